What follows belongs to an exercise in optimizing a design on an open flow for small area and a short achievable clock period; a production flow would make more cautious choices.
In this exercise RTL edits were held to simulation tests only and were not proved equivalent to the original.
Runs are listed by start time; runs that overlapped did not see each other's results, and the first one shown may already differ from the original design.
The series may have gaps, and a smaller design here may also do less where the tests do not look.
Power is estimated from default activity; no workload was simulated.

`flow/run.sh`:
```
#!/bin/bash
# synth_recipe.tcl (not shown) runs the flow's synth.tcl, then flattens the netlist and writes it again
# the make line also repeats each setting of config.mk as NAME=value (left out here)
make -C /OpenROAD-flow-scripts/flow DESIGN_CONFIG=/design/flow/config.mk WORK_HOME=/design/flow/orfs CLKGATE_MAP_FILE= SYNTH_SCRIPT=/design/flow/synth_recipe.tcl finish
```
`flow/config.mk`:
```
export PLATFORM = sky130hd
export DESIGN_NAME = maf_rr_scheduler
export DESIGN_NICKNAME = maf_rr_scheduler
export VERILOG_FILES = /design/flow/design.v
export SDC_FILE = /design/flow/constraint.sdc
export NUM_CORES = 4
export LEC_CHECK = 0
export CAP_MARGIN = 20
export CORE_MARGIN = 2
export CORE_UTILIZATION = 40
export SLEW_MARGIN = 20
```
`flow/constraint.sdc`:
```
create_clock -name core_clock -period 17.0 [get_ports {clk}]
set_input_delay 3.4000 -clock core_clock [delete_from_list [all_inputs] [get_ports {clk}]]
set_output_delay 3.4000 -clock core_clock [all_outputs]
set_load 0.01 [all_outputs]
```
`flow/design.v`:
```
module maf_rr_scheduler #(
  parameter int NCH        = 4,
  parameter int N          = 15,
  parameter int DATA_WIDTH = 10
) (
  input  logic                         clk,
  input  logic                         rst,
  input  logic [NCH-1:0]               in_valid,
  input  logic [NCH*DATA_WIDTH-1:0]    in_data,
  output logic [NCH-1:0]               in_ready,
  input  logic [NCH-1:0]               clr,
  output logic                         out_valid,
  input  logic                         out_ready,
  output logic signed [DATA_WIDTH-1:0] out_data,
  output logic [$clog2(NCH)-1:0]       out_ch,
  output logic                         out_primed
);
  localparam int CHW = $clog2(NCH);
  localparam int WPW = $clog2(N);
  localparam int FW  = $clog2(N + 1);
  localparam int SW  = DATA_WIDTH + $clog2(N);
  localparam logic signed [SW:0] N_DIV = N[SW:0];
  logic [NCH-1:0][N-1:0][DATA_WIDTH-1:0] hist_q, hist_d;
  logic [NCH-1:0][SW-1:0]                sum_q,  sum_d;
  logic [NCH-1:0][WPW-1:0]               wp_q,   wp_d;
  logic [NCH-1:0][FW-1:0]                fill_q, fill_d;
  logic [CHW-1:0]               last_q, last_d;
  logic                         out_valid_q, out_valid_d;
  logic signed [DATA_WIDTH-1:0] out_data_q,  out_data_d;
  logic [CHW-1:0]               out_ch_q,    out_ch_d;
  logic                         out_primed_q, out_primed_d;
  logic [NCH-1:0]               eligible;
  logic [CHW-1:0]               grant;
  logic                         grant_found;
  logic                         accept;
  logic [CHW-1:0]               idx;
  logic signed [DATA_WIDTH-1:0] din, old;
  logic signed [SW-1:0]         din_ext, old_ext, new_sum;
  logic signed [SW:0]           sum_wide, quot;
  assign eligible = in_valid & ~clr;
  always_comb begin : arbiter
    idx         = '0;
    grant       = '0;
    grant_found = 1'b0;
    for (int k = 1; k <= NCH; k++) begin
      idx = CHW'((int'(last_q) + k) % NCH);
      if (!grant_found && eligible[idx]) begin
        grant_found = 1'b1;
        grant       = idx;
      end
    end
    accept = grant_found && (!out_valid_q || out_ready) && !rst;
    in_ready = '0;
    if (accept) in_ready[grant] = 1'b1;
  end
  always_comb begin : datapath
    din      = in_data[grant*DATA_WIDTH +: DATA_WIDTH];
    old      = hist_q[grant][wp_q[grant]];
    din_ext  = {{(SW-DATA_WIDTH){din[DATA_WIDTH-1]}}, din};
    old_ext  = {{(SW-DATA_WIDTH){old[DATA_WIDTH-1]}}, old};
    new_sum  = sum_q[grant] - old_ext + din_ext;
    sum_wide = {new_sum[SW-1], new_sum};
    quot     = sum_wide / N_DIV;
  end
  always_comb begin : next_state
    hist_d       = hist_q;
    sum_d        = sum_q;
    wp_d         = wp_q;
    fill_d       = fill_q;
    last_d       = last_q;
    out_valid_d  = out_valid_q;
    out_data_d   = out_data_q;
    out_ch_d     = out_ch_q;
    out_primed_d = out_primed_q;
    for (int i = 0; i < NCH; i++) begin
      if (clr[i]) begin
        hist_d[i] = '0;
        sum_d[i]  = '0;
        wp_d[i]   = '0;
        fill_d[i] = '0;
      end
    end
    if (accept) begin
      hist_d[grant][wp_q[grant]] = din;
      sum_d[grant]  = new_sum;
      wp_d[grant]   = (wp_q[grant] == WPW'(N - 1)) ? '0 : wp_q[grant] + 1'b1;
      fill_d[grant] = (fill_q[grant] < FW'(N)) ? fill_q[grant] + 1'b1 : fill_q[grant];
      last_d        = grant;
      out_valid_d   = 1'b1;
      out_data_d    = quot[DATA_WIDTH-1:0];
      out_ch_d      = grant;
      out_primed_d  = (fill_q[grant] >= FW'(N - 1));
    end else if (out_valid_q && out_ready) begin
      out_valid_d = 1'b0;
    end
  end
  always_ff @(posedge clk or posedge rst) begin
    if (rst) begin
      hist_q       <= '0;
      sum_q        <= '0;
      wp_q         <= '0;
      fill_q       <= '0;
      last_q       <= CHW'(NCH - 1);
      out_valid_q  <= 1'b0;
      out_data_q   <= '0;
      out_ch_q     <= '0;
      out_primed_q <= 1'b0;
    end else begin
      hist_q       <= hist_d;
      sum_q        <= sum_d;
      wp_q         <= wp_d;
      fill_q       <= fill_d;
      last_q       <= last_d;
      out_valid_q  <= out_valid_d;
      out_data_q   <= out_data_d;
      out_ch_q     <= out_ch_d;
      out_primed_q <= out_primed_d;
    end
  end
  assign out_valid  = out_valid_q;
  assign out_data   = out_data_q;
  assign out_ch     = out_ch_q;
  assign out_primed = out_primed_q;
endmodule
```
==> flow_summary.json, run 1 <==
{
  "status": "complete, no violations",
  "critPathMostFrequentCell": "ha_1",
  "syn_inst": 5170,
  "grtUsageTotal_pct": 34.4,
  "yosys-top-cells-area": "dfrtp_1, mux4_2, mux2i_1",
  "dieWidth_um": 361,
  "cts_hold_buf": 0,
  "clockRootBuffer": "clkbuf_16",
  "fin_skew_ns": 0.0280,
  "grt.overflow.total": 0,
  "min_path_type": "flip-flop to flip-flop",
  "worst_ep_arrival_time_ns": 16.92,
  "endpoint_kind": "flip-flop",
  "synth.distinct_cells": 109,
  "wl_mm": 229,
  "cp_num_buf_inv": 11,
  "grt_max_degree": 154,
  "numCtsBuffers": 86,
  "drt-initial-drc-count": 6711,
  "rsz0062_at_grt": "no",
  "drive_gt1_share_pct": 21.2,
  "slowest_stage": "mux4_2",
  "fillers": 11800,
  "die_h_um": 361,
  "syn_area_sq_um": 51000,
  "num_rows": 131,
  "fmax_mhz": 61.2,
  "slew_viol_final": 0,
  "dieArea_sq_um": 130000,
  "antenna_found_initial": 8,
  "crit_family": "compound AO/OA/AOI/OAI gates",
  "synth-edff-count": 0,
  "drc": 0,
  "yosys.area_share.simple_pct": 12.4,
  "synthTopCellsByCount": "nand2_1, dfrtp_1, a21oi_1, mux4_2, o21ai_0",
  "critPathKind": "input port to flip-flop",
  "numPortBuffers": 68,
  "grt_pass1_wl_mm": 332,
  "tns_ns": 0,
  "syn-num-nets": 5279,
  "vias": 48700,
  "yosysMostFrequentCell": "nand2_1",
  "postRouteAntennaNets": 0,
  "setup_viol": 0,
  "fin_crit_sh_pct": 96.2,
  "cts_buffer_depth": 3,
  "worst-path-max-fanout": 17,
  "hold_viol_final": 0,
  "worst_pin_slew_ns": 1.26,
  "hpwl_mm": 160,
  "cp.required_ns": 17.57,
  "cap_violations": 0,
  "syn_avg_cell_area_sq_um": 9.87,
  "period_needed_ns": 16.35,
  "cp-start-kind": "input port",
  "critPathMaxStageDelay_ns": 0.65,
  "grt_pass1_vias": 46100,
  "dr.pass1.iters": 8,
  "gp_congestion": 1.03,
  "synth_seq_cells": 704,
  "ys_seq_area_share_pct": 34.5,
  "synthMuxAreaShare_pct": 25.7,
  "nets": 5441,
  "synth_compound_area_share_pct": 21.2,
  "cts_sinks": 704,
  "initial_core_util_pct": 40.2,
  "cts_tree": "built",
  "synth-async-reset-ratio_pct": 100,
  "wl_per_cell_um": 32.4,
  "clk_latency_ns": 0.71,
  "synthAdderAreaFrac_pct": 1.67,
  "ys.flop_type": "dfrtp_1",
  "htree_num_levels": 3,
  "core_area_sq_um": 127000,
  "clk_pin_slew_ns": 0.06,
  "io_pins": 69,
  "synth_comb_area_leader": "multiplexers",
  "synthXorXnorAreaFrac_pct": 0.859,
  "instances_no_fill": 7066,
  "placed_cells": 6895,
  "synth_top_cell_area_share_pct": 34.4,
  "yosys_warnings": 1,
  "max-slew-margin-rel_pct": 15.9,
  "drt-vias-per-instance": 6.89,
  "yosysTopAreaCell": "dfrtp_1",
  "syn_to_final_growth_pct": 16.5
}
[sequential cells by signal, summed over array words and instances (netlist names)]
| register | cells |
|---|---|
| fill_q | 16 |
| out_valid_q | 1 |
| sum_q | 56 |
| hist_q | 600 |
| out_primed_q | 1 |
| out_data_q | 10 |
| wp_q | 16 |
| out_ch_q | 2 |
| last_q | 2 |
[final timing paths]
check	startpoint	endpoint	slack, ns	depth (start not counted)
max	in_valid[1]	out_data_q[6]	0.65	56
min	hist_q[232]	hist_q[232]	0.48	2
max reg2reg	last_q[0]	out_data_q[6]	3.26	55
min reg2reg	hist_q[232]	hist_q[232]	0.48	2
max in group asynchronous	rst	hist_q[345]	10.61	5
min in group asynchronous	rst	sum_q[55]	3.25	2
[area by class of cell]
type                       instances  area, sq um  share of cell area [%]
multi-input combinational       3993        32100                    54.1
clock buffer                     119         2450                    4.12
timing repair buffer             494         4480                    7.55
antenna                            6         15.0                  0.0253
tap                             1662         2080                    3.50
inverter                          53          208                   0.350
sequential                       704        17600                    29.7
clock inverter                    35          445                   0.750
[metal layers]
| metal | track usage, % | up-vias | part of all wire (%) |
|---|---|---|---|
| met5 | 0 | - | 0.024 |
| met4 | 17.8 | 8 | 6.0 |
| met3 | 11.0 | 696 | 12 |
| met2 | 48.3 | 3351 | 42 |
| met1 | 47.4 | 24500 | 40 |
| li1 | - | 20100 | - |
[cell usage in the layout, fill, tap and decap left out, types with 40 or more instances in the layout]
cell	n
buf_12	45
inv_1	49
mux2i_1	328
nor3_1	46
clkbuf_16	87
buf_4	380
clkdlybuf4s50_1	64
a21oi_1	461
and3_1	41
a31oi_1	48
nand2_1	837
ha_1	42
a211oi_1	111
a22o_1	355
nand3_1	115
dfrtp_1	702
and2_1	40
nor2_1	252
o21ai_0	389
mux4_2	429
[per-stage QoR]
step	area [sq um]	worst slack [ns]	hold WS, ns	util (%)
after global placement	56200	-0.315	0.459	44.3
after detailed placement	56200	-0.337	0.469	44.3
after CTS	59100	0.382	0.481	46.6
after floorplan	51100	0.00727	0.444	-
after global routing	59400	0.000961	0.499	46.8
final	59400	0.651	0.478	46.8
[timing repair]
item	4_1_cts	5_1_grt
setup endpoints to repair	0	6
resized for setup	0	29
setup buffers	0	9
hold endpoints to repair	0	0
[tightest hold or removal path: stages, from the launching register on]
cell,delay (ns)
dfrtp_1,0.34
nand2_1,0.04
o21ai_0,0.06
[cells by family (layout without fill, tap and decap cells)]
logic type / Yosys count / in the layout
compound gates: 1635 / 1635
xor+xnor: 50 / 50
fa+ha+maj: 59 / 59
buf+inv: 473 / 701
flops: 704 / 704
mux: 774 / 774
other cells: 0 / 6
simple gates: 1475 / 1475
Power of run 1 is left out: the tool's default activity adds up to more than one toggle a clock period on the data nets, which glitch-free logic cannot reach.
==> inputs of run 2 (changes only) <==
==> flow/design.v (replaced) <==
module maf_rr_scheduler (
  input  logic        clk,
  input  logic        rst,
  input  logic [3:0]  in_valid,
  input  logic [39:0] in_data,
  output logic [3:0]  in_ready,
  input  logic [3:0]  clr,
  output logic        out_valid,
  input  logic        out_ready,
  output logic [9:0]  out_data,
  output logic [1:0]  out_ch,
  output logic        out_primed
);
  logic [3:0][14:0][9:0] hist_q;
  logic [3:0][13:0]      rs_q;
  logic [3:0][3:0]       fill_q;
  logic [1:0]            last_q;
  logic        out_valid_q;
  logic [9:0]  out_data_q;
  logic [1:0]  out_ch_q;
  logic        out_primed_q;
  logic [3:0] elig, gnt;
  logic [1:0] grant;
  logic       found, accept;
  assign elig  = in_valid & ~clr;
  assign found = |elig;
  always_comb begin
    gnt = 4'b0000;
    case (last_q)
      2'd0: gnt = elig[1] ? 4'b0010 : elig[2] ? 4'b0100 : elig[3] ? 4'b1000 : elig[0] ? 4'b0001 : 4'b0000;
      2'd1: gnt = elig[2] ? 4'b0100 : elig[3] ? 4'b1000 : elig[0] ? 4'b0001 : elig[1] ? 4'b0010 : 4'b0000;
      2'd2: gnt = elig[3] ? 4'b1000 : elig[0] ? 4'b0001 : elig[1] ? 4'b0010 : elig[2] ? 4'b0100 : 4'b0000;
      default: gnt = elig[0] ? 4'b0001 : elig[1] ? 4'b0010 : elig[2] ? 4'b0100 : elig[3] ? 4'b1000 : 4'b0000;
    endcase
  end
  assign grant    = {gnt[3] | gnt[2], gnt[3] | gnt[1]};
  assign accept   = found && (!out_valid_q || out_ready) && !rst;
  assign in_ready = accept ? gnt : 4'b0000;
  logic signed [9:0]  din;
  logic signed [13:0] rs_g, x, rs_new;
  logic signed [9:0]  nxt_old;
  logic               primed;
  logic signed [9:0]  quot;
  always_comb begin
    din     = '0;
    rs_g    = '0;
    nxt_old = '0;
    primed  = 1'b0;
    for (int i = 0; i < 4; i++) begin
      if (gnt[i]) begin
        din     = in_data[10*i +: 10];
        rs_g    = rs_q[i];
        nxt_old = hist_q[i][13];
        primed  = fill_q[i][3] & fill_q[i][2] & fill_q[i][1];
      end
    end
  end
  assign x      = rs_g + {{4{din[9]}}, din};
  assign rs_new = x - (primed ? {{4{nxt_old[9]}}, nxt_old} : 14'sd0);
  assign quot   = 10'(x / 14'sd15);
  always_ff @(posedge clk) begin
    for (int i = 0; i < 4; i++)
      if (accept && gnt[i])
        hist_q[i] <= {hist_q[i][13:0], din};
  end
  always_ff @(posedge clk or posedge rst) begin
    if (rst) begin
      rs_q         <= '0;
      fill_q       <= '0;
      last_q       <= 2'd3;
      out_valid_q  <= 1'b0;
      out_data_q   <= '0;
      out_ch_q     <= '0;
      out_primed_q <= 1'b0;
    end else begin
      for (int i = 0; i < 4; i++) begin
        if (clr[i]) begin
          rs_q[i]   <= '0;
          fill_q[i] <= '0;
        end else if (accept && gnt[i]) begin
          rs_q[i]   <= rs_new;
          if (fill_q[i] != 4'd15) fill_q[i] <= fill_q[i] + 4'd1;
        end
      end
      if (accept) begin
        last_q       <= grant;
        out_valid_q  <= 1'b1;
        out_data_q   <= quot;
        out_ch_q     <= grant;
        out_primed_q <= primed;
      end else if (out_ready) begin
        out_valid_q  <= 1'b0;
      end
    end
  end
  assign out_valid  = out_valid_q;
  assign out_data   = out_data_q;
  assign out_ch     = out_ch_q;
  assign out_primed = out_primed_q;
endmodule
==> run 2 against run 1 <==
- non-clock buffer count shrank 405
- first-iteration DRC count down 79%
- final area down 51%
- worst setup slack improved by 1.3 ns
- via count fell by 73%
- critical path type unchanged
- area after synthesis fell by 51%
- maximum frequency increased by 8.6%
- still clean
- routed wire length down 78%
- count of clock-buffer cells in the layout decreased by 39
- synthesized cell count down 70%
- flip-flop and latch count fell by 56
==> flow_summary.json, run 2 <==
{
  "status": "complete, no violations",
  "largestRegisters": "hist_q x560, rs_q x56, fill_q x16",
  "drive_gt1_share_pct": 11.4,
  "synth-async-reset-ratio_pct": 13.6,
  "hpwl_mm": 32.0,
  "ys_seq_area_share_pct": 76.0,
  "final_cell_mix": "edfxtp_1, nand2_1, dfrtp_1",
  "yosys_warnings": 1,
  "drt-initial-drc-count": 1406,
  "cts_hold_buf": 0,
  "critPathKind": "input port to flip-flop",
  "postRouteAntennaNets": 0,
  "syn-num-nets": 1640,
  "io_pins": 69,
  "cp.required_ns": 17.47,
  "drt-vias-per-instance": 5.27,
  "slew_viol_final": 0,
  "dr.pass1.iters": 6,
  "antenna_found_initial": 2,
  "cts_buffer_depth": 3,
  "top_layer": "met4",
  "period_needed_ns": 15.06,
  "fin_skew_ns": 0.0223,
  "fin_crit_sh_pct": 88.6,
  "syn_area_sq_um": 25000,
  "vias": 13400,
  "cts_sinks": 648,
  "clockRootBuffer": "clkbuf_16",
  "dieArea_sq_um": 64600,
  "yosys-top-cells-area": "edfxtp_1, dfrtp_1, nand3b_1",
  "worst-path-max-fanout": 19,
  "hold_viol_final": 0,
  "num_rows": 91,
  "synthTopCellsByCount": "edfxtp_1, nand2_1, dfrtp_1, o21ai_0, nor2_1",
  "grtUsageTotal_pct": 15.5,
  "tns_ns": 0,
  "cap_violations": 0,
  "clk_latency_ns": 0.60,
  "core_area_sq_um": 61800,
  "leakagePower_uw": 0.00986,
  "endpoint_kind": "flip-flop",
  "grt_max_degree": 75,
  "synth-edff-count": 560,
  "cp-start-kind": "input port",
  "n_antenna_cell": 0,
  "grt_pass1_vias": 13300,
  "setup_viol": 0,
  "layout_commonest_cell": "edfxtp_1",
  "post_cts_resized": 0,
  "fin_util_pct": 46.8,
  "fmax_mhz": 66.4,
  "nets": 1738,
  "numPortBuffers": 68,
  "wl_met3_mm": 3.22,
  "wl_mm": 49.4,
  "clk_pin_slew_ns": 0.06,
  "power.density_nw_per_um2": 176,
  "met2_length_mm": 21.6,
  "die_h_um": 254,
  "slowest_stage": "a222oi_1",
  "syn_inst": 1554,
  "wl_met1_mm": 23.5,
  "grt_pass1_wl_mm": 76.1,
  "grt.overflow.total": 0,
  "htree_num_levels": 3,
  "yosysMostFrequentCell": "edfxtp_1",
  "cts_setup_buffers": 0,
  "synth_top_cell_area_share_pct": 67.2,
  "drc": 0,
  "max-slew-margin-rel_pct": 25.3,
  "yosysTopAreaCell": "edfxtp_1",
  "synth.distinct_cells": 104,
  "dieWidth_um": 254,
  "wl_per_cell_um": 19.5,
  "reg2reg_slack_ns": 5.45,
  "worst_pin_slew_ns": 1.11,
  "min_path_type": "flip-flop to flip-flop",
  "numCtsBuffers": 67,
  "ys.flop_type": "edfxtp_1",
  "vdd_drop_max_v": 0.000211,
  "cts_tree": "built",
  "initial_core_util_pct": 40.5,
  "syn_avg_cell_area_sq_um": 16.1,
  "syn_to_final_growth_pct": 15.6,
  "synth_seq_cells": 648,
  "top_register": "hist_q",
  "critPathMaxStageDelay_ns": 0.97,
  "largest_reg_flops": 560,
  "worst_ep_arrival_time_ns": 15.53,
  "gp_congestion": 0.868,
  "rsz0062_at_grt": "no"
}
run 2: cell count changes in the layout (fill, tap and decap cells not counted), sizes merged, moves of 357 or more:
cell,previous run,this run
nand2,842,105
dfrtp,702,86
edfxtp,0,560
a21oi,483,51
mux4,429,0
buf,429,21
a22o,359,2
run 2: final cells by class:
cell class,count,area (sq um)
tap,837,1050
multi-input combinational,811,5640
sequential,648,19000
timing repair buffer,89,836
fill,5264,32900
clock buffer,80,1780
inverter,35,153
clock inverter,36,464
run 2: per-stage QoR:
stage | power (uW) | hold WS [ns] | setup slack (ns) | instances | cell area (sq um)
2_1_floorplan | 3220 | 0.400 | 5.51 | 1554 | 25000
3_3_place_gp | 3610 | 0.400 | 1.90 | 2419 | 26700
3_5_place_dp | 3640 | 0.405 | 1.45 | 2419 | 26700
4_1_cts | 5130 | 0.400 | 2.07 | 2535 | 28900
5_1_grt | 5380 | 0.403 | 1.04 | 2536 | 28900
6_report | 5110 | 0.395 | 1.94 | 2536 | 28900
run 2: power breakdown:
group          internal (uW)  switching [uW]  total, uW
logic                    657            1150       1810
clock network            889             587       1480
registers               1800            25.8       1820
run 2: cells by family after synthesis:
family	count (synthesis)	share of synthesized area, %
muxes	10	0.475
AOI/OAI and AO/OA	343	10.2
adders and majority gates	35	1.81
xor gates and xnor gates	51	1.93
and+or+nand+nor	372	8.02
DFF	648	76.0
buffers and inverters	95	1.61
run 2: layer usage:
metal | vias to the layer above | GRT usage [%]
li1 | 6242 | -
met1 | 6674 | 22.6
met2 | 361 | 22.8
met3 | 77 | 3.75
met4 | 0 | 4.97
met5 | - | 0
run 2: path summary, 6_finish.rpt:
check                            start            end  cells past startpoint
setup reg to reg             last_q[1]  out_data_q[2]                     37
hold / removal             hist_q[204]    hist_q[214]                      0
setup / recovery                clr[3]  out_data_q[2]                     38
hold reg to reg            hist_q[204]    hist_q[214]                      0
min in group asynchronous          rst    out_ch_q[1]                      2
max in group asynchronous          rst       rs_q[15]                      3
run 2: critical path: cells and delay by family:
| kind | cells | cell delay [ns] |
|---|---|---|
| and+or+nand+nor | 10 | 3.32 |
| adders and majority gates | 3 | 0.93 |
| buffers and inverters | 4 | 1.44 |
| AOI/OAI and AO/OA | 19 | 5.79 |
| xor gates and xnor gates | 2 | 0.61 |
==> inputs of run 3 (changes only) <==
==> flow/design.v (replaced) <==
module maf_rr_scheduler (
  input  logic        clk,
  input  logic        rst,
  input  logic [3:0]  in_valid,
  input  logic [39:0] in_data,
  output logic [3:0]  in_ready,
  input  logic [3:0]  clr,
  output logic        out_valid,
  input  logic        out_ready,
  output logic [9:0]  out_data,
  output logic [1:0]  out_ch,
  output logic        out_primed
);
  localparam logic [9:0] Q0 = 10'd477;
  localparam logic [3:0] R0 = 4'd13;
  function automatic logic [19:0] cadd10(input logic [9:0] a, input logic [9:0] b);
    logic [9:0] g, p, gg, pp, gn, pn, s0, s1;
    g  = a & b;
    p  = a ^ b;
    gg = g;
    pp = p;
    for (int d = 1; d < 10; d = d * 2) begin
      for (int i = 0; i < 10; i++) begin
        if (i >= d) begin
          gn[i] = gg[i] | (pp[i] & gg[i-d]);
          pn[i] = pp[i] & pp[i-d];
        end else begin
          gn[i] = gg[i];
          pn[i] = pp[i];
        end
      end
      gg = gn;
      pp = pn;
    end
    s0[0] = p[0];
    s1[0] = ~p[0];
    for (int i = 1; i < 10; i++) begin
      s0[i] = p[i] ^ gg[i-1];
      s1[i] = p[i] ^ (gg[i-1] | pp[i-1]);
    end
    cadd10 = {s1, s0};
  endfunction
  function automatic logic [15:0] incdec8(input logic [7:0] x);
    logic [7:0] ci, bi;
    ci[0] = 1'b1;
    bi[0] = 1'b1;
    for (int i = 1; i < 8; i++) begin
      ci[i] = ci[i-1] & x[i-1];
      bi[i] = bi[i-1] & ~x[i-1];
    end
    incdec8 = {x ^ bi, x ^ ci};
  endfunction
  function automatic logic [19:0] csa10(input logic [9:0] a, input logic [9:0] b,
                                        input logic [9:0] c);
    logic [9:0] s, k;
    s = a ^ b ^ c;
    k = (a & b) | (a & c) | (b & c);
    csa10 = {k[8:0], 1'b0, s};
  endfunction
  logic [3:0][13:0][9:0] hist_q;
  logic [3:0][9:0]       q_q;
  logic [3:0][3:0]       r_q;
  logic [3:0][3:0]       fill_q;
  logic [1:0]            last_q;
  logic        out_valid_q;
  logic [9:0]  out_data_q;
  logic [1:0]  out_ch_q;
  logic        out_primed_q;
  logic [3:0] elig, gnt;
  logic [1:0] grant;
  logic       found, accept;
  assign elig  = in_valid & ~clr;
  assign found = |elig;
  always_comb begin
    case (last_q)
      2'd0:    gnt = elig[1] ? 4'b0010 : elig[2] ? 4'b0100 : elig[3] ? 4'b1000 : elig[0] ? 4'b0001 : 4'b0000;
      2'd1:    gnt = elig[2] ? 4'b0100 : elig[3] ? 4'b1000 : elig[0] ? 4'b0001 : elig[1] ? 4'b0010 : 4'b0000;
      2'd2:    gnt = elig[3] ? 4'b1000 : elig[0] ? 4'b0001 : elig[1] ? 4'b0010 : elig[2] ? 4'b0100 : 4'b0000;
      default: gnt = elig[0] ? 4'b0001 : elig[1] ? 4'b0010 : elig[2] ? 4'b0100 : elig[3] ? 4'b1000 : 4'b0000;
    endcase
  end
  assign grant    = {gnt[3] | gnt[2], gnt[3] | gnt[1]};
  assign accept   = found && (!out_valid_q || out_ready) && !rst;
  assign in_ready = accept ? gnt : 4'b0000;
  logic [3:0][9:0] samp, oldc;
  logic [3:0]      prim;
  logic [9:0]  din, oldu, q_g;
  logic [3:0]  r_g;
  logic        primed;
  always_comb begin
    for (int i = 0; i < 4; i++) begin
      samp[i] = in_data[10*i +: 10] ^ 10'h200;
      prim[i] = fill_q[i][3] & fill_q[i][2] & fill_q[i][1];
      oldc[i] = prim[i] ? hist_q[i][13] : 10'd512;
    end
    din    = '0;
    q_g    = '0;
    r_g    = '0;
    oldu   = '0;
    primed = 1'b0;
    for (int i = 0; i < 4; i++) begin
      din    = din    | (gnt[i] ? samp[i] : 10'd0);
      q_g    = q_g    | (gnt[i] ? q_q[i]  : 10'd0);
      r_g    = r_g    | (gnt[i] ? r_q[i]  : 4'd0);
      oldu   = oldu   | (gnt[i] ? oldc[i] : 10'd0);
      primed = primed | (gnt[i] & prim[i]);
    end
  end
  logic [5:0] t, po;
  logic [1:0] ft;
  logic       nz;
  logic signed [6:0] w;
  logic signed [2:0] fw;
  logic [3:0] mw;
  assign t  = r_g + din[3:0] + din[7:4] + din[9:8];
  assign po = oldu[3:0] + oldu[7:4] + oldu[9:8];
  assign w  = {1'b0, t} - {1'b0, po};
  always_comb begin
    ft = (t >= 6'd45) ? 2'd3 : (t >= 6'd30) ? 2'd2 : (t >= 6'd15) ? 2'd1 : 2'd0;
    nz = !(t == 6'd0 || t == 6'd15 || t == 6'd30 || t == 6'd45);
    if      (w >= 7'sd45)  begin fw =  3'sd3; mw = 4'(w - 7'sd45); end
    else if (w >= 7'sd30)  begin fw =  3'sd2; mw = 4'(w - 7'sd30); end
    else if (w >= 7'sd15)  begin fw =  3'sd1; mw = 4'(w - 7'sd15); end
    else if (w >= 7'sd0)   begin fw =  3'sd0; mw = 4'(w); end
    else if (w >= -7'sd15) begin fw = -3'sd1; mw = 4'(w + 7'sd15); end
    else if (w >= -7'sd30) begin fw = -3'sd2; mw = 4'(w + 7'sd30); end
    else                   begin fw = -3'sd3; mw = 4'(w + 7'sd45); end
  end
  logic [19:0] csa_a, add_a, add_n2, csa_n1, csa_n2;
  logic [9:0]  a, a1, y0, y1, quot;
  assign csa_a = csa10(q_g, {4'b0, din[9:4]}, {8'b0, din[9:8]});
  assign add_a = cadd10(csa_a[9:0], csa_a[19:10]);
  assign a     = add_a[9:0];
  logic [2:0] lo0, lo1;
  logic [7:0] hi, hi1;
  logic [15:0] id_a;
  assign hi   = a[9:2];
  assign id_a = incdec8(hi);
  assign hi1  = id_a[7:0];
  assign lo0  = {1'b0, a[1:0]} + {1'b0, ft};
  assign lo1  = {1'b0, a[1:0]} + {1'b0, ft} + 3'd1;
  assign y0   = {lo0[2] ? hi1 : hi, lo0[1:0]};
  assign y1   = {lo1[2] ? hi1 : hi, lo1[1:0]};
  assign quot = ((!y0[9] && nz) ? y1 : y0) ^ 10'h200;
  logic [19:0] csa_n3;
  logic [9:0]  sn;
  logic [6:0]  shi;
  logic [15:0] id_n;
  logic signed [4:0] lsum;
  logic [9:0]  q_new;
  assign csa_n1 = csa10(q_g, {4'b0, din[9:4]}, {8'b0, din[9:8]});
  assign csa_n2 = csa10(csa_n1[9:0], csa_n1[19:10], ~{4'b0, oldu[9:4]});
  assign csa_n3 = csa10(csa_n2[9:0], csa_n2[19:10], ~{8'b0, oldu[9:8]});
  assign add_n2 = cadd10(csa_n3[9:0], csa_n3[19:10]);
  assign sn   = add_n2[9:0];
  assign shi  = sn[9:3];
  assign id_n = incdec8({1'b0, shi});
  assign lsum = {2'b0, sn[2:0]} + {{2{fw[2]}}, fw} + 5'd2;
  always_comb begin
    if (lsum < 0)       q_new = {id_n[14:8], lsum[2:0]};
    else if (lsum >= 8) q_new = {id_n[6:0],  lsum[2:0]};
    else                q_new = {shi,        lsum[2:0]};
  end
  always_ff @(posedge clk) begin
    for (int i = 0; i < 4; i++)
      if (accept && gnt[i])
        hist_q[i] <= {hist_q[i][12:0], samp[i]};
  end
  always_ff @(posedge clk or posedge rst) begin
    if (rst) begin
      for (int i = 0; i < 4; i++) begin
        q_q[i] <= Q0;
        r_q[i] <= R0;
      end
      fill_q       <= '0;
      last_q       <= 2'd3;
      out_valid_q  <= 1'b0;
      out_data_q   <= '0;
      out_ch_q     <= '0;
      out_primed_q <= 1'b0;
    end else begin
      for (int i = 0; i < 4; i++) begin
        if (clr[i]) begin
          q_q[i]    <= Q0;
          r_q[i]    <= R0;
          fill_q[i] <= '0;
        end else if (accept && gnt[i]) begin
          q_q[i]    <= q_new;
          r_q[i]    <= mw;
          if (fill_q[i] != 4'd15) fill_q[i] <= fill_q[i] + 4'd1;
        end
      end
      if (accept) begin
        last_q       <= grant;
        out_valid_q  <= 1'b1;
        out_data_q   <= quot;
        out_ch_q     <= grant;
        out_primed_q <= primed;
      end else if (out_ready) begin
        out_valid_q  <= 1'b0;
      end
    end
  end
  assign out_valid  = out_valid_q;
  assign out_data   = out_data_q;
  assign out_ch     = out_ch_q;
  assign out_primed = out_primed_q;
endmodule
==> run 3 against run 2 <==
- die area decreased by 1.1%
- worst hold slack improved by 0.016 ns
- utilization shrank 0.14 points
- register-to-register slack better by 1.7 ns
- area after synthesis fell by 1.1%
- maximum frequency rose by 12%
- flip-flop and latch count did not move
- highest routed layer unchanged
- worst setup slack better by 1.6 ns
- global-route usage is essentially flat
- count of clock-buffer cells in the layout rose by 2
- final area fell by 0.84%
- critical path depth down 5
==> flow_summary.json, run 3 <==
{
  "grtUsageTotal_pct": 15.5,
  "cts_buffer_depth": 3,
  "endpoint_kind": "flip-flop",
  "post_cts_resized": 0,
  "fin_skew_ns": 0.0175,
  "status": "complete, no violations",
  "numPortBuffers": 68,
  "fmax_mhz": 74.4,
  "clk_pin_slew_ns": 0.06,
  "ys.flop_type": "edfxtp_1",
  "drc": 0,
  "min_path_type": "flip-flop to flip-flop",
  "dr.pass1.iters": 8,
  "gp_congestion": 0.828,
  "synth-edff-count": 560,
  "io_pins": 69,
  "clk_latency_ns": 0.59,
  "numCtsBuffers": 67,
  "fillers": 5269,
  "wl_mm": 48.3,
  "final_cell_mix": "edfxtp_1, o21ai_0, nand2_1",
  "hold_viol_final": 0,
  "yosysMostFrequentCell": "edfxtp_1",
  "synth_seq_cells": 648,
  "max-slew-margin-rel_pct": 29.9,
  "postRouteAntennaNets": 0,
  "tns_ns": 0,
  "n_antenna_cell": 0,
  "htree_num_levels": 3,
  "die_h_um": 253,
  "worst_pin_slew_ns": 1.05,
  "reg2reg_slack_ns": 7.14,
  "slew_viol_final": 0,
  "cts_tree": "built",
  "syn_avg_cell_area_sq_um": 16.8,
  "hpwl_mm": 31.1,
  "largest_reg_flops": 560,
  "slowest_stage": "clkdlybuf4s50_1",
  "drive_gt1_share_pct": 11.2,
  "cts_sinks": 648,
  "rsz0062_at_grt": "no",
  "drt-initial-drc-count": 1124,
  "clockRootBuffer": "clkbuf_16",
  "worst-path-max-fanout": 27,
  "grt_pass1_wl_mm": 74.2,
  "cts_hold_buf": 0,
  "syn_to_final_growth_pct": 15.8,
  "synth_top_cell_area_share_pct": 67.9,
  "period_needed_ns": 13.44,
  "grt_max_degree": 89,
  "wl_per_cell_um": 19.9,
  "synth-async-reset-ratio_pct": 13.6,
  "synthTopCellsByCount": "edfxtp_1, o21ai_0, nand2_1, ha_1, inv_1",
  "cp-start-kind": "input port",
  "critPathKind": "input port to flip-flop",
  "drt-vias-per-instance": 5.18,
  "worst_ep_arrival_time_ns": 13.87,
  "critPathMostFrequentCell": "fa_1",
  "syn-num-nets": 1633,
  "syn_inst": 1474,
  "core_area_sq_um": 61500,
  "cp_num_buf_inv": 6,
  "nets": 1748,
  "crit_family": "adder cells",
  "layout_commonest_cell": "edfxtp_1",
  "cts_setup_buffers": 0,
  "largestRegisters": "hist_q x560, q_q x40",
  "num_rows": 91,
  "synth.distinct_cells": 84,
  "dieArea_sq_um": 63900,
  "fin_hold_ws_ns": 0.412,
  "setup_viol": 0,
  "cap_violations": 0,
  "cp.required_ns": 17.43,
  "top_register": "hist_q",
  "syn_area_sq_um": 24800,
  "yosys-top-cells-area": "edfxtp_1, dfrtp_1, dfstp_2",
  "grt_pass1_vias": 12700,
  "grt.overflow.total": 0,
  "vias": 12600,
  "yosysTopAreaCell": "edfxtp_1",
  "dieWidth_um": 253,
  "ys_seq_area_share_pct": 77.0,
  "initial_core_util_pct": 40.3,
  "fin_crit_sh_pct": 79.1,
  "yosys_warnings": 1,
  "critPathMaxStageDelay_ns": 0.92,
  "antenna_found_initial": 0
}
-- run 3: routing by layer --
metal  vias to the layer above  share of wire (%)  GRT usage, %
met5                         -                  0             0
met4                         0                4.2          7.93
met3                        90                5.2          2.73
met2                       358                 48          24.8
met1                      6316                 43          20.4
li1                       5842                  -             -
-- run 3: logic make-up after synthesis --
group | Yosys count | share of synthesized area (%)
flip-flops | 648 | 77.0
AND/OR/NAND/NOR | 273 | 5.56
AO/OA/AOI/OAI | 271 | 7.39
buffers and inverters | 128 | 2.04
adder cells (fa/ha/maj) | 109 | 6.16
XOR/XNOR | 37 | 1.54
multiplexers | 8 | 0.323
-- run 3: cell type report --
class	instances	area, sq um	area share (%)
Sequential cell	648	19100	66.5
Multi-Input combinational cell	698	5230	18.2
Clock buffer	82	1770	6.18
Tap cell	790	988	3.44
Timing Repair Buffer	86	820	2.86
Clock inverter	40	468	1.63
Inverter	88	352	1.23
-- run 3: worst paths after layout --
path / from / endpoint / cells past startpoint
hold / removal: hist_q[284] / hist_q[294] / 0
max in group asynchronous: rst / r_q[1] / 3
setup / recovery: clr[1] / q_q[29] / 33
min in group asynchronous: rst / fill_q[14] / 3
hold reg to reg: hist_q[284] / hist_q[294] / 0
setup reg to reg: last_q[0] / q_q[29] / 31
-- run 3: stage by stage --
step | util, % | instances | cell area [sq um] | setup WS [ns]
floorplan | - | 1474 | 24800 | 4.92
global placement | 43.0 | 2310 | 26500 | 3.20
detailed placement | 43.0 | 2310 | 26500 | 2.99
CTS | 46.7 | 2432 | 28700 | 3.60
global route | 46.7 | 2432 | 28700 | 2.80
finish | 46.7 | 2432 | 28700 | 3.56
Power of run 3 is not shown: the default activity estimate is doubtful for this run.
==> inputs of run 4 (changes only) <==
--- a/flow/config.mk
+++ b/flow/config.mk
@@ -8,4 +8,5 @@
 export CAP_MARGIN = 20
 export CORE_MARGIN = 2
 export CORE_UTILIZATION = 40
+export SETUP_SLACK_MARGIN = 5
 export SLEW_MARGIN = 20
==> run 4 against run 3 <==
- still clean
- register-to-register slack better by 0.92 ns
- area after synthesis stayed put
- final area is 0.73% higher
- critical path depth is 2 lower
- worst hold slack worse by 0.0086 ns
- critical path type unchanged
==> flow_summary.json, run 4 <==
{
  "status": "complete, no violations",
  "drc": 0,
  "grt_use_met1_pct": 20.3,
  "fin_crit_sh_pct": 68.5,
  "final_cell_mix": "edfxtp_1, nand2_1, o21ai_0",
  "grt_pass1_vias": 12600,
  "fin_hold_ws_ns": 0.403,
  "ys.flop_type": "edfxtp_1",
  "globalRouteMet2Util_pct": 25.0,
  "syn-num-nets": 1633,
  "layout_commonest_cell": "edfxtp_1",
  "clockRootBuffer": "clkbuf_16",
  "syn_avg_cell_area_sq_um": 16.8,
  "gp_congestion": 0.835,
  "grt.overflow.total": 0,
  "top_register": "hist_q",
  "wl_per_cell_um": 19.8,
  "dp_slack_ns": 3.00,
  "syn_area_sq_um": 24800,
  "die_h_um": 253,
  "antenna_found_initial": 0,
  "syn_to_final_growth_pct": 16.7,
  "dieWidth_um": 253,
  "setup_slack_ns": 5.35,
  "fin_util_pct": 47.0,
  "fmax_mhz": 85.9,
  "numPortBuffers": 68,
  "critPathMostFrequentCell": "fa_1",
  "largestRegisters": "hist_q x560, q_q x40",
  "dieArea_sq_um": 63900,
  "drive_gt1_share_pct": 13.1,
  "setup_viol": 0,
  "vias": 12600,
  "dr.pass1.iters": 8,
  "synthTopCellsByCount": "edfxtp_1, o21ai_0, nand2_1, ha_1, inv_1",
  "yosysMostFrequentCell": "edfxtp_1",
  "drt-initial-drc-count": 943,
  "yosys-top-cells-area": "edfxtp_1, dfrtp_1, dfstp_2",
  "synth-edff-count": 560,
  "ys_seq_area_share_pct": 77.0,
  "hpwl_mm": 30.5,
  "synth_seq_cells": 648,
  "fin_skew_ns": 0.0306,
  "io_pins": 69,
  "clk_latency_ns": 0.60,
  "hp-start": "hist_q[18]",
  "timing.rr.start": "last_q[1]",
  "drt-vias-per-instance": 5.16,
  "min_path_type": "flip-flop to flip-flop",
  "slowest_stage": "fa_2",
  "cp-start-kind": "input port",
  "htree_num_levels": 3,
  "period_needed_ns": 11.65,
  "synth-async-reset-ratio_pct": 13.6,
  "initial_core_util_pct": 40.3,
  "cts_hold_buf": 0,
  "crit_start": "in_valid[1]",
  "n_antenna_cell": 0,
  "worst-path-max-fanout": 27,
  "worst_pin_slew_ns": 1.11,
  "largest_reg_flops": 560,
  "critPathKind": "input port to flip-flop",
  "num_rows": 91,
  "cp.required_ns": 17.44,
  "numCtsBuffers": 68,
  "worst_ep_arrival_time_ns": 12.09,
  "rsz0062_at_grt": "no",
  "nets": 1763,
  "grt_pass1_wl_mm": 73.1,
  "max-slew-margin-rel_pct": 25.9,
  "endpoint_kind": "flip-flop",
  "wl_mm": 48.5,
  "grt_max_degree": 89,
  "postRouteAntennaNets": 0,
  "busiest_layer": "met2",
  "slew_viol_final": 0,
  "use_met3_pct": 2.67,
  "synth.distinct_cells": 84,
  "hold_viol_final": 0,
  "critPathMaxStageDelay_ns": 0.65,
  "yosysTopAreaCell": "edfxtp_1",
  "clk_pin_slew_ns": 0.06,
  "syn_inst": 1474,
  "cts_buffer_depth": 3,
  "cts_sinks": 648,
  "cts_tree": "built",
  "cap_violations": 0,
  "tns_ns": 0,
  "grtUsageTotal_pct": 15.2,
  "yosys_warnings": 1,
  "core_area_sq_um": 61500,
  "synth_top_cell_area_share_pct": 67.9
}
## run 4: repair_timing
item	4_1_cts	5_1_grt
pin swaps	2	7
resized for setup	23	17
gates cloned	0	1
setup buffers	2	13
hold endpoints to repair	0	0
setup endpoints to repair	32	28
## run 4: final timing paths
check / endpoint / slack [ns] / cells after the start
max in group asynchronous: out_primed_q / 13.00 / 3
min in group asynchronous: out_ch_q[1] / 3.44 / 3
setup / recovery: q_q[9] / 5.35 / 31
hold / removal: hist_q[28] / 0.40 / 0
setup reg to reg: q_q[9] / 8.06 / 30
hold reg to reg: hist_q[28] / 0.40 / 0
## run 4: critical path, delay by kind of cell
family                   cells  cell delay (ns)
AO/OA/AOI/OAI                9             2.02
XOR/XNOR                     3             0.63
adder cells (fa/ha/maj)     10             4.17
buffers and inverters        5             1.13
multiplexers                 1             0.15
AND/OR/NAND/NOR              3             0.60
## run 4: per-layer routing
layer	share of wire (%)	vias up	wire, um
li1	-	5869	-
met1	44	6328	21300
met2	48	354	23500
met3	5.2	77	2500
met4	2.5	0	1200
met5	0	-	0
## run 4: final cells by class
class / instances / area, sq um
sequential: 648 / 19100
tap: 790 / 988
fill: 5258 / 32600
timing repair buffer: 99 / 910
multi-input combinational: 699 / 5350
inverter: 88 / 352
clock buffer: 80 / 1810
clock inverter: 41 / 428
## run 4: kinds of logic after synthesis
family                   count (synthesis)  share of synthesized area (%)
multiplexers                             8                          0.323
XOR/XNOR                                37                           1.54
AND/OR/NAND/NOR                        273                           5.56
adder cells (fa/ha/maj)                109                           6.16
AO/OA/AOI/OAI                          271                           7.39
buffers and inverters                  128                           2.04
flip-flops                             648                           77.0
## run 4: stage by stage
step | std cells | cell area (sq um)
2_1_floorplan | 1474 | 24800
3_3_place_gp | 2308 | 26400
3_5_place_dp | 2308 | 26400
4_1_cts | 2431 | 28800
5_1_grt | 2445 | 28900
6_report | 2445 | 28900
Power of run 4 is not shown: the default activity estimate is doubtful for this run.
==> inputs of run 5 (changes only) <==
==> flow/flow/run.sh (new file) <==
#!/bin/bash
# Standard layout, with repair_timing aiming for a larger setup slack so the
# achieved clock period (not just the 17 ns target) is optimised.
set -euo pipefail
bash standard.sh SETUP_SLACK_MARGIN=10 finish > standard.log 2>&1
==> flow/standard.sh (new file) <==
#!/bin/bash
# synth_recipe.tcl (not shown) runs the flow's synth.tcl, then flattens the netlist and writes it again
# the make line also repeats each setting of config.mk as NAME=value (left out here)
make -C /OpenROAD-flow-scripts/flow DESIGN_CONFIG=/design/flow/config.mk WORK_HOME=/design/flow/orfs CLKGATE_MAP_FILE= SYNTH_SCRIPT=/design/flow/synth_recipe.tcl "${@:-finish}"
--- a/flow/config.mk
+++ b/flow/config.mk
@@ -8,5 +8,4 @@
 export CAP_MARGIN = 20
 export CORE_MARGIN = 2
 export CORE_UTILIZATION = 40
-export SETUP_SLACK_MARGIN = 5
 export SLEW_MARGIN = 20
removed: flow/run.sh
==> run 5 against run 4 <==
- critical path depth grew 4
- count of clock-buffer cells in the layout is the same
- area after synthesis is the same
- final cell count grew 6.6%
- routed wire length grew 18%
- via count grew 8.5%
- still clean on timing, DRC and antenna
- critical path type unchanged
- worst setup slack gained 1.5 ns
- register-to-register slack gained 0.90 ns
- die area is the same
==> flow_summary.json, run 5 <==
{
  "status": "complete, no violations",
  "htree_num_levels": 3,
  "min_path_type": "flip-flop to flip-flop",
  "clk_pin_slew_ns": 0.06,
  "drt-vias-per-instance": 5.26,
  "cts_hold_buf": 0,
  "syn_to_final_growth_pct": 27.6,
  "worst_pin_slew_ns": 0.988,
  "yosysMostFrequentCell": "edfxtp_1",
  "yosysTopAreaCell": "edfxtp_1",
  "setup_viol": 0,
  "clk_latency_ns": 0.61,
  "hpwl_mm": 32.4,
  "grt_pass1_wl_mm": 84.3,
  "worst-path-max-fanout": 5,
  "crit_family": "adder cells",
  "yosys-top-cells-area": "edfxtp_1, dfrtp_1, dfstp_2",
  "synth_seq_cells": 648,
  "drc": 0,
  "core_area_sq_um": 61500,
  "syn_avg_cell_area_sq_um": 16.8,
  "cp.required_ns": 17.48,
  "largest_reg_flops": 560,
  "synth_top_cell_area_share_pct": 67.9,
  "critPathMostFrequentCell": "buf_6",
  "worst_ep_arrival_time_ns": 10.68,
  "die_h_um": 253,
  "grt.overflow.total": 0,
  "num_rows": 91,
  "cts_tree": "built",
  "ys.flop_type": "edfxtp_1",
  "hold_viol_final": 0,
  "rsz0062_at_grt": "yes",
  "synth-async-reset-ratio_pct": 13.6,
  "ys_seq_area_share_pct": 77.0,
  "synthTopCellsByCount": "edfxtp_1, o21ai_0, nand2_1, ha_1, inv_1",
  "n_antenna_cell": 0,
  "final_cell_mix": "edfxtp_1, buf_4, nand2_1",
  "grt_max_degree": 79,
  "fin_skew_ns": 0.0243,
  "layout_commonest_cell": "edfxtp_1",
  "io_pins": 69,
  "syn_area_sq_um": 24800,
  "antenna_found_initial": 1,
  "grtUsageTotal_pct": 17.8,
  "syn_inst": 1474,
  "slowest_stage": "a222oi_1",
  "vias": 13700,
  "critPathMaxStageDelay_ns": 0.68,
  "nets": 1925,
  "drive_gt1_share_pct": 28.6,
  "slew_viol_final": 0,
  "max-slew-margin-rel_pct": 34.1,
  "endpoint_kind": "flip-flop",
  "cts_buffer_depth": 3,
  "grt_pass1_vias": 13700,
  "gp_congestion": 0.858,
  "critPathKind": "input port to flip-flop",
  "cp-start-kind": "input port",
  "tns_ns": 0,
  "postRouteAntennaNets": 0,
  "largestRegisters": "hist_q x560, q_q x40",
  "period_needed_ns": 10.19,
  "cp_num_buf_inv": 7,
  "initial_core_util_pct": 40.3,
  "yosys_warnings": 1,
  "synth.distinct_cells": 84,
  "dieWidth_um": 253,
  "numPortBuffers": 68,
  "wl_mm": 57.1,
  "syn-num-nets": 1633,
  "fmax_mhz": 98.1,
  "cap_violations": 0,
  "drt-initial-drc-count": 1217,
  "fin_hold_ws_ns": 0.403,
  "dr.pass1.iters": 6,
  "fillers": 5093,
  "fin_util_pct": 51.4,
  "wl_per_cell_um": 21.9,
  "numCtsBuffers": 67,
  "cts_sinks": 648,
  "fin_crit_sh_pct": 60.0,
  "dieArea_sq_um": 63900,
  "clockRootBuffer": "clkbuf_16",
  "top_register": "hist_q",
  "synth-edff-count": 560
}
run 5: per-layer routing:
layer / track usage [%] / vias up / part of all wire (%)
met3: 3.33 / 118 / 5.9
li1: - / 6195 / -
met4: 7.47 / 0 / 3.9
met5: 0 / - / 0
met2: 29.6 / 462 / 48
met1: 23.2 / 6926 / 42
run 5: area by class of cell:
cell class | instances | area (sq um) | area share (%)
Sequential cell | 648 | 19100 | 60.4
Multi-Input combinational cell | 703 | 6380 | 20.2
Timing Repair Buffer | 248 | 2470 | 7.82
Clock buffer | 80 | 1740 | 5.49
Tap cell | 790 | 988 | 3.13
Clock inverter | 40 | 419 | 1.33
Inverter | 88 | 414 | 1.31
Timing Repair inverter | 10 | 116 | 0.368
run 5: repair_timing:
item	in CTS	in global routing
pin swaps	68	86
setup endpoints to repair	403	70
gates resized for setup	224	99
cloned	18	3
setup buffers	103	55
run 5: final timing paths:
kind	from	end	slack, ns	cells past startpoint
worst min-delay path	hist_q[266]	hist_q[276]	0.40	0
worst max register to register	last_q[1]	q_q[9]	8.96	34
max in group asynchronous	rst	out_data_q[8]	12.81	3
worst min register to register	hist_q[266]	hist_q[276]	0.40	0
min in group asynchronous	rst	fill_q[15]	3.06	2
worst max-delay path	clr[3]	q_q[9]	6.81	35
run 5: cell families (layout without fill, tap and decap cells):
kind of cell	Yosys count	count (layout)	synth area share [%]
DFF	648	648	77.0
and+or+nand+nor	273	277	5.56
AOI/OAI and AO/OA	271	272	7.39
buffers and inverters	128	466	2.04
adders and majority gates	109	109	6.16
xor gates and xnor gates	37	37	1.54
muxes	8	8	0.323
run 5: through the flow:
| stage | setup slack, ns | cell area (sq um) | std cells |
|---|---|---|---|
| after CTS | 6.80 | 30800 | 2549 |
| after floorplan | 6.67 | 25300 | 1474 |
| after global routing | 6.58 | 31600 | 2607 |
| after detailed placement | 3.92 | 26800 | 2308 |
| after global placement | 3.66 | 26800 | 2305 |
| final | 6.81 | 31600 | 2607 |
Power of run 5 is not shown: default switching activity piles up to over one toggle a cycle in this logic, so the estimate is an artifact.
==> inputs of run 6 (changes only) <==
==> flow/run.sh (new file) <==
#!/bin/bash
# synth_recipe.tcl (not shown) runs the flow's synth.tcl, then flattens the netlist and writes it again
# the make line also repeats each setting of config.mk as NAME=value (left out here)
make -C /OpenROAD-flow-scripts/flow DESIGN_CONFIG=/design/flow/config.mk WORK_HOME=/design/flow/orfs CLKGATE_MAP_FILE= SYNTH_SCRIPT=/design/flow/synth_recipe.tcl finish
--- a/flow/config.mk
+++ b/flow/config.mk
@@ -8,4 +8,7 @@
 export CAP_MARGIN = 20
 export CORE_MARGIN = 2
 export CORE_UTILIZATION = 40
+export CTS_BUF_LIST = sky130_fd_sc_hd__clkbuf_4 sky130_fd_sc_hd__clkbuf_8
+export CTS_CLUSTER_SIZE = 40
+export SETUP_SLACK_MARGIN = 5
 export SLEW_MARGIN = 20
removed: flow/flow/run.sh
removed: flow/standard.sh
==> run 6 against run 5 <==
- non-clock buffer count down 159
- highest routed layer unchanged
- critical endpoint unchanged
- sequential share of layout area grew 6.2 points
- critical path depth fell by 4
- still clean on timing, DRC and antenna
==> flow_summary.json, run 6 <==
{
  "yosys-top-cells-area": "edfxtp_1, dfrtp_1, dfstp_2",
  "rr_worst_depth": 30,
  "yosys.area_share.simple_pct": 5.56,
  "worst_pin_slew_ns": 1.07,
  "wl_per_cell_um": 19.4,
  "syn_inst": 1474,
  "grt.overflow.total": 0,
  "wl_mm": 48.4,
  "grtUsageTotal_pct": 15.3,
  "reg2reg_slack_ns": 7.95,
  "syn_avg_cell_area_sq_um": 16.8,
  "max-slew-margin-rel_pct": 28.7,
  "largest_reg_flops": 560,
  "synth-edff-count": 560,
  "drc": 0,
  "ys.flop_type": "edfxtp_1",
  "synth_comb_area_leader": "compound AO/OA/AOI/OAI gates",
  "synthAdderAreaFrac_pct": 6.16,
  "numCtsBuffers": 100,
  "drive_gt1_share_pct": 15.7,
  "synth_seq_cells": 648,
  "n_antenna_cell": 0,
  "yosys_warnings": 1,
  "grt_pass1_vias": 12900,
  "cts_sinks": 648,
  "fin_crit_sh_pct": 68.7,
  "clockRootBuffer": "clkbuf_8",
  "fin_area_sq_um": 28600,
  "min_path_type": "flip-flop to flip-flop",
  "htree_num_levels": 3,
  "synthXorXnorAreaFrac_pct": 1.54,
  "cp.required_ns": 17.51,
  "slowest_stage": "fa_2",
  "num_rows": 91,
  "worst-path-max-fanout": 27,
  "cap_violations": 0,
  "r2r-end": "q_q[9]",
  "status": "complete, no violations",
  "synth_compound_area_share_pct": 7.39,
  "io_pins": 69,
  "dieWidth_um": 253,
  "postRouteAntennaNets": 0,
  "cts_tree": "built",
  "dr.pass1.iters": 5,
  "rsz0062_at_grt": "yes",
  "synthMuxAreaShare_pct": 0.323,
  "drt-initial-drc-count": 947,
  "cts_buffer_depth": 3,
  "die_h_um": 253,
  "worst_ep_arrival_time_ns": 12.19,
  "antenna_found_initial": 0,
  "grt_pass1_wl_mm": 73.7,
  "synth-async-reset-ratio_pct": 13.6,
  "nets": 1784,
  "clk_pin_slew_ns": 0.06,
  "fmax_mhz": 85.6,
  "numPortBuffers": 68,
  "cts_hold_buf": 0,
  "critPathMaxStageDelay_ns": 0.67,
  "largestRegisters": "hist_q x560, q_q x40",
  "top_register": "hist_q",
  "synth.distinct_cells": 84,
  "critPathMostFrequentCell": "fa_1",
  "core_area_sq_um": 61500,
  "cp-start-kind": "input port",
  "fin_util_pct": 46.6,
  "critPathKind": "input port to flip-flop",
  "syn-num-nets": 1633,
  "crit_start": "in_valid[1]",
  "detailed_place.area_sq_um": 26400,
  "fin_skew_ns": 0.0233,
  "hold_viol_final": 0,
  "clk_latency_ns": 0.67,
  "period_needed_ns": 11.68,
  "vias": 12700,
  "final_cell_mix": "edfxtp_1, clkbuf_8, nand2_1",
  "drt-vias-per-instance": 5.09,
  "gp_congestion": 0.835,
  "syn_area_sq_um": 24800,
  "hold_depth": 0,
  "initial_core_util_pct": 40.3,
  "tns_ns": 0,
  "layout_commonest_cell": "edfxtp_1",
  "syn_to_final_growth_pct": 15.6,
  "dieArea_sq_um": 63900,
  "endpoint_kind": "flip-flop",
  "hpwl_mm": 30.5,
  "ys_seq_area_share_pct": 77.0,
  "yosysTopAreaCell": "edfxtp_1",
  "grt_max_degree": 89,
  "synthTopCellsByCount": "edfxtp_1, o21ai_0, nand2_1, ha_1, inv_1",
  "yosysMostFrequentCell": "edfxtp_1",
  "setup_viol": 0,
  "timing.rr.start": "last_q[1]",
  "slew_viol_final": 0,
  "synth_top_cell_area_share_pct": 67.9,
  "endpoint": "q_q[9]"
}
==> run 6: cell counts after synthesis <==
Identical to the previous run, type by type.
==> run 6: worst min-delay path by stage <==
stage | startpoint | end | slack, ns
2_1_floorplan | hist_q[90] | hist_q[100] | 0.40
3_3_place_gp | hist_q[307] | hist_q[317] | 0.40
3_5_place_dp | hist_q[110] | hist_q[120] | 0.40
4_1_cts | hist_q[153] | hist_q[163] | 0.39
5_1_grt | hist_q[153] | hist_q[163] | 0.41
6_report | hist_q[290] | hist_q[300] | 0.40
==> run 6: timing repair <==
action	4_1_cts	5_1_grt
endpoints found under the setup margin	29	28
setup buffers	1	4
pin swaps	2	4
resized for setup	21	14
==> run 6: area by class of cell <==
type	instances	area, sq um
fillers	5283	32800
multi-input cells	698	5330
well taps	790	988
clock inverters	34	283
inverters	88	352
clock buffers	146	1780
flip-flops and latches	648	19100
repair buffers	89	841
==> run 6: critical path, delay by kind of cell <==
| family | cells | cell delay (ns) |
|---|---|---|
| muxes | 1 | 0.15 |
| and+or+nand+nor | 3 | 0.58 |
| buffers and inverters | 5 | 1.12 |
| AOI/OAI and AO/OA | 9 | 2.02 |
| xor gates and xnor gates | 3 | 0.62 |
| adders and majority gates | 10 | 4.29 |
==> run 6: metrics by stage <==
| stage | std cells | setup WS [ns] | hold slack, ns |
|---|---|---|---|
| 3_3_place_gp | 2308 | 3.25 | 0.400 |
| 5_1_grt | 2493 | 4.93 | 0.415 |
| 6_report | 2493 | 5.32 | 0.401 |
| 2_1_floorplan | 1474 | 5.70 | 0.400 |
| 3_5_place_dp | 2308 | 3.00 | 0.405 |
| 4_1_cts | 2489 | 5.02 | 0.394 |
==> run 6: per-layer routing <==
metal  wire [um]  vias up  global-route usage [%]
li1            -     5911                       -
met1       21500     6343                    20.1
met2       23200      329                    25.0
met3        2320       99                    3.26
met4        1430        0                    6.29
met5           0        -                       0
==> run 6: cells by family (layout without fill, tap and decap cells) <==
logic type | after synthesis | in the layout
compound gates | 271 | 271
xor+xnor | 37 | 37
fa+ha+maj | 109 | 109
buf+inv | 128 | 357
flops | 648 | 648
mux | 8 | 8
simple gates | 273 | 273
Power of run 6 is not shown: the default activity estimate is doubtful for this run.
==> inputs of run 7 (changes only) <==
==> flow/design.v (replaced) <==
module maf_rr_scheduler (
  input  logic        clk,
  input  logic        rst,
  input  logic [3:0]  in_valid,
  input  logic [39:0] in_data,
  output logic [3:0]  in_ready,
  input  logic [3:0]  clr,
  output logic        out_valid,
  input  logic        out_ready,
  output logic [9:0]  out_data,
  output logic [1:0]  out_ch,
  output logic        out_primed
);
  localparam logic [9:0] Q0 = 10'd477;
  localparam logic [6:0] R0 = 7'd13;
  function automatic logic [19:0] cadd10(input logic [9:0] a, input logic [9:0] b);
    logic [9:0] g, p, gg, pp, s0, s1;
    g  = a & b;
    p  = a ^ b;
    gg = g;
    pp = p;
    for (int l = 0; l < 4; l++) begin
      for (int i = 0; i < 10; i++) begin
        if (((i >> l) & 1) == 1) begin
          gg[i] = gg[i] | (pp[i] & gg[((i >> l) << l) - 1]);
          pp[i] = pp[i] & pp[((i >> l) << l) - 1];
        end
      end
    end
    s0[0] = p[0];
    s1[0] = ~p[0];
    for (int i = 1; i < 10; i++) begin
      s0[i] = p[i] ^ gg[i-1];
      s1[i] = p[i] ^ (gg[i-1] | pp[i-1]);
    end
    cadd10 = {s1, s0};
  endfunction
  function automatic logic [19:0] csa10(input logic [9:0] a, input logic [9:0] b,
                                        input logic [9:0] c, input logic ci);
    logic [9:0] s, k;
    s = a ^ b ^ c;
    k = (a & b) | (a & c) | (b & c);
    csa10 = {k[8:0], ci, s};
  endfunction
  function automatic logic [15:0] incdec8(input logic [7:0] x);
    logic [7:0] ci, bi;
    ci[0] = 1'b1;
    bi[0] = 1'b1;
    for (int i = 1; i < 8; i++) begin
      ci[i] = ci[i-1] & x[i-1];
      bi[i] = bi[i-1] & ~x[i-1];
    end
    incdec8 = {x ^ bi, x ^ ci};
  endfunction
  logic [3:0][13:0][9:0] hist_q;
  logic [3:0][9:0]       q_q;
  logic [3:0][6:0]       r_q;
  logic [3:0][3:0]       fill_q;
  logic [1:0]            last_q;
  logic        out_valid_q;
  logic [9:0]  out_data_q;
  logic [1:0]  out_ch_q;
  logic        out_primed_q;
  logic [3:0] elig, gnt;
  logic [1:0] grant;
  logic       found, accept;
  assign elig  = in_valid & ~clr;
  assign found = |elig;
  always_comb begin
    case (last_q)
      2'd0:    gnt = elig[1] ? 4'b0010 : elig[2] ? 4'b0100 : elig[3] ? 4'b1000 : elig[0] ? 4'b0001 : 4'b0000;
      2'd1:    gnt = elig[2] ? 4'b0100 : elig[3] ? 4'b1000 : elig[0] ? 4'b0001 : elig[1] ? 4'b0010 : 4'b0000;
      2'd2:    gnt = elig[3] ? 4'b1000 : elig[0] ? 4'b0001 : elig[1] ? 4'b0010 : elig[2] ? 4'b0100 : 4'b0000;
      default: gnt = elig[0] ? 4'b0001 : elig[1] ? 4'b0010 : elig[2] ? 4'b0100 : elig[3] ? 4'b1000 : 4'b0000;
    endcase
  end
  assign grant    = {gnt[3] | gnt[2], gnt[3] | gnt[1]};
  assign accept   = found && (!out_valid_q || out_ready) && !rst;
  assign in_ready = accept ? gnt : 4'b0000;
  logic [3:0][9:0] samp, oldc;
  logic [3:0][6:0] rrc;
  logic [3:0]      prim;
  always_comb begin
    for (int i = 0; i < 4; i++) begin
      samp[i] = in_data[10*i +: 10] ^ 10'h200;
      prim[i] = fill_q[i][3] & fill_q[i][2] & fill_q[i][1];
      oldc[i] = prim[i] ? hist_q[i][13] : 10'd512;
      rrc[i]  = {{4{r_q[i][6]}}, r_q[i][6:4]} + {3'b0, r_q[i][3:0]};
    end
  end
  logic [9:0] din, q_g, o_g;
  logic [2:0] rh_g;
  logic [6:0] rr_g;
  logic       primed;
  always_comb begin
    din    = '0;
    q_g    = '0;
    rh_g   = '0;
    rr_g   = '0;
    o_g    = '0;
    primed = 1'b0;
    for (int i = 0; i < 4; i++) begin
      din    = din    | (gnt[i] ? samp[i]          : 10'd0);
      q_g    = q_g    | (gnt[i] ? q_q[i]           : 10'd0);
      rh_g   = rh_g   | (gnt[i] ? r_q[i][6:4]      : 3'd0);
      rr_g   = rr_g   | (gnt[i] ? rrc[i]           : 7'd0);
      o_g    = o_g    | (gnt[i] ? oldc[i]          : 10'd0);
      primed = primed | (gnt[i] & prim[i]);
    end
  end
  logic [19:0] cs_d, cs_t, ad_t, ad_r;
  logic [6:0]  t, po, r_new;
  assign cs_d  = csa10({6'b0, din[3:0]}, {6'b0, din[7:4]}, {8'b0, din[9:8]}, 1'b0);
  assign cs_t  = csa10(cs_d[9:0], cs_d[19:10], {{3{rr_g[6]}}, rr_g}, 1'b0);
  assign ad_t  = cadd10(cs_t[9:0], cs_t[19:10]);
  assign po    = {3'b0, o_g[3:0]} + {3'b0, o_g[7:4]} + {5'b0, o_g[9:8]};
  assign ad_r  = cadd10({3'b0, t}, {3'b111, ~po});
  assign t     = ad_t[6:0];
  assign r_new = ad_r[16:10];
  logic [19:0] cs_a1, cs_a, ad_a;
  logic [9:0]  a, y0, y1, quot;
  logic [2:0]  ft;
  logic        nz;
  logic [7:0]  ahi;
  logic [15:0] id_a;
  logic [3:0]  lo0, lo1;
  assign cs_a1 = csa10(q_g, {{7{rh_g[2]}}, rh_g}, {4'b0, din[9:4]}, 1'b0);
  assign cs_a  = csa10(cs_a1[9:0], cs_a1[19:10], {8'b0, din[9:8]}, 1'b0);
  assign ad_a  = cadd10(cs_a[9:0], cs_a[19:10]);
  assign a     = ad_a[9:0];
  always_comb begin
    if (t[6])              ft = 3'b111;
    else if (t >= 7'd45)   ft = 3'd3;
    else if (t >= 7'd30)   ft = 3'd2;
    else if (t >= 7'd15)   ft = 3'd1;
    else                   ft = 3'd0;
    nz = !(t == 7'd0 || t == 7'd15 || t == 7'd30 || t == 7'd45);
  end
  assign ahi  = a[9:2];
  assign id_a = incdec8(ahi);
  assign lo0  = {2'b0, a[1:0]} + {ft[2], ft};
  assign lo1  = {2'b0, a[1:0]} + {ft[2], ft} + 4'd1;
  assign y0   = {lo0[3] ? id_a[15:8] : lo0[2] ? id_a[7:0] : ahi, lo0[1:0]};
  assign y1   = {lo1[3] ? id_a[15:8] : lo1[2] ? id_a[7:0] : ahi, lo1[1:0]};
  assign quot = ((!y0[9] && nz) ? y1 : y0) ^ 10'h200;
  logic [19:0] cs_n1, cs_n2, ad_n;
  logic [9:0]  q_new;
  assign cs_n1 = csa10(cs_a[9:0], cs_a[19:10], ~{4'b0, o_g[9:4]}, 1'b1);
  assign cs_n2 = csa10(cs_n1[9:0], cs_n1[19:10], ~{8'b0, o_g[9:8]}, 1'b1);
  assign ad_n  = cadd10(cs_n2[9:0], cs_n2[19:10]);
  assign q_new = ad_n[9:0];
  always_ff @(posedge clk) begin
    for (int i = 0; i < 4; i++)
      if (accept && gnt[i])
        hist_q[i] <= {hist_q[i][12:0], samp[i]};
  end
  always_ff @(posedge clk or posedge rst) begin
    if (rst) begin
      for (int i = 0; i < 4; i++) begin
        q_q[i] <= Q0;
        r_q[i] <= R0;
      end
      fill_q       <= '0;
      last_q       <= 2'd3;
      out_valid_q  <= 1'b0;
      out_data_q   <= '0;
      out_ch_q     <= '0;
      out_primed_q <= 1'b0;
    end else begin
      for (int i = 0; i < 4; i++) begin
        if (clr[i]) begin
          q_q[i]    <= Q0;
          r_q[i]    <= R0;
          fill_q[i] <= '0;
        end else if (accept && gnt[i]) begin
          q_q[i]    <= q_new;
          r_q[i]    <= r_new;
          if (fill_q[i] != 4'd15) fill_q[i] <= fill_q[i] + 4'd1;
        end
      end
      if (accept) begin
        last_q       <= grant;
        out_valid_q  <= 1'b1;
        out_data_q   <= quot;
        out_ch_q     <= grant;
        out_primed_q <= primed;
      end else if (out_ready) begin
        out_valid_q  <= 1'b0;
      end
    end
  end
  assign out_valid  = out_valid_q;
  assign out_data   = out_data_q;
  assign out_ch     = out_ch_q;
  assign out_primed = out_primed_q;
endmodule
==> flow/flow/run.sh (new file) <==
#!/bin/bash
# Standard layout, with repair_timing aiming for a larger setup slack so the
# achieved clock period (not just the 17 ns target) is optimised.
set -euo pipefail
bash standard.sh SETUP_SLACK_MARGIN=10 finish > standard.log 2>&1
==> flow/standard.sh (new file) <==
#!/bin/bash
# synth_recipe.tcl (not shown) runs the flow's synth.tcl, then flattens the netlist and writes it again
# the make line also repeats each setting of config.mk as NAME=value (left out here)
make -C /OpenROAD-flow-scripts/flow DESIGN_CONFIG=/design/flow/config.mk WORK_HOME=/design/flow/orfs CLKGATE_MAP_FILE= SYNTH_SCRIPT=/design/flow/synth_recipe.tcl "${@:-finish}"
--- a/flow/config.mk
+++ b/flow/config.mk
@@ -8,7 +8,4 @@
 export CAP_MARGIN = 20
 export CORE_MARGIN = 2
 export CORE_UTILIZATION = 40
-export CTS_BUF_LIST = sky130_fd_sc_hd__clkbuf_4 sky130_fd_sc_hd__clkbuf_8
-export CTS_CLUSTER_SIZE = 40
-export SETUP_SLACK_MARGIN = 5
 export SLEW_MARGIN = 20
removed: flow/run.sh
==> run 7 against run 6 <==
- first-iteration DRC count rose by 13%
- critical endpoint is now out_data_q[9]
- die area increased by 3.1%
- critical path depth decreased by 4
- maximum frequency grew 23%
- clock skew is 0.0073 ns higher
- still clean on timing, DRC and antenna
- synthesized cell count is 5.6% higher
- flip-flop and latch count rose by 12
- sequential share of layout area shrank 5.9 points
==> flow_summary.json, run 7 <==
{
  "status": "complete, no violations",
  "grt_pass1_vias": 13500,
  "worst-path-max-fanout": 8,
  "slowest_stage": "a222oi_1",
  "fmax_mhz": 105,
  "drc": 0,
  "drive_gt1_share_pct": 25.2,
  "syn-num-nets": 1739,
  "clk_pin_slew_ns": 0.06,
  "numPortBuffers": 68,
  "wl_met3_mm": 2.79,
  "cts_buffer_depth": 3,
  "synth_seq_cells": 660,
  "cts_sinks": 660,
  "nets": 1974,
  "rr_worst_depth": 25,
  "r2r-end": "out_data_q[9]",
  "hold_viol_final": 0,
  "cp-start-kind": "input port",
  "dieWidth_um": 257,
  "reg2reg_slack_ns": 9.91,
  "synth_top_cell_area_share_pct": 65.8,
  "yosysTopAreaCell": "edfxtp_1",
  "top_layer": "met5",
  "setup_viol": 0,
  "fin_hold_ws_ns": 0.405,
  "min_path_type": "flip-flop to flip-flop",
  "yosys_warnings": 1,
  "postRouteAntennaNets": 0,
  "dieArea_sq_um": 65900,
  "cp.required_ns": 17.47,
  "synth-edff-count": 560,
  "wl_mm": 55.0,
  "antenna_found_initial": 2,
  "critPathMaxStageDelay_ns": 0.64,
  "cts_tree": "built",
  "worst_ep_arrival_time_ns": 10.00,
  "critPathKind": "input port to flip-flop",
  "syn_inst": 1556,
  "fillers": 5298,
  "slew_viol_final": 0,
  "die_h_um": 257,
  "grt_max_degree": 81,
  "num_rows": 92,
  "htree_num_levels": 3,
  "yosys-top-cells-area": "edfxtp_1, dfrtp_1, ha_1",
  "tns_ns": 0,
  "hold_depth": 0,
  "cts_hold_buf": 0,
  "grt.overflow.total": 0,
  "ys_seq_area_share_pct": 75.8,
  "drt-vias-per-instance": 5.13,
  "regArea_sq_um": 19400,
  "drt-initial-drc-count": 1067,
  "initial_core_util_pct": 40.5,
  "fin_skew_ns": 0.0306,
  "max-slew-margin-rel_pct": 32.2,
  "wl_met1_mm": 23.5,
  "ys.flop_type": "edfxtp_1",
  "endpoint_kind": "flip-flop",
  "grt_pass1_wl_mm": 81.2,
  "syn_to_final_growth_pct": 25.1,
  "grtUsageTotal_pct": 16.3,
  "clk_latency_ns": 0.60,
  "gp_congestion": 0.827,
  "clockRootBuffer": "clkbuf_16",
  "hpwl_mm": 33.5,
  "syn_area_sq_um": 25500,
  "top_register": "hist_q",
  "wl_per_cell_um": 20.4,
  "crit_family": "compound AO/OA/AOI/OAI gates",
  "layout_commonest_cell": "edfxtp_1",
  "io_pins": 69,
  "timing.rr.start": "last_q[0]",
  "multiInputGateArea_sq_um": 6600,
  "yosysMostFrequentCell": "edfxtp_1",
  "worst_pin_slew_ns": 1.02,
  "dr.pass1.iters": 8,
  "met2_length_mm": 26.6,
  "critPathMostFrequentCell": "fa_2",
  "cap_violations": 0,
  "largest_reg_flops": 560,
  "whs_endpoint": "hist_q[467]",
  "rsz0062_at_grt": "yes",
  "hp-start": "hist_q[457]",
  "numCtsBuffers": 68,
  "core_area_sq_um": 63100,
  "synth-async-reset-ratio_pct": 15.2,
  "vias": 13800,
  "cp_num_buf_inv": 4,
  "period_needed_ns": 9.52,
  "final_cell_mix": "edfxtp_1, inv_1, nand2_1",
  "fin_crit_sh_pct": 56.0,
  "largestRegisters": "hist_q x560, q_q x40, r_q x28",
  "syn_avg_cell_area_sq_um": 16.4,
  "synthTopCellsByCount": "edfxtp_1, o21ai_0, inv_1, nand2_1, ha_1",
  "synth.distinct_cells": 66
}
## run 7: cell types whose count changed after synthesis, sizes merged, moves of 10 or more
cell,previous run,this run
dfrtp,46,58
fa,22,35
ha,86,97
inv,85,114
o211ai,13,0
o21ai,109,144
or3,4,14
## run 7: worst max path at each step
stage / from / to / depth (start not counted)
finish: in_valid[3] / out_data_q[9] / 27
global route: in_valid[1] / out_data_q[9] / 26
CTS: clr[1] / out_data_q[9] / 26
detailed placement: clr[0] / out_data_q[7] / 26
global placement: clr[0] / out_data_q[8] / 26
floorplan: clr[1] / out_data_q[9] / 30
## run 7: logic make-up after synthesis
logic type / after synthesis / synth area share [%]
flops: 660 / 75.8
compound gates: 281 / 6.92
fa+ha+maj: 132 / 7.49
buf+inv: 157 / 2.34
xor+xnor: 43 / 1.56
simple gates: 272 / 5.42
mux: 11 / 0.431
## run 7: layer usage
layer	global-route usage, %	vias to the layer above
met5	0	-
met4	6.78	2
met3	2.67	115
met2	26.4	416
met1	21.9	6957
li1	-	6306
## run 7: what timing repair did
item | in CTS | in global routing
setup buffers | 56 | 50
pin swaps | 68 | 84
endpoints found under the setup margin | 394 | 74
cloned | 8 | 6
gates resized for setup | 157 | 130
## run 7: area by class of cell
class / instances / share of cell area, %
antenna: 1 / 0.00783
clock buffer: 82 / 5.55
clock inverter: 41 / 1.65
inverter: 115 / 1.48
multi-input combinational: 742 / 20.7
sequential: 660 / 60.6
tap: 846 / 3.31
timing repair buffer: 201 / 6.55
timing repair inverter: 3 / 0.137
## run 7: stage by stage
step           worst slack (ns)  util [%]  instances  cell area [sq um]
6_report                   7.48      50.6       2691              31900
5_1_grt                    7.30      50.6       2690              31900
4_1_cts                    7.55      49.1       2634              31000
3_5_place_dp               5.10      43.7       2447              27500
3_3_place_gp               5.24      43.7       2447              27500
2_1_floorplan              7.58         -       1556              25900
Power of run 7 is not shown: the default activity estimate is doubtful for this run.
==> inputs of run 8 (changes only) <==
==> flow/design.v (replaced) <==
module maf_rr_scheduler (
  input  logic        clk,
  input  logic        rst,
  input  logic [3:0]  in_valid,
  input  logic [39:0] in_data,
  output logic [3:0]  in_ready,
  input  logic [3:0]  clr,
  output logic        out_valid,
  input  logic        out_ready,
  output logic [9:0]  out_data,
  output logic [1:0]  out_ch,
  output logic        out_primed
);
  localparam logic [9:0] Q0 = 10'd477;
  localparam logic [6:0] R0 = 7'd13;
  function automatic logic [19:0] cadd10(input logic [9:0] a, input logic [9:0] b);
    logic [9:0] g, p, gg, pp, s0, s1;
    g  = a & b;
    p  = a ^ b;
    gg = g;
    pp = p;
    for (int l = 0; l < 4; l++) begin
      for (int i = 0; i < 10; i++) begin
        if (((i >> l) & 1) == 1) begin
          gg[i] = gg[i] | (pp[i] & gg[((i >> l) << l) - 1]);
          pp[i] = pp[i] & pp[((i >> l) << l) - 1];
        end
      end
    end
    s0[0] = p[0];
    s1[0] = ~p[0];
    for (int i = 1; i < 10; i++) begin
      s0[i] = p[i] ^ gg[i-1];
      s1[i] = p[i] ^ (gg[i-1] | pp[i-1]);
    end
    cadd10 = {s1, s0};
  endfunction
  function automatic logic [19:0] csa10(input logic [9:0] a, input logic [9:0] b,
                                        input logic [9:0] c, input logic ci);
    logic [9:0] s, k;
    s = a ^ b ^ c;
    k = (a & b) | (a & c) | (b & c);
    csa10 = {k[8:0], ci, s};
  endfunction
  function automatic logic [15:0] incdec8(input logic [7:0] x);
    logic [7:0] ci, bi;
    ci[0] = 1'b1;
    bi[0] = 1'b1;
    for (int i = 1; i < 8; i++) begin
      ci[i] = ci[i-1] & x[i-1];
      bi[i] = bi[i-1] & ~x[i-1];
    end
    incdec8 = {x ^ bi, x ^ ci};
  endfunction
  logic [3:0][13:0][9:0] hist_q;
  logic [3:0][9:0]       q_q;
  logic [3:0][6:0]       r_q;
  logic [3:0][3:0]       fill_q;
  logic [1:0]            last_q;
  logic [3:0]            lasth_q;    
  logic        out_valid_q;
  logic [9:0]  out_data_q;
  logic [1:0]  out_ch_q;
  logic        out_primed_q;
  logic [3:0] elig, gnt;
  logic [1:0] grant;
  logic       found, space, take, accept;
  assign elig  = in_valid & ~clr;
  assign found = |elig;
  always_comb begin
    case (last_q)
      2'd0:    gnt = elig[1] ? 4'b0010 : elig[2] ? 4'b0100 : elig[3] ? 4'b1000 : elig[0] ? 4'b0001 : 4'b0000;
      2'd1:    gnt = elig[2] ? 4'b0100 : elig[3] ? 4'b1000 : elig[0] ? 4'b0001 : elig[1] ? 4'b0010 : 4'b0000;
      2'd2:    gnt = elig[3] ? 4'b1000 : elig[0] ? 4'b0001 : elig[1] ? 4'b0010 : elig[2] ? 4'b0100 : 4'b0000;
      default: gnt = elig[0] ? 4'b0001 : elig[1] ? 4'b0010 : elig[2] ? 4'b0100 : elig[3] ? 4'b1000 : 4'b0000;
    endcase
  end
  assign grant    = {gnt[3] | gnt[2], gnt[3] | gnt[1]};
  assign space    = !out_valid_q || out_ready;
  assign take     = found && space;
  assign accept   = take && !rst;
  always_comb begin
    for (int i = 0; i < 4; i++) begin
      logic blk;
      blk = 1'b0;
      for (int j = 0; j < 4; j++)
        for (int l = 0; l < 4; l++)
          if (j != i && ((j - l + 3) % 4) < ((i - l + 3) % 4))
            blk = blk | (elig[j] & lasth_q[l]);
      in_ready[i] = elig[i] & !blk & space & !rst;
    end
  end
  logic [3:0][9:0] samp, oldc, q_e;
  logic [3:0][6:0] r_e, rr, dd;
  logic [3:0][5:0] sd, po;
  logic [3:0]      prim, empty;
  always_comb begin
    for (int i = 0; i < 4; i++) begin
      samp[i]  = in_data[10*i +: 10] ^ 10'h200;
      prim[i]  = fill_q[i][3] & fill_q[i][2] & fill_q[i][1];
      empty[i] = fill_q[i] == 4'd0;
      q_e[i]   = empty[i] ? Q0 : q_q[i];
      r_e[i]   = empty[i] ? R0 : r_q[i];
      oldc[i]  = prim[i] ? hist_q[i][13] : 10'd512;
      rr[i]    = {{4{r_e[i][6]}}, r_e[i][6:4]} + {3'b0, r_e[i][3:0]};
      po[i]    = {2'b0, oldc[i][3:0]} + {2'b0, oldc[i][7:4]} + {4'b0, oldc[i][9:8]};
      dd[i]    = {1'b0, samp[i][9:4]} + {5'b0, samp[i][9:8]};
      sd[i]    = {2'b0, samp[i][3:0]} + {2'b0, samp[i][7:4]} + {4'b0, samp[i][9:8]};
    end
  end
  logic [9:0] q_g;
  logic [5:0] ob_g, po_g, sd_g;
  logic [6:0] rr_g, dd_g;
  logic [2:0] rh_g;
  logic       primed;
  always_comb begin
    q_g    = '0;
    rh_g   = '0;
    ob_g   = '0;
    po_g   = '0;
    rr_g   = '0;
    dd_g   = '0;
    sd_g   = '0;
    primed = 1'b0;
    for (int i = 0; i < 4; i++) begin
      q_g    = q_g    | (gnt[i] ? q_e[i]          : 10'd0);
      rh_g   = rh_g   | (gnt[i] ? r_e[i][6:4]     : 3'd0);
      ob_g   = ob_g   | (gnt[i] ? oldc[i][9:4]    : 6'd0);
      po_g   = po_g   | (gnt[i] ? po[i]           : 6'd0);
      rr_g   = rr_g   | (gnt[i] ? rr[i]           : 7'd0);
      dd_g   = dd_g   | (gnt[i] ? dd[i]           : 7'd0);
      sd_g   = sd_g   | (gnt[i] ? sd[i]           : 6'd0);
      primed = primed | (gnt[i] & prim[i]);
    end
  end
  logic [19:0] ad_t, cs_r, ad_r, cs_a, ad_a, cs_n1, cs_n2, ad_n;
  logic [6:0]  t, r_new;
  logic [9:0]  a, q_new;
  assign ad_t  = cadd10({3'b0, rr_g}, {4'b0, sd_g});
  assign t     = ad_t[6:0];
  assign cs_r  = csa10({3'b0, rr_g}, {4'b0, sd_g}, ~{4'b0, po_g}, 1'b1);
  assign ad_r  = cadd10(cs_r[9:0], cs_r[19:10]);
  assign r_new = ad_r[6:0];
  assign cs_a  = csa10(q_g, {{7{rh_g[2]}}, rh_g}, {3'b0, dd_g}, 1'b0);
  assign ad_a  = cadd10(cs_a[9:0], cs_a[19:10]);
  assign a     = ad_a[9:0];
  assign cs_n1 = csa10(cs_a[9:0], cs_a[19:10], ~{4'b0, ob_g}, 1'b1);
  assign cs_n2 = csa10(cs_n1[9:0], cs_n1[19:10], ~{8'b0, ob_g[5:4]}, 1'b1);
  assign ad_n  = cadd10(cs_n2[9:0], cs_n2[19:10]);
  assign q_new = ad_n[9:0];
  logic [2:0]       ft;
  logic             nz;
  logic [6:0]       ahi;
  logic [15:0]      id_a;
  logic [5:0][9:0]  cand;
  logic [9:0]       y, quot;
  always_comb begin
    if (t[6])              ft = 3'b111;
    else if (t >= 7'd45)   ft = 3'd3;
    else if (t >= 7'd30)   ft = 3'd2;
    else if (t >= 7'd15)   ft = 3'd1;
    else                   ft = 3'd0;
    nz = !(t == 7'd0 || t == 7'd15 || t == 7'd30 || t == 7'd45);
  end
  assign ahi  = a[9:3];
  assign id_a = incdec8({1'b0, ahi});
  always_comb begin
    logic [4:0] lo;
    for (int j = 0; j < 6; j++) begin
      lo = {2'b0, a[2:0]} + 5'(j) - 5'd1;
      if (lo[4])      cand[j] = {id_a[14:8], lo[2:0]};
      else if (lo[3]) cand[j] = {id_a[6:0],  lo[2:0]};
      else            cand[j] = {ahi,        lo[2:0]};
    end
    y = cand[1];
    for (int f = -1; f <= 3; f++) begin
      if (ft == 3'(f))
        y = (nz && !cand[f+1][9]) ? cand[f+2] : cand[f+1];
    end
  end
  assign quot = y ^ 10'h200;
  always_ff @(posedge clk) begin
    for (int i = 0; i < 4; i++)
      if (take && gnt[i]) begin
        hist_q[i] <= {hist_q[i][12:0], samp[i]};
        q_q[i]    <= q_new;
        r_q[i]    <= r_new;
      end
  end
  always_ff @(posedge clk or posedge rst) begin
    if (rst) begin
      fill_q       <= '0;
      last_q       <= 2'd3;
      lasth_q      <= 4'b1000;
      out_valid_q  <= 1'b0;
      out_data_q   <= '0;
      out_ch_q     <= '0;
      out_primed_q <= 1'b0;
    end else begin
      for (int i = 0; i < 4; i++) begin
        if (clr[i])
          fill_q[i] <= '0;
        else if (take && gnt[i] && fill_q[i] != 4'd15)
          fill_q[i] <= fill_q[i] + 4'd1;
      end
      if (take) begin
        last_q       <= grant;
        lasth_q      <= gnt;
        out_valid_q  <= 1'b1;
        out_data_q   <= quot;
        out_ch_q     <= grant;
        out_primed_q <= primed;
      end else if (out_ready) begin
        out_valid_q  <= 1'b0;
      end
    end
  end
  assign out_valid  = out_valid_q;
  assign out_data   = out_data_q;
  assign out_ch     = out_ch_q;
  assign out_primed = out_primed_q;
endmodule
==> flow/flow/run.sh (replaced) <==
#!/bin/bash
# Standard layout (standard.sh, unchanged synthesis), with:
#  - repair_timing aiming for a larger setup slack, so the achieved clock
#    period (not just the 17 ns target) is optimised;
#  - port buffers of a plain buf_2 cell (the resizer still sizes them).
set -euo pipefail
bash standard.sh SETUP_SLACK_MARGIN=10 "BUFFER_PORTS_ARGS=-buffer_cell sky130_fd_sc_hd__buf_2" finish > standard.log 2>&1
==> run 8 against run 7 <==
- die area is 9.2% higher
- area after synthesis up 9.3%
- maximum frequency is 16% higher
- via count grew 9.2%
- final area is 6.3% higher
- first-iteration DRC count is 22% higher
- register-to-register slack gained 0.57 ns
- final cell count increased by 9.6%
- global-route usage up 0.27 points
- synthesized cell count up 12%
- worst setup slack better by 1.3 ns
- largest cell class unchanged
- highest routed layer unchanged
==> flow_summary.json, run 8 <==
{
  "nets": 2207,
  "syn_avg_cell_area_sq_um": 16.1,
  "slowest_stage": "fa_2",
  "rsz0062_at_grt": "yes",
  "drt-initial-drc-count": 1305,
  "yosysMostFrequentCell": "edfxtp_1",
  "vdd_drop_max_v": 0.0000989,
  "initial_core_util_pct": 40.6,
  "numPortBuffers": 68,
  "fin_crit_sh_pct": 48.3,
  "grtUsageTotal_pct": 16.6,
  "hpwl_mm": 37.6,
  "critPathMaxStageDelay_ns": 0.60,
  "cts_sinks": 664,
  "layout_commonest_cell": "edfxtp_1",
  "drc": 0,
  "instances_no_fill": 2948,
  "globalRouteMet2Util_pct": 26.5,
  "placed_cells": 2721,
  "postRouteAntennaNets": 0,
  "syn_inst": 1738,
  "vias": 15100,
  "tns_ns": 0,
  "yosys.area_share.simple_pct": 5.90,
  "synth_comb_area_leader": "adder cells",
  "cp-start-kind": "input port",
  "crit_family": "compound AO/OA/AOI/OAI gates",
  "wl_per_cell_um": 20.0,
  "grt_pass1_vias": 15300,
  "synthAdderAreaFrac_pct": 10.4,
  "worst_ep_arrival_time_ns": 8.70,
  "cap_violations": 0,
  "antenna_found_initial": 2,
  "yosysTopAreaCell": "edfxtp_1",
  "drive_gt1_share_pct": 23.6,
  "numCtsBuffers": 71,
  "ys.flop_type": "edfxtp_1",
  "cts_tree": "built",
  "period_needed_ns": 8.21,
  "worst-path-max-fanout": 8,
  "clockRootBuffer": "clkbuf_16",
  "syn_area_sq_um": 27900,
  "min_path_type": "flip-flop to flip-flop",
  "final_cell_mix": "edfxtp_1, inv_1, ha_1",
  "grt_use_met1_pct": 22.6,
  "critPathKind": "input port to flip-flop",
  "synth_seq_cells": 664,
  "setup_viol": 0,
  "status": "complete, no violations",
  "clk_pin_slew_ns": 0.06,
  "clk_latency_ns": 0.63,
  "cts_buffer_depth": 3,
  "grt.overflow.total": 0,
  "die_h_um": 268,
  "slew_viol_final": 0,
  "endpoint_kind": "flip-flop",
  "htree_num_levels": 3,
  "busiest_layer": "met2",
  "use_met3_pct": 3.07,
  "yosys_warnings": 1,
  "synth_compound_area_share_pct": 6.92,
  "grt_pass1_wl_mm": 89.0,
  "core_area_sq_um": 68800,
  "cts_hold_buf": 0,
  "dieArea_sq_um": 72000,
  "num_rows": 96,
  "largest_reg_flops": 560,
  "io_pins": 69,
  "dieWidth_um": 268,
  "cp_num_buf_inv": 4,
  "grt_max_degree": 90,
  "power.density_nw_per_um2": 151,
  "drt-vias-per-instance": 5.11,
  "max-slew-margin-rel_pct": 28.8,
  "top_register": "hist_q",
  "wl_mm": 58.8,
  "synthTopCellsByCount": "edfxtp_1, ha_1, inv_1, nor2_1, nand2_1",
  "largestRegisters": "hist_q x560, q_q x40, r_q x28",
  "worst_pin_slew_ns": 1.07,
  "synth_top_cell_area_share_pct": 67.5,
  "yosys-top-cells-area": "edfxtp_1, ha_1, fa_1",
  "n_antenna_cell": 0,
  "fmax_mhz": 122,
  "synth.distinct_cells": 79,
  "synth-async-reset-ratio_pct": 5.42,
  "leakagePower_uw": 0.0124,
  "fin_skew_ns": 0.0381,
  "synthXorXnorAreaFrac_pct": 2.93,
  "dr.pass1.iters": 7,
  "ys_seq_area_share_pct": 70.8,
  "synthMuxAreaShare_pct": 0.883,
  "syn_to_final_growth_pct": 21.5,
  "synth-edff-count": 628,
  "hold_viol_final": 0,
  "syn-num-nets": 1982,
  "gp_congestion": 0.866,
  "cp.required_ns": 17.49
}
run 8: changes by cell type after synthesis, moves of 24 or more:
cell      before  now
dfstp_2       42    3
a21oi_1       30   54
fa_1          35   64
xnor2_1       22   53
nor2_1        45   85
dfrtp_1       58   33
o21ai_0      141   43
nand2_1      101   74
edfxtp_1     560  628
ha_1          97  129
and2_1         5   43
run 8: cells by family (layout without fill, tap and decap cells):
logic type	after synthesis	in the layout
and+or+nand+nor	326	326
xor gates and xnor gates	90	90
muxes	24	24
AOI/OAI and AO/OA	278	278
DFF	664	664
buffers and inverters	163	442
adders and majority gates	193	193
run 8: metal layers:
metal / up-vias / part of all wire, %
met5: - / 0.044
met4: 4 / 3.0
met3: 106 / 6.0
met2: 405 / 47
met1: 7627 / 44
li1: 6922 / -
run 8: metrics by stage:
stage	utilization [%]	cell area, sq um	total power (uW)	worst slack, ns	hold slack (ns)
after detailed placement	43.2	29800	3260	7.28	0.405
after floorplan	-	28300	2920	8.56	0.400
after global routing	49.3	33900	5380	8.63	0.409
after CTS	48.5	33400	5050	8.78	0.398
final	49.3	33900	5130	8.79	0.401
after global placement	43.2	29800	3240	7.39	0.400
run 8: final timing paths:
check / depth (start not counted) / to / from / slack (ns)
setup / recovery: 26 / out_data_q[4] / clr[1] / 8.79
hold / removal: 0 / hist_q[210] / hist_q[200] / 0.40
setup reg to reg: 21 / out_data_q[1] / fill_q[8] / 10.48
hold reg to reg: 0 / hist_q[210] / hist_q[200] / 0.40
max in group asynchronous: 3 / fill_q[10] / rst / 13.70
min in group asynchronous: 3 / fill_q[14] / rst / 2.91
run 8: power breakdown:
| part | total, uW | switching [uW] | internal [uW] |
|---|---|---|---|
| logic | 1570 | 882 | 692 |
| clock network | 1520 | 639 | 881 |
| registers | 2040 | 32.5 | 2000 |
| total | 5130 | 1550 | 3580 |
run 8: worst reg2reg max path: cells and delay by family, from the launching register on:
kind,cells,cell delay [ns]
buffers and inverters,3,0.32
and+or+nand+nor,8,3.16
adders and majority gates,3,1.01
xor gates and xnor gates,1,0.24
DFF,1,0.42
AOI/OAI and AO/OA,6,1.30
run 8: final cells by class:
cell class,instances,area (sq um)
sequential,664,19800
clock buffer,80,1830
fill,5728,34900
tap,931,1160
timing repair buffer,190,1590
inverter,125,475
multi-input combinational,911,8610
clock inverter,47,505
run 8: repair_timing:
item | 4_1_cts | 5_1_grt
setup endpoints to repair | 58 | 54
resized for setup | 129 | 68
gates cloned | 5 | 1
setup buffers | 65 | 29
pin swaps | 81 | 67
==> inputs of run 9 (changes only) <==
--- a/flow/config.mk
+++ b/flow/config.mk
@@ -7,5 +7,8 @@
 export LEC_CHECK = 0
 export CAP_MARGIN = 20
 export CORE_MARGIN = 2
-export CORE_UTILIZATION = 40
+export CORE_UTILIZATION = 65
+export CTS_BUF_LIST = sky130_fd_sc_hd__clkbuf_16
+export CTS_CLUSTER_DIAMETER = 120
+export CTS_CLUSTER_SIZE = 24
 export SLEW_MARGIN = 20
==> run 9 against run 8 <==
- still clean
- maximum frequency down 1.4%
- die area down 38%
- flip-flop and latch count unchanged
- final area down 7.0%
- combinational power down 4%
- synthesized cell count unchanged
- clock power down 48%
- via count down 1.8%
- first-iteration DRC count up 23%
- final cell count down 17%
==> flow_summary.json, run 9 <==
{
  "syn_area_sq_um": 27900,
  "syn_to_final_growth_pct": 13.0,
  "tns_ns": 0,
  "cts_sinks": 664,
  "fmax_mhz": 120,
  "die_h_um": 211,
  "cp-start-kind": "input port",
  "instances_no_fill": 2458,
  "top_register": "hist_q",
  "drc": 0,
  "gp_congestion": 0.855,
  "setup_slack_ns": 8.67,
  "yosysTopAreaCell": "edfxtp_1",
  "synth_seq_cells": 664,
  "status": "complete, no violations",
  "synth-async-reset-ratio_pct": 5.42,
  "critPathKind": "input port to flip-flop",
  "rsz0062_at_grt": "yes",
  "grt_max_degree": 94,
  "htree_num_levels": 1,
  "hold_viol_final": 0,
  "setup_viol": 0,
  "worst_pin_slew_ns": 1.15,
  "yosys_warnings": 1,
  "drt-vias-per-instance": 6.02,
  "initial_core_util_pct": 66.3,
  "syn_avg_cell_area_sq_um": 16.1,
  "dr.pass1.iters": 6,
  "fillers": 2511,
  "dieArea_sq_um": 44600,
  "period_needed_ns": 8.33,
  "synth-edff-count": 628,
  "clk_pin_slew_ns": 0.10,
  "hpwl_mm": 36.3,
  "cap_violations": 0,
  "wl_mm": 55.5,
  "numPortBuffers": 68,
  "power_uw": 4340,
  "dieWidth_um": 211,
  "cts_buffer_depth": 3,
  "synthTopCellsByCount": "edfxtp_1, ha_1, inv_1, nor2_1, nand2_1",
  "num_rows": 75,
  "grtUsageTotal_pct": 25.2,
  "grt_pass1_vias": 14800,
  "synth.distinct_cells": 79,
  "yosys-top-cells-area": "edfxtp_1, ha_1, fa_1",
  "placed_cells": 2328,
  "vdd_drop_max_v": 0.0000854,
  "final_cell_mix": "edfxtp_1, inv_1, ha_1",
  "syn_inst": 1738,
  "largestRegisters": "hist_q x560, q_q x40, r_q x28",
  "cp.required_ns": 17.37,
  "ys.flop_type": "edfxtp_1",
  "antenna_found_initial": 2,
  "core_area_sq_um": 42100,
  "ys_seq_area_share_pct": 70.8,
  "wl_per_cell_um": 22.6,
  "worst_ep_arrival_time_ns": 8.70,
  "worst-path-max-fanout": 6,
  "cts_tree": "built",
  "clk_latency_ns": 0.64,
  "drive_gt1_share_pct": 19.2,
  "synth_top_cell_area_share_pct": 67.5,
  "endpoint_kind": "flip-flop",
  "numCtsBuffers": 31,
  "power.density_nw_per_um2": 137,
  "yosysMostFrequentCell": "edfxtp_1",
  "cts_hold_buf": 0,
  "fin_skew_ns": 0.0386,
  "syn-num-nets": 1982,
  "layout_commonest_cell": "edfxtp_1",
  "grt.overflow.total": 0,
  "grt_pass1_wl_mm": 83.6,
  "dp_slack_ns": 7.37,
  "nets": 2152,
  "min_path_type": "flip-flop to flip-flop",
  "n_antenna_cell": 0,
  "slew_viol_final": 0,
  "max-slew-margin-rel_pct": 23.1,
  "vias": 14800,
  "fin_crit_sh_pct": 49.0,
  "drt-initial-drc-count": 1603,
  "leakagePower_uw": 0.0116,
  "postRouteAntennaNets": 0,
  "clockRootBuffer": "clkbuf_16",
  "largest_reg_flops": 560,
  "io_pins": 69
}
==> run 9: cell counts after synthesis <==
Identical to the previous run, type by type.
==> run 9: kinds of logic (layout without fill, tap and decap cells) <==
| logic type | after synthesis | count (layout) | share of synthesized area [%] |
|---|---|---|---|
| AOI/OAI and AO/OA | 278 | 278 | 6.92 |
| xor gates and xnor gates | 90 | 90 | 2.93 |
| adders and majority gates | 193 | 193 | 10.4 |
| buffers and inverters | 163 | 344 | 2.25 |
| DFF | 664 | 664 | 70.8 |
| muxes | 24 | 24 | 0.883 |
| and+or+nand+nor | 326 | 326 | 5.90 |
==> run 9: per-layer routing <==
metal / share of wire, % / up-vias / global-route usage [%]
li1: - / 6752 / -
met1: 41 / 7373 / 35.3
met2: 48 / 549 / 41.5
met3: 7.2 / 112 / 3.98
met4: 3.2 / 4 / 7.60
met5: 0.050 / - / 0
==> run 9: critical path, stage by stage <==
cell	delay, ns
buf_8	0.10
or3b_4	0.42
a21oi_4	0.21
buf_6	0.13
a211oi_4	0.03
buf_6	0.15
buf_4	0.14
buf_6	0.13
nand3_2	0.07
nand3_2	0.11
a21oi_4	0.17
fa_1	0.48
fa_1	0.51
fa_1	0.56
inv_2	0.04
fa_2	0.36
a21o_1	0.17
a21oi_2	0.15
o21bai_1	0.09
a21oi_2	0.17
nor2b_2	0.07
o21a_1	0.21
nor2_2	0.13
fa_2	0.23
xor2_2	0.19
xnor2_2	0.11
xnor2_2	0.16
==> run 9: cell type report <==
cell class                 count  area [sq um]  share of cell area (%)
multi-input combinational    911          8450                    26.7
tap                          539           674                    2.14
clock inverter                13          68.8                   0.218
timing repair buffer         175          1370                    4.34
sequential                   664         19800                    62.6
clock buffer                  31           776                    2.46
inverter                     125           477                    1.51
==> run 9: final timing paths <==
kind / startpoint / to / slack (ns) / cells after the start
min reg2reg: hist_q[89] / hist_q[99] / 0.39 / 0
max: clr[1] / q_q[29] / 8.67 / 27
min: hist_q[89] / hist_q[99] / 0.39 / 0
max in group asynchronous: rst / lasth_q[3] / 13.75 / 3
min in group asynchronous: rst / fill_q[10] / 2.88 / 3
max reg2reg: fill_q[9] / out_data_q[3] / 10.63 / 21
==> run 9: what timing repair did <==
item,in CTS,in global routing
endpoints found under the setup margin,54,58
setup buffers,53,29
cloned,4,0
gates resized for setup,92,69
pin swaps,41,58
==> run 9: through the flow <==
step / area (sq um) / hold slack, ns / utilization, %
floorplan: 28300 / 0.400 / -
global placement: 29300 / 0.400 / 69.4
detailed placement: 29300 / 0.405 / 69.4
CTS: 31000 / 0.396 / 73.6
global route: 31600 / 0.408 / 74.9
finish: 31600 / 0.391 / 74.9
==> run 9: power by group <==
part | leakage, uW | internal (uW) | switching (uW)
Clock | 0.000447 | 331 | 457
Sequential | 0.00618 | 2000 | 34.2
Combinational | 0.00496 | 655 | 859
==> inputs of run 10 (changes only) <==
--- a/flow/design.v
+++ b/flow/design.v
@@ -92,7 +92,7 @@
   end
   logic [3:0][9:0] samp, oldc, q_e;
   logic [3:0][6:0] r_e, rr, dd;
-  logic [3:0][5:0] sd, po;
+  logic [3:0][5:0] sd;
   logic [3:0]      prim, empty;
   always_comb begin
     for (int i = 0; i < 4; i++) begin
@@ -103,21 +103,19 @@
       r_e[i]   = empty[i] ? R0 : r_q[i];
       oldc[i]  = prim[i] ? hist_q[i][13] : 10'd512;
       rr[i]    = {{4{r_e[i][6]}}, r_e[i][6:4]} + {3'b0, r_e[i][3:0]};
-      po[i]    = {2'b0, oldc[i][3:0]} + {2'b0, oldc[i][7:4]} + {4'b0, oldc[i][9:8]};
       dd[i]    = {1'b0, samp[i][9:4]} + {5'b0, samp[i][9:8]};
       sd[i]    = {2'b0, samp[i][3:0]} + {2'b0, samp[i][7:4]} + {4'b0, samp[i][9:8]};
     end
   end
-  logic [9:0] q_g;
-  logic [5:0] ob_g, po_g, sd_g;
+  logic [9:0] q_g, o_g;
+  logic [5:0] sd_g;
   logic [6:0] rr_g, dd_g;
   logic [2:0] rh_g;
   logic       primed;
   always_comb begin
     q_g    = '0;
     rh_g   = '0;
-    ob_g   = '0;
-    po_g   = '0;
+    o_g    = '0;
     rr_g   = '0;
     dd_g   = '0;
     sd_g   = '0;
@@ -125,35 +123,20 @@
     for (int i = 0; i < 4; i++) begin
       q_g    = q_g    | (gnt[i] ? q_e[i]          : 10'd0);
       rh_g   = rh_g   | (gnt[i] ? r_e[i][6:4]     : 3'd0);
-      ob_g   = ob_g   | (gnt[i] ? oldc[i][9:4]    : 6'd0);
-      po_g   = po_g   | (gnt[i] ? po[i]           : 6'd0);
+      o_g    = o_g    | (gnt[i] ? oldc[i]         : 10'd0);
       rr_g   = rr_g   | (gnt[i] ? rr[i]           : 7'd0);
       dd_g   = dd_g   | (gnt[i] ? dd[i]           : 7'd0);
       sd_g   = sd_g   | (gnt[i] ? sd[i]           : 6'd0);
       primed = primed | (gnt[i] & prim[i]);
     end
   end
-  logic [19:0] ad_t, cs_r, ad_r, cs_a, ad_a, cs_n1, cs_n2, ad_n;
-  logic [6:0]  t, r_new;
-  logic [9:0]  a, q_new;
+  logic [19:0] ad_t, cs_r, ad_r, cs_a, cs_y, ad_y, cs_n1, cs_n2, ad_n;
+  logic [6:0]  t, po, r_new;
+  logic [9:0]  y, quot, q_new;
+  logic [2:0]  ft;
+  logic        nz;
   assign ad_t  = cadd10({3'b0, rr_g}, {4'b0, sd_g});
   assign t     = ad_t[6:0];
-  assign cs_r  = csa10({3'b0, rr_g}, {4'b0, sd_g}, ~{4'b0, po_g}, 1'b1);
-  assign ad_r  = cadd10(cs_r[9:0], cs_r[19:10]);
-  assign r_new = ad_r[6:0];
-  assign cs_a  = csa10(q_g, {{7{rh_g[2]}}, rh_g}, {3'b0, dd_g}, 1'b0);
-  assign ad_a  = cadd10(cs_a[9:0], cs_a[19:10]);
-  assign a     = ad_a[9:0];
-  assign cs_n1 = csa10(cs_a[9:0], cs_a[19:10], ~{4'b0, ob_g}, 1'b1);
-  assign cs_n2 = csa10(cs_n1[9:0], cs_n1[19:10], ~{8'b0, ob_g[5:4]}, 1'b1);
-  assign ad_n  = cadd10(cs_n2[9:0], cs_n2[19:10]);
-  assign q_new = ad_n[9:0];
-  logic [2:0]       ft;
-  logic             nz;
-  logic [6:0]       ahi;
-  logic [15:0]      id_a;
-  logic [5:0][9:0]  cand;
-  logic [9:0]       y, quot;
   always_comb begin
     if (t[6])              ft = 3'b111;
     else if (t >= 7'd45)   ft = 3'd3;
@@ -162,23 +145,18 @@
     else                   ft = 3'd0;
     nz = !(t == 7'd0 || t == 7'd15 || t == 7'd30 || t == 7'd45);
   end
-  assign ahi  = a[9:3];
-  assign id_a = incdec8({1'b0, ahi});
-  always_comb begin
-    logic [4:0] lo;
-    for (int j = 0; j < 6; j++) begin
-      lo = {2'b0, a[2:0]} + 5'(j) - 5'd1;
-      if (lo[4])      cand[j] = {id_a[14:8], lo[2:0]};
-      else if (lo[3]) cand[j] = {id_a[6:0],  lo[2:0]};
-      else            cand[j] = {ahi,        lo[2:0]};
-    end
-    y = cand[1];
-    for (int f = -1; f <= 3; f++) begin
-      if (ft == 3'(f))
-        y = (nz && !cand[f+1][9]) ? cand[f+2] : cand[f+1];
-    end
-  end
-  assign quot = y ^ 10'h200;
+  assign cs_a  = csa10(q_g, {{7{rh_g[2]}}, rh_g}, {3'b0, dd_g}, 1'b0);
+  assign cs_y  = csa10(cs_a[9:0], cs_a[19:10], {{7{ft[2]}}, ft}, 1'b0);
+  assign ad_y  = cadd10(cs_y[9:0], cs_y[19:10]);
+  assign y     = (nz && !ad_y[9]) ? ad_y[19:10] : ad_y[9:0];
+  assign quot  = y ^ 10'h200;
+  assign po    = {3'b0, o_g[3:0]} + {3'b0, o_g[7:4]} + {5'b0, o_g[9:8]};
+  assign ad_r  = cadd10({3'b0, t}, {3'b111, ~po});
+  assign r_new = ad_r[16:10];
+  assign cs_n1 = csa10(cs_a[9:0], cs_a[19:10], ~{4'b0, o_g[9:4]}, 1'b1);
+  assign cs_n2 = csa10(cs_n1[9:0], cs_n1[19:10], ~{8'b0, o_g[9:8]}, 1'b1);
+  assign ad_n  = cadd10(cs_n2[9:0], cs_n2[19:10]);
+  assign q_new = ad_n[9:0];
   always_ff @(posedge clk) begin
     for (int i = 0; i < 4; i++)
       if (take && gnt[i]) begin
==> run 10 against run 9 <==
- final cell count decreased by 8.9%
- clock skew fell by 0.014 ns
- critical path depth stayed put
- via count decreased by 13%
- first-iteration DRC count fell by 33%
- combinational power decreased by 34%
- count of clock-buffer cells in the layout did not move
- flip-flop and latch count did not move
- die area shrank 6.0%
- clock power fell by 0.8%
- worst hold slack better by 0.023 ns
- largest power group unchanged
- highest routed layer is now met4
==> flow_summary.json, run 10 <==
{
  "fin_crit_sh_pct": 53.3,
  "num_rows": 73,
  "drive_gt1_share_pct": 17.0,
  "clk_pin_slew_ns": 0.09,
  "min_path_type": "flip-flop to flip-flop",
  "clockPowerShare_pct": 20.5,
  "nets": 1897,
  "numPortBuffers": 68,
  "grt_pass1_vias": 12500,
  "syn_inst": 1535,
  "r2r-end": "out_data_q[2]",
  "vias": 12900,
  "yosysTopAreaCell": "edfxtp_1",
  "crit_start": "in_data[19]",
  "cts_buffer_depth": 3,
  "largest_reg_flops": 560,
  "cts_sinks": 664,
  "drt-initial-drc-count": 1081,
  "leakagePower_uw": 0.0105,
  "core_area_sq_um": 39700,
  "fmax_mhz": 110,
  "cap_violations": 0,
  "setup_viol": 0,
  "power_uw": 3810,
  "endpoint_kind": "flip-flop",
  "antenna_found_initial": 0,
  "globalRouteMet2Util_pct": 37.3,
  "synth-edff-count": 628,
  "p_seq_share_pct": 53.2,
  "p_sw_uw": 1070,
  "grt.overflow.total": 0,
  "hpwl_mm": 33.3,
  "gp_congestion": 0.945,
  "grt_use_met1_pct": 33.3,
  "dr.pass1.iters": 5,
  "p_int_uw": 2740,
  "syn_to_final_growth_pct": 11.6,
  "vdd_drop_max_v": 0.0000904,
  "fin_hold_ws_ns": 0.415,
  "status": "complete, no violations",
  "grtUsageTotal_pct": 23.3,
  "yosysMostFrequentCell": "edfxtp_1",
  "synth-async-reset-ratio_pct": 5.42,
  "fin_skew_ns": 0.0245,
  "synth_top_cell_area_share_pct": 71.9,
  "instances_no_fill": 2240,
  "die_h_um": 205,
  "hold_depth": 0,
  "syn_area_sq_um": 26200,
  "fin_util_pct": 73.6,
  "grt_max_degree": 89,
  "clk_latency_ns": 0.61,
  "rr_worst_depth": 30,
  "endpoint": "out_data_q[2]",
  "dieArea_sq_um": 42000,
  "max-slew-margin-rel_pct": 31.0,
  "ys.flop_type": "edfxtp_1",
  "yosys-top-cells-area": "edfxtp_1, ha_1, fa_1",
  "placed_cells": 2123,
  "yosys_warnings": 1,
  "period_needed_ns": 9.07,
  "critPathKind": "input port to flip-flop",
  "postRouteAntennaNets": 0,
  "synth_seq_cells": 664,
  "rsz0062_at_grt": "yes",
  "worst-path-max-fanout": 6,
  "synth.distinct_cells": 67,
  "timing.rr.start": "fill_q[8]",
  "busiest_layer": "met2",
  "io_pins": 69,
  "cts_tree": "built",
  "final_cell_mix": "edfxtp_1, inv_1, ha_1",
  "top_register": "hist_q",
  "wl_mm": 47.7,
  "clockRootBuffer": "clkbuf_16",
  "syn_avg_cell_area_sq_um": 17.1,
  "syn-num-nets": 1742,
  "tns_ns": 0,
  "grt_pass1_wl_mm": 72.3,
  "fillers": 2485,
  "n_antenna_cell": 0,
  "largestRegisters": "hist_q x560, q_q x40, r_q x28",
  "swShare_pct": 28.0,
  "use_met3_pct": 3.80,
  "worst_ep_arrival_time_ns": 9.55,
  "drt-vias-per-instance": 5.76,
  "slew_viol_final": 0,
  "htree_num_levels": 1,
  "layout_commonest_cell": "edfxtp_1",
  "cp.required_ns": 17.48,
  "dieWidth_um": 205,
  "pwr-share-comb_pct": 26.3,
  "wl_per_cell_um": 21.3,
  "numCtsBuffers": 31,
  "worst_pin_slew_ns": 1.03,
  "hold_viol_final": 0,
  "cp-start-kind": "input port",
  "drc": 0,
  "reg2reg_slack_ns": 9.30,
  "power.density_nw_per_um2": 130,
  "initial_core_util_pct": 66.0,
  "ys_seq_area_share_pct": 75.4,
  "synthTopCellsByCount": "edfxtp_1, inv_1, ha_1, nor2_1, nand2_1"
}
run 10: cell types whose count changed in the layout (fill, tap and decap cells not counted), moves of 13 or more:
cell / delta
buf_6: -17
a21o_1: -19
and2_1: -32
ha_1: -16
mux2i_1: -13
nand3_1: -16
fa_1: -13
run 10: what timing repair did:
item | in CTS | in global routing
endpoints found under the hold margin | 0 | 0
setup buffers | 26 | 32
pin swaps | 26 | 45
setup endpoints to repair | 66 | 66
hold buffers | 0 | 0
gates resized for setup | 40 | 66
gates cloned | 1 | 0
run 10: power groups by stage:
stage | Sequential [uW] | Combinational (uW) | Clock [uW]
4_1_cts | 2030 | 863 | 807
3_5_place_dp | 2060 | 813 | 0
6_report | 2020 | 1000 | 782
5_1_grt | 2030 | 1100 | 857
3_3_place_gp | 2060 | 790 | 0
2_1_floorplan | 2050 | 572 | 0
run 10: area by class of cell:
class	instances	area [sq um]	area share, %
Sequential cell	664	19800	67.5
Clock buffer	31	776	2.65
Clock inverter	27	111	0.381
Timing Repair Buffer	147	1020	3.50
Inverter	120	469	1.60
Multi-Input combinational cell	726	6460	22.1
Tap cell	525	657	2.24
run 10: metrics by stage:
step / cell area, sq um / setup slack, ns
after floorplan: 26500 / 7.54
after global placement: 27500 / 7.01
after detailed placement: 27500 / 6.73
after CTS: 28700 / 7.94
after global routing: 29300 / 7.72
final: 29300 / 7.93
run 10: kinds of logic (layout without fill, tap and decap cells):
group | count (synthesis) | after routing | share of synthesized area [%]
buf+inv | 145 | 325 | 2.09
compound gates | 214 | 214 | 5.66
mux | 6 | 6 | 0.229
fa+ha+maj | 156 | 156 | 8.91
flops | 664 | 664 | 75.4
simple gates | 276 | 276 | 5.21
xor+xnor | 74 | 74 | 2.52
run 10: layer usage:
metal  vias to the layer above  part of all wire (%)
met3                        78                   5.5
li1                       6045                     -
met4                         0                   3.4
met2                       346                    48
met1                      6433                    43
met5                         -                     0
run 10: how the worst min path moves through the flow:
| stage | to | from | slack, ns |
|---|---|---|---|
| 2_1_floorplan | hist_q[100] | hist_q[90] | 0.40 |
| 5_1_grt | hist_q[36] | hist_q[26] | 0.42 |
| 3_5_place_dp | hist_q[117] | hist_q[107] | 0.40 |
| 3_3_place_gp | hist_q[26] | hist_q[16] | 0.40 |
| 4_1_cts | hist_q[474] | hist_q[464] | 0.41 |
| 6_report | hist_q[49] | hist_q[39] | 0.41 |
run 10: worst max-delay path: stages:
cell and delay [ns]:
clkbuf_4 0.14, inv_2 0.05, fa_1 0.51, ha_2 0.20, fa_2 0.45, a221oi_2 0.27
o21ai_1 0.12, ha_1 0.29, a21o_1 0.21, a21oi_4 0.20, o21ai_4 0.09, nand3_2 0.08
and2_4 0.17, clkinvlp_4 0.11, buf_8 0.16, fa_2 0.58, ha_4 0.21, a21o_1 0.19
a21o_1 0.18, a211oi_2 0.27, o21bai_1 0.14, a21oi_2 0.18, xnor3_1 0.28, a2111o_1 0.43
a21bo_1 0.23, nand4_1 0.06, or3b_1 0.34
==> inputs of run 11 (changes only) <==
--- a/flow/design.v
+++ b/flow/design.v
@@ -90,8 +90,8 @@
       in_ready[i] = elig[i] & !blk & space & !rst;
     end
   end
-  logic [3:0][9:0] samp, oldc, q_e;
-  logic [3:0][6:0] r_e, rr, dd;
+  logic [3:0][9:0] samp;
+  logic [3:0][6:0] rr, dd;
   logic [3:0][5:0] sd;
   logic [3:0]      prim, empty;
   always_comb begin
@@ -99,36 +99,39 @@
       samp[i]  = in_data[10*i +: 10] ^ 10'h200;
       prim[i]  = fill_q[i][3] & fill_q[i][2] & fill_q[i][1];
       empty[i] = fill_q[i] == 4'd0;
-      q_e[i]   = empty[i] ? Q0 : q_q[i];
-      r_e[i]   = empty[i] ? R0 : r_q[i];
-      oldc[i]  = prim[i] ? hist_q[i][13] : 10'd512;
-      rr[i]    = {{4{r_e[i][6]}}, r_e[i][6:4]} + {3'b0, r_e[i][3:0]};
+      rr[i]    = empty[i] ? 7'd13 :
+                 {{4{r_q[i][6]}}, r_q[i][6:4]} + {3'b0, r_q[i][3:0]};
       dd[i]    = {1'b0, samp[i][9:4]} + {5'b0, samp[i][9:8]};
       sd[i]    = {2'b0, samp[i][3:0]} + {2'b0, samp[i][7:4]} + {4'b0, samp[i][9:8]};
     end
   end
+  logic [3:0] gq, go;
+  logic       ge, gp;
   logic [9:0] q_g, o_g;
   logic [5:0] sd_g;
   logic [6:0] rr_g, dd_g;
   logic [2:0] rh_g;
   logic       primed;
   always_comb begin
-    q_g    = '0;
-    rh_g   = '0;
-    o_g    = '0;
+    gq     = gnt & ~empty;
+    go     = gnt & prim;
+    ge     = |(gnt & empty);
+    gp     = |(gnt & ~prim);
+    q_g    = ge ? Q0 : 10'd0;
+    rh_g   = ge ? R0[6:4] : 3'd0;
+    o_g    = gp ? 10'd512 : 10'd0;
     rr_g   = '0;
     dd_g   = '0;
     sd_g   = '0;
-    primed = 1'b0;
     for (int i = 0; i < 4; i++) begin
-      q_g    = q_g    | (gnt[i] ? q_e[i]          : 10'd0);
-      rh_g   = rh_g   | (gnt[i] ? r_e[i][6:4]     : 3'd0);
-      o_g    = o_g    | (gnt[i] ? oldc[i]         : 10'd0);
+      q_g    = q_g    | (gq[i]  ? q_q[i]          : 10'd0);
+      rh_g   = rh_g   | (gq[i]  ? r_q[i][6:4]     : 3'd0);
+      o_g    = o_g    | (go[i]  ? hist_q[i][13]   : 10'd0);
       rr_g   = rr_g   | (gnt[i] ? rr[i]           : 7'd0);
       dd_g   = dd_g   | (gnt[i] ? dd[i]           : 7'd0);
       sd_g   = sd_g   | (gnt[i] ? sd[i]           : 6'd0);
-      primed = primed | (gnt[i] & prim[i]);
-    end
+    end
+    primed = |go;
   end
   logic [19:0] ad_t, cs_r, ad_r, cs_a, cs_y, ad_y, cs_n1, cs_n2, ad_n;
   logic [6:0]  t, po, r_new;
==> flow/flow/run.sh (replaced) <==
#!/bin/bash
# Standard layout (standard.sh, unchanged synthesis), with:
#  - repair_timing aiming for a larger setup slack, so the achieved clock
#    period (not just the 17 ns target) is optimised;
#  - port buffers of a plain buf_2 cell (the resizer still sizes them).
set -euo pipefail
bash standard.sh SETUP_SLACK_MARGIN=9 "BUFFER_PORTS_ARGS=-buffer_cell sky130_fd_sc_hd__buf_2" finish > standard.log 2>&1
==> run 11 against run 10 <==
- critical path type unchanged
- synthesized cell count decreased by 3.6%
- count of clock-buffer cells in the layout unchanged
- largest power group unchanged
- maximum frequency increased by 2.1%
- sequential share of layout area increased by 0.28 points
- global-route usage increased by 0.18 points
- still clean
- worst hold slack got worse by 0.0038 ns
- sequential power about the same
==> flow_summary.json, run 11 <==
{
  "status": "complete, no violations",
  "numPortBuffers": 68,
  "grt_use_met1_pct": 34.6,
  "hold_depth": 0,
  "min_path_type": "flip-flop to flip-flop",
  "synthXorXnorAreaFrac_pct": 2.64,
  "yosys.area_share.simple_pct": 4.67,
  "drt-initial-drc-count": 1328,
  "top_register": "hist_q",
  "wl_mm": 47.3,
  "synth_comb_area_leader": "adder cells",
  "grt.overflow.total": 0,
  "synth.distinct_cells": 69,
  "reg2reg_slack_ns": 10.41,
  "io_pins": 69,
  "setup_viol": 0,
  "tns_ns": 0,
  "rsz0062_at_grt": "yes",
  "max-slew-margin-rel_pct": 26.7,
  "cp.required_ns": 17.51,
  "slew_viol_final": 0,
  "synth_seq_cells": 664,
  "endpoint_kind": "flip-flop",
  "grtUsageTotal_pct": 23.5,
  "ys.flop_type": "edfxtp_1",
  "drc": 0,
  "fin_crit_sh_pct": 52.2,
  "fmax_mhz": 113,
  "syn_area_sq_um": 26000,
  "n_antenna_cell": 0,
  "synthMuxAreaShare_pct": 0.270,
  "regArea_sq_um": 19800,
  "wl_per_cell_um": 21.5,
  "num_rows": 73,
  "yosys_warnings": 1,
  "use_met3_pct": 3.86,
  "fin_skew_ns": 0.0298,
  "r2r-end": "out_data_q[2]",
  "hpwl_mm": 31.5,
  "drt-vias-per-instance": 5.72,
  "hold_viol_final": 0,
  "yosys-top-cells-area": "edfxtp_1, ha_1, fa_1",
  "cts_tree": "built",
  "layout_commonest_cell": "edfxtp_1",
  "syn_inst": 1480,
  "drive_gt1_share_pct": 18.2,
  "cts_sinks": 664,
  "yosysMostFrequentCell": "edfxtp_1",
  "syn_to_final_growth_pct": 12.1,
  "fillers": 2437,
  "final_cell_mix": "edfxtp_1, inv_1, ha_1",
  "die_h_um": 204,
  "largestRegisters": "hist_q x560, q_q x40, r_q x28",
  "synth_compound_area_share_pct": 5.42,
  "synth-edff-count": 628,
  "clk_pin_slew_ns": 0.09,
  "grt_pass1_wl_mm": 72.4,
  "dr.pass1.iters": 8,
  "whs_endpoint": "hist_q[161]",
  "power.density_nw_per_um2": 133,
  "worst-path-max-fanout": 4,
  "syn-num-nets": 1687,
  "vdd_drop_max_v": 0.0000864,
  "htree_num_levels": 1,
  "globalRouteMet2Util_pct": 36.9,
  "dieArea_sq_um": 41600,
  "initial_core_util_pct": 65.6,
  "grt_pass1_vias": 12400,
  "antenna_found_initial": 0,
  "syn_avg_cell_area_sq_um": 17.6,
  "period_needed_ns": 8.88,
  "cts_buffer_depth": 3,
  "dieWidth_um": 204,
  "multiInputGateArea_sq_um": 6270,
  "leakagePower_uw": 0.0105,
  "rr_worst_depth": 24,
  "synthTopCellsByCount": "edfxtp_1, inv_1, ha_1, nand2_1, nor2_1",
  "cp-start-kind": "input port",
  "cap_violations": 0,
  "core_area_sq_um": 39600,
  "fin_util_pct": 73.5,
  "nets": 1856,
  "worst_ep_arrival_time_ns": 9.39,
  "busiest_layer": "met2",
  "worst_pin_slew_ns": 1.10,
  "critPathKind": "input port to flip-flop",
  "synth-async-reset-ratio_pct": 5.42,
  "clk_latency_ns": 0.62,
  "postRouteAntennaNets": 0,
  "grt_max_degree": 87,
  "timing.rr.start": "last_q[1]",
  "synthAdderAreaFrac_pct": 8.98,
  "gp_congestion": 0.914,
  "vias": 12600,
  "yosysTopAreaCell": "edfxtp_1",
  "largest_reg_flops": 560,
  "ys_seq_area_share_pct": 76.0,
  "synth_top_cell_area_share_pct": 72.6,
  "hp-start": "hist_q[151]",
  "clockRootBuffer": "clkbuf_16",
  "numCtsBuffers": 31
}
run 11: cell count changes in the layout (fill, tap and decap cells not counted), moves of 6 or more:
cell      delta
nor2_1      -28
nand2_1     +15
o21ai_0     -14
nand2b_1    -10
and2_1       -9
buf_4        +9
o22ai_1      -7
a221o_1      -6
and4_1       -6
run 11: worst max-delay path by stage:
stage	start	to	cells after the start
finish	in_data[5]	out_data_q[2]	24
global placement	clr[3]	out_data_q[8]	25
global route	in_data[25]	out_data_q[9]	30
CTS	in_data[29]	out_data_q[8]	29
floorplan	clr[0]	out_data_q[8]	27
detailed placement	clr[3]	out_data_q[8]	25
run 11: timing repair:
action | in CTS | in global routing
pin swaps | 57 | 40
setup buffers | 56 | 10
gates cloned | 0 | 1
gates resized for setup | 106 | 30
hold buffers | 0 | 0
endpoints found under the setup margin | 62 | 34
run 11: final cells by class:
type / instances / area share, %
Sequential cell: 664 / 67.8
Timing Repair Buffer: 154 / 3.82
Clock buffer: 31 / 2.66
Inverter: 116 / 1.57
Clock inverter: 26 / 0.352
Tap cell: 525 / 2.25
Multi-Input combinational cell: 682 / 21.5
run 11: per-stage QoR:
stage | cells | setup slack [ns] | area [sq um] | hold slack (ns) | total power (uW)
final | 2198 | 8.12 | 29100 | 0.411 | 3880
after global routing | 2198 | 7.97 | 29100 | 0.416 | 4060
after CTS | 2187 | 8.21 | 28900 | 0.413 | 3810
after detailed placement | 2074 | 6.97 | 27200 | 0.405 | 2870
after global placement | 2074 | 7.25 | 27200 | 0.400 | 2850
after floorplan | 1480 | 8.09 | 26100 | 0.400 | 2630
run 11: cells by family (layout without fill, tap and decap cells):
group | Yosys count | count (layout)
xor+xnor | 72 | 72
buf+inv | 135 | 327
mux | 7 | 7
flops | 664 | 664
compound gates | 196 | 196
fa+ha+maj | 156 | 156
simple gates | 250 | 251
run 11: worst max-delay path: stages:
cell and delay [ns]:
buf_6 0.11, fa_1 0.47, ha_2 0.21, fa_2 0.34
xor2_1 0.16, a222oi_1 0.40, o21ai_1 0.20, ha_1 0.36
a21oi_2 0.09, fa_2 0.61, nor3_4 0.06, or3_4 0.43
fa_2 0.59, ha_4 0.14, a21o_1 0.13, a21oi_2 0.07
o21ai_1 0.13, a21o_1 0.17, a21oi_2 0.08, o21bai_2 0.23
xor3_2 0.36, a21boi_0 0.31, nor3_1 0.10, o31ai_1 0.25
run 11: metal layers:
layer,vias up,wire length (um)
met4,0,1440
met3,74,3200
met2,425,21900
met5,-,0
li1,5885,-
met1,6195,20700
run 11: where the power goes:
group / switching [uW] / internal, uW / total, uW
clock network: 458 / 333 / 791
registers: 41.7 / 1990 / 2030
logic: 595 / 463 / 1060
==> inputs of run 12 (changes only) <==
--- a/flow/design.v
+++ b/flow/design.v
@@ -91,9 +91,10 @@
     end
   end
   logic [3:0][9:0] samp;
-  logic [3:0][6:0] rr, dd;
+  logic [3:0][6:0] rr, dd, tc;
   logic [3:0][5:0] sd;
-  logic [3:0]      prim, empty;
+  logic [3:0][2:0] ftc;
+  logic [3:0]      prim, empty, nzc;
   always_comb begin
     for (int i = 0; i < 4; i++) begin
       samp[i]  = in_data[10*i +: 10] ^ 10'h200;
@@ -103,13 +104,21 @@
                  {{4{r_q[i][6]}}, r_q[i][6:4]} + {3'b0, r_q[i][3:0]};
       dd[i]    = {1'b0, samp[i][9:4]} + {5'b0, samp[i][9:8]};
       sd[i]    = {2'b0, samp[i][3:0]} + {2'b0, samp[i][7:4]} + {4'b0, samp[i][9:8]};
+      tc[i]    = rr[i] + {1'b0, sd[i]};
+      if (tc[i][6])              ftc[i] = 3'b111;
+      else if (tc[i] >= 7'd45)   ftc[i] = 3'd3;
+      else if (tc[i] >= 7'd30)   ftc[i] = 3'd2;
+      else if (tc[i] >= 7'd15)   ftc[i] = 3'd1;
+      else                       ftc[i] = 3'd0;
+      nzc[i]   = !(tc[i] == 7'd0 || tc[i] == 7'd15 || tc[i] == 7'd30 || tc[i] == 7'd45);
     end
   end
   logic [3:0] gq, go;
   logic       ge, gp;
   logic [9:0] q_g, o_g;
-  logic [5:0] sd_g;
-  logic [6:0] rr_g, dd_g;
+  logic [6:0] t, dd_g;
+  logic [2:0] ft;
+  logic       nz;
   logic [2:0] rh_g;
   logic       primed;
   always_comb begin
@@ -120,34 +129,24 @@
     q_g    = ge ? Q0 : 10'd0;
     rh_g   = ge ? R0[6:4] : 3'd0;
     o_g    = gp ? 10'd512 : 10'd0;
-    rr_g   = '0;
+    t      = '0;
     dd_g   = '0;
-    sd_g   = '0;
+    ft     = '0;
+    nz     = 1'b0;
     for (int i = 0; i < 4; i++) begin
       q_g    = q_g    | (gq[i]  ? q_q[i]          : 10'd0);
       rh_g   = rh_g   | (gq[i]  ? r_q[i][6:4]     : 3'd0);
       o_g    = o_g    | (go[i]  ? hist_q[i][13]   : 10'd0);
-      rr_g   = rr_g   | (gnt[i] ? rr[i]           : 7'd0);
+      t      = t      | (gnt[i] ? tc[i]           : 7'd0);
       dd_g   = dd_g   | (gnt[i] ? dd[i]           : 7'd0);
-      sd_g   = sd_g   | (gnt[i] ? sd[i]           : 6'd0);
+      ft     = ft     | (gnt[i] ? ftc[i]          : 3'd0);
+      nz     = nz     | (gnt[i] & nzc[i]);
     end
     primed = |go;
   end
-  logic [19:0] ad_t, cs_r, ad_r, cs_a, cs_y, ad_y, cs_n1, cs_n2, ad_n;
-  logic [6:0]  t, po, r_new;
+  logic [19:0] cs_r, ad_r, cs_a, cs_y, ad_y, cs_n1, cs_n2, ad_n;
+  logic [6:0]  po, r_new;
   logic [9:0]  y, quot, q_new;
-  logic [2:0]  ft;
-  logic        nz;
-  assign ad_t  = cadd10({3'b0, rr_g}, {4'b0, sd_g});
-  assign t     = ad_t[6:0];
-  always_comb begin
-    if (t[6])              ft = 3'b111;
-    else if (t >= 7'd45)   ft = 3'd3;
-    else if (t >= 7'd30)   ft = 3'd2;
-    else if (t >= 7'd15)   ft = 3'd1;
-    else                   ft = 3'd0;
-    nz = !(t == 7'd0 || t == 7'd15 || t == 7'd30 || t == 7'd45);
-  end
   assign cs_a  = csa10(q_g, {{7{rh_g[2]}}, rh_g}, {3'b0, dd_g}, 1'b0);
   assign cs_y  = csa10(cs_a[9:0], cs_a[19:10], {{7{ft[2]}}, ft}, 1'b0);
   assign ad_y  = cadd10(cs_y[9:0], cs_y[19:10]);
==> flow/flow/run.sh (replaced) <==
#!/bin/bash
# Standard layout (standard.sh, unchanged synthesis), with:
#  - repair_timing aiming for a larger setup slack, so the achieved clock
#    period (not just the 17 ns target) is optimised;
#  - port buffers of a plain buf_2 cell (the resizer still sizes them).
set -euo pipefail
bash standard.sh SETUP_SLACK_MARGIN=10 "BUFFER_PORTS_ARGS=-buffer_cell sky130_fd_sc_hd__buf_2" finish > standard.log 2>&1
==> run 12 against run 11 <==
- still clean on timing, DRC and antenna
- routed wire length up 19%
- combinational power up 38%
- area after synthesis up 4.5%
- non-clock buffer count up 41
- largest power group unchanged
- highest routed layer unchanged
==> flow_summary.json, run 12 <==
{
  "grt_pass1_vias": 14200,
  "grtUsageTotal_pct": 25.7,
  "fillers": 2385,
  "drt-vias-per-instance": 5.98,
  "drt-initial-drc-count": 1509,
  "use_met3_pct": 3.94,
  "nets": 2096,
  "htree_num_levels": 1,
  "synth-async-reset-ratio_pct": 5.42,
  "synthXorXnorAreaFrac_pct": 2.39,
  "fmax_mhz": 115,
  "core_area_sq_um": 41000,
  "ys.flop_type": "edfxtp_1",
  "ys_seq_area_share_pct": 72.8,
  "detailed_place.area_sq_um": 28500,
  "grt_pass1_wl_mm": 83.5,
  "largestRegisters": "hist_q x560, q_q x40, r_q x28",
  "vdd_drop_max_v": 0.000116,
  "synthAdderAreaFrac_pct": 9.90,
  "fin_area_sq_um": 31100,
  "worst-path-max-fanout": 6,
  "synth_compound_area_share_pct": 6.02,
  "final_cell_mix": "edfxtp_1, inv_1, buf_4",
  "clockRootBuffer": "clkbuf_16",
  "drc": 0,
  "endpoint_kind": "flip-flop",
  "synth.distinct_cells": 77,
  "gp_congestion": 1.03,
  "vias": 14500,
  "numCtsBuffers": 31,
  "yosys-top-cells-area": "edfxtp_1, ha_1, fa_1",
  "grt.overflow.total": 0,
  "slew_viol_final": 0,
  "setup_viol": 0,
  "leakagePower_uw": 0.0116,
  "drive_gt1_share_pct": 22.0,
  "synthTopCellsByCount": "edfxtp_1, inv_1, ha_1, nor2_1, nand2_1",
  "clk_pin_slew_ns": 0.11,
  "yosys_warnings": 1,
  "fin_crit_sh_pct": 51.2,
  "syn_inst": 1662,
  "wl_per_cell_um": 23.1,
  "dr.pass1.iters": 8,
  "synth_top_cell_area_share_pct": 69.4,
  "io_pins": 69,
  "syn-num-nets": 1892,
  "syn_area_sq_um": 27200,
  "busiest_layer": "met2",
  "cap_violations": 0,
  "power.density_nw_per_um2": 139,
  "hpwl_mm": 36.9,
  "dieWidth_um": 208,
  "synthMuxAreaShare_pct": 0.405,
  "syn_avg_cell_area_sq_um": 16.3,
  "dieArea_sq_um": 43400,
  "critPathKind": "input port to flip-flop",
  "synth-edff-count": 628,
  "clk_latency_ns": 0.64,
  "hold_viol_final": 0,
  "rsz0062_at_grt": "yes",
  "cp.required_ns": 17.55,
  "top_register": "hist_q",
  "antenna_found_initial": 1,
  "largest_reg_flops": 560,
  "fin_skew_ns": 0.0333,
  "cts_hold_buf": 0,
  "yosysMostFrequentCell": "edfxtp_1",
  "cts_buffer_depth": 3,
  "grt_use_met1_pct": 36.8,
  "grt_max_degree": 79,
  "globalRouteMet2Util_pct": 42.2,
  "postRouteAntennaNets": 0,
  "max-slew-margin-rel_pct": 31.6,
  "status": "complete, no violations",
  "min_path_type": "flip-flop to flip-flop",
  "worst_pin_slew_ns": 1.03,
  "syn_to_final_growth_pct": 14.6,
  "dp_slack_ns": 7.16,
  "wl_mm": 56.1,
  "cts_tree": "built",
  "synth_comb_area_leader": "adder cells",
  "numPortBuffers": 68,
  "tns_ns": 0,
  "initial_core_util_pct": 66.2,
  "cp-start-kind": "input port",
  "die_h_um": 208,
  "layout_commonest_cell": "edfxtp_1",
  "cts_sinks": 664,
  "num_rows": 74,
  "fin_util_pct": 75.9,
  "yosys.area_share.simple_pct": 5.76,
  "period_needed_ns": 8.70,
  "setup_slack_ns": 8.30,
  "worst_ep_arrival_time_ns": 9.25,
  "yosysTopAreaCell": "edfxtp_1",
  "synth_seq_cells": 664
}
-- run 12: worst paths after layout --
| check | from | slack, ns | end | cells after the start |
|---|---|---|---|---|
| max | in_data[11] | 8.30 | out_data_q[4] | 28 |
| min | hist_q[142] | 0.40 | hist_q[152] | 0 |
| max reg2reg | fill_q[12] | 9.83 | out_data_q[4] | 27 |
| min reg2reg | hist_q[142] | 0.40 | hist_q[152] | 0 |
| max in group asynchronous | rst | 13.38 | last_q[1] | 3 |
| min in group asynchronous | rst | 2.83 | out_data_q[7] | 2 |
-- run 12: layout make-up --
type                            instances  area (sq um)  share of cell area, %
Antenna cell                            1          2.50                0.00804
Timing Repair Buffer                  195          1520                   4.89
Clock inverter                         27           123                  0.394
Inverter                              167           639                   2.05
Sequential cell                       664         19800                   63.5
Clock buffer                           31           776                   2.49
Multi-Input combinational cell        807          7640                   24.6
Tap cell                              532           666                   2.14
-- run 12: repair_timing --
item / in CTS / in global routing
setup buffers: 63 / 46
endpoints found under the setup margin: 74 / 70
gates resized for setup: 127 / 63
cloned: 2 / 1
pin swaps: 84 / 64
-- run 12: logic make-up (layout without fill, tap and decap cells) --
kind of cell               count (synthesis)  count (layout)
and+or+nand+nor                          317             318
AOI/OAI and AO/OA                        226             228
muxes                                     11              11
xor gates and xnor gates                  71              71
DFF                                      664             664
adders and majority gates                179             179
other                                      0               1
buffers and inverters                    194             420
-- run 12: where the power goes --
| part | switching, uW | internal (uW) | total [uW] |
|---|---|---|---|
| registers | 50.8 | 2010 | 2060 |
| clock network | 470 | 336 | 806 |
| logic | 820 | 636 | 1460 |
-- run 12: critical path, cell delays in order --
cell      delay, ns
buf_8          0.10
fa_1           0.55
inv_2          0.04
fa_1           0.47
inv_2          0.08
ha_4           0.13
inv_2          0.04
fa_2           0.42
nand2b_4       0.17
a21oi_4        0.19
xor2_2         0.21
a31oi_1        0.09
a21oi_2        0.18
a21oi_1        0.05
o211ai_1       0.30
fa_2           0.61
ha_4           0.18
a21o_1         0.18
a21o_1         0.16
a21o_1         0.16
a21oi_2        0.16
o21bai_2       0.08
a21o_1         0.17
a21o_1         0.19
a21oi_4        0.16
o22ai_4        0.13
or4_1          0.53
nand3_2        0.09
-- run 12: metrics by stage --
stage	total power [uW]	hold slack [ns]	cells
3_3_place_gp	3130	0.400	2253
2_1_floorplan	2860	0.400	1662
3_5_place_dp	3170	0.405	2253
6_report	4330	0.397	2424
5_1_grt	4530	0.417	2423
4_1_cts	4190	0.403	2376
-- run 12: layer usage --
layer  wire length [um]  vias up
met5                  0        -
met4               1980        0
met3               4150      132
met2              26900      582
met1              23000     7212
li1                   -     6558
==> inputs of run 13 (changes only) <==
--- a/flow/design.v
+++ b/flow/design.v
@@ -91,10 +91,9 @@
     end
   end
   logic [3:0][9:0] samp;
-  logic [3:0][6:0] rr, dd, tc;
+  logic [3:0][6:0] rr, dd;
   logic [3:0][5:0] sd;
-  logic [3:0][2:0] ftc;
-  logic [3:0]      prim, empty, nzc;
+  logic [3:0]      prim, empty;
   always_comb begin
     for (int i = 0; i < 4; i++) begin
       samp[i]  = in_data[10*i +: 10] ^ 10'h200;
@@ -104,21 +103,13 @@
                  {{4{r_q[i][6]}}, r_q[i][6:4]} + {3'b0, r_q[i][3:0]};
       dd[i]    = {1'b0, samp[i][9:4]} + {5'b0, samp[i][9:8]};
       sd[i]    = {2'b0, samp[i][3:0]} + {2'b0, samp[i][7:4]} + {4'b0, samp[i][9:8]};
-      tc[i]    = rr[i] + {1'b0, sd[i]};
-      if (tc[i][6])              ftc[i] = 3'b111;
-      else if (tc[i] >= 7'd45)   ftc[i] = 3'd3;
-      else if (tc[i] >= 7'd30)   ftc[i] = 3'd2;
-      else if (tc[i] >= 7'd15)   ftc[i] = 3'd1;
-      else                       ftc[i] = 3'd0;
-      nzc[i]   = !(tc[i] == 7'd0 || tc[i] == 7'd15 || tc[i] == 7'd30 || tc[i] == 7'd45);
     end
   end
   logic [3:0] gq, go;
   logic       ge, gp;
   logic [9:0] q_g, o_g;
-  logic [6:0] t, dd_g;
-  logic [2:0] ft;
-  logic       nz;
+  logic [5:0] sd_g;
+  logic [6:0] rr_g, dd_g;
   logic [2:0] rh_g;
   logic       primed;
   always_comb begin
@@ -129,28 +120,58 @@
     q_g    = ge ? Q0 : 10'd0;
     rh_g   = ge ? R0[6:4] : 3'd0;
     o_g    = gp ? 10'd512 : 10'd0;
-    t      = '0;
+    rr_g   = '0;
     dd_g   = '0;
-    ft     = '0;
-    nz     = 1'b0;
+    sd_g   = '0;
     for (int i = 0; i < 4; i++) begin
       q_g    = q_g    | (gq[i]  ? q_q[i]          : 10'd0);
       rh_g   = rh_g   | (gq[i]  ? r_q[i][6:4]     : 3'd0);
       o_g    = o_g    | (go[i]  ? hist_q[i][13]   : 10'd0);
-      t      = t      | (gnt[i] ? tc[i]           : 7'd0);
+      rr_g   = rr_g   | (gnt[i] ? rr[i]           : 7'd0);
       dd_g   = dd_g   | (gnt[i] ? dd[i]           : 7'd0);
-      ft     = ft     | (gnt[i] ? ftc[i]          : 3'd0);
-      nz     = nz     | (gnt[i] & nzc[i]);
+      sd_g   = sd_g   | (gnt[i] ? sd[i]           : 6'd0);
     end
     primed = |go;
   end
-  logic [19:0] cs_r, ad_r, cs_a, cs_y, ad_y, cs_n1, cs_n2, ad_n;
-  logic [6:0]  po, r_new;
+  logic [19:0] ad_t, cs_r, ad_r, cs_a, ad_y, cs_n1, cs_n2, ad_n;
+  logic [6:0]  t, po, r_new;
   logic [9:0]  y, quot, q_new;
+  logic        nz;
+  assign ad_t  = cadd10({3'b0, rr_g}, {4'b0, sd_g});
+  assign t     = ad_t[6:0];
+  assign nz = !(t == 7'd0 || t == 7'd15 || t == 7'd30 || t == 7'd45);
+  logic [9:0]      a;
+  logic [7:0]      ah;
+  logic [1:0]      al;
+  logic [15:0]     id_a;
+  logic [7:0]      ahm, ahp;
+  logic [5:0][9:0] cand;
+  logic [4:0]      fo;
   assign cs_a  = csa10(q_g, {{7{rh_g[2]}}, rh_g}, {3'b0, dd_g}, 1'b0);
-  assign cs_y  = csa10(cs_a[9:0], cs_a[19:10], {{7{ft[2]}}, ft}, 1'b0);
-  assign ad_y  = cadd10(cs_y[9:0], cs_y[19:10]);
-  assign y     = (nz && !ad_y[9]) ? ad_y[19:10] : ad_y[9:0];
+  assign ad_y  = cadd10(cs_a[9:0], cs_a[19:10]);
+  assign a     = ad_y[9:0];
+  assign ah    = a[9:2];
+  assign al    = a[1:0];
+  assign id_a  = incdec8(ah);
+  assign ahp   = id_a[7:0];
+  assign ahm   = id_a[15:8];
+  always_comb begin
+    cand[0] = {(al == 2'd0) ? ahm : ah, al - 2'd1};
+    cand[1] = a;
+    cand[2] = {(al == 2'd3) ? ahp : ah, al + 2'd1};
+    cand[3] = {al[1]        ? ahp : ah, ~al[1], al[0]};
+    cand[4] = {(al != 2'd0) ? ahp : ah, al - 2'd1};
+    cand[5] = {ahp, al};
+    fo[0] = t[6];
+    fo[1] = !t[6] && t < 7'd15;
+    fo[2] = !t[6] && t >= 7'd15 && t < 7'd30;
+    fo[3] = !t[6] && t >= 7'd30 && t < 7'd45;
+    fo[4] = !t[6] && t >= 7'd45;
+    y = '0;
+    for (int f = 0; f < 5; f++)
+      if (fo[f])
+        y = y | ((nz && !cand[f][9]) ? cand[f+1] : cand[f]);
+  end
   assign quot  = y ^ 10'h200;
   assign po    = {3'b0, o_g[3:0]} + {3'b0, o_g[7:4]} + {5'b0, o_g[9:8]};
   assign ad_r  = cadd10({3'b0, t}, {3'b111, ~po});
==> flow/flow/run.sh (replaced) <==
#!/bin/bash
# Standard layout (standard.sh, unchanged synthesis), with:
#  - repair_timing aiming for a larger setup slack, so the achieved clock
#    period (not just the 17 ns target) is optimised;
#  - port buffers of a plain buf_2 cell (the resizer still sizes them).
set -euo pipefail
bash standard.sh SETUP_SLACK_MARGIN=9 "BUFFER_PORTS_ARGS=-buffer_cell sky130_fd_sc_hd__buf_2" finish > standard.log 2>&1
==> run 13 against run 12 <==
- utilization is 0.21 points lower
- still clean on timing, DRC and antenna
- critical path depth down 3
- sequential share of layout area increased by 0.47 points
- largest cell class unchanged
- die area shrank 1.1%
- final cell count fell by 3.2%
- highest routed layer unchanged
- worst setup slack improved by 0.40 ns
- clock power decreased by 1%
- final area is 0.73% lower
==> flow_summary.json, run 13 <==
{
  "status": "complete, no violations",
  "timing.rr.start": "last_q[1]",
  "swShare_pct": 30.2,
  "leakagePower_uw": 0.0111,
  "postRouteAntennaNets": 0,
  "io_pins": 69,
  "htree_num_levels": 1,
  "pwr-share-comb_pct": 31.4,
  "cts_buffer_depth": 3,
  "wl_mm": 52.4,
  "synth-async-reset-ratio_pct": 5.42,
  "synth_seq_cells": 664,
  "drt-vias-per-instance": 5.93,
  "dr.pass1.iters": 7,
  "p_int_uw": 2870,
  "period_needed_ns": 8.30,
  "vias": 13900,
  "instances_no_fill": 2347,
  "die_h_um": 207,
  "hp-start": "hist_q[508]",
  "yosysTopAreaCell": "edfxtp_1",
  "dieWidth_um": 207,
  "syn_to_final_growth_pct": 15.1,
  "core_area_sq_um": 40800,
  "worst_pin_slew_ns": 1.13,
  "vdd_drop_max_v": 0.0000983,
  "n_antenna_cell": 0,
  "endpoint_kind": "flip-flop",
  "final_cell_mix": "edfxtp_1, inv_1, buf_4",
  "critPathKind": "input port to flip-flop",
  "nets": 2003,
  "cts_hold_buf": 0,
  "tns_ns": 0,
  "numPortBuffers": 68,
  "top_register": "hist_q",
  "cp-start-kind": "input port",
  "syn_area_sq_um": 26800,
  "yosys-top-cells-area": "edfxtp_1, ha_1, fa_1",
  "cap_violations": 0,
  "fin_crit_sh_pct": 48.8,
  "cts_sinks": 664,
  "grt_max_degree": 100,
  "clockRootBuffer": "clkbuf_16",
  "ys.flop_type": "edfxtp_1",
  "placed_cells": 2168,
  "cts_tree": "built",
  "yosysMostFrequentCell": "edfxtp_1",
  "drive_gt1_share_pct": 23.4,
  "slew_viol_final": 0,
  "largestRegisters": "hist_q x560, q_q x40, r_q x28",
  "synth_top_cell_area_share_pct": 70.2,
  "clk_pin_slew_ns": 0.10,
  "yosys_warnings": 1,
  "clockPowerShare_pct": 19.3,
  "drc": 0,
  "grt_pass1_wl_mm": 78.1,
  "syn_avg_cell_area_sq_um": 17.0,
  "ys_seq_area_share_pct": 73.6,
  "initial_core_util_pct": 65.8,
  "max-slew-margin-rel_pct": 24.9,
  "grtUsageTotal_pct": 24.0,
  "synth.distinct_cells": 94,
  "p_seq_share_pct": 49.3,
  "crit_start": "clr[1]",
  "hold_viol_final": 0,
  "grt.overflow.total": 0,
  "antenna_found_initial": 0,
  "clk_latency_ns": 0.63,
  "min_path_type": "flip-flop to flip-flop",
  "syn_inst": 1578,
  "largest_reg_flops": 560,
  "critPathMaxStageDelay_ns": 0.45,
  "grt_pass1_vias": 13500,
  "slowest_stage": "fa_2",
  "p_sw_uw": 1240,
  "syn-num-nets": 1791,
  "worst-path-max-fanout": 11,
  "cp.required_ns": 17.52,
  "worst_ep_arrival_time_ns": 8.83,
  "wl_per_cell_um": 22.3,
  "setup_viol": 0,
  "fin_skew_ns": 0.0329,
  "drt-initial-drc-count": 1459,
  "fmax_mhz": 120,
  "rsz0062_at_grt": "yes",
  "synth-edff-count": 628,
  "hpwl_mm": 34.5,
  "dieArea_sq_um": 42900,
  "synthTopCellsByCount": "edfxtp_1, ha_1, inv_1, nand2_1, nor2_1",
  "gp_congestion": 0.902,
  "power.density_nw_per_um2": 133,
  "numCtsBuffers": 31,
  "layout_commonest_cell": "edfxtp_1",
  "num_rows": 74
}
[run 13: cell types whose count changed after synthesis, sizes merged, moves of 7 or more]
cell,change
inv,-59
and2,+7
nor2,-37
fa,-14
a22oi,+7
[run 13: cell families (layout without fill, tap and decap cells)]
logic type                 after synthesis  after routing  synth area share [%]
DFF                                    664            664                  73.6
and+or+nand+nor                        266            267                  5.14
buffers and inverters                  139            374                  2.04
AOI/OAI and AO/OA                      264            264                  7.52
xor gates and xnor gates                75             76                  2.55
muxes                                    8              8                 0.308
adders and majority gates              162            162                  8.84
[run 13: routing by layer]
layer  vias to the layer above  routed length (um)  track usage, %
met1                      6862               22100            34.7
met4                         0                1170            5.64
met2                       526               24700            37.7
met3                        84                4480            5.63
met5                         -                   0               0
li1                       6436                   -               -
[run 13: per-stage QoR]
stage	total power (uW)	setup WS (ns)	hold WS (ns)	utilization (%)	cell area (sq um)
2_1_floorplan	2760	8.35	0.400	-	27000
3_3_place_gp	3020	7.11	0.400	68.5	28000
3_5_place_dp	3040	6.91	0.405	68.5	28000
4_1_cts	3960	8.71	0.410	73.1	29900
5_1_grt	4320	8.51	0.415	75.7	30900
6_report	4120	8.70	0.408	75.7	30900
[run 13: worst paths after layout]
path	to	slack, ns	depth (start not counted)
setup / recovery	out_data_q[3]	8.70	25
hold / removal	hist_q[518]	0.41	0
setup reg to reg	out_data_q[3]	10.72	24
hold reg to reg	hist_q[518]	0.41	0
max in group asynchronous	fill_q[0]	13.72	3
min in group asynchronous	lasth_q[1]	2.90	3
[run 13: cell type report]
| type | count | area, sq um |
|---|---|---|
| inverter | 108 | 419 |
| sequential | 664 | 19800 |
| timing repair buffer | 208 | 1610 |
| clock inverter | 27 | 123 |
| multi-input combinational | 777 | 7550 |
| tap | 532 | 666 |
| clock buffer | 31 | 776 |
| fill | 2384 | 9920 |
[run 13: power by group through the flow]
stage	combinational [uW]	clock [uW]	sequential, uW
5_1_grt	1410	864	2040
2_1_floorplan	700	0	2060
3_3_place_gp	960	0	2060
4_1_cts	1110	818	2030
6_report	1290	794	2030
3_5_place_dp	975	0	2070
[run 13: repair_timing]
| item | 4_1_cts | 5_1_grt |
|---|---|---|
| pin swaps | 54 | 77 |
| gates cloned | 1 | 2 |
| resized for setup | 100 | 131 |
| setup buffers | 62 | 56 |
| setup endpoints to repair | 50 | 28 |
[run 13: critical path, delay by kind of cell]
family | cells | cell delay (ns)
AO/OA/AOI/OAI | 12 | 2.72
adder cells (fa/ha/maj) | 3 | 1.02
buffers and inverters | 3 | 0.49
AND/OR/NAND/NOR | 7 | 1.17
==> inputs of run 14 (changes only) <==
--- a/flow/design.v
+++ b/flow/design.v
@@ -133,45 +133,25 @@
     end
     primed = |go;
   end
-  logic [19:0] ad_t, cs_r, ad_r, cs_a, ad_y, cs_n1, cs_n2, ad_n;
+  logic [19:0] ad_t, cs_r, ad_r, cs_a, cs_y, ad_y, cs_n1, cs_n2, ad_n;
   logic [6:0]  t, po, r_new;
   logic [9:0]  y, quot, q_new;
+  logic [2:0]  ft;
   logic        nz;
   assign ad_t  = cadd10({3'b0, rr_g}, {4'b0, sd_g});
   assign t     = ad_t[6:0];
-  assign nz = !(t == 7'd0 || t == 7'd15 || t == 7'd30 || t == 7'd45);
-  logic [9:0]      a;
-  logic [7:0]      ah;
-  logic [1:0]      al;
-  logic [15:0]     id_a;
-  logic [7:0]      ahm, ahp;
-  logic [5:0][9:0] cand;
-  logic [4:0]      fo;
+  always_comb begin
+    if (t[6])              ft = 3'b111;
+    else if (t >= 7'd45)   ft = 3'd3;
+    else if (t >= 7'd30)   ft = 3'd2;
+    else if (t >= 7'd15)   ft = 3'd1;
+    else                   ft = 3'd0;
+    nz = !(t == 7'd0 || t == 7'd15 || t == 7'd30 || t == 7'd45);
+  end
   assign cs_a  = csa10(q_g, {{7{rh_g[2]}}, rh_g}, {3'b0, dd_g}, 1'b0);
-  assign ad_y  = cadd10(cs_a[9:0], cs_a[19:10]);
-  assign a     = ad_y[9:0];
-  assign ah    = a[9:2];
-  assign al    = a[1:0];
-  assign id_a  = incdec8(ah);
-  assign ahp   = id_a[7:0];
-  assign ahm   = id_a[15:8];
-  always_comb begin
-    cand[0] = {(al == 2'd0) ? ahm : ah, al - 2'd1};
-    cand[1] = a;
-    cand[2] = {(al == 2'd3) ? ahp : ah, al + 2'd1};
-    cand[3] = {al[1]        ? ahp : ah, ~al[1], al[0]};
-    cand[4] = {(al != 2'd0) ? ahp : ah, al - 2'd1};
-    cand[5] = {ahp, al};
-    fo[0] = t[6];
-    fo[1] = !t[6] && t < 7'd15;
-    fo[2] = !t[6] && t >= 7'd15 && t < 7'd30;
-    fo[3] = !t[6] && t >= 7'd30 && t < 7'd45;
-    fo[4] = !t[6] && t >= 7'd45;
-    y = '0;
-    for (int f = 0; f < 5; f++)
-      if (fo[f])
-        y = y | ((nz && !cand[f][9]) ? cand[f+1] : cand[f]);
-  end
+  assign cs_y  = csa10(cs_a[9:0], cs_a[19:10], {{7{ft[2]}}, ft}, 1'b0);
+  assign ad_y  = cadd10(cs_y[9:0], cs_y[19:10]);
+  assign y     = (nz && !ad_y[9]) ? ad_y[19:10] : ad_y[9:0];
   assign quot  = y ^ 10'h200;
   assign po    = {3'b0, o_g[3:0]} + {3'b0, o_g[7:4]} + {5'b0, o_g[9:8]};
   assign ad_r  = cadd10({3'b0, t}, {3'b111, ~po});
==> flow/run.sh (new file) <==
#!/bin/bash
# synth_recipe.tcl (not shown) runs the flow's synth.tcl, then flattens the netlist and writes it again
# the make line also repeats each setting of config.mk as NAME=value (left out here)
make -C /OpenROAD-flow-scripts/flow DESIGN_CONFIG=/design/flow/config.mk WORK_HOME=/design/flow/orfs CLKGATE_MAP_FILE= SYNTH_SCRIPT=/design/flow/synth_recipe.tcl finish
--- a/flow/config.mk
+++ b/flow/config.mk
@@ -11,4 +11,5 @@
 export CTS_BUF_LIST = sky130_fd_sc_hd__clkbuf_16
 export CTS_CLUSTER_DIAMETER = 120
 export CTS_CLUSTER_SIZE = 24
+export SETUP_SLACK_MARGIN = 5
 export SLEW_MARGIN = 20
removed: flow/flow/run.sh
removed: flow/standard.sh
==> run 14 against run 13 <==
- count of clock-buffer cells in the layout is the same
- total power down 12%
- flip-flop and latch count did not move
- largest power group unchanged
- sequential power hardly changed
- still clean on timing, DRC and antenna
- die area down 3.1%
- worst hold slack got worse by 0.0016 ns
- utilization decreased by 4.4 points
- worst setup slack got worse by 3.1 ns
- critical path depth increased by 1
- critical path type unchanged
- register-to-register slack worse by 2.1 ns
- clock power down 2.9%
- maximum frequency fell by 27%
==> flow_summary.json, run 14 <==
{
  "period_needed_ns": 11.42,
  "cp-start-kind": "input port",
  "rr_worst_depth": 24,
  "cts_hold_buf": 0,
  "die_h_um": 204,
  "largest_reg_flops": 560,
  "synthXorXnorAreaFrac_pct": 2.64,
  "cts_tree": "built",
  "gp_congestion": 0.905,
  "synthAdderAreaFrac_pct": 8.98,
  "tns_ns": 0,
  "cap_violations": 0,
  "synthTopCellsByCount": "edfxtp_1, inv_1, ha_1, nand2_1, nor2_1",
  "syn_area_sq_um": 26000,
  "timing.rr.start": "last_q[1]",
  "fin_crit_sh_pct": 67.1,
  "p_seq_share_pct": 55.8,
  "ys.flop_type": "edfxtp_1",
  "busiest_layer": "met1",
  "antenna_found_initial": 0,
  "use_met3_pct": 5.40,
  "syn_avg_cell_area_sq_um": 17.6,
  "syn_to_final_growth_pct": 8.76,
  "cts_setup_buffers": 0,
  "instances_no_fill": 2118,
  "reg2reg_slack_ns": 8.64,
  "largestRegisters": "hist_q x560, q_q x40, r_q x28",
  "numPortBuffers": 68,
  "yosys-top-cells-area": "edfxtp_1, ha_1, fa_1",
  "yosys_warnings": 1,
  "initial_core_util_pct": 65.6,
  "grt_pass1_vias": 11900,
  "grt.overflow.total": 0,
  "dieWidth_um": 204,
  "top_register": "hist_q",
  "hpwl_mm": 30.9,
  "worst_pin_slew_ns": 1.10,
  "synth-async-reset-ratio_pct": 5.42,
  "dieArea_sq_um": 41600,
  "syn_inst": 1480,
  "endpoint_kind": "flip-flop",
  "fin_skew_ns": 0.0282,
  "wl_per_cell_um": 20.9,
  "placed_cells": 2073,
  "pwr-share-comb_pct": 23.0,
  "drt-vias-per-instance": 5.69,
  "leakagePower_uw": 0.00994,
  "cp.required_ns": 17.50,
  "num_rows": 73,
  "nets": 1788,
  "slew_viol_final": 0,
  "endpoint": "out_data_q[7]",
  "rsz0062_at_grt": "no",
  "clockRootBuffer": "clkbuf_16",
  "drive_gt1_share_pct": 4.83,
  "grt_pass1_wl_mm": 67.9,
  "setup_viol": 0,
  "worst_ep_arrival_time_ns": 11.91,
  "grt_max_degree": 150,
  "fin_util_pct": 71.3,
  "max-slew-margin-rel_pct": 25.7,
  "p_sw_uw": 992,
  "postRouteAntennaNets": 0,
  "final_cell_mix": "edfxtp_1, inv_1, ha_1",
  "yosysMostFrequentCell": "edfxtp_1",
  "n_antenna_cell": 0,
  "io_pins": 69,
  "synthMuxAreaShare_pct": 0.270,
  "power.density_nw_per_um2": 128,
  "layout_commonest_cell": "edfxtp_1",
  "power_uw": 3630,
  "syn-num-nets": 1687,
  "vdd_drop_max_v": 0.000112,
  "drt-initial-drc-count": 1100,
  "vias": 12100,
  "worst-path-max-fanout": 13,
  "status": "complete, no violations",
  "crit_start": "clr[1]",
  "dr.pass1.iters": 8,
  "min_path_type": "flip-flop to flip-flop",
  "grtUsageTotal_pct": 21.9,
  "fmax_mhz": 87.6,
  "hold_viol_final": 0,
  "p_int_uw": 2630,
  "synth-edff-count": 628,
  "htree_num_levels": 1,
  "synth_seq_cells": 664,
  "synth_comb_area_leader": "adder cells",
  "cts_sinks": 664,
  "swShare_pct": 27.4,
  "clk_pin_slew_ns": 0.11,
  "yosys.area_share.simple_pct": 4.67,
  "wl_mm": 44.3,
  "clk_latency_ns": 0.60,
  "synth_compound_area_share_pct": 5.42,
  "clockPowerShare_pct": 21.3,
  "synth.distinct_cells": 69,
  "r2r-end": "out_data_q[7]",
  "critPathKind": "input port to flip-flop",
  "synth_top_cell_area_share_pct": 72.6,
  "fin_area_sq_um": 28300,
  "cts_buffer_depth": 3,
  "post_cts_resized": 0,
  "detailed_place.area_sq_um": 27400,
  "globalRouteMet2Util_pct": 32.2,
  "ys_seq_area_share_pct": 76.0,
  "grt_use_met1_pct": 32.6,
  "drc": 0,
  "core_area_sq_um": 39600,
  "yosysTopAreaCell": "edfxtp_1",
  "numCtsBuffers": 31
}
-- run 14: how the worst min path moves through the flow --
stage,slack (ns),cells past startpoint,end,start
final,0.41,0,hist_q[279],hist_q[269]
after global routing,0.42,0,hist_q[309],hist_q[299]
after CTS,0.41,0,hist_q[279],hist_q[269]
after detailed placement,0.40,0,hist_q[10],hist_q[0]
after global placement,0.40,0,hist_q[311],hist_q[301]
after floorplan,0.40,0,hist_q[100],hist_q[90]
-- run 14: worst max-delay path, cell delays in order --
cell and delay (ns):
clkdlybuf4s50_1 0.56, nand2b_1 0.36, a21boi_0 0.41, nor2_1 0.09, nand2_1 0.61, o22ai_1 0.22, a221oi_1 0.83, nand4_1 0.28
ha_1 0.38, a21o_1 0.17, a21oi_1 0.31, o21ai_0 0.22, xor2_2 0.70, or3_1 0.24, fa_1 0.46, ha_1 0.25
a21o_1 0.20, a21oi_1 0.25, o21ai_0 0.15, a21o_1 0.23, a21oi_1 0.24, o21bai_1 0.17, xnor3_2 0.46, nor3_1 0.36
nor3_1 0.09, o31ai_1 0.25
-- run 14: cells by family after synthesis --
kind of cell,Yosys count
DFF,664
and+or+nand+nor,250
AOI/OAI and AO/OA,196
adders and majority gates,156
buffers and inverters,135
xor gates and xnor gates,72
muxes,7
-- run 14: power by group through the flow --
stage | Combinational (uW) | Clock, uW | Sequential (uW)
floorplan | 559 | 0 | 2060
global placement | 805 | 0 | 2060
detailed placement | 822 | 0 | 2060
CTS | 829 | 795 | 2020
global route | 937 | 850 | 2030
finish | 833 | 771 | 2020
-- run 14: per-stage QoR --
stage	setup WS [ns]	hold slack, ns
final	5.58	0.406
after global routing	5.14	0.423
after CTS	5.87	0.414
after detailed placement	5.26	0.405
after global placement	5.60	0.400
after floorplan	5.28	0.400
-- run 14: layer usage --
| layer | wire length (um) | vias up | part of all wire (%) |
|---|---|---|---|
| met5 | 68 | - | 0.15 |
| li1 | - | 5727 | - |
| met2 | 19600 | 388 | 44 |
| met3 | 3570 | 59 | 8.0 |
| met4 | 1370 | 2 | 3.1 |
| met1 | 19700 | 5875 | 45 |
-- run 14: final cells by class --
class	count	area, sq um
Clock inverter	14	57.6
Fill cell	2537	11400
Tap cell	525	657
Timing Repair Buffer	87	836
Sequential cell	664	19800
Multi-Input combinational cell	681	5740
Clock buffer	31	776
Inverter	116	440
==> inputs of run 15 (changes only) <==
--- a/flow/design.v
+++ b/flow/design.v
@@ -133,25 +133,45 @@
     end
     primed = |go;
   end
-  logic [19:0] ad_t, cs_r, ad_r, cs_a, cs_y, ad_y, cs_n1, cs_n2, ad_n;
+  logic [19:0] ad_t, cs_r, ad_r, cs_a, ad_y, cs_n1, cs_n2, ad_n;
   logic [6:0]  t, po, r_new;
   logic [9:0]  y, quot, q_new;
-  logic [2:0]  ft;
   logic        nz;
   assign ad_t  = cadd10({3'b0, rr_g}, {4'b0, sd_g});
   assign t     = ad_t[6:0];
-  always_comb begin
-    if (t[6])              ft = 3'b111;
-    else if (t >= 7'd45)   ft = 3'd3;
-    else if (t >= 7'd30)   ft = 3'd2;
-    else if (t >= 7'd15)   ft = 3'd1;
-    else                   ft = 3'd0;
-    nz = !(t == 7'd0 || t == 7'd15 || t == 7'd30 || t == 7'd45);
-  end
+  assign nz = !(t == 7'd0 || t == 7'd15 || t == 7'd30 || t == 7'd45);
+  logic [9:0]      a;
+  logic [7:0]      ah;
+  logic [1:0]      al;
+  logic [15:0]     id_a;
+  logic [7:0]      ahm, ahp;
+  logic [5:0][9:0] cand;
+  logic [4:0]      fo;
   assign cs_a  = csa10(q_g, {{7{rh_g[2]}}, rh_g}, {3'b0, dd_g}, 1'b0);
-  assign cs_y  = csa10(cs_a[9:0], cs_a[19:10], {{7{ft[2]}}, ft}, 1'b0);
-  assign ad_y  = cadd10(cs_y[9:0], cs_y[19:10]);
-  assign y     = (nz && !ad_y[9]) ? ad_y[19:10] : ad_y[9:0];
+  assign ad_y  = cadd10(cs_a[9:0], cs_a[19:10]);
+  assign a     = ad_y[9:0];
+  assign ah    = a[9:2];
+  assign al    = a[1:0];
+  assign id_a  = incdec8(ah);
+  assign ahp   = id_a[7:0];
+  assign ahm   = id_a[15:8];
+  always_comb begin
+    cand[0] = {(al == 2'd0) ? ahm : ah, al - 2'd1};
+    cand[1] = a;
+    cand[2] = {(al == 2'd3) ? ahp : ah, al + 2'd1};
+    cand[3] = {al[1]        ? ahp : ah, ~al[1], al[0]};
+    cand[4] = {(al != 2'd0) ? ahp : ah, al - 2'd1};
+    cand[5] = {ahp, al};
+    fo[0] = t[6];
+    fo[1] = !t[6] && t < 7'd15;
+    fo[2] = !t[6] && t >= 7'd15 && t < 7'd30;
+    fo[3] = !t[6] && t >= 7'd30 && t < 7'd45;
+    fo[4] = !t[6] && t >= 7'd45;
+    y = '0;
+    for (int f = 0; f < 5; f++)
+      if (fo[f])
+        y = y | ((nz && !cand[f][9]) ? cand[f+1] : cand[f]);
+  end
   assign quot  = y ^ 10'h200;
   assign po    = {3'b0, o_g[3:0]} + {3'b0, o_g[7:4]} + {5'b0, o_g[9:8]};
   assign ad_r  = cadd10({3'b0, t}, {3'b111, ~po});
==> flow/flow/run.sh (new file) <==
#!/bin/bash
# Standard layout (standard.sh, unchanged synthesis), with:
#  - repair_timing aiming for a larger setup slack, so the achieved clock
#    period (not just the 17 ns target) is optimised;
#  - port buffers of a plain buf_2 cell (the resizer still sizes them).
set -euo pipefail
bash standard.sh SETUP_SLACK_MARGIN=9 "BUFFER_PORTS_ARGS=-buffer_cell sky130_fd_sc_hd__buf_2" finish > standard.log 2>&1
==> flow/standard.sh (new file) <==
#!/bin/bash
# synth_recipe.tcl (not shown) runs the flow's synth.tcl, then flattens the netlist and writes it again
# the make line also repeats each setting of config.mk as NAME=value (left out here)
make -C /OpenROAD-flow-scripts/flow DESIGN_CONFIG=/design/flow/config.mk WORK_HOME=/design/flow/orfs CLKGATE_MAP_FILE= SYNTH_SCRIPT=/design/flow/synth_recipe.tcl "${@:-finish}"
--- a/flow/config.mk
+++ b/flow/config.mk
@@ -7,9 +7,8 @@
 export LEC_CHECK = 0
 export CAP_MARGIN = 20
 export CORE_MARGIN = 2
-export CORE_UTILIZATION = 65
+export CORE_UTILIZATION = 75
 export CTS_BUF_LIST = sky130_fd_sc_hd__clkbuf_16
 export CTS_CLUSTER_DIAMETER = 120
 export CTS_CLUSTER_SIZE = 24
-export SETUP_SLACK_MARGIN = 5
 export SLEW_MARGIN = 20
removed: flow/run.sh
==> run 15 against run 14 <==
- flip-flop and latch count unchanged
- maximum frequency increased by 31%
- via count increased by 32%
- largest cell class unchanged
- critical path type unchanged
- critical path depth decreased by 1
- sequential share of layout area decreased by 5.3 points
- total power increased by 19%
- still clean
- worst setup slack improved by 2.7 ns
==> flow_summary.json, run 15 <==
{
  "layout_commonest_cell": "edfxtp_1",
  "yosys_warnings": 1,
  "detailed_place.area_sq_um": 27900,
  "clk_latency_ns": 0.67,
  "worst_ep_arrival_time_ns": 9.26,
  "synth_seq_cells": 664,
  "endpoint_kind": "flip-flop",
  "cts_buffer_depth": 3,
  "hp-start": "hist_q[379]",
  "worst_pin_slew_ns": 1.24,
  "ys.flop_type": "edfxtp_1",
  "syn_to_final_growth_pct": 13.9,
  "worst-path-max-fanout": 6,
  "numCtsBuffers": 31,
  "grt.overflow.total": 0,
  "grtUsageTotal_pct": 35.4,
  "drive_gt1_share_pct": 22.6,
  "regArea_sq_um": 19800,
  "synth-edff-count": 628,
  "syn_area_sq_um": 26800,
  "synthTopCellsByCount": "edfxtp_1, ha_1, inv_1, nand2_1, nor2_1",
  "setup_viol": 0,
  "fin_skew_ns": 0.0600,
  "wl_mm": 69.5,
  "num_rows": 69,
  "status": "complete, no violations",
  "whs_endpoint": "hist_q[389]",
  "grt_pass1_vias": 15800,
  "cp_num_buf_inv": 5,
  "fillers": 1424,
  "min_path_type": "flip-flop to flip-flop",
  "synth.distinct_cells": 94,
  "fmax_mhz": 115,
  "io_pins": 69,
  "die_h_um": 193,
  "r2r-end": "q_q[29]",
  "fin_hold_ws_ns": 0.399,
  "fin_util_pct": 86.4,
  "cts_hold_buf": 0,
  "hold_depth": 0,
  "top_register": "hist_q",
  "cp.required_ns": 17.55,
  "cts_sinks": 664,
  "clockRootBuffer": "clkbuf_16",
  "antenna_found_initial": 3,
  "htree_num_levels": 1,
  "final_cell_mix": "edfxtp_1, inv_1, buf_4",
  "syn-num-nets": 1791,
  "critPathKind": "input port to flip-flop",
  "grt_pass1_wl_mm": 97.1,
  "fin_crit_sh_pct": 51.3,
  "slowest_stage": "fa_2",
  "timing.rr.start": "fill_q[0]",
  "reg2reg_slack_ns": 10.16,
  "vias": 15900,
  "largest_reg_flops": 560,
  "vdd_drop_max_v": 0.000109,
  "ys_seq_area_share_pct": 73.6,
  "critPathMaxStageDelay_ns": 0.63,
  "cap_violations": 0,
  "fin_area_sq_um": 30600,
  "syn_avg_cell_area_sq_um": 17.0,
  "largestRegisters": "hist_q x560, q_q x40, r_q x28",
  "slew_viol_final": 0,
  "multiInputGateArea_sq_um": 7430,
  "drc": 0,
  "initial_core_util_pct": 75.8,
  "max-slew-margin-rel_pct": 17.2,
  "tns_ns": 0,
  "drt-vias-per-instance": 6.98,
  "postRouteAntennaNets": 0,
  "dieWidth_um": 193,
  "yosysTopAreaCell": "edfxtp_1",
  "nets": 1999,
  "gp_congestion": 0.932,
  "hold_viol_final": 0,
  "period_needed_ns": 8.72,
  "hpwl_mm": 39.3,
  "yosys-top-cells-area": "edfxtp_1, ha_1, fa_1",
  "dieArea_sq_um": 37300,
  "leakagePower_uw": 0.0111,
  "numPortBuffers": 68,
  "wl_per_cell_um": 30.6,
  "cts_tree": "built",
  "syn_inst": 1578,
  "power.density_nw_per_um2": 141,
  "rr_worst_depth": 24,
  "crit_family": "simple AND/OR/NAND/NOR gates",
  "rsz0062_at_grt": "yes",
  "synth_top_cell_area_share_pct": 70.2,
  "clk_pin_slew_ns": 0.12,
  "synth-async-reset-ratio_pct": 5.42,
  "dr.pass1.iters": 12,
  "yosysMostFrequentCell": "edfxtp_1",
  "core_area_sq_um": 35400,
  "cp-start-kind": "input port",
  "drt-initial-drc-count": 2778,
  "grt_max_degree": 100
}
[run 15: cell count changes after synthesis, sizes merged, moves of 6 or more]
cell / previous run / this run
a222oi: 17 / 24
nand2: 79 / 72
a221oi: 10 / 1
and2: 3 / 11
nor2: 59 / 73
inv: 116 / 108
o221ai: 0 / 6
ha: 105 / 116
o211ai: 2 / 12
a21oi: 37 / 46
buf: 3 / 10
a211oi: 6 / 13
a22oi: 5 / 12
a21o: 20 / 27
[run 15: worst reg2reg max path, delay by kind of cell, from the launching register on]
kind / cells / cell delay [ns]
adders and majority gates: 6 / 2.38
AOI/OAI and AO/OA: 8 / 1.74
and+or+nand+nor: 3 / 1.08
buffers and inverters: 4 / 0.48
xor gates and xnor gates: 3 / 0.48
DFF: 1 / 0.46
[run 15: timing repair]
action	4_1_cts	5_1_grt
gates cloned	2	1
gates resized for setup	115	70
endpoints found under the setup margin	62	31
pin swaps	78	70
setup buffers	65	52
[run 15: final cells by class]
type | count | share of cell area [%]
Inverter | 108 | 1.36
Tap cell | 461 | 1.89
Antenna cell | 2 | 0.0164
Clock inverter | 27 | 0.401
Sequential cell | 664 | 64.6
Timing Repair Buffer | 204 | 4.89
Clock buffer | 31 | 2.54
Multi-Input combinational cell | 777 | 24.3
[run 15: worst max path at each step]
stage	cells past startpoint	endpoint	slack (ns)	start
floorplan	27	out_data_q[3]	8.35	clr[0]
global placement	25	out_data_q[2]	6.98	clr[0]
detailed placement	25	out_data_q[2]	6.94	clr[0]
CTS	28	out_data_q[3]	8.48	in_valid[1]
global route	27	out_data_q[5]	8.24	clr[3]
finish	25	out_data_q[3]	8.28	clr[3]
[run 15: cell families (layout without fill, tap and decap cells)]
family                     after synthesis  count (layout)  synth area share, %
and+or+nand+nor                        266             266                 5.14
AOI/OAI and AO/OA                      264             265                 7.52
adders and majority gates              162             162                 8.84
other                                    0               2                    0
xor gates and xnor gates                75              76                 2.55
DFF                                    664             664                 73.6
muxes                                    8               8                0.308
buffers and inverters                  139             370                 2.04
[run 15: metrics by stage]
stage | power, uW | setup WS [ns] | instances
2_1_floorplan | 2760 | 8.35 | 1578
3_3_place_gp | 3010 | 6.98 | 2094
3_5_place_dp | 3070 | 6.94 | 2094
4_1_cts | 4040 | 8.48 | 2219
5_1_grt | 4420 | 8.24 | 2272
6_report | 4300 | 8.28 | 2274
[run 15: routing by layer]
layer / vias up / wire length (um) / track usage (%)
li1: 6433 / - / -
met5: - / 31 / 0
met4: 4 / 5560 / 21.3
met2: 1287 / 33500 / 57.1
met3: 415 / 8350 / 9.82
met1: 7731 / 22000 / 43.2
[run 15: power by group]
group | leakage, uW | total [uW] | switching (uW) | internal [uW]
combinational | 0.00441 | 1420 | 857 | 564
sequential | 0.00617 | 2040 | 51.8 | 1990
clock | 0.000530 | 841 | 503 | 337
==> inputs of run 16 (changes only) <==
==> flow/flow/run.sh (replaced) <==
#!/bin/bash
# Standard layout (standard.sh, unchanged synthesis), with:
#  - repair_timing aiming for a larger setup slack, so the achieved clock
#    period (not just the 17 ns target) is optimised;
#  - port buffers of a plain buf_2 cell (the resizer still sizes them).
set -euo pipefail
bash standard.sh SETUP_SLACK_MARGIN=10 "BUFFER_PORTS_ARGS=-buffer_cell sky130_fd_sc_hd__buf_2" finish > standard.log 2>&1
--- a/flow/config.mk
+++ b/flow/config.mk
@@ -7,7 +7,7 @@
 export LEC_CHECK = 0
 export CAP_MARGIN = 20
 export CORE_MARGIN = 2
-export CORE_UTILIZATION = 75
+export CORE_UTILIZATION = 65
 export CTS_BUF_LIST = sky130_fd_sc_hd__clkbuf_16
 export CTS_CLUSTER_DIAMETER = 120
 export CTS_CLUSTER_SIZE = 24
==> run 16 against run 15 <==
- flip-flop and latch count unchanged
- register-to-register slack improved by 0.54 ns
- sequential share of layout area fell by 0.85 points
- critical endpoint is now out_data_q[4]
- sequential power about the same
- combinational power is 4% lower
- area after synthesis unchanged
- worst hold slack improved by 0.014 ns
- clock power shrank 3.3%
- largest cell class unchanged
- maximum frequency grew 3.7%
- worst setup slack better by 0.31 ns
==> flow_summary.json, run 16 <==
{
  "grt_pass1_wl_mm": 80.3,
  "placed_cells": 2173,
  "grt_max_degree": 91,
  "hold_viol_final": 0,
  "nets": 2010,
  "wl_mm": 53.3,
  "grt.overflow.total": 0,
  "instances_no_fill": 2354,
  "p_sw_uw": 1290,
  "synth.distinct_cells": 94,
  "dieArea_sq_um": 42900,
  "slew_viol_final": 0,
  "core_area_sq_um": 40800,
  "hpwl_mm": 35.0,
  "vias": 14100,
  "ys_seq_area_share_pct": 73.6,
  "fin_skew_ns": 0.0302,
  "io_pins": 69,
  "die_h_um": 207,
  "drt-vias-per-instance": 6.00,
  "numPortBuffers": 68,
  "cts_buffer_depth": 3,
  "largest_reg_flops": 560,
  "num_rows": 74,
  "pwr-share-comb_pct": 32.6,
  "syn_avg_cell_area_sq_um": 17.0,
  "min_path_type": "flip-flop to flip-flop",
  "worst-path-max-fanout": 9,
  "synth-edff-count": 628,
  "cp.required_ns": 17.55,
  "syn-num-nets": 1791,
  "largestRegisters": "hist_q x560, q_q x40, r_q x28",
  "initial_core_util_pct": 65.8,
  "cts_sinks": 664,
  "rsz0062_at_grt": "yes",
  "fmax_mhz": 119,
  "endpoint_kind": "flip-flop",
  "numCtsBuffers": 31,
  "setup_slack_ns": 8.60,
  "grt_pass1_vias": 13600,
  "drt-initial-drc-count": 1426,
  "power.density_nw_per_um2": 136,
  "top_register": "hist_q",
  "tns_ns": 0,
  "worst_ep_arrival_time_ns": 8.96,
  "drive_gt1_share_pct": 24.4,
  "dr.pass1.iters": 7,
  "n_antenna_cell": 0,
  "vdd_drop_max_v": 0.0000976,
  "clockPowerShare_pct": 19.3,
  "yosys_warnings": 1,
  "reg2reg_slack_ns": 10.70,
  "synth-async-reset-ratio_pct": 5.42,
  "critPathKind": "input port to flip-flop",
  "htree_num_levels": 1,
  "ys.flop_type": "edfxtp_1",
  "worst_pin_slew_ns": 1.12,
  "r2r-end": "out_data_q[4]",
  "p_seq_share_pct": 48.2,
  "synthTopCellsByCount": "edfxtp_1, ha_1, inv_1, nand2_1, nor2_1",
  "yosysTopAreaCell": "edfxtp_1",
  "drc": 0,
  "postRouteAntennaNets": 0,
  "fin_crit_sh_pct": 49.4,
  "clockRootBuffer": "clkbuf_16",
  "yosysMostFrequentCell": "edfxtp_1",
  "period_needed_ns": 8.40,
  "antenna_found_initial": 1,
  "gp_congestion": 0.943,
  "setup_viol": 0,
  "syn_area_sq_um": 26800,
  "grtUsageTotal_pct": 24.6,
  "status": "complete, no violations",
  "dieWidth_um": 207,
  "clk_pin_slew_ns": 0.10,
  "yosys-top-cells-area": "edfxtp_1, ha_1, fa_1",
  "synth_seq_cells": 664,
  "syn_to_final_growth_pct": 15.4,
  "swShare_pct": 30.5,
  "clk_latency_ns": 0.64,
  "layout_commonest_cell": "edfxtp_1",
  "syn_inst": 1578,
  "cap_violations": 0,
  "p_int_uw": 2930,
  "endpoint": "out_data_q[4]",
  "timing.rr.start": "last_q[1]",
  "crit_start": "clr[2]",
  "final_cell_mix": "edfxtp_1, inv_1, buf_4",
  "cp-start-kind": "input port",
  "max-slew-margin-rel_pct": 25.3,
  "dp_slack_ns": 6.94,
  "leakagePower_uw": 0.0112,
  "synth_top_cell_area_share_pct": 70.2,
  "rr_worst_depth": 28,
  "wl_per_cell_um": 22.6,
  "cts_tree": "built"
}
==> run 16: cell counts after synthesis <==
No cell type changed its count.
==> run 16: logic make-up (layout without fill, tap and decap cells) <==
kind of cell	after synthesis	count (layout)	synth area share, %
AO/OA/AOI/OAI	264	264	7.52
XOR/XNOR	75	76	2.55
adder cells (fa/ha/maj)	162	162	8.84
buffers and inverters	139	380	2.04
flip-flops	664	664	73.6
multiplexers	8	8	0.308
AND/OR/NAND/NOR	266	268	5.14
==> run 16: final cells by class <==
type / instances / area (sq um)
Clock buffer: 31 / 776
Timing Repair Buffer: 214 / 1660
Inverter: 108 / 413
Clock inverter: 27 / 145
Tap cell: 532 / 666
Fill cell: 2409 / 9840
Sequential cell: 664 / 19800
Multi-Input combinational cell: 778 / 7570
==> run 16: worst min path at each step <==
stage | start | endpoint | slack (ns) | cells after the start
3_3_place_gp | hist_q[388] | hist_q[398] | 0.40 | 0
6_report | hist_q[239] | hist_q[249] | 0.41 | 0
4_1_cts | hist_q[239] | hist_q[249] | 0.41 | 0
2_1_floorplan | hist_q[90] | hist_q[100] | 0.40 | 0
5_1_grt | hist_q[358] | hist_q[368] | 0.43 | 0
3_5_place_dp | hist_q[2] | hist_q[12] | 0.40 | 0
==> run 16: per-stage QoR <==
stage | util (%) | area [sq um] | power (uW) | hold slack (ns)
3_3_place_gp | 68.7 | 28000 | 3040 | 0.400
4_1_cts | 73.6 | 30000 | 4020 | 0.415
2_1_floorplan | - | 27000 | 2760 | 0.400
3_5_place_dp | 68.7 | 28000 | 3050 | 0.405
6_report | 75.9 | 31000 | 4220 | 0.413
5_1_grt | 75.9 | 31000 | 4410 | 0.427
==> run 16: routing by layer <==
layer	global-route usage (%)	vias up	wire length, um
met3	5.66	89	4460
met5	0	-	0
met4	6.21	0	1440
met1	35.5	7040	22100
li1	-	6441	-
met2	38.9	561	25300
==> run 16: repair_timing <==
item                       4_1_cts  5_1_grt
setup buffers                   64       56
pin swaps                       52       80
cloned                           2        1
gates resized for setup        112      123
setup endpoints to repair       70       66
hold buffers                     0        0
==> run 16: worst max-delay path, cell delays in order <==
cell and delay, ns:
buf_12 0.10, nand2b_4 0.17, o2bb2ai_4 0.26, buf_12 0.15, nor3_1 0.06, buf_4 0.21, buf_4 0.15, a222oi_1 0.37
a21boi_0 0.44, fa_1 0.25, inv_1 0.06, a21o_1 0.15, a21o_1 0.21, fa_2 0.45, xnor2_4 0.15, buf_4 0.17
and4_1 0.22, and2_1 0.19, or2_4 0.29, nor2_2 0.14, a21oi_1 0.09, or4_4 0.46, o311ai_4 0.10, a211oi_4 0.09
buf_4 0.20, or2_1 0.22, a31oi_1 0.18
==> run 16: power by group through the flow <==
stage	Combinational [uW]	Clock, uW	Sequential, uW
after floorplan	703	0	2060
after global placement	974	0	2060
after detailed placement	984	0	2070
after CTS	1150	836	2030
after global routing	1490	882	2040
final	1370	813	2030
==> inputs of run 17 (changes only) <==
==> flow/flow/run.sh (replaced) <==
#!/bin/bash
# Standard layout (standard.sh, unchanged synthesis), with:
#  - repair_timing aiming for a larger setup slack, so the achieved clock
#    period (not just the 17 ns target) is optimised;
#  - port buffers of a plain buf_2 cell (the resizer still sizes them).
set -euo pipefail
bash standard.sh SETUP_SLACK_MARGIN=8 "BUFFER_PORTS_ARGS=-buffer_cell sky130_fd_sc_hd__buf_2" finish > standard.log 2>&1
==> run 17 against run 16 <==
- first-iteration DRC count shrank 13%
- clock skew shrank 0.0045 ns
- final cell count shrank 5.0%
- worst setup slack lost 0.38 ns
- still clean on timing, DRC and antenna
- highest routed layer unchanged
==> flow_summary.json, run 17 <==
{
  "critPathMaxStageDelay_ns": 0.55,
  "synth-async-reset-ratio_pct": 5.42,
  "final_cell_mix": "edfxtp_1, inv_1, ha_1",
  "instances_no_fill": 2237,
  "largestRegisters": "hist_q x560, q_q x40, r_q x28",
  "nets": 1893,
  "n_antenna_cell": 0,
  "placed_cells": 2170,
  "synth_comb_area_leader": "adder cells",
  "slew_viol_final": 0,
  "cp_num_buf_inv": 4,
  "wl_per_cell_um": 22.6,
  "fin_util_pct": 71.3,
  "synth_top_cell_area_share_pct": 70.2,
  "wl_mm": 50.5,
  "swShare_pct": 29.5,
  "numCtsBuffers": 31,
  "clk_pin_slew_ns": 0.12,
  "synth-edff-count": 628,
  "hpwl_mm": 34.6,
  "synth.distinct_cells": 94,
  "grtUsageTotal_pct": 23.5,
  "critPathKind": "input port to flip-flop",
  "grt.overflow.total": 0,
  "vias": 13300,
  "ys.flop_type": "edfxtp_1",
  "p_int_uw": 2730,
  "core_area_sq_um": 40800,
  "period_needed_ns": 8.78,
  "yosys-top-cells-area": "edfxtp_1, ha_1, fa_1",
  "hold_viol_final": 0,
  "synthMuxAreaShare_pct": 0.308,
  "clockRootBuffer": "clkbuf_16",
  "tns_ns": 0,
  "grt_pass1_vias": 13200,
  "syn_avg_cell_area_sq_um": 17.0,
  "yosys_warnings": 1,
  "fmax_mhz": 114,
  "cts_tree": "built",
  "fin_crit_sh_pct": 51.6,
  "yosys.area_share.simple_pct": 5.14,
  "cts_buffer_depth": 3,
  "dieArea_sq_um": 42900,
  "synthTopCellsByCount": "edfxtp_1, ha_1, inv_1, nand2_1, nor2_1",
  "worst-path-max-fanout": 7,
  "leakagePower_uw": 0.0105,
  "cp.required_ns": 17.53,
  "wl_met3_mm": 3.47,
  "layout_commonest_cell": "edfxtp_1",
  "cp-start-kind": "input port",
  "endpoint_kind": "flip-flop",
  "syn_area_sq_um": 26800,
  "worst_ep_arrival_time_ns": 9.31,
  "grt_max_degree": 102,
  "path_cells": "buf_2 > inv_1 > fa_1 > ha_1 > inv_1 > fa_1 > o22a_1 > o221ai_1 > ha_1 > a21o_1 > a21o_1 > fa_1 > or4_1 > a21oi_1 > a2bb2oi_1 > nor2_1 > a21oi_1 > or4_1 > o311ai_2 > a211oi_4 > buf_4 > or2_1 > a31oi_1",
  "drt-initial-drc-count": 1245,
  "synthAdderAreaFrac_pct": 8.84,
  "worst_pin_slew_ns": 1.01,
  "max-slew-margin-rel_pct": 32.1,
  "clockPowerShare_pct": 21.3,
  "setup_viol": 0,
  "fin_skew_ns": 0.0257,
  "cap_violations": 0,
  "largest_reg_flops": 560,
  "wl_met1_mm": 21.5,
  "synth_compound_area_share_pct": 7.52,
  "top_register": "hist_q",
  "cts_sinks": 664,
  "postRouteAntennaNets": 0,
  "syn-num-nets": 1791,
  "min_path_type": "flip-flop to flip-flop",
  "drc": 0,
  "numPortBuffers": 68,
  "gp_congestion": 0.931,
  "dr.pass1.iters": 6,
  "num_rows": 74,
  "ys_seq_area_share_pct": 73.6,
  "p_sw_uw": 1140,
  "rsz0062_at_grt": "no",
  "status": "complete, no violations",
  "yosysMostFrequentCell": "edfxtp_1",
  "die_h_um": 207,
  "crit_family": "adder cells",
  "pwr-share-comb_pct": 26.1,
  "synth_seq_cells": 664,
  "met2_length_mm": 24.3,
  "htree_num_levels": 1,
  "initial_core_util_pct": 65.8,
  "grt_pass1_wl_mm": 76.8,
  "power.density_nw_per_um2": 133,
  "antenna_found_initial": 0,
  "syn_to_final_growth_pct": 8.50,
  "critPathMostFrequentCell": "fa_1",
  "clk_latency_ns": 0.61,
  "slowest_stage": "or4_1",
  "synthXorXnorAreaFrac_pct": 2.55,
  "top_layer": "met4",
  "io_pins": 69,
  "vdd_drop_max_v": 0.000114,
  "dieWidth_um": 207,
  "yosysTopAreaCell": "edfxtp_1",
  "p_seq_share_pct": 52.5,
  "fin_hold_ws_ns": 0.405,
  "drt-vias-per-instance": 5.94,
  "drive_gt1_share_pct": 12.3,
  "syn_inst": 1578
}
-- run 17: what timing repair did --
action / in CTS / in global routing
pin swaps: 0 / 4
endpoints found under the setup margin: 14 / 14
setup buffers: 2 / 6
hold endpoints to repair: 0 / 0
hold buffers: 0 / 0
gates resized for setup: 13 / 28
-- run 17: area by class of cell --
class,count,area (sq um)
tap,532,666
timing repair buffer,100,606
fill,2538,11700
clock inverter,27,159
multi-input combinational,775,6750
inverter,108,415
clock buffer,31,776
sequential,664,19800
-- run 17: metal layers --
metal  global-route usage (%)  vias up
met5                        0        -
met3                     3.86       79
met4                     6.33        0
li1                         -     6195
met1                     34.1     6606
met2                     37.9      410
-- run 17: logic make-up (layout without fill, tap and decap cells) --
logic type / after synthesis / count (layout)
AO/OA/AOI/OAI: 264 / 264
XOR/XNOR: 75 / 75
adder cells (fa/ha/maj): 162 / 162
buffers and inverters: 139 / 266
flip-flops: 664 / 664
multiplexers: 8 / 8
AND/OR/NAND/NOR: 266 / 266
-- run 17: power by group through the flow --
| stage | registers, uW | logic, uW | clock network, uW |
|---|---|---|---|
| after global routing | 2040 | 1130 | 889 |
| after global placement | 2060 | 946 | 0 |
| after floorplan | 2070 | 687 | 0 |
| after detailed placement | 2070 | 962 | 0 |
| after CTS | 2030 | 974 | 841 |
| final | 2030 | 1010 | 825 |
-- run 17: stage by stage --
| stage | cell area, sq um | total power (uW) | setup slack (ns) |
|---|---|---|---|
| floorplan | 26900 | 2750 | 8.11 |
| global placement | 27900 | 3010 | 6.75 |
| detailed placement | 27900 | 3030 | 6.46 |
| CTS | 28900 | 3850 | 8.01 |
| global route | 29100 | 4060 | 8.02 |
| finish | 29100 | 3870 | 8.22 |
-- run 17: path summary, 6_finish.rpt --
check / from / end / slack (ns) / cells after the start
min in group asynchronous: rst / fill_q[9] / 2.91 / 3
max in group asynchronous: rst / last_q[0] / 13.73 / 3
worst max register to register: last_q[1] / out_data_q[4] / 10.45 / 26
worst max-delay path: in_data[29] / out_data_q[4] / 8.22 / 23
worst min-delay path: hist_q[266] / hist_q[276] / 0.40 / 0
worst min register to register: hist_q[266] / hist_q[276] / 0.40 / 0
==> inputs of run 18 (changes only) <==
--- a/flow/design.v
+++ b/flow/design.v
@@ -145,8 +145,6 @@
   logic [1:0]      al;
   logic [15:0]     id_a;
   logic [7:0]      ahm, ahp;
-  logic [5:0][9:0] cand;
-  logic [4:0]      fo;
   assign cs_a  = csa10(q_g, {{7{rh_g[2]}}, rh_g}, {3'b0, dd_g}, 1'b0);
   assign ad_y  = cadd10(cs_a[9:0], cs_a[19:10]);
   assign a     = ad_y[9:0];
@@ -155,22 +153,39 @@
   assign id_a  = incdec8(ah);
   assign ahp   = id_a[7:0];
   assign ahm   = id_a[15:8];
-  always_comb begin
-    cand[0] = {(al == 2'd0) ? ahm : ah, al - 2'd1};
-    cand[1] = a;
-    cand[2] = {(al == 2'd3) ? ahp : ah, al + 2'd1};
-    cand[3] = {al[1]        ? ahp : ah, ~al[1], al[0]};
-    cand[4] = {(al != 2'd0) ? ahp : ah, al - 2'd1};
-    cand[5] = {ahp, al};
+  logic [4:0] fo;
+  logic [5:0] cm, cp;      
+  logic [4:0] sg;          
+  logic [4:0] cr;          
+  logic [5:0] mo;          
+  logic       sm, sp, s0;
+  logic       hm7, hp7;
+  logic [1:0] yl;
+  always_comb begin
     fo[0] = t[6];
     fo[1] = !t[6] && t < 7'd15;
     fo[2] = !t[6] && t >= 7'd15 && t < 7'd30;
     fo[3] = !t[6] && t >= 7'd30 && t < 7'd45;
     fo[4] = !t[6] && t >= 7'd45;
-    y = '0;
-    for (int f = 0; f < 5; f++)
-      if (fo[f])
-        y = y | ((nz && !cand[f][9]) ? cand[f+1] : cand[f]);
+    cm    = {5'b0, al == 2'd0};
+    cp    = {1'b1, al != 2'd0, al[1], al == 2'd3, 2'b00};
+    hm7   = ah[7] ^ ~|ah[6:0];
+    hp7   = ah[7] ^ &ah[6:0];
+    for (int f = 0; f < 5; f++) begin
+      sg[f] = cm[f] ? hm7 : cp[f] ? hp7 : ah[7];
+      cr[f] = nz && !sg[f];
+    end
+    mo[0] = fo[0] && !cr[0];
+    for (int j = 1; j < 5; j++)
+      mo[j] = (fo[j] && !cr[j]) || (fo[j-1] && cr[j-1]);
+    mo[5] = fo[4] && cr[4];
+    sm = |(mo & cm);
+    sp = |(mo & cp);
+    s0 = !sm && !sp;
+    yl = '0;
+    for (int j = 0; j < 6; j++)
+      if (mo[j]) yl = yl | (al + 2'(j - 1));
+    y = {({8{sm}} & ahm) | ({8{sp}} & ahp) | ({8{s0}} & ah), yl};
   end
   assign quot  = y ^ 10'h200;
   assign po    = {3'b0, o_g[3:0]} + {3'b0, o_g[7:4]} + {5'b0, o_g[9:8]};
==> flow/flow/run.sh (replaced) <==
#!/bin/bash
# Standard layout (standard.sh, unchanged synthesis), with:
#  - repair_timing aiming for a larger setup slack, so the achieved clock
#    period (not just the 17 ns target) is optimised;
#  - port buffers of a plain buf_2 cell (the resizer still sizes them).
set -euo pipefail
bash standard.sh SETUP_SLACK_MARGIN=9 "BUFFER_PORTS_ARGS=-buffer_cell sky130_fd_sc_hd__buf_2" finish > standard.log 2>&1
==> run 18 against run 17 <==
- count of clock-buffer cells in the layout unchanged
- flip-flop and latch count unchanged
- utilization increased by 3.6 points
- synthesized cell count decreased by 3.6%
- combinational power increased by about 20%
- final cell count increased by 0.31%
- routed wire length increased by 4.6%
- total power increased by 4.4%
- global-route usage increased by 1.7 points
- first-iteration DRC count increased by 9.6%
- clock power decreased by 3.0%
- register-to-register slack improved by 0.12 ns
- critical path type unchanged
- critical endpoint is now q_q[29]
- largest power group unchanged
==> flow_summary.json, run 18 <==
{
  "crit_start": "in_valid[1]",
  "min_path_type": "flip-flop to flip-flop",
  "critPathMostFrequentCell": "buf_6",
  "clockRootBuffer": "clkbuf_16",
  "drt-vias-per-instance": 6.00,
  "period_needed_ns": 8.42,
  "timing.rr.start": "fill_q[13]",
  "critPathKind": "input port to flip-flop",
  "io_pins": 69,
  "antenna_found_initial": 1,
  "drc": 0,
  "max-slew-margin-rel_pct": 17.4,
  "syn-num-nets": 1734,
  "grt_pass1_vias": 13300,
  "slowest_stage": "fa_2",
  "endpoint_kind": "flip-flop",
  "numCtsBuffers": 31,
  "synth_top_cell_area_share_pct": 71.7,
  "wl_mm": 52.8,
  "n_antenna_cell": 0,
  "top_register": "hist_q",
  "synth-async-reset-ratio_pct": 5.42,
  "dr.pass1.iters": 10,
  "slew_viol_final": 0,
  "grtUsageTotal_pct": 25.2,
  "drt-initial-drc-count": 1365,
  "htree_num_levels": 1,
  "cp_num_buf_inv": 6,
  "cts_tree": "built",
  "clk_latency_ns": 0.63,
  "crit_family": "adder cells",
  "cp-start-kind": "input port",
  "rr_worst_depth": 27,
  "path_depth": 26,
  "setup_viol": 0,
  "leakagePower_uw": 0.0107,
  "synthTopCellsByCount": "edfxtp_1, ha_1, inv_1, nor2_1, nand2_1",
  "worst-path-max-fanout": 5,
  "synth-edff-count": 628,
  "critPathMaxStageDelay_ns": 0.59,
  "dieArea_sq_um": 42100,
  "ys.flop_type": "edfxtp_1",
  "yosys_warnings": 1,
  "drive_gt1_share_pct": 21.0,
  "hold_viol_final": 0,
  "ys_seq_area_share_pct": 75.1,
  "worst_pin_slew_ns": 1.23,
  "tns_ns": 0,
  "fmax_mhz": 119,
  "fin_hold_ws_ns": 0.404,
  "yosysTopAreaCell": "edfxtp_1",
  "clk_pin_slew_ns": 0.09,
  "initial_core_util_pct": 66.1,
  "dieWidth_um": 205,
  "largestRegisters": "hist_q x560, q_q x40, r_q x28",
  "gp_congestion": 0.911,
  "yosys-top-cells-area": "edfxtp_1, ha_1, fa_1",
  "cts_buffer_depth": 3,
  "fin_skew_ns": 0.0369,
  "regArea_sq_um": 19800,
  "rsz0062_at_grt": "yes",
  "status": "complete, no violations",
  "grt_max_degree": 91,
  "nets": 1921,
  "synth.distinct_cells": 75,
  "synth_seq_cells": 664,
  "final_cell_mix": "edfxtp_1, ha_1, inv_1",
  "cap_violations": 0,
  "cp.required_ns": 17.39,
  "r2r-end": "q_q[29]",
  "endpoint": "q_q[29]",
  "numPortBuffers": 68,
  "syn_to_final_growth_pct": 13.4,
  "hpwl_mm": 34.5,
  "fin_util_pct": 74.9,
  "syn_inst": 1521,
  "yosysMostFrequentCell": "edfxtp_1",
  "vdd_drop_max_v": 0.000109,
  "cts_sinks": 664,
  "power.density_nw_per_um2": 135,
  "core_area_sq_um": 39800,
  "multiInputGateArea_sq_um": 6850,
  "wl_per_cell_um": 23.5,
  "fillers": 2420,
  "largest_reg_flops": 560,
  "num_rows": 73,
  "syn_area_sq_um": 26300,
  "grt.overflow.total": 0,
  "vias": 13500,
  "syn_avg_cell_area_sq_um": 17.3,
  "die_h_um": 205,
  "postRouteAntennaNets": 0,
  "fin_crit_sh_pct": 49.5,
  "grt_pass1_wl_mm": 78.7,
  "worst_ep_arrival_time_ns": 8.81,
  "reg2reg_slack_ns": 10.57,
  "layout_commonest_cell": "edfxtp_1"
}
## run 18: metrics by stage
stage	std cells	area [sq um]	power, uW	setup slack (ns)
after floorplan	1521	26500	2690	8.03
after global placement	2107	27500	2960	7.22
after detailed placement	2107	27500	2980	7.01
after CTS	2221	29400	3910	8.68
after global routing	2244	29800	4210	8.38
final	2244	29800	4040	8.58
## run 18: final cells by class
cell class                      instances  area share, %
Tap cell                              525           2.20
Multi-Input combinational cell        736           22.9
Sequential cell                       664           66.2
Clock inverter                         13          0.306
Clock buffer                           31           2.60
Timing Repair Buffer                  173           4.32
Inverter                              101           1.37
Timing Repair inverter                  1         0.0168
## run 18: layer usage
metal / vias up / share of wire, % / track usage (%)
met5: - / 0 / 0
met2: 521 / 49 / 41.5
li1: 6140 / - / -
met1: 6725 / 41 / 36.6
met4: 0 / 2.2 / 6.12
met3: 67 / 7.1 / 3.41
## run 18: cells by family (layout without fill, tap and decap cells)
logic type                 Yosys count  count (layout)  share of synthesized area, %
buffers and inverters              122             319                          1.81
and+or+nand+nor                    271             272                          5.06
DFF                                664             664                          75.1
adders and majority gates          162             162                          9.02
muxes                               11              11                         0.423
xor gates and xnor gates            73              73                          2.49
AOI/OAI and AO/OA                  218             218                          6.07
## run 18: power by group
part	total, uW	internal [uW]	switching (uW)
logic	1210	502	709
registers	2030	1980	41.8
clock network	800	346	454
## run 18: worst min path at each step
| stage | cells after the start | startpoint | to |
|---|---|---|---|
| global route | 0 | hist_q[54] | hist_q[64] |
| CTS | 0 | hist_q[65] | hist_q[75] |
| detailed placement | 0 | hist_q[94] | hist_q[104] |
| global placement | 0 | hist_q[4] | hist_q[14] |
| floorplan | 0 | hist_q[90] | hist_q[100] |
| finish | 0 | hist_q[65] | hist_q[75] |
## run 18: timing repair
item | in CTS | in global routing
pin swaps | 66 | 43
gates resized for setup | 127 | 59
hold buffers | 0 | 0
setup endpoints to repair | 50 | 35
setup buffers | 67 | 22
cloned | 3 | 0
==> inputs of run 19 (changes only) <==
--- a/flow/design.v
+++ b/flow/design.v
@@ -133,7 +133,7 @@
     end
     primed = |go;
   end
-  logic [19:0] ad_t, cs_r, ad_r, cs_a, ad_y, cs_n1, cs_n2, ad_n;
+  logic [19:0] ad_t, cs_r, ad_r, cs_a, ad_y, cs_n1, ad_n;
   logic [6:0]  t, po, r_new;
   logic [9:0]  y, quot, q_new;
   logic        nz;
@@ -191,9 +191,10 @@
   assign po    = {3'b0, o_g[3:0]} + {3'b0, o_g[7:4]} + {5'b0, o_g[9:8]};
   assign ad_r  = cadd10({3'b0, t}, {3'b111, ~po});
   assign r_new = ad_r[16:10];
-  assign cs_n1 = csa10(cs_a[9:0], cs_a[19:10], ~{4'b0, o_g[9:4]}, 1'b1);
-  assign cs_n2 = csa10(cs_n1[9:0], cs_n1[19:10], ~{8'b0, o_g[9:8]}, 1'b1);
-  assign ad_n  = cadd10(cs_n2[9:0], cs_n2[19:10]);
+  logic [6:0] ob;
+  assign ob    = {1'b0, o_g[9:4]} + {5'b0, o_g[9:8]};
+  assign cs_n1 = csa10(cs_a[9:0], cs_a[19:10], ~{3'b0, ob}, 1'b1);
+  assign ad_n  = cadd10(cs_n1[9:0], cs_n1[19:10]);
   assign q_new = ad_n[9:0];
   always_ff @(posedge clk) begin
     for (int i = 0; i < 4; i++)
==> run 19 against run 18 <==
- final cell count increased by 0.53%
- critical path depth increased by 1
- flip-flop and latch count unchanged
- sequential share of layout area barely moved
- global-route usage shrank 1.1 points
- highest routed layer unchanged
- critical path type unchanged
- total power down 8.4%
- via count fell by 1.3%
- register-to-register slack lost 0.37 ns
- still clean
- sequential power fell by 2%
- final area about the same
- maximum frequency is 3.8% lower
==> flow_summary.json, run 19 <==
{
  "use_met3_pct": 4.39,
  "cts_hold_buf": 0,
  "drt-initial-drc-count": 1291,
  "core_area_sq_um": 39700,
  "synth-async-reset-ratio_pct": 5.42,
  "slowest_stage": "fa_1",
  "cts_tree": "built",
  "synth-edff-count": 628,
  "hp-start": "hist_q[16]",
  "whs_endpoint": "hist_q[26]",
  "fin_util_pct": 75.1,
  "synth_seq_cells": 664,
  "fmax_mhz": 114,
  "timing.rr.start": "fill_q[0]",
  "numCtsBuffers": 31,
  "worst-path-max-fanout": 8,
  "vdd_drop_max_v": 0.000113,
  "dr.pass1.iters": 7,
  "worst_pin_slew_ns": 1.14,
  "htree_num_levels": 1,
  "r2r-end": "out_data_q[9]",
  "period_needed_ns": 8.75,
  "antenna_found_initial": 0,
  "final_cell_mix": "edfxtp_1, inv_1, ha_1",
  "syn-num-nets": 1710,
  "fin_area_sq_um": 29800,
  "cts_buffer_depth": 3,
  "multiInputGateArea_sq_um": 6700,
  "clk_latency_ns": 0.61,
  "cp.required_ns": 17.49,
  "rsz0062_at_grt": "yes",
  "drt-vias-per-instance": 5.89,
  "globalRouteMet2Util_pct": 37.7,
  "grtUsageTotal_pct": 24.2,
  "hpwl_mm": 34.0,
  "dp_slack_ns": 6.26,
  "clockRootBuffer": "clkbuf_16",
  "endpoint_kind": "flip-flop",
  "die_h_um": 205,
  "syn_inst": 1503,
  "hold_depth": 0,
  "ys_seq_area_share_pct": 75.4,
  "layout_commonest_cell": "edfxtp_1",
  "min_path_type": "flip-flop to flip-flop",
  "fin_crit_sh_pct": 51.5,
  "yosys-top-cells-area": "edfxtp_1, ha_1, fa_1",
  "reg2reg_slack_ns": 10.20,
  "fin_skew_ns": 0.0340,
  "setup_slack_ns": 8.25,
  "leakagePower_uw": 0.0108,
  "cp_num_buf_inv": 5,
  "worst_ep_arrival_time_ns": 9.24,
  "yosysTopAreaCell": "edfxtp_1",
  "n_antenna_cell": 0,
  "crit_family": "compound AO/OA/AOI/OAI gates",
  "drive_gt1_share_pct": 19.8,
  "ys.flop_type": "edfxtp_1",
  "syn_area_sq_um": 26200,
  "nets": 1913,
  "tns_ns": 0,
  "hold_viol_final": 0,
  "top_register": "hist_q",
  "dieWidth_um": 205,
  "grt_pass1_vias": 13000,
  "io_pins": 69,
  "detailed_place.area_sq_um": 27400,
  "setup_viol": 0,
  "largest_reg_flops": 560,
  "critPathMaxStageDelay_ns": 0.50,
  "syn_to_final_growth_pct": 13.8,
  "wl_mm": 50.3,
  "dieArea_sq_um": 41900,
  "max-slew-margin-rel_pct": 23.5,
  "grt_pass1_wl_mm": 74.8,
  "yosysMostFrequentCell": "edfxtp_1",
  "status": "complete, no violations",
  "yosys_warnings": 1,
  "largestRegisters": "hist_q x560, q_q x40, r_q x28",
  "grt_max_degree": 91,
  "critPathKind": "input port to flip-flop",
  "num_rows": 73,
  "cts_sinks": 664,
  "busiest_layer": "met2",
  "clk_pin_slew_ns": 0.09,
  "cp-start-kind": "input port",
  "regArea_sq_um": 19800,
  "wl_per_cell_um": 22.3,
  "grt_use_met1_pct": 35.6,
  "numPortBuffers": 68,
  "slew_viol_final": 0,
  "synth.distinct_cells": 76,
  "syn_avg_cell_area_sq_um": 17.4,
  "grt.overflow.total": 0,
  "vias": 13300,
  "synthTopCellsByCount": "edfxtp_1, ha_1, inv_1, nand2_1, nor2_1",
  "drc": 0,
  "fillers": 2388,
  "power.density_nw_per_um2": 124,
  "synth_top_cell_area_share_pct": 72.0,
  "rr_worst_depth": 30,
  "cap_violations": 0,
  "postRouteAntennaNets": 0,
  "fin_hold_ws_ns": 0.408,
  "initial_core_util_pct": 65.9,
  "gp_congestion": 0.916
}
==> run 19: routing by layer <==
metal  part of all wire, %  vias up
met5                     0        -
met4                   2.6        0
met3                   7.6       78
met2                    47      480
met1                    43     6580
li1                      -     6140
==> run 19: timing repair <==
action                     in CTS  in global routing
gates cloned                    1                  0
resized for setup              96                 54
setup buffers                  70                 32
hold endpoints to repair        0                  0
pin swaps                      53                 37
setup endpoints to repair      54                 20
==> run 19: cell families (layout without fill, tap and decap cells) <==
family / Yosys count / after routing / share of synthesized area, %
buf+inv: 114 / 342 / 1.70
fa+ha+maj: 156 / 156 / 8.80
xor+xnor: 75 / 75 / 2.51
flops: 664 / 664 / 75.4
mux: 5 / 5 / 0.191
simple gates: 255 / 255 / 4.74
compound gates: 234 / 234 / 6.64
==> run 19: per-stage QoR <==
step / total power [uW] / instances
final: 3700 / 2256
after floorplan: 2530 / 1503
after CTS: 3640 / 2222
after global placement: 2760 / 2093
after global routing: 3860 / 2256
after detailed placement: 2780 / 2093
==> run 19: worst max path at each step <==
stage | from | end | slack, ns | depth (start not counted)
2_1_floorplan | clr[2] | out_data_q[9] | 7.90 | 28
3_3_place_gp | clr[0] | out_data_q[9] | 6.39 | 27
3_5_place_dp | clr[0] | out_data_q[9] | 6.26 | 27
4_1_cts | clr[0] | out_data_q[9] | 8.41 | 27
5_1_grt | clr[0] | out_data_q[9] | 7.98 | 30
6_report | clr[0] | out_data_q[9] | 8.25 | 27
==> run 19: power by group <==
group,internal [uW],total (uW),switching (uW)
Combinational,367,926,559
Sequential,1950,1990,39.4
Clock,334,784,450
Total,2650,3700,1050
==> run 19: layout make-up <==
cell class              instances  area share [%]
flip-flops and latches        664            66.3
multi-input cells             725            22.5
repair buffers                191            4.91
clock buffers                  31            2.60
well taps                     525            2.20
inverters                      93            1.18
clock inverters                27           0.373
==> inputs of run 20 (changes only) <==
--- a/flow/design.v
+++ b/flow/design.v
@@ -59,7 +59,8 @@
   logic [1:0]            last_q;
   logic [3:0]            lasth_q;    
   logic        out_valid_q;
-  logic [9:0]  out_data_q;
+  logic [9:0]  out_a_q;      
+  logic [6:0]  out_t_q;      
   logic [1:0]  out_ch_q;
   logic        out_primed_q;
   logic [3:0] elig, gnt;
@@ -91,7 +92,8 @@
     end
   end
   logic [3:0][9:0] samp;
-  logic [3:0][6:0] rr, dd;
+  logic [3:0][6:0] rr;
+  logic [3:0][7:0] dd;
   logic [3:0][5:0] sd;
   logic [3:0]      prim, empty;
   always_comb begin
@@ -101,7 +103,8 @@
       empty[i] = fill_q[i] == 4'd0;
       rr[i]    = empty[i] ? 7'd13 :
                  {{4{r_q[i][6]}}, r_q[i][6:4]} + {3'b0, r_q[i][3:0]};
-      dd[i]    = {1'b0, samp[i][9:4]} + {5'b0, samp[i][9:8]};
+      dd[i]    = (empty[i] ? 8'd0 : {{5{r_q[i][6]}}, r_q[i][6:4]})
+                 + {2'b0, samp[i][9:4]} + {6'b0, samp[i][9:8]};
       sd[i]    = {2'b0, samp[i][3:0]} + {2'b0, samp[i][7:4]} + {4'b0, samp[i][9:8]};
     end
   end
@@ -109,8 +112,8 @@
   logic       ge, gp;
   logic [9:0] q_g, o_g;
   logic [5:0] sd_g;
-  logic [6:0] rr_g, dd_g;
-  logic [2:0] rh_g;
+  logic [6:0] rr_g;
+  logic [7:0] dd_g;
   logic       primed;
   always_comb begin
     gq     = gnt & ~empty;
@@ -118,55 +121,53 @@
     ge     = |(gnt & empty);
     gp     = |(gnt & ~prim);
     q_g    = ge ? Q0 : 10'd0;
-    rh_g   = ge ? R0[6:4] : 3'd0;
     o_g    = gp ? 10'd512 : 10'd0;
     rr_g   = '0;
     dd_g   = '0;
     sd_g   = '0;
     for (int i = 0; i < 4; i++) begin
       q_g    = q_g    | (gq[i]  ? q_q[i]          : 10'd0);
-      rh_g   = rh_g   | (gq[i]  ? r_q[i][6:4]     : 3'd0);
       o_g    = o_g    | (go[i]  ? hist_q[i][13]   : 10'd0);
       rr_g   = rr_g   | (gnt[i] ? rr[i]           : 7'd0);
-      dd_g   = dd_g   | (gnt[i] ? dd[i]           : 7'd0);
+      dd_g   = dd_g   | (gnt[i] ? dd[i]           : 8'd0);
       sd_g   = sd_g   | (gnt[i] ? sd[i]           : 6'd0);
     end
     primed = |go;
   end
-  logic [19:0] ad_t, cs_r, ad_r, cs_a, ad_y, cs_n1, ad_n;
+  logic [19:0] ad_t, cs_r, ad_r, ad_y, cs_n1, ad_n;
   logic [6:0]  t, po, r_new;
-  logic [9:0]  y, quot, q_new;
-  logic        nz;
+  logic [9:0]  a, y, quot, q_new;
   assign ad_t  = cadd10({3'b0, rr_g}, {4'b0, sd_g});
   assign t     = ad_t[6:0];
-  assign nz = !(t == 7'd0 || t == 7'd15 || t == 7'd30 || t == 7'd45);
-  logic [9:0]      a;
-  logic [7:0]      ah;
-  logic [1:0]      al;
-  logic [15:0]     id_a;
-  logic [7:0]      ahm, ahp;
-  assign cs_a  = csa10(q_g, {{7{rh_g[2]}}, rh_g}, {3'b0, dd_g}, 1'b0);
-  assign ad_y  = cadd10(cs_a[9:0], cs_a[19:10]);
+  assign ad_y  = cadd10(q_g, {{2{dd_g[7]}}, dd_g});
   assign a     = ad_y[9:0];
-  assign ah    = a[9:2];
-  assign al    = a[1:0];
+  logic [7:0]  ah;
+  logic [1:0]  al;
+  logic [15:0] id_a;
+  logic [7:0]  ahm, ahp;
+  logic [6:0]  to;
+  logic        nz;
+  logic [4:0]  fo;
+  logic [5:0]  cm, cp;      
+  logic [4:0]  sg;          
+  logic [4:0]  cr;          
+  logic [5:0]  mo;          
+  logic        sm, sp, s0;
+  logic        hm7, hp7;
+  logic [1:0]  yl;
+  assign ah    = out_a_q[9:2];
+  assign al    = out_a_q[1:0];
+  assign to    = out_t_q;
   assign id_a  = incdec8(ah);
   assign ahp   = id_a[7:0];
   assign ahm   = id_a[15:8];
-  logic [4:0] fo;
-  logic [5:0] cm, cp;      
-  logic [4:0] sg;          
-  logic [4:0] cr;          
-  logic [5:0] mo;          
-  logic       sm, sp, s0;
-  logic       hm7, hp7;
-  logic [1:0] yl;
-  always_comb begin
-    fo[0] = t[6];
-    fo[1] = !t[6] && t < 7'd15;
-    fo[2] = !t[6] && t >= 7'd15 && t < 7'd30;
-    fo[3] = !t[6] && t >= 7'd30 && t < 7'd45;
-    fo[4] = !t[6] && t >= 7'd45;
+  always_comb begin
+    nz    = !(to == 7'd0 || to == 7'd15 || to == 7'd30 || to == 7'd45);
+    fo[0] = to[6];
+    fo[1] = !to[6] && to < 7'd15;
+    fo[2] = !to[6] && to >= 7'd15 && to < 7'd30;
+    fo[3] = !to[6] && to >= 7'd30 && to < 7'd45;
+    fo[4] = !to[6] && to >= 7'd45;
     cm    = {5'b0, al == 2'd0};
     cp    = {1'b1, al != 2'd0, al[1], al == 2'd3, 2'b00};
     hm7   = ah[7] ^ ~|ah[6:0];
@@ -193,7 +194,7 @@
   assign r_new = ad_r[16:10];
   logic [6:0] ob;
   assign ob    = {1'b0, o_g[9:4]} + {5'b0, o_g[9:8]};
-  assign cs_n1 = csa10(cs_a[9:0], cs_a[19:10], ~{3'b0, ob}, 1'b1);
+  assign cs_n1 = csa10(q_g, {{2{dd_g[7]}}, dd_g}, ~{3'b0, ob}, 1'b1);
   assign ad_n  = cadd10(cs_n1[9:0], cs_n1[19:10]);
   assign q_new = ad_n[9:0];
   always_ff @(posedge clk) begin
@@ -210,7 +211,8 @@
       last_q       <= 2'd3;
       lasth_q      <= 4'b1000;
       out_valid_q  <= 1'b0;
-      out_data_q   <= '0;
+      out_a_q      <= 10'd512;    
+      out_t_q      <= '0;
       out_ch_q     <= '0;
       out_primed_q <= 1'b0;
     end else begin
@@ -224,7 +226,8 @@
         last_q       <= grant;
         lasth_q      <= gnt;
         out_valid_q  <= 1'b1;
-        out_data_q   <= quot;
+        out_a_q      <= a;
+        out_t_q      <= t;
         out_ch_q     <= grant;
         out_primed_q <= primed;
       end else if (out_ready) begin
@@ -233,7 +236,7 @@
     end
   end
   assign out_valid  = out_valid_q;
-  assign out_data   = out_data_q;
+  assign out_data   = quot;
   assign out_ch     = out_ch_q;
   assign out_primed = out_primed_q;
 endmodule
==> run 20 against run 19 <==
- critical path depth decreased by 21
- die area grew 2.5%
- worst hold slack worse by 0.00059 ns
- non-clock buffer count shrank 90
- clock skew shrank 0.012 ns
- area after synthesis is 2.6% higher
- utilization shrank 3.5 points
- first-iteration DRC count fell by 9.0%
- sequential power grew 3%
- critical path type is now input port to output port
- largest cell class unchanged
==> flow_summary.json, run 20 <==
{
  "status": "complete, no violations",
  "fin_area_sq_um": 29200,
  "multiInputGateArea_sq_um": 6710,
  "yosysTopAreaCell": "edfxtp_1",
  "vdd_drop_max_v": 0.0000964,
  "fin_util_pct": 71.6,
  "dr.pass1.iters": 6,
  "wl_per_cell_um": 21.3,
  "antenna_found_initial": 0,
  "numPortBuffers": 68,
  "tns_ns": 0,
  "grt_max_degree": 165,
  "dieArea_sq_um": 43000,
  "cp-start-kind": "input port",
  "die_h_um": 207,
  "cp.required_ns": 13.60,
  "hp-start": "hist_q[440]",
  "endpoint_kind": "output port",
  "wl_mm": 47.6,
  "fin_crit_sh_pct": 46.7,
  "largest_reg_flops": 560,
  "reg2reg_slack_ns": 10.61,
  "synth-async-reset-ratio_pct": 6.41,
  "slowest_stage": "a211oi_2",
  "drt-vias-per-instance": 5.76,
  "num_rows": 74,
  "synthTopCellsByCount": "edfxtp_1, ha_1, inv_1, nand2_1, nor2_1",
  "cts_tree": "built",
  "clockRootBuffer": "clkbuf_16",
  "synth_seq_cells": 671,
  "hpwl_mm": 33.3,
  "dieWidth_um": 207,
  "io_pins": 69,
  "yosysMostFrequentCell": "edfxtp_1",
  "grtUsageTotal_pct": 22.3,
  "path_cells": "buf_6 > nor2b_2 > a21oi_1 > o21ai_0 > a211oi_2 > buf_2",
  "htree_num_levels": 1,
  "period_needed_ns": 7.94,
  "critPathKind": "input port to output port",
  "drc": 0,
  "postRouteAntennaNets": 0,
  "slew_viol_final": 0,
  "cts_sinks": 671,
  "cts_buffer_depth": 3,
  "hold_viol_final": 0,
  "cp_num_buf_inv": 2,
  "power.density_nw_per_um2": 123,
  "worst-path-max-fanout": 3,
  "numCtsBuffers": 31,
  "nets": 1910,
  "regArea_sq_um": 19900,
  "initial_core_util_pct": 65.8,
  "core_area_sq_um": 40800,
  "detailed_place.area_sq_um": 28000,
  "rsz0062_at_grt": "yes",
  "setup_viol": 0,
  "syn_inst": 1562,
  "drt-initial-drc-count": 1175,
  "largestRegisters": "hist_q x560, q_q x40, r_q x28",
  "gp_congestion": 0.914,
  "timing.rr.start": "fill_q[4]",
  "r2r-end": "q_q[9]",
  "worst_ep_arrival_time_ns": 4.54,
  "crit_family": "compound AO/OA/AOI/OAI gates",
  "syn_area_sq_um": 26900,
  "ys_seq_area_share_pct": 74.2,
  "layout_commonest_cell": "edfxtp_1",
  "ys.flop_type": "edfxtp_1",
  "synth.distinct_cells": 69,
  "grt_pass1_wl_mm": 73.2,
  "max-slew-margin-rel_pct": 17.9,
  "syn_avg_cell_area_sq_um": 17.2,
  "top_register": "hist_q",
  "yosys-top-cells-area": "edfxtp_1, ha_1, fa_1",
  "vias": 12800,
  "critPathMaxStageDelay_ns": 0.31,
  "yosys_warnings": 1,
  "worst_pin_slew_ns": 1.23,
  "hold_depth": 0,
  "min_path_type": "flip-flop to flip-flop",
  "synth_top_cell_area_share_pct": 70.2,
  "syn_to_final_growth_pct": 8.70,
  "leakagePower_uw": 0.0108,
  "grt.overflow.total": 0,
  "fillers": 2576,
  "grt_pass1_vias": 12700,
  "rr_worst_depth": 24,
  "clk_pin_slew_ns": 0.10,
  "final_cell_mix": "edfxtp_1, ha_1, inv_1",
  "cap_violations": 0,
  "fmax_mhz": 126,
  "drive_gt1_share_pct": 11.7,
  "syn-num-nets": 1799,
  "fin_skew_ns": 0.0222,
  "synth-edff-count": 628,
  "clk_latency_ns": 0.60,
  "whs_endpoint": "hist_q[450]"
}
run 20: cell types whose count changed in the layout (fill, tap and decap cells not counted), moves of 9 or more:
cell      previous run  this run
a21o_1              25        38
a222oi_1            23        10
a22o_1               2        12
and2_1               5        14
buf_4              102        32
buf_6               14         2
ha_1               103       134
inv_1              113       129
nor3_1               7        17
xnor2_1             36        56
run 20: layer usage:
layer  GRT usage, %  share of wire [%]
met1           32.4                 44
met2           37.2                 50
met3           3.04                5.3
met4           3.89                1.4
met5              0                  0
run 20: power by group:
| part | switching [uW] | internal [uW] | leakage, uW |
|---|---|---|---|
| Sequential | 68.7 | 1990 | 0.00628 |
| Combinational | 463 | 297 | 0.00398 |
| Clock | 453 | 332 | 0.000521 |
| Total | 984 | 2610 | 0.0108 |
run 20: cell families after synthesis:
kind of cell    after synthesis  share of synthesized area, %
xor+xnor                     82                          2.67
flops                       671                          74.2
compound gates              229                          6.21
mux                          10                         0.400
buf+inv                     127                          1.84
fa+ha+maj                   187                          10.1
simple gates                256                          4.63
run 20: how the worst max path moves through the flow:
stage                 from     endpoint  slack [ns]  cells past startpoint
6_report       in_valid[1]  in_ready[3]        9.06                      6
5_1_grt             clr[1]       q_q[9]        8.94                     25
4_1_cts             clr[3]       q_q[9]        8.96                     25
3_5_place_dp        clr[3]       q_q[9]        7.77                     23
3_3_place_gp        clr[3]      q_q[19]        7.91                     23
2_1_floorplan       clr[0]   fill_q[11]        7.00                      8
run 20: cell type report:
cell class / instances / share of cell area [%]
antenna: 1 / 0.00857
multi-input combinational: 764 / 23.0
tap: 532 / 2.28
sequential: 671 / 68.2
clock inverter: 26 / 0.334
inverter: 104 / 1.34
clock buffer: 31 / 2.66
timing repair buffer: 101 / 2.17
run 20: per-stage QoR:
step	setup slack, ns	power [uW]	instances	hold WS [ns]
after global routing	8.94	3770	2229	0.417
after CTS	8.96	3600	2218	0.410
after floorplan	7.00	2580	1562	0.400
after global placement	7.91	2790	2156	0.401
after detailed placement	7.77	2820	2156	0.405
final	9.06	3600	2230	0.408
run 20: timing repair:
| item | 4_1_cts | 5_1_grt |
|---|---|---|
| gates resized for setup | 15 | 32 |
| hold buffers | 0 | 0 |
| pin swaps | 4 | 26 |
| setup buffers | 5 | 11 |
| endpoints found under the setup margin | 12 | 12 |
==> inputs of run 21 (changes only) <==
==> flow/flow/run.sh (replaced) <==
#!/bin/bash
# Standard layout (standard.sh, unchanged synthesis), with:
#  - repair_timing aiming for a larger setup slack, so the achieved clock
#    period (not just the 17 ns target) is optimised;
#  - port buffers of a plain buf_2 cell (the resizer still sizes them).
set -euo pipefail
bash standard.sh SETUP_SLACK_MARGIN=10 "BUFFER_PORTS_ARGS=-buffer_cell sky130_fd_sc_hd__buf_2" finish > standard.log 2>&1
==> run 21 against run 20 <==
- still clean
- worst setup slack improved by 0.25 ns
- total power grew 3.4%
- sequential power about the same
- final area rose by 2.8%
- clock power is 0.6% higher
- first-iteration DRC count decreased by 0.60%
- sequential share of layout area is 1.9 points lower
- utilization rose by 2.0 points
- flip-flop and latch count unchanged
- area after synthesis stayed put
- die area did not move
- highest routed layer unchanged
==> flow_summary.json, run 21 <==
{
  "status": "complete, no violations",
  "yosys_warnings": 1,
  "dr.pass1.iters": 5,
  "syn_area_sq_um": 26900,
  "ys_seq_area_share_pct": 74.2,
  "drive_gt1_share_pct": 18.0,
  "synth-edff-count": 628,
  "fin_crit_sh_pct": 45.2,
  "syn_to_final_growth_pct": 11.8,
  "syn-num-nets": 1799,
  "cts_buffer_depth": 3,
  "cts_tree": "built",
  "syn_avg_cell_area_sq_um": 17.2,
  "period_needed_ns": 7.69,
  "timing.rr.start": "fill_q[4]",
  "power.density_nw_per_um2": 124,
  "layout_commonest_cell": "edfxtp_1",
  "synth-async-reset-ratio_pct": 6.41,
  "rr_worst_depth": 25,
  "max-slew-margin-rel_pct": 30.0,
  "min_path_type": "flip-flop to flip-flop",
  "hp-start": "hist_q[385]",
  "wl_mm": 49.9,
  "core_area_sq_um": 40800,
  "worst-path-max-fanout": 2,
  "die_h_um": 207,
  "nets": 1960,
  "cts_sinks": 671,
  "htree_num_levels": 1,
  "cp.required_ns": 13.60,
  "synth_top_cell_area_share_pct": 70.2,
  "largest_reg_flops": 560,
  "numCtsBuffers": 31,
  "path_cells": "buf_8 > nor2b_4 > a21oi_2 > a21o_1 > nand2_2 > a211oi_2 > buf_2",
  "io_pins": 69,
  "setup_slack_ns": 9.31,
  "drc": 0,
  "clk_latency_ns": 0.63,
  "synth_seq_cells": 671,
  "postRouteAntennaNets": 0,
  "worst_ep_arrival_time_ns": 4.29,
  "reg2reg_slack_ns": 11.21,
  "crit_start": "in_valid[0]",
  "vdd_drop_max_v": 0.0000929,
  "grtUsageTotal_pct": 23.7,
  "gp_congestion": 0.945,
  "grt.overflow.total": 0,
  "grt_pass1_wl_mm": 77.0,
  "clk_pin_slew_ns": 0.09,
  "grt_max_degree": 86,
  "hpwl_mm": 34.5,
  "detailed_place.area_sq_um": 28100,
  "fmax_mhz": 130,
  "ys.flop_type": "edfxtp_1",
  "initial_core_util_pct": 65.8,
  "critPathMaxStageDelay_ns": 0.18,
  "slew_viol_final": 0,
  "num_rows": 74,
  "fin_area_sq_um": 30000,
  "synthTopCellsByCount": "edfxtp_1, ha_1, inv_1, nand2_1, nor2_1",
  "slowest_stage": "a211oi_2",
  "r2r-end": "q_q[29]",
  "tns_ns": 0,
  "drt-vias-per-instance": 5.74,
  "synth.distinct_cells": 69,
  "yosysMostFrequentCell": "edfxtp_1",
  "dieArea_sq_um": 43000,
  "yosysTopAreaCell": "edfxtp_1",
  "drt-initial-drc-count": 1168,
  "worst_pin_slew_ns": 1.05,
  "hold_viol_final": 0,
  "wl_per_cell_um": 21.9,
  "critPathKind": "input port to output port",
  "leakagePower_uw": 0.0111,
  "cap_violations": 0,
  "top_register": "hist_q",
  "rsz0062_at_grt": "yes",
  "path_depth": 7,
  "numPortBuffers": 68,
  "dp_slack_ns": 7.90,
  "crit_family": "compound AO/OA/AOI/OAI gates",
  "grt_pass1_vias": 13300,
  "endpoint_kind": "output port",
  "clockRootBuffer": "clkbuf_16",
  "final_cell_mix": "edfxtp_1, ha_1, inv_1",
  "largestRegisters": "hist_q x560, q_q x40, r_q x28",
  "yosys-top-cells-area": "edfxtp_1, ha_1, fa_1",
  "vias": 13100,
  "n_antenna_cell": 0,
  "cp_num_buf_inv": 2,
  "setup_viol": 0,
  "antenna_found_initial": 0,
  "fin_skew_ns": 0.0351,
  "cp-start-kind": "input port",
  "dieWidth_um": 207,
  "syn_inst": 1562,
  "endpoint": "in_ready[1]"
}
run 21: how the worst min path moves through the flow:
stage	cells after the start	to	slack, ns
3_5_place_dp	0	hist_q[101]	0.40
6_report	0	hist_q[395]	0.42
5_1_grt	0	hist_q[50]	0.43
2_1_floorplan	0	hist_q[100]	0.40
3_3_place_gp	0	hist_q[534]	0.40
4_1_cts	0	hist_q[395]	0.40
run 21: what timing repair did:
item / 4_1_cts / 5_1_grt
hold buffers: 0 / 0
pin swaps: 64 / 46
setup endpoints to repair: 55 / 54
gates resized for setup: 90 / 45
setup buffers: 50 / 13
gates cloned: 0 / 0
run 21: kinds of logic after synthesis:
| kind of cell | Yosys count | share of synthesized area, % |
|---|---|---|
| and+or+nand+nor | 256 | 4.63 |
| AOI/OAI and AO/OA | 229 | 6.21 |
| xor gates and xnor gates | 82 | 2.67 |
| buffers and inverters | 127 | 1.84 |
| DFF | 671 | 74.2 |
| muxes | 10 | 0.400 |
| adders and majority gates | 187 | 10.1 |
run 21: cell type report:
cell class	instances	area [sq um]
flip-flops and latches	671	19900
fillers	2441	10800
multi-input cells	764	7030
repair buffers	151	1130
clock buffers	31	776
well taps	532	666
inverters	104	395
clock inverters	27	106
run 21: power breakdown:
part           switching (uW)  internal, uW
clock                     457           333
combinational             508           370
sequential               69.7          1990
run 21: layer usage:
metal	routed length, um	up-vias	GRT usage, %
met5	0	-	0
met4	1270	0	5.81
met3	2120	65	2.68
met2	24900	318	39.2
met1	21600	6553	34.5
li1	-	6158	-
run 21: metrics by stage:
stage	hold slack [ns]	total power (uW)	std cells	utilization, %
final	0.416	3720	2280	73.6
after global placement	0.400	2810	2158	68.8
after global routing	0.425	3910	2280	73.6
after floorplan	0.400	2590	1562	-
after detailed placement	0.405	2830	2158	68.8
after CTS	0.404	3690	2266	72.8
==> inputs of run 22 (changes only) <==
==> flow/flow/run.sh (replaced) <==
#!/bin/bash
# Standard layout (standard.sh, unchanged synthesis), with:
#  - repair_timing aiming for a larger setup slack, so the achieved clock
#    period (not just the 17 ns target) is optimised;
#  - port buffers of a plain buf_2 cell (the resizer still sizes them).
set -euo pipefail
bash standard.sh SETUP_SLACK_MARGIN=11 "BUFFER_PORTS_ARGS=-buffer_cell sky130_fd_sc_hd__buf_2" finish > standard.log 2>&1
==> run 22 against run 21 <==
- worst setup slack worse by 0.064 ns
- global-route usage is 0.18 points lower
- register-to-register slack worse by 0.08 ns
- total power is 5.1% higher
- critical path type unchanged
- flip-flop and latch count stayed put
- area after synthesis stayed put
- highest routed layer is now met5
- combinational power is 23% higher
- critical path depth is 1 higher
- still clean
- via count is 2.5% higher
==> flow_summary.json, run 22 <==
{
  "syn_avg_cell_area_sq_um": 17.2,
  "cts_buffer_depth": 3,
  "numCtsBuffers": 31,
  "timing.rr.start": "fill_q[4]",
  "antenna_found_initial": 1,
  "core_area_sq_um": 40800,
  "cap_violations": 0,
  "num_rows": 74,
  "worst_ep_arrival_time_ns": 4.35,
  "dieArea_sq_um": 43000,
  "setup_viol": 0,
  "synth_top_cell_area_share_pct": 70.2,
  "hold_viol_final": 0,
  "status": "complete, no violations",
  "largest_reg_flops": 560,
  "final_cell_mix": "edfxtp_1, ha_1, inv_1",
  "yosysMostFrequentCell": "edfxtp_1",
  "min_path_type": "flip-flop to flip-flop",
  "n_antenna_cell": 0,
  "synth-async-reset-ratio_pct": 6.41,
  "power.density_nw_per_um2": 127,
  "instances_no_fill": 2309,
  "fin_util_pct": 75.2,
  "htree_num_levels": 1,
  "hpwl_mm": 34.2,
  "cts_hold_buf": 0,
  "vdd_drop_max_v": 0.0000928,
  "use_met3_pct": 2.63,
  "wl_mm": 51.5,
  "placed_cells": 2157,
  "dieWidth_um": 207,
  "drc": 0,
  "hp-start": "hist_q[423]",
  "fin_skew_ns": 0.0476,
  "top_register": "hist_q",
  "max-slew-margin-rel_pct": 31.7,
  "drive_gt1_share_pct": 22.8,
  "cts_sinks": 671,
  "nets": 2003,
  "rsz0062_at_grt": "yes",
  "grt_pass1_vias": 13200,
  "clockRootBuffer": "clkbuf_16",
  "die_h_um": 207,
  "syn_inst": 1562,
  "layout_commonest_cell": "edfxtp_1",
  "fin_hold_ws_ns": 0.412,
  "clk_pin_slew_ns": 0.10,
  "grt.overflow.total": 0,
  "largestRegisters": "hist_q x560, q_q x40, r_q x28",
  "syn-num-nets": 1799,
  "synth_seq_cells": 671,
  "dr.pass1.iters": 6,
  "initial_core_util_pct": 65.8,
  "leakagePower_uw": 0.0114,
  "globalRouteMet2Util_pct": 40.0,
  "yosys-top-cells-area": "edfxtp_1, ha_1, fa_1",
  "endpoint_kind": "output port",
  "fmax_mhz": 129,
  "cp.required_ns": 13.60,
  "fin_crit_sh_pct": 45.6,
  "syn_to_final_growth_pct": 14.2,
  "drt-initial-drc-count": 1072,
  "ys_seq_area_share_pct": 74.2,
  "grt_use_met1_pct": 33.4,
  "vias": 13400,
  "cp-start-kind": "input port",
  "worst-path-max-fanout": 4,
  "wl_per_cell_um": 22.3,
  "postRouteAntennaNets": 0,
  "period_needed_ns": 7.75,
  "drt-vias-per-instance": 5.81,
  "clk_latency_ns": 0.61,
  "slew_viol_final": 0,
  "grt_pass1_wl_mm": 76.1,
  "dp_slack_ns": 7.73,
  "synth.distinct_cells": 69,
  "grt_max_degree": 89,
  "yosys_warnings": 1,
  "synthTopCellsByCount": "edfxtp_1, ha_1, inv_1, nand2_1, nor2_1",
  "syn_area_sq_um": 26900,
  "critPathKind": "input port to output port",
  "busiest_layer": "met2",
  "setup_slack_ns": 9.25,
  "grtUsageTotal_pct": 23.5,
  "yosysTopAreaCell": "edfxtp_1",
  "gp_congestion": 0.933,
  "synth-edff-count": 628,
  "worst_pin_slew_ns": 1.02,
  "tns_ns": 0,
  "crit_start": "clr[1]",
  "ys.flop_type": "edfxtp_1",
  "cts_tree": "built",
  "io_pins": 69,
  "numPortBuffers": 68
}
[run 22: critical path, cell delays in order]
cell	delay, ns
buf_12	0.11
buf_4	0.13
buf_6	0.11
nor2b_4	0.12
a21oi_2	0.07
o21ai_2	0.21
a211oi_2	0.06
buf_2	0.15
[run 22: worst paths after layout]
| kind | to | slack, ns | cells after the start |
|---|---|---|---|
| max reg2reg | q_q[29] | 11.13 | 25 |
| max in group asynchronous | out_t_q[4] | 13.31 | 2 |
| min | hist_q[433] | 0.41 | 0 |
| max | in_ready[3] | 9.25 | 8 |
| min reg2reg | hist_q[433] | 0.41 | 0 |
| min in group asynchronous | fill_q[3] | 3.03 | 2 |
[run 22: final cells by class]
class                   instances  area (sq um)
flip-flops and latches        671         19900
fillers                      2361         10100
multi-input cells             764          7390
repair buffers                194          1490
clock buffers                  31           776
well taps                     532           666
inverters                     104           390
clock inverters                13          48.8
[run 22: metal layers]
layer | vias up | wire [um]
li1 | 6239 | -
met1 | 6738 | 21700
met2 | 361 | 26100
met3 | 80 | 2560
met4 | 2 | 1060
met5 | - | 13
[run 22: timing repair]
item,in CTS,in global routing
gates resized for setup,143,86
gates cloned,0,0
setup buffers,81,27
setup endpoints to repair,253,179
pin swaps,82,41
[run 22: cells by family (layout without fill, tap and decap cells)]
logic type,count (synthesis),after routing,synth area share [%]
compound gates,229,229,6.21
xor+xnor,82,82,2.67
fa+ha+maj,187,187,10.1
buf+inv,127,342,1.84
flops,671,671,74.2
mux,10,10,0.400
simple gates,256,256,4.63
[run 22: through the flow]
step	area [sq um]	total power [uW]
2_1_floorplan	27100	2590
3_3_place_gp	28100	2800
3_5_place_dp	28100	2830
4_1_cts	30100	3780
5_1_grt	30700	4080
6_report	30700	3910
[run 22: where the power goes]
group	switching, uW	leakage, uW	total, uW	internal, uW
clock	444	0.000451	772	328
combinational	587	0.00465	1080	497
sequential	71.2	0.00628	2060	1990
total	1100	0.0114	3910	2810

static timing again, ports no longer ideal:
Ports are ideal in the flow. The routed layouts listed here were re-timed in OpenROAD.
Step 1 (the two cells are an assumption about what drives the block):
set clk [get_ports {clk}]
set_driving_cell -lib_cell sky130_fd_sc_hd__clkbuf_16 $clk
set_driving_cell -lib_cell sky130_fd_sc_hd__buf_2 [delete_from_list [all_inputs] $clk]
Step 2, shift: input delay + t, output delay - t, t = (earliest + latest rising clock arrival at the registers) / 2. This alone moves slack from input paths to output paths.
a / b / c = no drivers / after step 1 / after step 2; a / b = the first two.
run	shift t [ns]	setup WS [ns]	latest minus earliest clock arrival (ns)	slew at the worst register clock pin (ns)	cell pins on the clock port's net
run 1	0.770	0.651 / 0.697 / -0.073	0.034 / 0.034	0.07 / 0.07	1
run 2	0.639	1.941 / 1.971 / 1.332	0.024 / 0.024	0.07 / 0.07	1
run 3	0.642	3.558 / 3.590 / 2.948	0.017 / 0.018	0.06 / 0.06	1
run 4	0.643	5.352 / 5.377 / 4.733	0.032 / 0.031	0.06 / 0.06	1
run 5	0.657	6.805 / 6.761 / 6.103	0.029 / 0.029	0.07 / 0.07	1
run 6	0.718	5.315 / 5.335 / 4.618	0.031 / 0.031	0.07 / 0.07	1
run 7	0.645	7.478 / 7.492 / 6.848	0.031 / 0.031	0.06 / 0.06	1
run 8	0.674	8.789 / 8.797 / 8.123	0.038 / 0.038	0.06 / 0.06	1
run 9	0.676	8.673 / 8.691 / 8.015	0.041 / 0.042	0.11 / 0.11	1
run 10	0.656	7.934 / 7.928 / 7.272	0.029 / 0.028	0.11 / 0.11	1
run 11	0.659	8.123 / 8.135 / 7.477	0.029 / 0.029	0.11 / 0.11	1
run 12	0.675	8.301 / 8.304 / 7.629	0.034 / 0.033	0.11 / 0.11	1
run 13	0.672	8.698 / 8.711 / 8.039	0.035 / 0.035	0.10 / 0.10	1
run 14	0.642	5.585 / 5.617 / 4.975	0.030 / 0.030	0.11 / 0.11	1
run 15	0.694	8.285 / 8.316 / 7.622	0.067 / 0.067	0.12 / 0.12	1
run 16	0.677	8.595 / 8.604 / 7.927	0.034 / 0.033	0.11 / 0.11	1
run 17	0.655	8.220 / 8.255 / 7.600	0.030 / 0.030	0.12 / 0.12	1
run 18	0.668	8.578 / 8.578 / 7.910	0.039 / 0.040	0.11 / 0.11	1
run 19	0.650	8.246 / 8.250 / 7.600	0.034 / 0.034	0.11 / 0.11	1
run 20	0.651	9.064 / 9.017 / 8.454	0.023 / 0.023	0.11 / 0.11	1
run 21	0.660	9.311 / 9.271 / 8.739	0.037 / 0.038	0.11 / 0.11	1
run 22	0.650	9.247 / 9.179 / 8.629	0.048 / 0.048	0.11 / 0.11	1
Met with ideal ports but missed after step 2: setup timing in run 1. The setup slack of run 1, which loses most, moves by +0.046 ns with the drivers and by -0.724 ns with both steps.
